From an optimization exercise on the open Yosys and OpenROAD flow, aimed at small area; shortcuts taken in it are not production practice. RTL that was checked went through simulation tests only; none was proved equivalent to the original. Runs are listed by start time; runs that overlapped did not see each other's results, and the first one shown may already differ from the original design. Not every run is shown, and edits may drop behaviour that the tests do not exercise. The RTL of runs 4 to 6 and 10 was laid out without a check of its function. Power and IR drop assume default switching activity.

## design/flow/config.mk

```make
export PLATFORM = sky130hd
export DESIGN_NAME = trigCoincTop
export DESIGN_NICKNAME = trigCoincTop
export VERILOG_FILES = /design/flow/design.v
export SDC_FILE = /design/flow/constraint.sdc
export NUM_CORES = 4
export LEC_CHECK = 0
export CAP_MARGIN = 20
export CORE_MARGIN = 2
export CORE_UTILIZATION = 40
export SLEW_MARGIN = 20
```

## design/flow/design.v

```verilog
`default_nettype none
package trigPkg;
   localparam int NUM_LANES  = 4;
   localparam int LANE_WIDTH = 16;
   localparam int SUM_WIDTH  = 8;
   localparam int ADDR_WIDTH = 9;
   localparam int DATA_WIDTH = 32;
   localparam logic [DATA_WIDTH-1:0] SYS_REVISION = 32'hB100_0001;
   localparam logic [DATA_WIDTH-1:0] BLOCK_FILL   = 32'h0000_0123;
   localparam logic [ADDR_WIDTH-1:0] REG_CSR          = 9'h000;
   localparam logic [ADDR_WIDTH-1:0] REG_VERSION      = 9'h001;
   localparam logic [ADDR_WIDTH-1:0] REG_OUTBLOCK     = 9'h003;
   localparam logic [ADDR_WIDTH-1:0] REG_COINC_RESULT = 9'h005;
   localparam logic [ADDR_WIDTH-1:0] REG_CLEAR        = 9'h009;
   localparam logic [ADDR_WIDTH-1:0] REG_NUMTRIG_LO   = 9'h00A;
   localparam logic [ADDR_WIDTH-1:0] REG_NUMTRIG_HI   = 9'h00B;
   localparam logic [ADDR_WIDTH-1:0] REG_TICKS_LO     = 9'h00C;
   localparam logic [ADDR_WIDTH-1:0] REG_TICKS_HI     = 9'h00D;
   localparam logic [ADDR_WIDTH-1:0] REG_COINC_MASK   = 9'h108;
   localparam logic [ADDR_WIDTH-1:0] REG_MULT_MASK    = 9'h110;
   localparam logic [ADDR_WIDTH-1:0] REG_PATTERN      = 9'h118;
   localparam logic [ADDR_WIDTH-1:0] REG_THRESHOLD    = 9'h120;
   localparam logic [1:0] BLK_CONFIG  = 2'd0;
   localparam logic [1:0] BLK_RESULTS = 2'd1;
endpackage
`default_nettype wire
`timescale 1ns/1ps
`default_nettype none
import trigPkg::*;
module trigLane
#(
   parameter int LANE_WIDTH = trigPkg::LANE_WIDTH
)
(
   input  logic                  proc_clk,
   input  logic                  rstN,
   input  logic [LANE_WIDTH-1:0] laneIn,
   input  logic [LANE_WIDTH-1:0] coincMask,
   input  logic [LANE_WIDTH-1:0] multMask,
   input  logic [LANE_WIDTH-1:0] pattern,
   input  logic [SUM_WIDTH-1:0]  threshold,
   output logic                  coincHit,
   output logic                  multHit,
   output logic [SUM_WIDTH-1:0]  sum
);
   localparam int GROUPS = LANE_WIDTH / 4;
   logic [LANE_WIDTH-1:0]   multMasked;
   logic                    coincNow;
   logic [GROUPS*3-1:0]     partNext;
   logic [GROUPS*3-1:0]     partSum;
   logic                    coincD1;
   logic [SUM_WIDTH-1:0]    thrD1;
   logic [SUM_WIDTH-1:0]    total;
   assign coincNow   = (laneIn & coincMask) == pattern;
   assign multMasked = laneIn & multMask;
   always_comb
   begin
      for (int g = 0; g < GROUPS; g++)
      begin
         partNext[3*g +: 3] = '0;
         for (int b = 0; b < 4; b++)
         begin
            partNext[3*g +: 3] = partNext[3*g +: 3] + {2'b00, multMasked[4*g + b]};
         end
      end
   end
   always_comb
   begin
      total = '0;
      for (int g = 0; g < GROUPS; g++)
      begin
         total = total + SUM_WIDTH'(partSum[3*g +: 3]);
      end
   end
   always_ff @(posedge proc_clk)
   begin
      partSum <= partNext;
      coincD1 <= coincNow;
      thrD1   <= threshold;
   end
   always_ff @(posedge proc_clk)
   begin
      if (!rstN)
      begin
         coincHit <= 1'b0;
         multHit  <= 1'b0;
         sum      <= '0;
      end
      else
      begin
         coincHit <= coincD1;
         sum      <= total;
         multHit  <= total >= thrD1;
      end
   end
endmodule
`default_nettype wire
`timescale 1ns/1ps
`default_nettype none
import trigPkg::*;
module trigResults
#(
   parameter int NUM_LANES = trigPkg::NUM_LANES
)
(
   input  logic                           proc_clk,
   input  logic                           rstN,
   input  logic [NUM_LANES-1:0]           coincHit,
   input  logic [NUM_LANES-1:0]           multHit,
   input  logic [NUM_LANES*SUM_WIDTH-1:0] sum,
   input  logic                           fastTrig,
   input  logic                           counterClr,
   input  logic                           runEnable,
   input  logic                           cntWrEn,
   input  logic [DATA_WIDTH/8-1:0]        cntWstrb,
   input  logic [DATA_WIDTH-1:0]          cntWrData,
   input  logic [ADDR_WIDTH-1:0]          rdAddr,
   output logic [DATA_WIDTH-1:0]          resultWord
);
   logic        ftA;
   logic        ftB;
   logic        ftRise;
   logic [63:0] numTrig;
   logic [63:0] runTicks;
   logic [15:0] coincWord;
   function automatic logic [31:0] mergeHalf(
      input logic [31:0] oldWord,
      input logic [31:0] newWord,
      input logic [3:0]  strb
   );
      logic [31:0] merged;
      merged = oldWord;
      for (int b = 0; b < 4; b++)
      begin
         if (strb[b])
         begin
            merged[8*b +: 8] = newWord[8*b +: 8];
         end
      end
      mergeHalf = merged;
   endfunction
   always_ff @(posedge proc_clk)
   begin
      if (!rstN)
      begin
         ftA <= 1'b0;
         ftB <= 1'b0;
      end
      else
      begin
         ftA <= fastTrig;
         ftB <= ftA;
      end
   end
   assign ftRise = ftA & ~ftB;
   always_ff @(posedge proc_clk)
   begin
      if (!rstN || counterClr)
      begin
         runTicks <= '0;
         numTrig  <= '0;
      end
      else
      begin
         if (cntWrEn && rdAddr == REG_TICKS_LO)
            runTicks[31:0] <= mergeHalf(runTicks[31:0], cntWrData, cntWstrb);
         else if (cntWrEn && rdAddr == REG_TICKS_HI)
            runTicks[63:32] <= mergeHalf(runTicks[63:32], cntWrData, cntWstrb);
         else
            runTicks <= runTicks + 64'd1;
         if (cntWrEn && rdAddr == REG_NUMTRIG_LO)
            numTrig[31:0] <= mergeHalf(numTrig[31:0], cntWrData, cntWstrb);
         else if (cntWrEn && rdAddr == REG_NUMTRIG_HI)
            numTrig[63:32] <= mergeHalf(numTrig[63:32], cntWrData, cntWstrb);
         else if (ftRise)
            numTrig <= numTrig + 64'd1;
      end
   end
   always_comb
   begin
      coincWord = '0;
      for (int i = 0; i < NUM_LANES; i++)
      begin
         coincWord[i]     = coincHit[i];
         coincWord[8 + i] = multHit[i];
      end
   end
   always_comb
   begin
      case (rdAddr)
         REG_CSR:          resultWord = DATA_WIDTH'(runEnable);
         REG_VERSION:      resultWord = SYS_REVISION;
         REG_COINC_RESULT: resultWord = DATA_WIDTH'(coincWord);
         REG_NUMTRIG_LO:   resultWord = numTrig[31:0];
         REG_NUMTRIG_HI:   resultWord = numTrig[63:32];
         REG_TICKS_LO:     resultWord = runTicks[31:0];
         REG_TICKS_HI:     resultWord = runTicks[63:32];
         default:          resultWord = '0;
      endcase
      for (int i = 0; i < NUM_LANES; i++)
      begin
         if (rdAddr == REG_MULT_MASK + ADDR_WIDTH'(i))
            resultWord = DATA_WIDTH'(sum[i*SUM_WIDTH +: SUM_WIDTH]);
      end
   end
endmodule
`default_nettype wire
`timescale 1ns/1ps
`default_nettype none
import trigPkg::*;
module trigRegBank
#(
   parameter int NUM_LANES  = trigPkg::NUM_LANES,
   parameter int LANE_WIDTH = trigPkg::LANE_WIDTH
)
(
   input  logic                            proc_clk,
   input  logic                            rstN,
   input  logic                            busWrEn,
   input  logic                            busRdEn,
   input  logic [DATA_WIDTH/8-1:0]         busWstrb,
   input  logic [ADDR_WIDTH-1:0]           busAddr,
   input  logic [DATA_WIDTH-1:0]           busWrData,
   input  logic [DATA_WIDTH-1:0]           resultWord,
   output logic [NUM_LANES*LANE_WIDTH-1:0] coincMask,
   output logic [NUM_LANES*LANE_WIDTH-1:0] multMask,
   output logic [NUM_LANES*LANE_WIDTH-1:0] pattern,
   output logic [NUM_LANES*SUM_WIDTH-1:0]  threshold,
   output logic                            counterClr,
   output logic [ADDR_WIDTH-1:0]           rdAddr,
   output logic [DATA_WIDTH-1:0]           rdData,
   output logic                            rdValid,
   output logic                            runEnable
);
   logic [15:0]           csrReg;
   logic [1:0]            outBlock;
   logic [DATA_WIDTH-1:0] cfgWord;
   function automatic logic [DATA_WIDTH-1:0] mergeBytes(
      input logic [DATA_WIDTH-1:0]   oldWord,
      input logic [DATA_WIDTH-1:0]   newWord,
      input logic [DATA_WIDTH/8-1:0] strb
   );
      logic [DATA_WIDTH-1:0] merged;
      merged = oldWord;
      for (int b = 0; b < DATA_WIDTH/8; b++)
      begin
         if (strb[b])
         begin
            merged[8*b +: 8] = newWord[8*b +: 8];
         end
      end
      mergeBytes = merged;
   endfunction
   assign rdAddr    = busAddr;
   assign runEnable = csrReg[0];
   always_ff @(posedge proc_clk)
   begin
      if (!rstN)
      begin
         csrReg     <= '0;
         outBlock   <= BLK_CONFIG;
         coincMask  <= '0;
         multMask   <= '0;
         pattern    <= '0;
         threshold  <= '0;
         counterClr <= 1'b0;
         rdValid    <= 1'b0;
      end
      else
      begin
         counterClr <= busWrEn && (busAddr == REG_CLEAR);
         rdValid    <= busRdEn;
         if (busWrEn)
         begin
            case (busAddr)
               REG_CSR:
                  csrReg <= 16'(mergeBytes(DATA_WIDTH'(csrReg), busWrData, busWstrb));
               REG_OUTBLOCK:
                  outBlock <= 2'(mergeBytes(DATA_WIDTH'(outBlock), busWrData, busWstrb));
               default:
                  ;
            endcase
            for (int i = 0; i < NUM_LANES; i++)
            begin
               if (busAddr == REG_COINC_MASK + ADDR_WIDTH'(i))
               begin
                  coincMask[i*LANE_WIDTH +: LANE_WIDTH] <= LANE_WIDTH'(mergeBytes(
                     DATA_WIDTH'(coincMask[i*LANE_WIDTH +: LANE_WIDTH]), busWrData, busWstrb));
               end
               if (busAddr == REG_MULT_MASK + ADDR_WIDTH'(i))
               begin
                  multMask[i*LANE_WIDTH +: LANE_WIDTH] <= LANE_WIDTH'(mergeBytes(
                     DATA_WIDTH'(multMask[i*LANE_WIDTH +: LANE_WIDTH]), busWrData, busWstrb));
               end
               if (busAddr == REG_PATTERN + ADDR_WIDTH'(i))
               begin
                  pattern[i*LANE_WIDTH +: LANE_WIDTH] <= LANE_WIDTH'(mergeBytes(
                     DATA_WIDTH'(pattern[i*LANE_WIDTH +: LANE_WIDTH]), busWrData, busWstrb));
               end
               if (busAddr == REG_THRESHOLD + ADDR_WIDTH'(i))
               begin
                  threshold[i*SUM_WIDTH +: SUM_WIDTH] <= SUM_WIDTH'(mergeBytes(
                     DATA_WIDTH'(threshold[i*SUM_WIDTH +: SUM_WIDTH]), busWrData, busWstrb));
               end
            end
         end
      end
   end
   always_comb
   begin
      case (busAddr)
         REG_CSR:      cfgWord = DATA_WIDTH'(csrReg);
         REG_OUTBLOCK: cfgWord = DATA_WIDTH'(outBlock);
         default:      cfgWord = '0;
      endcase
      for (int i = 0; i < NUM_LANES; i++)
      begin
         if (busAddr == REG_COINC_MASK + ADDR_WIDTH'(i))
            cfgWord = DATA_WIDTH'(coincMask[i*LANE_WIDTH +: LANE_WIDTH]);
         if (busAddr == REG_MULT_MASK + ADDR_WIDTH'(i))
            cfgWord = DATA_WIDTH'(multMask[i*LANE_WIDTH +: LANE_WIDTH]);
         if (busAddr == REG_PATTERN + ADDR_WIDTH'(i))
            cfgWord = DATA_WIDTH'(pattern[i*LANE_WIDTH +: LANE_WIDTH]);
         if (busAddr == REG_THRESHOLD + ADDR_WIDTH'(i))
            cfgWord = DATA_WIDTH'(threshold[i*SUM_WIDTH +: SUM_WIDTH]);
      end
   end
   always_ff @(posedge proc_clk)
   begin
      if (busRdEn)
      begin
         case (outBlock)
            BLK_CONFIG:  rdData <= cfgWord;
            BLK_RESULTS: rdData <= resultWord;
            default:     rdData <= BLOCK_FILL;
         endcase
      end
   end
endmodule
`default_nettype wire
`timescale 1ns/1ps
`default_nettype none
import trigPkg::*;
module trigCoincTop
#(
   parameter int NUM_LANES  = trigPkg::NUM_LANES,
   parameter int LANE_WIDTH = trigPkg::LANE_WIDTH
)
(
   input  logic                            proc_clk,
   input  logic                            rstN,
   input  logic                            busWrEn,
   input  logic                            busRdEn,
   input  logic [DATA_WIDTH/8-1:0]         busWstrb,
   input  logic [ADDR_WIDTH-1:0]           busAddr,
   input  logic [DATA_WIDTH-1:0]           busWrData,
   input  logic [NUM_LANES*LANE_WIDTH-1:0] trigIn,
   input  logic                            fastTrig,
   output logic [DATA_WIDTH-1:0]           rdData,
   output logic                            rdValid
);
   logic [NUM_LANES*LANE_WIDTH-1:0] coincMask;
   logic [NUM_LANES*LANE_WIDTH-1:0] multMask;
   logic [NUM_LANES*LANE_WIDTH-1:0] pattern;
   logic [NUM_LANES*SUM_WIDTH-1:0]  threshold;
   logic [NUM_LANES-1:0]            coincHit;
   logic [NUM_LANES-1:0]            multHit;
   logic [NUM_LANES*SUM_WIDTH-1:0]  sum;
   logic                            counterClr;
   logic                            runEnable;
   logic [ADDR_WIDTH-1:0]           rdAddr;
   logic [DATA_WIDTH-1:0]           resultWord;
   trigRegBank #(
      .NUM_LANES  (NUM_LANES),
      .LANE_WIDTH (LANE_WIDTH)
   ) uRegBank (
      .proc_clk   (proc_clk),
      .rstN       (rstN),
      .busWrEn    (busWrEn),
      .busRdEn    (busRdEn),
      .busWstrb   (busWstrb),
      .busAddr    (busAddr),
      .busWrData  (busWrData),
      .resultWord (resultWord),
      .coincMask  (coincMask),
      .multMask   (multMask),
      .pattern    (pattern),
      .threshold  (threshold),
      .counterClr (counterClr),
      .rdAddr     (rdAddr),
      .rdData     (rdData),
      .rdValid    (rdValid),
      .runEnable  (runEnable)
   );
   for (genvar i = 0; i < NUM_LANES; i++)
   begin : genLane
      trigLane #(
         .LANE_WIDTH (LANE_WIDTH)
      ) uLane (
         .proc_clk  (proc_clk),
         .rstN      (rstN),
         .laneIn    (trigIn[i*LANE_WIDTH +: LANE_WIDTH]),
         .coincMask (coincMask[i*LANE_WIDTH +: LANE_WIDTH]),
         .multMask  (multMask[i*LANE_WIDTH +: LANE_WIDTH]),
         .pattern   (pattern[i*LANE_WIDTH +: LANE_WIDTH]),
         .threshold (threshold[i*SUM_WIDTH +: SUM_WIDTH]),
         .coincHit  (coincHit[i]),
         .multHit   (multHit[i]),
         .sum       (sum[i*SUM_WIDTH +: SUM_WIDTH])
      );
   end
   trigResults #(
      .NUM_LANES (NUM_LANES)
   ) uResults (
      .proc_clk   (proc_clk),
      .rstN       (rstN),
      .coincHit   (coincHit),
      .multHit    (multHit),
      .sum        (sum),
      .fastTrig   (fastTrig),
      .counterClr (counterClr),
      .runEnable  (runEnable),
      .cntWrEn    (busWrEn),
      .cntWstrb   (busWstrb),
      .cntWrData  (busWrData),
      .rdAddr     (rdAddr),
      .resultWord (resultWord)
   );
endmodule
`default_nettype wire
```

## design/flow/constraint.sdc

```tcl
create_clock -name core_clock -period 5.0 [get_ports {proc_clk}]
set_input_delay 1.0000 -clock core_clock [delete_from_list [all_inputs] [get_ports {proc_clk}]]
set_output_delay 1.0000 -clock core_clock [all_outputs]
set_load 0.01 [all_outputs]
```

## design/flow/run.sh

```bash
#!/bin/bash
# synth_recipe.tcl (not shown) runs the flow's synth.tcl, then flattens the netlist and writes it again
# the make line also repeats each setting of config.mk as NAME=value (left out here)
make -C /OpenROAD-flow-scripts/flow DESIGN_CONFIG=/design/flow/config.mk WORK_HOME=/design/flow/orfs CLKGATE_MAP_FILE= SYNTH_SCRIPT=/design/flow/synth_recipe.tcl finish
```

==> reports/results.ini, run 1 <==
[timing]
holdWs_ps=360
fmax_mhz=240
skew_ps=49.9
min_period_over_period_pct=83.4
setup_viol=0
rsz0062_at_grt=false
hold_viol_final=0
slew_violations=0
tightestPinTransition_ps=1120
fin_ws_ps=831
min_period_ps=4170
relSlewSlack_pct=25.1
tns_ps=0

[worst_hold_path]
whs_endpoint=genLane[3].uLane.thrD1[6]$_DFF_P_
hold_path.class=reg -> reg
hp-start=uRegBank.threshold[30]$_SDFFE_PN0P_
hold_depth=0

[cts]
cts-root-buf=clkbuf_16
post_cts_resized=0
ctsLongestPathBuffers=3
clkLatencyLatePin_ps=670
cts_tree=built
post_cts_buffers=0
cts.sink_count=518
cts_max_level=2
hold_buffers=0
path_clk_slew_ps=60
numCtsBuffers=58

[synthesis]
syn_area_um2=27900
synth_edf_count=32
synth_warnings=3
ys_types=95
avgSynthCellArea_um2=8.04
synthArstFlopShare_pct=0
ys_ff_latch=518
ys_seq_area_share_pct=38.3
synth_ff_type=dfxtp_1
syn_inst=3468

[worst_setup_path]
worstSetupPathType=reg -> reg
cp_cell_sequence=ha_1 -> fa_1 -> inv_1 -> fa_1 -> inv_1 -> ha_1 -> fa_1 -> xor2_1 -> ha_1 -> o21ai_0 -> nand2b_1 -> a21oi_1 -> nor4_1
r2r_start=genLane[1].uLane.partSum[0]$_DFF_P_
cp_max_fo=2
critPathSlowestCell=xor2_1
reg2reg_to=genLane[1].uLane.multHit$_SDFF_PN0_
cp.arrival_ps=4630
max_stage_delay_ps=630
cp-start-kind=flop
cp-end-kind=flop
regToRegSetupSlack_ps=830
required_ps=5460
rr_worst_depth=13

[routing]
wl_met1_mm=45.4
viasPerCell=5.97
drt_wl_total_mm=111
drt_iter0_drc=3324
routed.top_layer=met5
ant_nets=0
wire_per_inst_um=24.6
wl_met3_mm=8.22
vias=26800
met2_length_mm=50.0
drc=0
dr.pass1.iters=7

[die]
row_count=96
initial_core_util_pct=40.5
io_pins=147
core_um2=68800
dieArea_um2=71900
fp.dieH_um=268
chipWidth_um=268

[place]
dpl_cell_area_um2=30200
place_hpwl_mm=79.9
port_buffers=146
numPlacedInstances=4387
dp_slack_ps=422
gp_congestion=0.985

[finish]
area_growth_syn_to_layout_pct=15.4
final_cell_mix=nand2_1, dfxtp_1, a21boi_0, a21oi_1, nor2_1
stdcell_area_um2=32200
drive_gt1_share_pct=6.77
final_common_cell=nand2_1
final_cell_count_no_fill=4495
fin_nets=3744

[power]
p_switching_w=0.00222
p_sw_share_pct=24.2
leakagePower_nw=11.3
p_comb_share_pct=5.5
pwr-share-seq_pct=45.9
internal_power_w=0.00696
powerDensity_nw_per_um2=285
ir_drop_mv=0.317
clock_power_share_pct=48.6

[grt]
overflow=0
groute.usage.overall_pct=30.2
antenna_found_initial=2
grt_pass1_vias=24900
grt_pass1_wl_mm=163
grt_max_degree=101

[run]
cap_violations=0

[outcome]
outcome=timing/DRC/antenna clean

## state kept, by name (all words and copies together), names as in the netlist
signal and count:
uRegBank.multMask 64, genLane.uLane.coincD1 4, uRegBank.coincMask 64, uRegBank.rdData 32, uRegBank.csrReg 16, genLane.uLane.multHit 4, uRegBank.counterClr 1, uResults.ftA 1
uResults.numTrig 64, uRegBank.outBlock 2, genLane.uLane.thrD1 32, genLane.uLane.partSum 48, uResults.ftB 1, genLane.uLane.coincHit 4, uRegBank.rdValid 1, genLane.uLane.sum 20
uRegBank.pattern 64, uResults.runTicks 64, uRegBank.threshold 32
## metal layers
metal | global-route usage, % | vias up
met5 | 0 | -
li1 | - | 12500
met3 | 3.79 | 328
met2 | 48.5 | 1322
met4 | 16.5 | 2
met1 | 39.6 | 12700
## synth_stat cells, drive strengths merged (8+ instances only)
library cell | number | area (um^2)
nand2 | 748 | 2810
dfxtp | 486 | 9730
a21boi | 241 | 1810
a21oi | 224 | 1120
clkbuf | 172 | 648
nor2 | 168 | 646
o21ai | 144 | 721
inv | 126 | 473
nand3 | 116 | 586
ha | 78 | 976
nand4 | 68 | 432
and2 | 67 | 419
xor2 | 67 | 587
buf | 59 | 298
nor3 | 52 | 317
a211oi | 44 | 335
a22oi | 44 | 330
a221oi | 38 | 333
and3 | 38 | 238
fa | 36 | 721
edfxtp | 32 | 961
nor4 | 31 | 264
o22ai | 31 | 194
a31oi | 30 | 188
a21o | 25 | 188
a222oi | 25 | 250
nand2b | 23 | 144
o31ai | 18 | 135
a22o | 17 | 149
o221ai | 17 | 149
mux2i | 16 | 160
nor2b | 16 | 100
o21a | 15 | 113
o211ai | 12 | 90.1
and4 | 11 | 96.3
o32ai | 11 | 96.3
or3 | 10 | 62.6
a221o | 9 | 90.1
or2 | 8 | 50.1
or4 | 8 | 71.3
## worst max-delay path by stage
stage                     depth (start not counted)                             endpoint  slack, ps                           startpoint
after global routing                             13  genLane[1].uLane.multHit$_SDFF_PN0_        830  genLane[1].uLane.partSum[0]$_DFF_P_
after floorplan                                  13  genLane[0].uLane.multHit$_SDFF_PN0_       1820  genLane[0].uLane.partSum[0]$_DFF_P_
final                                            13  genLane[1].uLane.multHit$_SDFF_PN0_        830  genLane[1].uLane.partSum[0]$_DFF_P_
after CTS                                        13  genLane[1].uLane.multHit$_SDFF_PN0_        960  genLane[1].uLane.partSum[0]$_DFF_P_
after detailed placement                          8     uRegBank.rdData[1]$_SDFFCE_PN1P_        420                           busAddr[0]
after global placement                            8     uRegBank.rdData[1]$_SDFFCE_PN1P_        410                           busAddr[0]
## layout make-up
class	count	area (um^2)
repair buffers	219	1980
multi-input cells	2593	15900
clock inverters	19	255
well taps	931	1160
clock buffers	87	1730
diodes	2	5.00
inverters	126	473
fillers	6787	36600
flip-flops and latches	518	10700
## power by group through the flow
stage               Sequential, W  Combinational, W  Clock [W]
floorplan                 0.00430          0.000200          0
global placement          0.00430          0.000497          0
detailed placement        0.00430          0.000495          0
CTS                       0.00421          0.000496    0.00450
global route              0.00421          0.000521    0.00468
finish                    0.00421          0.000507    0.00446
## metrics by stage
| step | power, W | util, % |
|---|---|---|
| after floorplan | 0.00450 | - |
| after global placement | 0.00480 | 43.9 |
| after detailed placement | 0.00480 | 43.9 |
| after CTS | 0.00921 | 46.7 |
| after global routing | 0.00941 | 46.7 |
| final | 0.00918 | 46.8 |
## kinds of logic (layout without fill, tap and decap cells)
kind of cell / count (synthesis) / count (layout) / synth area share (%)
other: 0 / 2 / 0
muxes: 19 / 19 / 0.695
buffers and inverters: 357 / 451 / 5.09
adders and majority gates: 114 / 114 / 6.08
DFF: 518 / 518 / 38.3
and+or+nand+nor: 1388 / 1388 / 23.1
xor gates and xnor gates: 73 / 73 / 2.29
AOI/OAI and AO/OA: 999 / 999 / 24.4
## worst max-delay path: cells and delay by family, from the launching register on
| kind | cells | cell delay, ps |
|---|---|---|
| AOI/OAI and AO/OA | 2 | 150 |
| xor gates and xnor gates | 1 | 630 |
| adders and majority gates | 6 | 2140 |
| buffers and inverters | 2 | 110 |
| DFF | 1 | 300 |
| and+or+nand+nor | 2 | 650 |
==> run 2, diff against run 1 <==
==> design/flow/design.v (replaced) <==
`default_nettype none
package trigPkg;
   localparam int NUM_LANES  = 4;
   localparam int LANE_WIDTH = 16;
   localparam int SUM_WIDTH  = 8;
   localparam int ADDR_WIDTH = 9;
   localparam int DATA_WIDTH = 32;
   localparam logic [DATA_WIDTH-1:0] SYS_REVISION = 32'hB100_0001;
   localparam logic [DATA_WIDTH-1:0] BLOCK_FILL   = 32'h0000_0123;
   localparam logic [ADDR_WIDTH-1:0] REG_CSR          = 9'h000;
   localparam logic [ADDR_WIDTH-1:0] REG_VERSION      = 9'h001;
   localparam logic [ADDR_WIDTH-1:0] REG_OUTBLOCK     = 9'h003;
   localparam logic [ADDR_WIDTH-1:0] REG_COINC_RESULT = 9'h005;
   localparam logic [ADDR_WIDTH-1:0] REG_CLEAR        = 9'h009;
   localparam logic [ADDR_WIDTH-1:0] REG_NUMTRIG_LO   = 9'h00A;
   localparam logic [ADDR_WIDTH-1:0] REG_NUMTRIG_HI   = 9'h00B;
   localparam logic [ADDR_WIDTH-1:0] REG_TICKS_LO     = 9'h00C;
   localparam logic [ADDR_WIDTH-1:0] REG_TICKS_HI     = 9'h00D;
   localparam logic [ADDR_WIDTH-1:0] REG_COINC_MASK   = 9'h108;
   localparam logic [ADDR_WIDTH-1:0] REG_MULT_MASK    = 9'h110;
   localparam logic [ADDR_WIDTH-1:0] REG_PATTERN      = 9'h118;
   localparam logic [ADDR_WIDTH-1:0] REG_THRESHOLD    = 9'h120;
   localparam logic [1:0] BLK_CONFIG  = 2'd0;
   localparam logic [1:0] BLK_RESULTS = 2'd1;
endpackage
`default_nettype wire
`timescale 1ns/1ps
`default_nettype none
import trigPkg::*;
module trigLane
#(
   parameter int LANE_WIDTH = trigPkg::LANE_WIDTH
)
(
   input  logic [LANE_WIDTH-1:0] laneIn,
   input  logic [LANE_WIDTH-1:0] coincMask,
   input  logic [LANE_WIDTH-1:0] multMask,
   input  logic [LANE_WIDTH-1:0] pattern,
   input  logic [SUM_WIDTH-1:0]  threshold,
   output logic                  coincHit,
   output logic                  multHit,
   output logic [4:0]            sum
);
   function automatic logic [1:0] fullAdd(input logic a, input logic b, input logic c);
      fullAdd = {(a & b) | (a & c) | (b & c), a ^ b ^ c};
   endfunction
   function automatic logic [4:0] popCount16(input logic [15:0] x);
      logic [1:0] l1 [5];
      logic [1:0] t1, t2, e, u1, u2, u3, g, v, w;
      for (int k = 0; k < 5; k++)
         l1[k] = fullAdd(x[3*k], x[3*k+1], x[3*k+2]);
      t1 = fullAdd(l1[0][0], l1[1][0], l1[2][0]);
      t2 = fullAdd(l1[3][0], l1[4][0], x[15]);
      e  = {t1[0] & t2[0], t1[0] ^ t2[0]};
      u1 = fullAdd(l1[0][1], l1[1][1], l1[2][1]);
      u2 = fullAdd(l1[3][1], l1[4][1], t1[1]);
      u3 = fullAdd(t2[1], e[1], u1[0]);
      g  = {u2[0] & u3[0], u2[0] ^ u3[0]};
      v  = fullAdd(u1[1], u2[1], u3[1]);
      w  = {v[0] & g[1], v[0] ^ g[1]};
      popCount16 = {v[1] & w[1], v[1] ^ w[1], w[0], g[0], e[0]};
   endfunction
   assign coincHit = (laneIn & coincMask) == pattern;
   assign sum      = popCount16(laneIn & multMask);
   assign multHit  = (threshold[7:5] == 3'd0) && (sum >= threshold[4:0]);
endmodule
`default_nettype wire
`timescale 1ns/1ps
`default_nettype none
import trigPkg::*;
module trigCoincTop
#(
   parameter int NUM_LANES  = trigPkg::NUM_LANES,
   parameter int LANE_WIDTH = trigPkg::LANE_WIDTH
)
(
   input  logic                            proc_clk,
   input  logic                            rstN,
   input  logic                            busWrEn,
   input  logic                            busRdEn,
   input  logic [DATA_WIDTH/8-1:0]         busWstrb,
   input  logic [ADDR_WIDTH-1:0]           busAddr,
   input  logic [DATA_WIDTH-1:0]           busWrData,
   input  logic [NUM_LANES*LANE_WIDTH-1:0] trigIn,
   input  logic                            fastTrig,
   output logic [DATA_WIDTH-1:0]           rdData,
   output logic                            rdValid
);
   logic [15:0]           csrReg;
   logic [1:0]            outBlock;
   logic [LANE_WIDTH-1:0] coincMask [NUM_LANES];
   logic [LANE_WIDTH-1:0] multMask  [NUM_LANES];
   logic [LANE_WIDTH-1:0] pattern   [NUM_LANES];
   logic [SUM_WIDTH-1:0]  threshold [NUM_LANES];
   logic                  counterClr;
   logic [DATA_WIDTH-1:0] wrData;
   assign wrData = busWrData & {DATA_WIDTH{rstN}};
   function automatic logic wrByte(
      input logic [ADDR_WIDTH-1:0] addr,
      input int                    b
   );
      wrByte = !rstN || (busWrEn && busAddr == addr && busWstrb[b]);
   endfunction
   always_ff @(posedge proc_clk)
   begin
      for (int b = 0; b < 2; b++)
      begin
         if (wrByte(REG_CSR, b))
            csrReg[8*b +: 8] <= wrData[8*b +: 8];
      end
      if (wrByte(REG_OUTBLOCK, 0))
         outBlock <= wrData[1:0];
      for (int i = 0; i < NUM_LANES; i++)
      begin
         for (int b = 0; b < 2; b++)
         begin
            if (wrByte(REG_COINC_MASK + ADDR_WIDTH'(i), b))
               coincMask[i][8*b +: 8] <= wrData[8*b +: 8];
            if (wrByte(REG_MULT_MASK + ADDR_WIDTH'(i), b))
               multMask[i][8*b +: 8] <= wrData[8*b +: 8];
            if (wrByte(REG_PATTERN + ADDR_WIDTH'(i), b))
               pattern[i][8*b +: 8] <= wrData[8*b +: 8];
         end
         if (wrByte(REG_THRESHOLD + ADDR_WIDTH'(i), 0))
            threshold[i] <= wrData[7:0];
      end
   end
   always_ff @(posedge proc_clk)
   begin
      counterClr <= rstN && busWrEn && (busAddr == REG_CLEAR);
      rdValid    <= rstN && busRdEn;
   end
   logic [NUM_LANES-1:0] coincHit;
   logic [NUM_LANES-1:0] multHit;
   logic [4:0]           sum [NUM_LANES];
   for (genvar i = 0; i < NUM_LANES; i++)
   begin : genLane
      trigLane #(
         .LANE_WIDTH (LANE_WIDTH)
      ) uLane (
         .laneIn    (trigIn[i*LANE_WIDTH +: LANE_WIDTH]),
         .coincMask (coincMask[i]),
         .multMask  (multMask[i]),
         .pattern   (pattern[i]),
         .threshold (threshold[i]),
         .coincHit  (coincHit[i]),
         .multHit   (multHit[i]),
         .sum       (sum[i])
      );
   end
   logic        ftA;
   logic        ftB;
   logic [63:0] numTrig;
   logic [63:0] runTicks;
   function automatic logic [63:0] inc64(input logic [63:0] q);
      logic c;
      c = 1'b1;
      for (int i = 0; i < 64; i++)
      begin
         inc64[i] = q[i] ^ c;
         c        = c & q[i];
      end
   endfunction
   always_ff @(posedge proc_clk)
   begin
      ftA <= rstN && fastTrig;
      ftB <= rstN && ftA;
   end
   always_ff @(posedge proc_clk)
   begin
      if (!rstN || counterClr)
      begin
         runTicks <= '0;
         numTrig  <= '0;
      end
      else
      begin
         if (busWrEn && busAddr == REG_TICKS_LO)
         begin
            for (int b = 0; b < 4; b++)
               if (busWstrb[b])
                  runTicks[8*b +: 8] <= busWrData[8*b +: 8];
         end
         else if (busWrEn && busAddr == REG_TICKS_HI)
         begin
            for (int b = 0; b < 4; b++)
               if (busWstrb[b])
                  runTicks[32 + 8*b +: 8] <= busWrData[8*b +: 8];
         end
         else
            runTicks <= inc64(runTicks);
         if (busWrEn && busAddr == REG_NUMTRIG_LO)
         begin
            for (int b = 0; b < 4; b++)
               if (busWstrb[b])
                  numTrig[8*b +: 8] <= busWrData[8*b +: 8];
         end
         else if (busWrEn && busAddr == REG_NUMTRIG_HI)
         begin
            for (int b = 0; b < 4; b++)
               if (busWstrb[b])
                  numTrig[32 + 8*b +: 8] <= busWrData[8*b +: 8];
         end
         else if (ftA && !ftB)
            numTrig <= inc64(numTrig);
      end
   end
   logic [DATA_WIDTH-1:0] cfgWord;
   logic [DATA_WIDTH-1:0] resultWord;
   always_comb
   begin
      case (busAddr)
         REG_CSR:      cfgWord = DATA_WIDTH'(csrReg);
         REG_OUTBLOCK: cfgWord = DATA_WIDTH'(outBlock);
         default:      cfgWord = '0;
      endcase
      for (int i = 0; i < NUM_LANES; i++)
      begin
         if (busAddr == REG_COINC_MASK + ADDR_WIDTH'(i))
            cfgWord = DATA_WIDTH'(coincMask[i]);
         if (busAddr == REG_MULT_MASK + ADDR_WIDTH'(i))
            cfgWord = DATA_WIDTH'(multMask[i]);
         if (busAddr == REG_PATTERN + ADDR_WIDTH'(i))
            cfgWord = DATA_WIDTH'(pattern[i]);
         if (busAddr == REG_THRESHOLD + ADDR_WIDTH'(i))
            cfgWord = DATA_WIDTH'(threshold[i]);
      end
   end
   always_comb
   begin
      case (busAddr)
         REG_CSR:          resultWord = DATA_WIDTH'(csrReg[0]);
         REG_VERSION:      resultWord = SYS_REVISION;
         REG_COINC_RESULT: resultWord = DATA_WIDTH'({4'd0, multHit, 4'd0, coincHit});
         REG_NUMTRIG_LO:   resultWord = numTrig[31:0];
         REG_NUMTRIG_HI:   resultWord = numTrig[63:32];
         REG_TICKS_LO:     resultWord = runTicks[31:0];
         REG_TICKS_HI:     resultWord = runTicks[63:32];
         default:          resultWord = '0;
      endcase
      for (int i = 0; i < NUM_LANES; i++)
      begin
         if (busAddr == REG_MULT_MASK + ADDR_WIDTH'(i))
            resultWord = DATA_WIDTH'(sum[i]);
      end
   end
   always_ff @(posedge proc_clk)
   begin
      case (outBlock)
         BLK_CONFIG:  rdData <= cfgWord;
         BLK_RESULTS: rdData <= resultWord;
         default:     rdData <= BLOCK_FILL;
      endcase
   end
endmodule
`default_nettype wire
==> reports/results.ini, run 2 <==
[worst_setup_path]
cp-end-kind=flop
max_stage_delay_ps=330  ; -300 ps
critPathSlowestCell=dfxtp_2
cp_max_fo=2  ; unchanged
critPathTopFamily=adder cells
worstSetupPathType=reg -> reg
cp-start-kind=flop
cp.arrival_ps=10960  ; +6330 ps
path_buf_inv=0  ; -2
path_common_cell=ha_4
required_ps=5450  ; about the same

[routing]
ant_nets=0  ; unchanged
drt_wl_total_mm=79.3  ; -28%
dr.pass1.iters=5  ; -2
drt_iter0_drc=2008  ; -40%
drc=0  ; unchanged
viasPerCell=5.93  ; -0.68%
vias=18600  ; -31%
wire_per_inst_um=25.3  ; +3.1%

[synthesis]
synth.most_common_cell=nand2_1
syn_area_um2=22100  ; -21%
synth_warnings=12  ; +9
ys_seq_area_share_pct=47.8  ; +9.4 points
syn_inst=2088  ; -40%
synth_ff_type=edfxtp_1
synth_edf_count=242  ; +660%
avgSynthCellArea_um2=10.6  ; +32%
netlist.area_leader.share_pct=32.9  ; -2.0 points
synth.largest_area_cell=edfxtp_1
ys_types=80  ; -16%
synthArstFlopShare_pct=0  ; unchanged
synth_common_cells=nand2_1, edfxtp_1, nor2_1
synth.area.top_cells=edfxtp_1, dfxtp_1, ha_1, nand2_1, fa_1
ys_ff_latch=406  ; -22%

[power]
p_switching_w=0.00250  ; +13%
pwr-share-seq_pct=42.6  ; -3.3 points
leakagePower_nw=10.5  ; -7.0%
p_comb_share_pct=17.9  ; +12 points
clock_power_share_pct=39.5  ; -9.1 points
internal_power_w=0.00672  ; -3.4%
p_sw_share_pct=27.2  ; +2.9 points
power_w=0.00922  ; +0.49%
powerDensity_nw_per_um2=319  ; +12%
ir_drop_mv=0.252  ; -21%

[place]
gp_congestion=0.928  ; -5.8%
place_hpwl_mm=59.0  ; -26%
port_buffers=146  ; unchanged

[cts]
ctsLongestPathBuffers=3  ; unchanged
cts_max_level=2  ; unchanged
post_cts_buffers=0  ; unchanged
cts-root-buf=clkbuf_16
cts_tree=built
hold_buffers=0  ; unchanged
clkLatencyLatePin_ps=600  ; -70 ps
numCtsBuffers=49  ; -16%
path_clk_slew_ps=60  ; about the same
cts.sink_count=406  ; -22%

[grt]
grt_max_degree=85  ; -16%
grt_pass1_wl_mm=117  ; -28%
groute.usage.overall_pct=27.7  ; -2.5 points
grt_pass1_vias=18700  ; -25%
antenna_found_initial=4  ; +2
overflow=0  ; unchanged

[timing]
skew_ps=19.3  ; -30.7 ps
hold_viol_final=0  ; unchanged
min_period_over_period_pct=210  ; +130 points
min_period_ps=10520  ; +6350 ps
fmax_mhz=95.1  ; -60%
slew_violations=0  ; unchanged
holdWs_ps=466  ; +106 ps
rsz0062_at_grt=true
setup_viol=73  ; +73
tightestPinTransition_ps=1230  ; +111 ps
fin_ws_ps=-5520  ; -6350 ps
relSlewSlack_pct=18.0  ; -7.1 points

[die]
dieArea_um2=57100  ; -21%
core_um2=54900  ; -20%
chipWidth_um=239  ; -11%
initial_core_util_pct=40.3  ; -0.27 points
row_count=86  ; -10%
io_pins=147  ; unchanged
fp.dieH_um=239  ; -11%

[run]
cap_violations=0  ; unchanged

[finish]
fin_nets=2702  ; -28%
final_common_cell=nand2_1
utilization_pct=52.7  ; +6.0 points
final_cell_mix=nand2_1, edfxtp_1, buf_4, nor2_1, dfxtp_1
area_growth_syn_to_layout_pct=31.0
drive_gt1_share_pct=20.8  ; +14 points

[worst_hold_path]
hold_path.class=reg -> reg

[outcome]
outcome=finished with violations
check.faults=negative setup slack

[run 2: changes by cell type after synthesis, sizes merged, moves of 62 or more]
cell and change:
nand3 -87, dfxtp -322, nand2 -454, a311oi +65, o21ai -62, a21boi -239, clkbuf -111, a21oi -165
ha +82, edfxtp +210
[run 2: kinds of logic after synthesis]
| group | Yosys count | share of synthesized area, % |
|---|---|---|
| XOR/XNOR | 65 | 2.58 |
| AO/OA/AOI/OAI | 474 | 15.8 |
| buffers and inverters | 184 | 3.53 |
| flip-flops | 406 | 47.8 |
| multiplexers | 55 | 2.49 |
| adder cells (fa/ha/maj) | 204 | 13.0 |
| AND/OR/NAND/NOR | 700 | 14.8 |
[run 2: per-layer routing]
| metal | track usage, % | vias to the layer above | share of wire [%] |
|---|---|---|---|
| li1 | - | 8382 | - |
| met1 | 34.6 | 9210 | 39 |
| met2 | 47.1 | 779 | 49 |
| met3 | 4.95 | 176 | 7.5 |
| met4 | 11.5 | 4 | 4.3 |
| met5 | 0 | - | 0.035 |
[run 2: stage by stage]
stage | instance area, um^2 | TNS (ps) | instances | setup WS [ps]
2_1_floorplan | 23600 | -187210 | 2088 | -5120
3_3_place_gp | 27100 | -206000 | 3036 | -5450
3_5_place_dp | 27100 | -214190 | 3036 | -5550
4_1_cts | 28800 | -211320 | 3126 | -5550
5_1_grt | 28900 | -221970 | 3127 | -5730
6_report | 28900 | -209330 | 3128 | -5520
[run 2: what timing repair did]
item,CTS,global route
resized for setup,14,33
endpoints found under the setup margin,77,81
pin swaps,14,26
[run 2: path summary, 6_finish.rpt]
path,cells past startpoint,end,from,slack [ps]
worst max-delay path,65,numTrig[63]$_SDFFE_PP0P_,numTrig[1]$_SDFFE_PP0P_,-5520
worst min-delay path,1,ftB$_DFF_P_,ftA$_DFF_P_,470
worst max register to register,65,numTrig[63]$_SDFFE_PP0P_,numTrig[1]$_SDFFE_PP0P_,-5520
worst min register to register,1,ftB$_DFF_P_,ftA$_DFF_P_,470
[run 2: final cells by class]
| class | instances | area (um^2) |
|---|---|---|
| Antenna cell | 1 | 2.50 |
| Clock buffer | 69 | 1420 |
| Clock inverter | 21 | 210 |
| Fill cell | 4828 | 25900 |
| Inverter | 67 | 251 |
| Multi-Input combinational cell | 1498 | 12500 |
| Sequential cell | 406 | 10600 |
| Tap cell | 704 | 881 |
| Timing Repair Buffer | 362 | 3080 |
[run 2: power by group through the flow]
stage,Combinational (W),Sequential [W],Clock [W]
2_1_floorplan,0.000818,0.00394,0
3_3_place_gp,0.00153,0.00398,0
3_5_place_dp,0.00156,0.00399,0
4_1_cts,0.00162,0.00392,0.00370
5_1_grt,0.00180,0.00394,0.00384
6_report,0.00165,0.00393,0.00365
==> run 3, diff against run 2 <==
--- a/design/flow/design.v
+++ b/design/flow/design.v
@@ -153,13 +153,4 @@
    logic [63:0] numTrig;
    logic [63:0] runTicks;
-   function automatic logic [63:0] inc64(input logic [63:0] q);
-      logic c;
-      c = 1'b1;
-      for (int i = 0; i < 64; i++)
-      begin
-         inc64[i] = q[i] ^ c;
-         c        = c & q[i];
-      end
-   endfunction
    always_ff @(posedge proc_clk)
    begin
@@ -167,41 +158,46 @@
       ftB <= rstN && ftA;
    end
-   always_ff @(posedge proc_clk)
-   begin
-      if (!rstN || counterClr)
-      begin
-         runTicks <= '0;
-         numTrig  <= '0;
-      end
-      else
-      begin
-         if (busWrEn && busAddr == REG_TICKS_LO)
+   logic        cntZero;
+   logic [31:0] cntData;
+   logic        ldTickLo, ldTickHi, ldTrigLo, ldTrigHi;
+   logic [7:0]  tickSel;
+   logic [7:0]  trigSel;
+   logic [63:0] tickInc;
+   logic [63:0] trigInc;
+   assign cntZero  = !rstN || counterClr;
+   assign cntData  = busWrData & {32{!cntZero}};
+   assign ldTickLo = busWrEn && busAddr == REG_TICKS_LO;
+   assign ldTickHi = busWrEn && busAddr == REG_TICKS_HI;
+   assign ldTrigLo = busWrEn && busAddr == REG_NUMTRIG_LO;
+   assign ldTrigHi = busWrEn && busAddr == REG_NUMTRIG_HI;
+   for (genvar b = 0; b < 4; b++)
+   begin : genSel
+      assign tickSel[b]     = cntZero || (ldTickLo && busWstrb[b]);
+      assign tickSel[b + 4] = cntZero || (ldTickHi && busWstrb[b]);
+      assign trigSel[b]     = cntZero || (ldTrigLo && busWstrb[b]);
+      assign trigSel[b + 4] = cntZero || (ldTrigHi && busWstrb[b]);
+   end
+   function automatic logic [63:0] inc64(input logic [63:0] q, input logic cin);
+      logic c;
+      for (int k = 0; k < 16; k++)
+      begin
+         c = cin;
+         for (int j = 0; j < k; j++)
+            c = c & (&q[4*j +: 4]);
+         for (int i = 4*k; i < 4*k + 4; i++)
          begin
-            for (int b = 0; b < 4; b++)
-               if (busWstrb[b])
-                  runTicks[8*b +: 8] <= busWrData[8*b +: 8];
+            inc64[i] = q[i] ^ c;
+            c        = c & q[i];
          end
-         else if (busWrEn && busAddr == REG_TICKS_HI)
-         begin
-            for (int b = 0; b < 4; b++)
-               if (busWstrb[b])
-                  runTicks[32 + 8*b +: 8] <= busWrData[8*b +: 8];
-         end
-         else
-            runTicks <= inc64(runTicks);
-         if (busWrEn && busAddr == REG_NUMTRIG_LO)
-         begin
-            for (int b = 0; b < 4; b++)
-               if (busWstrb[b])
-                  numTrig[8*b +: 8] <= busWrData[8*b +: 8];
-         end
-         else if (busWrEn && busAddr == REG_NUMTRIG_HI)
-         begin
-            for (int b = 0; b < 4; b++)
-               if (busWstrb[b])
-                  numTrig[32 + 8*b +: 8] <= busWrData[8*b +: 8];
-         end
-         else if (ftA && !ftB)
-            numTrig <= inc64(numTrig);
+      end
+   endfunction
+   assign tickInc = inc64(runTicks, !(ldTickLo || ldTickHi));
+   assign trigInc = inc64(numTrig, ftA && !ftB && !(ldTrigLo || ldTrigHi));
+   always_ff @(posedge proc_clk)
+   begin
+      for (int i = 0; i < 64; i++)
+      begin
+         runTicks[i] <= tickSel[i/8] ? cntData[i%32] : tickInc[i];
+         numTrig[i]  <= trigSel[i/8] ? cntData[i%32] : trigInc[i];
       end
    end
==> reports/results.ini, run 3 <==
[synthesis]
syn_inst=1979  ; -5.2%
synth_ff_type=edfxtp_1
netlist.area_leader.share_pct=34.7  ; +1.8 points
syn_area_um2=20900  ; -5.2%
ys_types=66  ; -18%
synthArstFlopShare_pct=0  ; unchanged
ys_ff_latch=406  ; unchanged
synth.most_common_cell=edfxtp_1
avgSynthCellArea_um2=10.6  ; about the same
synth_common_cells=edfxtp_1, nand2_1, dfxtp_1
synth_warnings=12  ; unchanged
ys_seq_area_share_pct=50.4  ; +2.6 points
synth_edf_count=242  ; unchanged
synth.area.top_cells=edfxtp_1, dfxtp_1, ha_1, fa_1, nand2_1
synth.largest_area_cell=edfxtp_1

[worst_setup_path]
cp.arrival_ps=5380  ; -5580 ps
crit_path_start=trigIn[11]
cp-end-kind=flop
reg2reg_to=rdData[8]$_DFF_P_
cp_max_fo=2  ; unchanged
regToRegSetupSlack_ps=520  ; +6040 ps
r2r_start=multMask[0][11]$_DFFE_PP_
worstSetupPathType=in -> reg
cp-start-kind=input port
rr_worst_depth=15  ; -77%
required_ps=5480  ; +30 ps

[power]
p_switching_w=0.00234  ; -6.4%
p_comb_share_pct=16.3  ; -1.6 points
ir_drop_mv=0.267  ; +6.1%
p_sw_share_pct=26.9  ; -0.27 points
pwr-share-seq_pct=44.3  ; +1.7 points
internal_power_w=0.00637  ; -5.1%
clock_power_share_pct=39.4  ; about the same
power_w=0.00872  ; -5.5%
powerDensity_nw_per_um2=338  ; +6.0%
leakagePower_nw=9.84  ; -6.1%

[die]
core_um2=51500  ; -6.1%
chipWidth_um=233  ; -2.6%
fp.dieH_um=233  ; -2.6%
initial_core_util_pct=40.7  ; +0.41 points
dieArea_um2=54200  ; -5.1%
row_count=83  ; -3.5%
io_pins=147  ; unchanged

[grt]
antenna_found_initial=1  ; -3
grt_max_degree=65  ; -24%
grt_pass1_wl_mm=111  ; -5.8%
overflow=0  ; unchanged
grt_pass1_vias=17500  ; -6.6%
groute.usage.overall_pct=27.8  ; +0.14 points

[finish]
area_growth_syn_to_layout_pct=23.2
antennaDiodeCount=0  ; -1
final_cell_mix=edfxtp_1, nand2_1, buf_4, dfxtp_1, clkdlybuf4s50_1
fin_nets=2537  ; -6.1%
fill_cells=4770  ; -1.2%
final_common_cell=edfxtp_1
drive_gt1_share_pct=12.2  ; -8.6 points

[routing]
wire_per_inst_um=25.5  ; +0.54%
ant_nets=0  ; unchanged
vias=17500  ; -5.5%
viasPerCell=5.91  ; -0.32%
drt_wl_total_mm=75.5  ; -4.7%
drt_iter0_drc=1891  ; -5.8%
drc=0  ; unchanged
dr.pass1.iters=8  ; +3

[cts]
hold_buffers=0  ; unchanged
cts_tree=built
post_cts_buffers=0  ; unchanged
path_clk_slew_ps=60  ; about the same
numCtsBuffers=47  ; -4.1%
cts-root-buf=clkbuf_16
cts.sink_count=406  ; unchanged
ctsLongestPathBuffers=3  ; unchanged
cts_max_level=2  ; unchanged
clkLatencyLatePin_ps=600  ; about the same

[timing]
rsz0062_at_grt=false
relSlewSlack_pct=22.2  ; +4.3 points
hold_viol_final=0  ; unchanged
min_period_ps=4900  ; -5620 ps
setup_viol=0  ; -100%
fmax_mhz=204  ; +110%
slew_violations=0  ; unchanged
min_period_over_period_pct=97.9  ; -110 points
tns_ps=0  ; +209330 ps
holdWs_ps=452  ; -14.0 ps
skew_ps=34.7  ; +15.5 ps
tightestPinTransition_ps=1170  ; -63.8 ps

[worst_hold_path]
hp-start=ftA$_DFF_P_
whs_endpoint=ftB$_DFF_P_
hold_path.class=reg -> reg
hold_depth=1  ; unchanged

[outcome]
outcome=timing/DRC/antenna clean

[place]
port_buffers=146  ; unchanged
gp_congestion=0.942  ; +1.5%
place_hpwl_mm=56.8  ; -3.7%

[run]
cap_violations=0  ; unchanged

run 3: per-layer routing:
| metal | up-vias | part of all wire (%) | wire length [um] | global-route usage, % |
|---|---|---|---|---|
| met5 | - | 0.017 | 13 | 0 |
| met4 | 2 | 4.9 | 3710 | 13.2 |
| met3 | 172 | 7.6 | 5740 | 4.73 |
| met2 | 815 | 47 | 35700 | 46.1 |
| met1 | 8615 | 40 | 30300 | 35.3 |
| li1 | 7919 | - | - | - |
run 3: what timing repair did:
item | 4_1_cts | 5_1_grt
pin swaps | 4 | 6
endpoints found under the setup margin | 2 | 5
resized for setup | 3 | 10
run 3: critical path: stages:
cell             delay (ps)
clkdlybuf4s50_1         420
and2_1                  180
fa_1                    550
inv_1                    60
fa_1                    490
inv_1                    80
ha_1                    230
fa_2                    370
fa_2                    570
ha_4                    210
ha_1                    260
nor2b_1                 140
o21ai_1                 120
a211o_1                 140
a21oi_1                  70
or4_1                   510
run 3: logic make-up after synthesis:
| family | after synthesis | share of synthesized area (%) |
|---|---|---|
| compound gates | 457 | 14.4 |
| flops | 406 | 50.4 |
| simple gates | 665 | 15.9 |
| buf+inv | 179 | 3.28 |
| fa+ha+maj | 176 | 12.1 |
| xor+xnor | 96 | 4.01 |
run 3: per-stage QoR:
| stage | instance area (um^2) | cells | util, % | setup slack [ps] |
|---|---|---|---|---|
| after global routing | 25800 | 2964 | 50.1 | 9.05 |
| after floorplan | 20900 | 1979 | - | 75.4 |
| after CTS | 25800 | 2964 | 50.0 | 10.3 |
| after detailed placement | 24200 | 2878 | 47.0 | -808 |
| final | 25800 | 2964 | 50.1 | 103 |
| after global placement | 24200 | 2878 | 47.0 | -694 |
run 3: worst max path at each step:
stage | endpoint | depth (start not counted) | slack (ps)
after detailed placement | rdData[2]$_DFF_P_ | 17 | -810
after global placement | rdData[2]$_DFF_P_ | 17 | -690
after floorplan | rdData[8]$_DFF_P_ | 15 | 80
after CTS | rdData[8]$_DFF_P_ | 16 | 10
after global routing | rdData[2]$_DFF_P_ | 17 | 9
final | rdData[8]$_DFF_P_ | 16 | 100
run 3: power groups by stage:
stage | logic (W) | registers, W | clock network [W]
2_1_floorplan | 0.000723 | 0.00387 | 0
3_3_place_gp | 0.00135 | 0.00392 | 0
3_5_place_dp | 0.00137 | 0.00393 | 0
4_1_cts | 0.00140 | 0.00386 | 0.00348
5_1_grt | 0.00156 | 0.00387 | 0.00360
6_report | 0.00142 | 0.00386 | 0.00344
run 3: area by class of cell:
type,count,area [um^2],share of cell area (%)
multi-input cells,1394,9820,38.1
well taps,680,851,3.30
clock buffers,67,1360,5.28
inverters,82,308,1.19
flip-flops and latches,406,10600,40.9
repair buffers,316,2750,10.6
clock inverters,19,164,0.635
==> run 4, diff against run 3 <==
--- a/design/flow/design.v
+++ b/design/flow/design.v
@@ -45,19 +45,23 @@
       fullAdd = {(a & b) | (a & c) | (b & c), a ^ b ^ c};
    endfunction
+   function automatic logic [1:0] halfAdd(input logic a, input logic b);
+      halfAdd = {a & b, a ^ b};
+   endfunction
    function automatic logic [4:0] popCount16(input logic [15:0] x);
       logic [1:0] l1 [5];
-      logic [1:0] t1, t2, e, u1, u2, u3, g, v, w;
+      logic [1:0] a1, a2, d1, b0, g1, g2, f, m, p, q;
       for (int k = 0; k < 5; k++)
          l1[k] = fullAdd(x[3*k], x[3*k+1], x[3*k+2]);
-      t1 = fullAdd(l1[0][0], l1[1][0], l1[2][0]);
-      t2 = fullAdd(l1[3][0], l1[4][0], x[15]);
-      e  = {t1[0] & t2[0], t1[0] ^ t2[0]};
-      u1 = fullAdd(l1[0][1], l1[1][1], l1[2][1]);
-      u2 = fullAdd(l1[3][1], l1[4][1], t1[1]);
-      u3 = fullAdd(t2[1], e[1], u1[0]);
-      g  = {u2[0] & u3[0], u2[0] ^ u3[0]};
-      v  = fullAdd(u1[1], u2[1], u3[1]);
-      w  = {v[0] & g[1], v[0] ^ g[1]};
-      popCount16 = {v[1] & w[1], v[1] ^ w[1], w[0], g[0], e[0]};
+      a1 = fullAdd(l1[0][0], l1[1][0], l1[2][0]);
+      a2 = fullAdd(l1[3][0], l1[4][0], x[15]);
+      d1 = fullAdd(l1[0][1], l1[1][1], l1[2][1]);
+      b0 = halfAdd(a1[0], a2[0]);
+      g1 = fullAdd(a1[1], a2[1], d1[0]);
+      g2 = halfAdd(l1[3][1], l1[4][1]);
+      f  = fullAdd(b0[1], g1[0], g2[0]);
+      m  = fullAdd(d1[1], g1[1], g2[1]);
+      p  = halfAdd(f[1], m[0]);
+      q  = halfAdd(p[1], m[1]);
+      popCount16 = {q[1], q[0], p[0], f[0], b0[0]};
    endfunction
    assign coincHit = (laneIn & coincMask) == pattern;
==> design/flow/flow/run.sh (new file) <==
#!/bin/bash
# Own layout flow: the standard ORFS flow (standard.sh, unchanged synthesis),
# with single-drive port buffers, plain (not timing-driven) global placement and a
# clock tree of clkbuf_8 without dummy loads.
set -uo pipefail
cd "$(dirname "$0")/.."
bash standard.sh \
  "GPL_TIMING_DRIVEN=0" \
  "BUFFER_PORTS_ARGS=-buffer_cell sky130_fd_sc_hd__buf_1" \
  "CTS_ARGS=-sink_clustering_enable -repair_clock_nets -dont_use_dummy_load -buf_list sky130_fd_sc_hd__clkbuf_8 -sink_clustering_size 18 -sink_clustering_max_diameter 50" \
  finish > flow_make.log 2>&1
rc=$?
tail -40 flow_make.log
exit $rc
==> design/flow/standard.sh (new file) <==
#!/bin/bash
# synth_recipe.tcl (not shown) runs the flow's synth.tcl, then flattens the netlist and writes it again
# the make line also repeats each setting of config.mk as NAME=value (left out here)
make -C /OpenROAD-flow-scripts/flow DESIGN_CONFIG=/design/flow/config.mk WORK_HOME=/design/flow/orfs CLKGATE_MAP_FILE= SYNTH_SCRIPT=/design/flow/synth_recipe.tcl "${@:-finish}"
removed: design/flow/run.sh
==> reports/results.ini, run 4 <==
[synthesis]
synth.most_common_cell=nand2_1
synth.largest_area_cell=edfxtp_1
synth_ff_type=edfxtp_1
avgSynthCellArea_um2=10.5  ; -0.59%
ys_seq_area_share_pct=50.3  ; -0.084 points
synth_warnings=12  ; unchanged
synth_edf_count=242  ; unchanged
syn_inst=1994  ; +0.76%
synthArstFlopShare_pct=0  ; unchanged
ys_types=75  ; +14%
syn_area_um2=21000  ; +0.17%
netlist.area_leader.share_pct=34.6  ; -0.058 points
synth_common_cells=nand2_1, edfxtp_1, dfxtp_1
ys_ff_latch=406  ; unchanged
synth.area.top_cells=edfxtp_1, dfxtp_1, ha_1, nand2_1, fa_1

[die]
io_pins=147  ; unchanged
core_um2=51600  ; +0.20%
row_count=83  ; unchanged
fp.dieH_um=233  ; about the same
dieArea_um2=54300  ; +0.16%
chipWidth_um=233  ; about the same
initial_core_util_pct=40.7  ; about the same

[cts]
cts_tree=built
cts-root-buf=clkbuf_8
cts.sink_count=406  ; unchanged
path_clk_slew_ps=100  ; +40 ps
hold_buffers=0  ; unchanged
post_cts_buffers=0  ; unchanged
numCtsBuffers=50  ; +6.4%
post_cts_resized=0  ; -3
cts_max_level=2  ; unchanged
ctsLongestPathBuffers=3  ; unchanged
clkLatencyLatePin_ps=690  ; +90 ps

[routing]
drt_iter0_drc=1989  ; +5.2%
vias=17300  ; -1.0%
dr.pass1.iters=6  ; -2
viasPerCell=6.05  ; +2.3%
wire_per_inst_um=26.1  ; +2.5%
ant_nets=0  ; unchanged
drc=0  ; unchanged
drt_wl_total_mm=74.9  ; -0.82%

[grt]
grt_max_degree=20  ; -69%
groute.usage.overall_pct=27.6  ; -0.22 points
overflow=0  ; unchanged
grt_pass1_wl_mm=109  ; -1.1%
grt_pass1_vias=17300  ; -1.1%
antenna_found_initial=3  ; +2

[timing]
hold_viol_final=0  ; unchanged
relSlewSlack_pct=19.6  ; -2.6 points
slew_violations=0  ; unchanged
tightestPinTransition_ps=1210  ; +39.5 ps
min_period_ps=4630  ; -266 ps
fmax_mhz=216  ; +5.7%
min_period_over_period_pct=92.6  ; -5.3 points
holdWs_ps=447  ; -5.10 ps
skew_ps=102  ; +66.8 ps
setup_viol=0  ; unchanged
rsz0062_at_grt=false

[outcome]
outcome=timing/DRC/antenna clean

[finish]
area_growth_syn_to_layout_pct=10.2
fin_nets=2480  ; -2.2%
utilization_pct=44.8  ; -5.3 points
drive_gt1_share_pct=5.26  ; -7.0 points
final_common_cell=nand2_1
final_cell_count_no_fill=2869  ; -3.2%
final_cell_mix=nand2_1, edfxtp_1, dfxtp_1, buf_1, ha_1
fill_cells=4953  ; +3.8%
stdcell_area_um2=23100  ; -10%

[worst_setup_path]
cp_max_fo=2  ; unchanged
cp.arrival_ps=5210  ; -170 ps
cp-end-kind=flop
cp-start-kind=input port
worstSetupPathType=in -> reg
required_ps=5580  ; +100 ps

[worst_hold_path]
hold_path.class=reg -> reg

[place]
numPlacedInstances=2818  ; -2.1%
port_buffers=139  ; -4.8%
gp_congestion=0.970  ; +3.0%
dpl_cell_area_um2=22400  ; -7.4%
place_hpwl_mm=57.8  ; +1.8%

[power]
powerDensity_nw_per_um2=305  ; -9.6%
leakagePower_nw=8.59  ; -13%
ir_drop_mv=0.244  ; -8.6%
power_w=0.00706  ; -19%

[run]
cap_violations=0  ; unchanged

## run 4: cell types whose count changed after synthesis, moves of 12 or more
cell,delta
nand2_1,+34
inv_1,+12
xnor2_1,-30
clkbuf_1,-14
o21ai_0,-12
xor2_1,+30
and2_1,-26
buf_2,+17
## run 4: area by class of cell
class	instances	area [um^2]	share of cell area, %
Antenna cell	1	2.50	0.0108
Clock buffer	50	688	2.98
Buffer	102	427	1.84
Timing Repair Buffer	144	554	2.40
Tap cell	680	851	3.68
Inverter	95	357	1.54
Sequential cell	406	10600	45.6
Multi-Input combinational cell	1391	9700	41.9
## run 4: power by group
| group | leakage (nW) | switching (W) | internal [W] |
|---|---|---|---|
| Combinational | 4.58 | 0.000741 | 0.000410 |
| Clock | 0.360 | 0.00118 | 0.000881 |
| Sequential | 3.66 | 0.000115 | 0.00374 |
## run 4: final timing paths
| check | start | endpoint | slack (ps) | cells past startpoint |
|---|---|---|---|---|
| setup / recovery | trigIn[14] | rdData[8]$_DFF_P_ | 370 | 17 |
| hold reg to reg | runTicks[62]$_DFF_P_ | rdData[30]$_DFF_P_ | 450 | 2 |
| hold / removal | runTicks[62]$_DFF_P_ | rdData[30]$_DFF_P_ | 450 | 2 |
| setup reg to reg | multMask[0][8]$_DFFE_PP_ | rdData[8]$_DFF_P_ | 410 | 13 |
## run 4: worst max-delay path, cell delays in order
cell      delay (ps)
buf_1             90
and2_1           180
fa_1             530
inv_1             50
fa_1             480
inv_1            120
fa_1             420
inv_1             80
fa_1             170
inv_1             40
ha_1             170
ha_1             340
ha_1             300
o21ai_0           90
a211oi_1         540
nor2_1           230
o221ai_1         350
## run 4: layer usage
layer	GRT usage, %	wire length, um
met5	0	10
met4	12.6	3330
met3	5.13	6470
met2	45.5	35000
met1	35.1	30100
## run 4: cells by family after synthesis
group / after synthesis / synth area share (%)
simple gates: 664 / 15.5
compound gates: 454 / 14.4
flops: 406 / 50.3
buf+inv: 197 / 3.73
fa+ha+maj: 176 / 12.1
xor+xnor: 96 / 4.01
mux: 1 / 0.0477
## run 4: metrics by stage
step                TNS (ps)  setup WS [ps]
CTS                        0            447
detailed placement      -409           -265
global placement        -288           -288
global route               0            202
floorplan                  0            721
finish                     0            369
==> run 5, diff against run 4 <==
==> design/flow/flow/run.sh (replaced) <==
#!/bin/bash
# Own layout flow: the standard ORFS flow (standard.sh, unchanged synthesis),
# with synthesis buffers removed at floorplan, single-drive port buffers, plain (not timing-driven) global placement and a
# clock tree of clkbuf_8 without dummy loads.
set -uo pipefail
cd "$(dirname "$0")/.."
bash standard.sh \
  "GPL_TIMING_DRIVEN=0" "REMOVE_ABC_BUFFERS=1" \
  "BUFFER_PORTS_ARGS=-buffer_cell sky130_fd_sc_hd__buf_1" \
  "CTS_ARGS=-sink_clustering_enable -repair_clock_nets -dont_use_dummy_load -buf_list sky130_fd_sc_hd__clkbuf_8 -sink_clustering_size 18 -sink_clustering_max_diameter 50" \
  finish > flow_make.log 2>&1
rc=$?
tail -40 flow_make.log
exit $rc
==> reports/results.ini, run 5 <==
[outcome]
outcome=timing/DRC/antenna clean

[cts]
hold_buffers=0  ; unchanged
cts_max_level=2  ; unchanged
path_clk_slew_ps=70  ; -30 ps
cts.sink_count=406  ; unchanged
ctsLongestPathBuffers=3  ; unchanged
clkLatencyLatePin_ps=670  ; -20 ps
cts-root-buf=clkbuf_8
post_cts_resized=0  ; unchanged
numCtsBuffers=49  ; -2.0%
cts_tree=built
post_cts_buffers=0  ; unchanged

[die]
dieArea_um2=54300  ; unchanged
chipWidth_um=233  ; unchanged
row_count=83  ; unchanged
io_pins=147  ; unchanged
initial_core_util_pct=40.7  ; unchanged
core_um2=51600  ; unchanged
fp.dieH_um=233  ; unchanged

[worst_setup_path]
critPathTopFamily=simple AND/OR/NAND/NOR gates
critPathSlowestCell=or4_1
cp-start-kind=input port
max_stage_delay_ps=770  ; +230 ps
path_common_cell=ha_1
cp_max_fo=9  ; +7
cp-end-kind=flop
cp.arrival_ps=5050  ; -160 ps
required_ps=5580  ; about the same
worstSetupPathType=in -> reg
cp_cell_sequence=buf_1 -> nor3_2 -> nand2_1 -> o41ai_2 -> nor4_2 -> nand2_1 -> or4_1 -> nor4_1 -> ha_1 -> ha_1 -> ha_1 -> xnor2_1 -> a211oi_1
path_buf_inv=1  ; -4

[power]
pwr-share-seq_pct=54.9  ; +0.4 points
leakagePower_nw=8.59  ; about the same
p_switching_w=0.00201  ; -1.1%
p_comb_share_pct=16.3  ; about the same
p_sw_share_pct=28.6  ; -0.15 points
ir_drop_mv=0.188  ; -23%
powerDensity_nw_per_um2=304  ; -0.49%
clock_power_share_pct=28.8  ; -0.3 points
internal_power_w=0.00501  ; -0.37%

[synthesis]
synth_common_cells=nand2_1, edfxtp_1, dfxtp_1
netlist.area_leader.share_pct=34.6  ; unchanged
syn_area_um2=21000  ; unchanged
synth.largest_area_cell=edfxtp_1
synth.most_common_cell=nand2_1
synthArstFlopShare_pct=0  ; unchanged
ys_seq_area_share_pct=50.3  ; unchanged
synth_warnings=12  ; unchanged
synth.area.top_cells=edfxtp_1, dfxtp_1, ha_1, nand2_1, fa_1
syn_inst=1994  ; unchanged
ys_types=75  ; unchanged
ys_ff_latch=406  ; unchanged
avgSynthCellArea_um2=10.5  ; unchanged
synth_edf_count=242  ; unchanged
synth_ff_type=edfxtp_1

[routing]
ant_nets=0  ; unchanged
wire_per_inst_um=25.4  ; -2.9%
viasPerCell=6.11  ; +1.0%
drt_wl_total_mm=71.0  ; -5.2%
drc=0  ; unchanged
vias=17100  ; -1.4%
dr.pass1.iters=6  ; unchanged
drt_iter0_drc=1988  ; -0.050%

[finish]
final_cell_count_no_fill=2801  ; -2.4%
fill_cells=4927  ; -0.52%
fin_nets=2411  ; -2.8%
final_cell_mix=nand2_1, edfxtp_1, dfxtp_1, buf_1, ha_1
drive_gt1_share_pct=6.28  ; +1.0 points
multi_input_area_um2=9810  ; +1.1%
register_area_um2=10600  ; unchanged
area_growth_syn_to_layout_pct=10.1  ; about the same
final_common_cell=nand2_1

[grt]
antenna_found_initial=1  ; -2
grt_pass1_vias=16700  ; -3.8%
grt_max_degree=65  ; +230%
overflow=0  ; unchanged
grt_pass1_wl_mm=104  ; -4.9%
groute.usage.overall_pct=25.9  ; -1.7 points

[timing]
relSlewSlack_pct=22.7  ; +3.2 points
setup_viol=0  ; unchanged
hold_viol_final=0  ; unchanged
skew_ps=80.8  ; -20.8 ps
slew_violations=0  ; unchanged
min_period_over_period_pct=89.4  ; -3.2 points
fmax_mhz=224  ; +3.6%
rsz0062_at_grt=false
tns_ps=0  ; unchanged
min_period_ps=4470  ; -159 ps
tightestPinTransition_ps=1160  ; -47.3 ps

[worst_hold_path]
hold_path.class=reg -> reg

[place]
place_hpwl_mm=52.6  ; -9.0%
gp_congestion=0.920  ; -5.2%
port_buffers=146  ; +5.0%
numPlacedInstances=2750  ; -2.4%

[run]
cap_violations=0  ; unchanged

[run 5: worst paths after layout]
kind	startpoint	endpoint	slack [ps]	depth (start not counted)
worst min-delay path	ftA$_DFF_P_	ftB$_DFF_P_	470	1
worst max register to register	multMask[2][1]$_DFFE_PP_	rdData[4]$_DFF_P_	700	11
worst min register to register	ftA$_DFF_P_	ftB$_DFF_P_	470	1
worst max-delay path	busAddr[4]	runTicks[63]$_DFF_P_	530	13
[run 5: through the flow]
stage	cell area [um^2]	utilization, %	hold slack, ps	power, W	worst slack, ps
after global routing	23100	44.8	503	0.00733	381
final	23100	44.8	466	0.00702	528
after floorplan	20600	-	436	0.00454	-647
after detailed placement	22400	43.4	467	0.00504	-89.9
after CTS	23100	44.7	478	0.00705	615
after global placement	22000	42.5	457	0.00500	-4490
[run 5: cells by family (layout without fill, tap and decap cells)]
| family | Yosys count | after routing | share of synthesized area [%] |
|---|---|---|---|
| simple gates | 664 | 664 | 15.5 |
| xor+xnor | 96 | 96 | 4.01 |
| mux | 1 | 1 | 0.0477 |
| other cells | 0 | 2 | 0 |
| flops | 406 | 406 | 50.3 |
| compound gates | 454 | 454 | 14.4 |
| buf+inv | 197 | 322 | 3.73 |
| fa+ha+maj | 176 | 176 | 12.1 |
[run 5: metal layers]
metal | part of all wire (%) | wire (um) | GRT usage, %
met1 | 39 | 27600 | 32.5
met2 | 47 | 33500 | 42.1
met3 | 9.2 | 6560 | 6.25
met4 | 4.8 | 3380 | 12.1
met5 | 0 | 0 | 0
[run 5: final cells by class]
class	instances	area share, %
Antenna cell	2	0.0217
Clock buffer	49	2.92
Inverter	95	1.54
Multi-Input combinational cell	1391	42.5
Sequential cell	406	45.7
Tap cell	680	3.68
Timing Repair Buffer	178	3.73
[run 5: power groups by stage]
stage | combinational [W] | sequential [W] | clock, W
final | 0.00114 | 0.00385 | 0.00203
after global routing | 0.00128 | 0.00386 | 0.00219
after CTS | 0.00113 | 0.00385 | 0.00207
after detailed placement | 0.00112 | 0.00392 | 0
after global placement | 0.00108 | 0.00392 | 0
after floorplan | 0.000670 | 0.00387 | 0
==> run 6, diff against run 5 <==
--- a/design/flow/design.v
+++ b/design/flow/design.v
@@ -45,23 +45,19 @@
       fullAdd = {(a & b) | (a & c) | (b & c), a ^ b ^ c};
    endfunction
-   function automatic logic [1:0] halfAdd(input logic a, input logic b);
-      halfAdd = {a & b, a ^ b};
-   endfunction
    function automatic logic [4:0] popCount16(input logic [15:0] x);
       logic [1:0] l1 [5];
-      logic [1:0] a1, a2, d1, b0, g1, g2, f, m, p, q;
+      logic [1:0] t1, t2, e, u1, u2, u3, g, v, w;
       for (int k = 0; k < 5; k++)
          l1[k] = fullAdd(x[3*k], x[3*k+1], x[3*k+2]);
-      a1 = fullAdd(l1[0][0], l1[1][0], l1[2][0]);
-      a2 = fullAdd(l1[3][0], l1[4][0], x[15]);
-      d1 = fullAdd(l1[0][1], l1[1][1], l1[2][1]);
-      b0 = halfAdd(a1[0], a2[0]);
-      g1 = fullAdd(a1[1], a2[1], d1[0]);
-      g2 = halfAdd(l1[3][1], l1[4][1]);
-      f  = fullAdd(b0[1], g1[0], g2[0]);
-      m  = fullAdd(d1[1], g1[1], g2[1]);
-      p  = halfAdd(f[1], m[0]);
-      q  = halfAdd(p[1], m[1]);
-      popCount16 = {q[1], q[0], p[0], f[0], b0[0]};
+      t1 = fullAdd(l1[0][0], l1[1][0], l1[2][0]);
+      t2 = fullAdd(l1[3][0], l1[4][0], x[15]);
+      e  = {t1[0] & t2[0], t1[0] ^ t2[0]};
+      u1 = fullAdd(l1[0][1], l1[1][1], l1[2][1]);
+      u2 = fullAdd(l1[3][1], l1[4][1], t1[1]);
+      u3 = fullAdd(t2[1], e[1], u1[0]);
+      g  = {u2[0] & u3[0], u2[0] ^ u3[0]};
+      v  = fullAdd(u1[1], u2[1], u3[1]);
+      w  = {v[0] & g[1], v[0] ^ g[1]};
+      popCount16 = {v[1] & w[1], v[1] ^ w[1], w[0], g[0], e[0]};
    endfunction
    assign coincHit = (laneIn & coincMask) == pattern;
@@ -206,50 +202,37 @@
       end
    end
-   logic [DATA_WIDTH-1:0] cfgWord;
-   logic [DATA_WIDTH-1:0] resultWord;
+   logic cfgBlk, resBlk, fillBlk;
+   logic [DATA_WIDTH-1:0] rdNext;
+   assign cfgBlk  = outBlock == BLK_CONFIG;
+   assign resBlk  = outBlock == BLK_RESULTS;
+   assign fillBlk = outBlock[1];
+   function automatic logic at(input logic [ADDR_WIDTH-1:0] addr);
+      at = busAddr == addr;
+   endfunction
    always_comb
    begin
-      case (busAddr)
-         REG_CSR:      cfgWord = DATA_WIDTH'(csrReg);
-         REG_OUTBLOCK: cfgWord = DATA_WIDTH'(outBlock);
-         default:      cfgWord = '0;
-      endcase
+      rdNext = '0;
+      rdNext |= {DATA_WIDTH{fillBlk}} & BLOCK_FILL;
+      rdNext |= {DATA_WIDTH{cfgBlk && at(REG_CSR)}} & DATA_WIDTH'(csrReg);
+      rdNext |= {DATA_WIDTH{cfgBlk && at(REG_OUTBLOCK)}} & DATA_WIDTH'(outBlock);
       for (int i = 0; i < NUM_LANES; i++)
       begin
-         if (busAddr == REG_COINC_MASK + ADDR_WIDTH'(i))
-            cfgWord = DATA_WIDTH'(coincMask[i]);
-         if (busAddr == REG_MULT_MASK + ADDR_WIDTH'(i))
-            cfgWord = DATA_WIDTH'(multMask[i]);
-         if (busAddr == REG_PATTERN + ADDR_WIDTH'(i))
-            cfgWord = DATA_WIDTH'(pattern[i]);
-         if (busAddr == REG_THRESHOLD + ADDR_WIDTH'(i))
-            cfgWord = DATA_WIDTH'(threshold[i]);
-      end
-   end
-   always_comb
-   begin
-      case (busAddr)
-         REG_CSR:          resultWord = DATA_WIDTH'(csrReg[0]);
-         REG_VERSION:      resultWord = SYS_REVISION;
-         REG_COINC_RESULT: resultWord = DATA_WIDTH'({4'd0, multHit, 4'd0, coincHit});
-         REG_NUMTRIG_LO:   resultWord = numTrig[31:0];
-         REG_NUMTRIG_HI:   resultWord = numTrig[63:32];
-         REG_TICKS_LO:     resultWord = runTicks[31:0];
-         REG_TICKS_HI:     resultWord = runTicks[63:32];
-         default:          resultWord = '0;
-      endcase
-      for (int i = 0; i < NUM_LANES; i++)
-      begin
-         if (busAddr == REG_MULT_MASK + ADDR_WIDTH'(i))
-            resultWord = DATA_WIDTH'(sum[i]);
-      end
-   end
-   always_ff @(posedge proc_clk)
-   begin
-      case (outBlock)
-         BLK_CONFIG:  rdData <= cfgWord;
-         BLK_RESULTS: rdData <= resultWord;
-         default:     rdData <= BLOCK_FILL;
-      endcase
+         rdNext |= {DATA_WIDTH{cfgBlk && at(REG_COINC_MASK + ADDR_WIDTH'(i))}} & DATA_WIDTH'(coincMask[i]);
+         rdNext |= {DATA_WIDTH{cfgBlk && at(REG_MULT_MASK + ADDR_WIDTH'(i))}} & DATA_WIDTH'(multMask[i]);
+         rdNext |= {DATA_WIDTH{cfgBlk && at(REG_PATTERN + ADDR_WIDTH'(i))}} & DATA_WIDTH'(pattern[i]);
+         rdNext |= {DATA_WIDTH{cfgBlk && at(REG_THRESHOLD + ADDR_WIDTH'(i))}} & DATA_WIDTH'(threshold[i]);
+         rdNext |= {DATA_WIDTH{resBlk && at(REG_MULT_MASK + ADDR_WIDTH'(i))}} & DATA_WIDTH'(sum[i]);
+      end
+      rdNext |= {DATA_WIDTH{resBlk && at(REG_CSR)}} & DATA_WIDTH'(csrReg[0]);
+      rdNext |= {DATA_WIDTH{resBlk && at(REG_VERSION)}} & SYS_REVISION;
+      rdNext |= {DATA_WIDTH{resBlk && at(REG_COINC_RESULT)}} & DATA_WIDTH'({4'd0, multHit, 4'd0, coincHit});
+      rdNext |= {DATA_WIDTH{resBlk && at(REG_NUMTRIG_LO)}} & numTrig[31:0];
+      rdNext |= {DATA_WIDTH{resBlk && at(REG_NUMTRIG_HI)}} & numTrig[63:32];
+      rdNext |= {DATA_WIDTH{resBlk && at(REG_TICKS_LO)}} & runTicks[31:0];
+      rdNext |= {DATA_WIDTH{resBlk && at(REG_TICKS_HI)}} & runTicks[63:32];
+   end
+   always_ff @(posedge proc_clk)
+   begin
+      rdData <= rdNext;
    end
 endmodule
--- a/design/flow/config.mk
+++ b/design/flow/config.mk
@@ -6,4 +6,5 @@
 export NUM_CORES = 4
 export LEC_CHECK = 0
+export ABC_AREA = 1
 export CAP_MARGIN = 20
 export CORE_MARGIN = 2
==> reports/results.ini, run 6 <==
[outcome]
outcome=timing/DRC/antenna clean

[timing]
fmax_mhz=204  ; -8.7%
hold_viol_final=0  ; unchanged
min_period_ps=4900  ; +425 ps
setup_viol=0  ; unchanged
relSlewSlack_pct=12.8  ; -9.9 points
tns_ps=0  ; unchanged
min_period_over_period_pct=97.9  ; +8.5 points
tightestPinTransition_ps=1280  ; +116 ps
skew_ps=80.1  ; -0.655 ps
slew_violations=0  ; unchanged
rsz0062_at_grt=false

[power]
powerDensity_nw_per_um2=319  ; +5.0%
ir_drop_mv=0.189  ; +0.86%
leakagePower_nw=9.96  ; +16%

[worst_hold_path]
hp-start=ftA$_DFF_P_
hold_depth=2  ; +1
hold_path.class=reg -> reg
whs_endpoint=ftB$_DFF_P_

[synthesis]
synth.most_common_cell=nand2_1
syn_inst=2131  ; +6.9%
synth_ff_type=edfxtp_1
syn_area_um2=20700  ; -1.3%
synth.area.top_cells=edfxtp_1, dfxtp_1, nand2_1, ha_1, inv_1
synth_common_cells=nand2_1, inv_1, edfxtp_1
synth_warnings=12  ; unchanged
synth_edf_count=242  ; unchanged
netlist.area_leader.share_pct=35.1  ; +0.45 points
ys_ff_latch=406  ; unchanged
ys_types=50  ; -33%
ys_seq_area_share_pct=50.9  ; +0.65 points
avgSynthCellArea_um2=9.72  ; -7.6%
synth.largest_area_cell=edfxtp_1
synthArstFlopShare_pct=0  ; unchanged

[routing]
drc=0  ; unchanged
wire_per_inst_um=22.3  ; -12%
vias=15900  ; -6.9%
dr.pass1.iters=6  ; unchanged
viasPerCell=5.35  ; -12%
drt_wl_total_mm=66.3  ; -6.6%
ant_nets=0  ; unchanged
drt_iter0_drc=1543  ; -22%

[worst_setup_path]
regToRegSetupSlack_ps=210  ; -490 ps
cp_max_fo=2  ; -7
required_ps=5450  ; -130 ps
critPathSlowestCell=a2111oi_1
critPathTopFamily=adder cells
r2r_start=multMask[2][5]$_DFFE_PP_
path_common_cell=fa_1
max_stage_delay_ps=780  ; about the same
rr_worst_depth=15  ; +4
cp-end-kind=flop
cp_cell_sequence=buf_1 -> nand2_1 -> inv_1 -> fa_1 -> inv_1 -> fa_1 -> inv_1 -> ha_1 -> fa_1 -> fa_1 -> ha_1 -> ha_1 -> nand2_1 -> nand4_1 -> a2111oi_1 -> nand4_1
worstSetupPathType=in -> reg
cp-start-kind=input port
reg2reg_to=rdData[4]$_DFF_P_
path_buf_inv=4  ; +3
cp.arrival_ps=5340  ; +290 ps

[cts]
numCtsBuffers=47  ; -4.1%
cts_max_level=2  ; unchanged
path_clk_slew_ps=90  ; +20 ps
post_cts_buffers=0  ; unchanged
hold_buffers=0  ; unchanged
cts.sink_count=406  ; unchanged
cts_tree=built
post_cts_resized=0  ; unchanged
clkLatencyLatePin_ps=670  ; about the same
cts-root-buf=clkbuf_8
ctsLongestPathBuffers=3  ; unchanged

[place]
gp_congestion=0.986  ; +7.2%
port_buffers=146  ; unchanged
place_hpwl_mm=51.3  ; -2.5%
dpl_cell_area_um2=22100  ; -1.2%

[die]
row_count=83  ; unchanged
fp.dieH_um=232  ; -0.63%
initial_core_util_pct=40.4  ; -0.28 points
chipWidth_um=232  ; -0.63%
io_pins=147  ; unchanged
core_um2=51300  ; -0.60%
dieArea_um2=53600  ; -1.3%

[finish]
final_common_cell=nand2_1
final_cell_mix=nand2_1, inv_1, edfxtp_1, dfxtp_1, o21ai_0
area_growth_syn_to_layout_pct=10.1  ; about the same
utilization_pct=44.5  ; -0.32 points
drive_gt1_share_pct=5.10  ; -1.2 points
stdcell_area_um2=22800  ; -1.3%
fin_nets=2585  ; +7.2%

[grt]
grt_pass1_vias=15600  ; -6.2%
antenna_found_initial=8  ; +7
grt_pass1_wl_mm=97.1  ; -6.6%
overflow=0  ; unchanged
groute.usage.overall_pct=24.8  ; -1.2 points
grt_max_degree=32  ; -51%

[run]
cap_violations=0  ; unchanged

==> run 6: cell count changes after synthesis, sizes merged, moves of 14 or more <==
| cell | delta |
|---|---|
| nand2 | +286 |
| a211oi | -17 |
| inv | +211 |
| a222oi | -36 |
| a22oi | -39 |
| and2 | -31 |
| a21oi | -85 |
| nor3 | -35 |
| nand2b | -24 |
| nand3 | -67 |
| clkbuf | -43 |
| o2111ai | +18 |
| or3 | -14 |
| o21ai | +65 |
==> run 6: worst register-to-register path: cells and delay by family, from the launching register on <==
kind,cells,cell delay (ps)
buffers and inverters,3,160
and+or+nand+nor,4,610
DFF,1,460
AOI/OAI and AO/OA,1,780
adders and majority gates,7,2560
==> run 6: cell families after synthesis <==
logic type,Yosys count,synth area share [%]
and+or+nand+nor,759,16.0
DFF,406,50.9
buffers and inverters,356,6.62
AOI/OAI and AO/OA,340,10.3
adders and majority gates,176,12.2
xor gates and xnor gates,94,3.97
==> run 6: final cells by class <==
class	instances	area (um^2)
multi-input cells	1369	8840
well taps	680	851
fillers	5017	28500
clock buffers	47	647
repair buffers	164	748
flip-flops and latches	406	10600
diodes	5	12.5
inverters	307	1150
==> run 6: power by group <==
group	switching, W	total, W	leakage, nW	internal (W)
Combinational	0.000840	0.00133	5.93	0.000488
Sequential	0.000153	0.00397	3.69	0.00382
Clock	0.00115	0.00198	0.338	0.000833
Total	0.00214	0.00728	9.96	0.00514
==> run 6: metal layers <==
metal / wire length (um) / track usage (%) / vias to the layer above
li1: - / - / 7510
met2: 30800 / 40.3 / 680
met1: 26800 / 31.8 / 7591
met5: 33 / 0 / -
met4: 2800 / 9.50 / 6
met3: 5950 / 6.03 / 142
==> run 6: worst max path at each step <==
stage,startpoint,endpoint,slack [ps],depth (start not counted)
after global routing,trigIn[55],rdData[11]$_DFF_P_,6,17
after floorplan,trigIn[56],rdData[11]$_DFF_P_,410,16
after CTS,trigIn[55],rdData[11]$_DFF_P_,150,17
after global placement,rstN,numTrig[47]$_DFF_P_,-1520,6
final,trigIn[40],rdData[4]$_DFF_P_,100,16
after detailed placement,trigIn[55],rdData[11]$_DFF_P_,-520,17
==> run 6: stage by stage <==
step / setup slack [ps] / total power [W] / std cells / hold slack [ps]
6_report: 103 / 0.00728 / 2978 / 441
5_1_grt: 6.04 / 0.00763 / 2973 / 462
4_1_cts: 154 / 0.00731 / 2973 / 440
3_5_place_dp: -521 / 0.00535 / 2926 / 425
3_3_place_gp: -1520 / 0.00530 / 2908 / 422
2_1_floorplan: 406 / 0.00482 / 2082 / 412
==> run 7, diff against run 6 <==
--- a/design/flow/design.v
+++ b/design/flow/design.v
@@ -23,4 +23,20 @@
    localparam logic [1:0] BLK_CONFIG  = 2'd0;
    localparam logic [1:0] BLK_RESULTS = 2'd1;
+   localparam int SRC_FILL     = 0;
+   localparam int SRC_CSR      = 1;
+   localparam int SRC_OUTBLOCK = 2;
+   localparam int SRC_RUN      = 3;
+   localparam int SRC_VERSION  = 4;
+   localparam int SRC_FLAGS    = 5;
+   localparam int SRC_TRIG_LO  = 6;
+   localparam int SRC_TRIG_HI  = 7;
+   localparam int SRC_TICK_LO  = 8;
+   localparam int SRC_TICK_HI  = 9;
+   localparam int SRC_COINC    = 10;
+   localparam int SRC_MULT     = 14;
+   localparam int SRC_PAT      = 18;
+   localparam int SRC_THR      = 22;
+   localparam int SRC_SUM      = 26;
+   localparam int RD_SRCS      = 30;
 endpackage
 `default_nettype wire
@@ -69,4 +85,47 @@
 `default_nettype none
 import trigPkg::*;
+module trigReadMux
+(
+   input  logic [RD_SRCS-1:0]      sel,
+   input  logic [15:0]             csrReg,
+   input  logic [1:0]              outBlock,
+   input  logic [4*16-1:0]         coincMask,
+   input  logic [4*16-1:0]         multMask,
+   input  logic [4*16-1:0]         pattern,
+   input  logic [4*8-1:0]          threshold,
+   input  logic [4*5-1:0]          sum,
+   input  logic [3:0]              coincHit,
+   input  logic [3:0]              multHit,
+   input  logic [63:0]             numTrig,
+   input  logic [63:0]             runTicks,
+   output logic [DATA_WIDTH-1:0]   rdNext
+);
+   always_comb
+   begin
+      rdNext = '0;
+      rdNext |= {DATA_WIDTH{sel[SRC_FILL]}} & BLOCK_FILL;
+      rdNext |= {DATA_WIDTH{sel[SRC_CSR]}} & DATA_WIDTH'(csrReg);
+      rdNext |= {DATA_WIDTH{sel[SRC_OUTBLOCK]}} & DATA_WIDTH'(outBlock);
+      for (int i = 0; i < 4; i++)
+      begin
+         rdNext |= {DATA_WIDTH{sel[SRC_COINC + i]}} & DATA_WIDTH'(coincMask[16*i +: 16]);
+         rdNext |= {DATA_WIDTH{sel[SRC_MULT + i]}} & DATA_WIDTH'(multMask[16*i +: 16]);
+         rdNext |= {DATA_WIDTH{sel[SRC_PAT + i]}} & DATA_WIDTH'(pattern[16*i +: 16]);
+         rdNext |= {DATA_WIDTH{sel[SRC_THR + i]}} & DATA_WIDTH'(threshold[8*i +: 8]);
+         rdNext |= {DATA_WIDTH{sel[SRC_SUM + i]}} & DATA_WIDTH'(sum[5*i +: 5]);
+      end
+      rdNext |= {DATA_WIDTH{sel[SRC_RUN]}} & DATA_WIDTH'(csrReg[0]);
+      rdNext |= {DATA_WIDTH{sel[SRC_VERSION]}} & SYS_REVISION;
+      rdNext |= {DATA_WIDTH{sel[SRC_FLAGS]}} & DATA_WIDTH'({4'd0, multHit, 4'd0, coincHit});
+      rdNext |= {DATA_WIDTH{sel[SRC_TRIG_LO]}} & numTrig[31:0];
+      rdNext |= {DATA_WIDTH{sel[SRC_TRIG_HI]}} & numTrig[63:32];
+      rdNext |= {DATA_WIDTH{sel[SRC_TICK_LO]}} & runTicks[31:0];
+      rdNext |= {DATA_WIDTH{sel[SRC_TICK_HI]}} & runTicks[63:32];
+   end
+endmodule
+`default_nettype wire
+`timescale 1ns/1ps
+`default_nettype none
+import trigPkg::*;
 module trigCoincTop
 #(
@@ -202,34 +261,45 @@
       end
    end
-   logic cfgBlk, resBlk, fillBlk;
+   logic cfgBlk, resBlk;
+   logic [RD_SRCS-1:0]    rdSel;
    logic [DATA_WIDTH-1:0] rdNext;
-   assign cfgBlk  = outBlock == BLK_CONFIG;
-   assign resBlk  = outBlock == BLK_RESULTS;
-   assign fillBlk = outBlock[1];
-   function automatic logic at(input logic [ADDR_WIDTH-1:0] addr);
-      at = busAddr == addr;
-   endfunction
+   assign cfgBlk = outBlock == BLK_CONFIG;
+   assign resBlk = outBlock == BLK_RESULTS;
    always_comb
    begin
-      rdNext = '0;
-      rdNext |= {DATA_WIDTH{fillBlk}} & BLOCK_FILL;
-      rdNext |= {DATA_WIDTH{cfgBlk && at(REG_CSR)}} & DATA_WIDTH'(csrReg);
-      rdNext |= {DATA_WIDTH{cfgBlk && at(REG_OUTBLOCK)}} & DATA_WIDTH'(outBlock);
+      rdSel[SRC_FILL]     = outBlock[1];
+      rdSel[SRC_CSR]      = cfgBlk && busAddr == REG_CSR;
+      rdSel[SRC_OUTBLOCK] = cfgBlk && busAddr == REG_OUTBLOCK;
+      rdSel[SRC_RUN]      = resBlk && busAddr == REG_CSR;
+      rdSel[SRC_VERSION]  = resBlk && busAddr == REG_VERSION;
+      rdSel[SRC_FLAGS]    = resBlk && busAddr == REG_COINC_RESULT;
+      rdSel[SRC_TRIG_LO]  = resBlk && busAddr == REG_NUMTRIG_LO;
+      rdSel[SRC_TRIG_HI]  = resBlk && busAddr == REG_NUMTRIG_HI;
+      rdSel[SRC_TICK_LO]  = resBlk && busAddr == REG_TICKS_LO;
+      rdSel[SRC_TICK_HI]  = resBlk && busAddr == REG_TICKS_HI;
       for (int i = 0; i < NUM_LANES; i++)
       begin
-         rdNext |= {DATA_WIDTH{cfgBlk && at(REG_COINC_MASK + ADDR_WIDTH'(i))}} & DATA_WIDTH'(coincMask[i]);
-         rdNext |= {DATA_WIDTH{cfgBlk && at(REG_MULT_MASK + ADDR_WIDTH'(i))}} & DATA_WIDTH'(multMask[i]);
-         rdNext |= {DATA_WIDTH{cfgBlk && at(REG_PATTERN + ADDR_WIDTH'(i))}} & DATA_WIDTH'(pattern[i]);
-         rdNext |= {DATA_WIDTH{cfgBlk && at(REG_THRESHOLD + ADDR_WIDTH'(i))}} & DATA_WIDTH'(threshold[i]);
-         rdNext |= {DATA_WIDTH{resBlk && at(REG_MULT_MASK + ADDR_WIDTH'(i))}} & DATA_WIDTH'(sum[i]);
-      end
-      rdNext |= {DATA_WIDTH{resBlk && at(REG_CSR)}} & DATA_WIDTH'(csrReg[0]);
-      rdNext |= {DATA_WIDTH{resBlk && at(REG_VERSION)}} & SYS_REVISION;
-      rdNext |= {DATA_WIDTH{resBlk && at(REG_COINC_RESULT)}} & DATA_WIDTH'({4'd0, multHit, 4'd0, coincHit});
-      rdNext |= {DATA_WIDTH{resBlk && at(REG_NUMTRIG_LO)}} & numTrig[31:0];
-      rdNext |= {DATA_WIDTH{resBlk && at(REG_NUMTRIG_HI)}} & numTrig[63:32];
-      rdNext |= {DATA_WIDTH{resBlk && at(REG_TICKS_LO)}} & runTicks[31:0];
-      rdNext |= {DATA_WIDTH{resBlk && at(REG_TICKS_HI)}} & runTicks[63:32];
-   end
+         rdSel[SRC_COINC + i] = cfgBlk && busAddr == REG_COINC_MASK + ADDR_WIDTH'(i);
+         rdSel[SRC_MULT + i]  = cfgBlk && busAddr == REG_MULT_MASK + ADDR_WIDTH'(i);
+         rdSel[SRC_PAT + i]   = cfgBlk && busAddr == REG_PATTERN + ADDR_WIDTH'(i);
+         rdSel[SRC_THR + i]   = cfgBlk && busAddr == REG_THRESHOLD + ADDR_WIDTH'(i);
+         rdSel[SRC_SUM + i]   = resBlk && busAddr == REG_MULT_MASK + ADDR_WIDTH'(i);
+      end
+   end
+   trigReadMux uReadMux (
+      .sel       (rdSel),
+      .csrReg    (csrReg),
+      .outBlock  (outBlock),
+      .coincMask ({coincMask[3], coincMask[2], coincMask[1], coincMask[0]}),
+      .multMask  ({multMask[3], multMask[2], multMask[1], multMask[0]}),
+      .pattern   ({pattern[3], pattern[2], pattern[1], pattern[0]}),
+      .threshold ({threshold[3], threshold[2], threshold[1], threshold[0]}),
+      .sum       ({sum[3], sum[2], sum[1], sum[0]}),
+      .coincHit  (coincHit),
+      .multHit   (multHit),
+      .numTrig   (numTrig),
+      .runTicks  (runTicks),
+      .rdNext    (rdNext)
+   );
    always_ff @(posedge proc_clk)
    begin
==> design/flow/flow/run.sh (replaced) <==
#!/bin/bash
# Own layout flow: the standard ORFS flow (standard.sh, unchanged synthesis),
# with synthesis buffers removed at floorplan, single-drive port buffers, plain (not timing-driven) global placement and a
# clock tree of clkbuf_16 without dummy loads.
set -uo pipefail
cd "$(dirname "$0")/.."
bash standard.sh \
  "GPL_TIMING_DRIVEN=0" "REMOVE_ABC_BUFFERS=1" \
  "BUFFER_PORTS_ARGS=-buffer_cell sky130_fd_sc_hd__buf_1" \
  "CTS_ARGS=-sink_clustering_enable -repair_clock_nets -dont_use_dummy_load -buf_list sky130_fd_sc_hd__clkbuf_16 -sink_clustering_size 28 -sink_clustering_max_diameter 70" \
  finish > flow_make.log 2>&1
rc=$?
tail -40 flow_make.log
exit $rc
--- a/design/flow/config.mk
+++ b/design/flow/config.mk
@@ -6,7 +6,8 @@
 export NUM_CORES = 4
 export LEC_CHECK = 0
-export ABC_AREA = 1
-export CAP_MARGIN = 20
+export CAP_MARGIN = 5
 export CORE_MARGIN = 2
 export CORE_UTILIZATION = 40
-export SLEW_MARGIN = 20
+export SLEW_MARGIN = 5
+export SYNTH_HIERARCHICAL = 1
+export SYNTH_MINIMUM_KEEP_SIZE = 0
==> reports/results.ini, run 7 <==
[timing]
hold_viol_final=0  ; unchanged
skew_ps=42.8  ; -37.4 ps
min_period_over_period_pct=96.9  ; -1.1 points
fin_ws_ps=157  ; +53.7 ps
tightestPinTransition_ps=1470  ; +194 ps
slew_violations=0  ; unchanged
setup_viol=0  ; unchanged
fmax_mhz=206  ; +1.1%
rsz0062_at_grt=true
relSlewSlack_pct=1.73  ; -11 points
tns_ps=0  ; unchanged
min_period_ps=4840  ; -53.7 ps

[cts]
clkLatencyLatePin_ps=620  ; -50 ps
post_cts_buffers=0  ; unchanged
path_clk_slew_ps=100  ; about the same
cts_tree=built
cts_max_level=1  ; -1
cts.sink_count=406  ; unchanged
cts-root-buf=clkbuf_16
ctsLongestPathBuffers=3  ; unchanged
numCtsBuffers=30  ; -36%

[power]
internal_power_w=0.00522  ; +1.6%
power_w=0.00725  ; -0.43%
p_comb_share_pct=16.6  ; -1.6 points
powerDensity_nw_per_um2=317  ; -0.53%
ir_drop_mv=0.245  ; +29%
clock_power_share_pct=30.3  ; +3.1 points
pwr-share-seq_pct=53.0  ; -1.5 points
leakagePower_nw=8.87  ; -11%
p_switching_w=0.00203  ; -5.3%
p_sw_share_pct=28.0  ; -1.4 points

[routing]
drt_wl_total_mm=73.3  ; +11%
viasPerCell=6.01  ; +12%
dr.pass1.iters=6  ; unchanged
vias=15700  ; -1.4%
wire_per_inst_um=28.1  ; +26%
drt_iter0_drc=1731  ; +12%
drc=0  ; unchanged
ant_nets=0  ; unchanged

[synthesis]
syn_area_um2=20300  ; -1.8%
synth_common_cells=edfxtp_1, dfxtp_1, nand2_1
synth.most_common_cell=edfxtp_1
synthArstFlopShare_pct=0  ; unchanged
synth.largest_area_cell=edfxtp_1
synth_ff_type=edfxtp_1
synth.area.top_cells=edfxtp_1, dfxtp_1, ha_1, fa_1, a22oi_1
syn_inst=1804  ; -15%
synth_warnings=19  ; +7
avgSynthCellArea_um2=11.3  ; +16%
netlist.area_leader.share_pct=35.7  ; +0.63 points
ys_ff_latch=406  ; unchanged
ys_seq_area_share_pct=51.8  ; +0.91 points
ys_types=52  ; +4.0%
synth_edf_count=242  ; unchanged

[place]
port_buffers=146  ; unchanged
gp_congestion=0.993  ; +0.64%
place_hpwl_mm=57.0  ; +11%
dp_slack_ps=-776  ; -255 ps
numPlacedInstances=2583  ; -12%

[finish]
final_common_cell=edfxtp_1
antennaDiodeCount=0  ; -5
fin_nets=2233  ; -14%
area_growth_syn_to_layout_pct=12.2
drive_gt1_share_pct=7.26  ; +2.2 points
final_cell_mix=edfxtp_1, dfxtp_1, nand2_1, buf_1, ha_1
final_cell_count_no_fill=2613  ; -12%
fill_cells=4673  ; -6.9%
utilization_pct=45.5  ; +1.0 points

[worst_setup_path]
cp-end-kind=flop
cp_cell_sequence=buf_1 -> and2_1 -> fa_1 -> inv_1 -> fa_1 -> inv_1 -> ha_1 -> fa_1 -> inv_1 -> fa_1 -> inv_1 -> ha_1 -> ha_1 -> ha_1 -> and2_1 -> o21ai_1 -> o21ai_2 -> a221oi_1 -> and3_1 -> nand4_1
worstSetupPathType=in -> reg
max_stage_delay_ps=610  ; -170 ps
cp-start-kind=input port
critPathSlowestCell=fa_1
required_ps=5460  ; about the same
cp_max_fo=2  ; unchanged
cp.arrival_ps=5300  ; -40 ps

[grt]
grt_pass1_vias=15400  ; -1.4%
grt_max_degree=54  ; +69%
groute.usage.overall_pct=27.4  ; +2.6 points
grt_pass1_wl_mm=104  ; +7.5%
overflow=0  ; unchanged
antenna_found_initial=3  ; -5

[outcome]
outcome=timing/DRC/antenna clean

[die]
initial_core_util_pct=40.6  ; +0.19 points
core_um2=50200  ; -2.2%
dieArea_um2=52700  ; -1.7%
chipWidth_um=230  ; -0.87%
fp.dieH_um=230  ; -0.87%
row_count=82  ; -1.2%
io_pins=147  ; unchanged

[run]
cap_violations=0  ; unchanged

[worst_hold_path]
hold_path.class=reg -> reg

==> run 7: cell count changes after synthesis, moves of 28 or more <==
cell	change
nand2_1	-382
and2_1	+58
inv_1	-221
nand3_1	+63
nand4_1	+41
o21ai_0	-59
clkbuf_1	+28
a22oi_1	+110
==> run 7: layout make-up <==
type / count / area, um^2 / area share, %
repair buffers: 194 / 1140 / 5.01
clock buffers: 30 / 751 / 3.29
well taps: 672 / 841 / 3.68
flip-flops and latches: 406 / 10600 / 46.2
inverters: 75 / 282 / 1.23
multi-input cells: 1236 / 9260 / 40.6
==> run 7: layer usage <==
layer / vias to the layer above / track usage, % / share of wire, %
li1: 6952 / - / -
met1: 7757 / 35.8 / 39
met2: 859 / 44.1 / 46
met3: 136 / 6.25 / 10
met4: 4 / 10.4 / 4.3
met5: - / 0 / 0.031
==> run 7: modules after synthesis, one instance, submodules excluded, excerpt <==
module	times used	area, um^2	cells
trigCoincTop	1	15100	1103
trigReadMux	1	2140	309
==> run 7: power by group through the flow <==
stage,sequential (W),combinational [W],clock (W)
floorplan,0.00387,0.000662,0
global placement,0.00391,0.00113,0
detailed placement,0.00391,0.00117,0
CTS,0.00384,0.00118,0.00222
global route,0.00386,0.00132,0.00233
finish,0.00384,0.00120,0.00220
==> run 7: worst paths after layout <==
kind,from,endpoint,slack (ps),cells after the start
setup / recovery,trigIn[25],rdData[9]$_DFF_P_,160,20
setup reg to reg,multMask[3][9]$_DFFE_PP_,rdData[11]$_DFF_P_,250,19
hold / removal,ftA$_DFF_P_,ftB$_DFF_P_,470,1
hold reg to reg,ftA$_DFF_P_,ftB$_DFF_P_,470,1
==> run 7: kinds of logic (layout without fill, tap and decap cells) <==
family	after synthesis	in the layout	synth area share, %
simple gates	591	591	15.2
flops	406	406	51.8
compound gates	349	349	11.8
fa+ha+maj	176	176	12.4
buf+inv	162	299	3.28
xor+xnor	96	96	4.28
mux	24	24	1.18
==> run 7: timing repair <==
item | CTS | global route
endpoints found under the setup margin | 1 | 4
resized for setup | 1 | 13
hold buffers | 0 | 0
==> run 7: worst max-delay path, delay by kind of cell <==
kind            cells  cell delay (ps)
simple gates        4              660
buf+inv             5              400
fa+ha+maj           8             2710
compound gates      3              530
==> run 7: metrics by stage <==
stage	hold WS, ps	instance area, um^2
after floorplan	436	20000
after global placement	452	21400
after detailed placement	460	22000
after CTS	472	22800
after global routing	495	22800
final	465	22800
==> run 8, diff against run 7 <==
==> design/flow/flow/run.sh (replaced) <==
#!/bin/bash
# Own layout flow: the standard ORFS flow (standard.sh, unchanged synthesis),
# with synthesis buffers removed at floorplan, single-drive port buffers, plain (not timing-driven) global placement and a
# clock tree of clkbuf_8 without dummy loads.
set -uo pipefail
cd "$(dirname "$0")/.."
bash standard.sh \
  "GPL_TIMING_DRIVEN=0" "REMOVE_ABC_BUFFERS=1" \
  "BUFFER_PORTS_ARGS=-buffer_cell sky130_fd_sc_hd__buf_1" \
  "CTS_ARGS=-sink_clustering_enable -repair_clock_nets -dont_use_dummy_load -buf_list sky130_fd_sc_hd__clkbuf_8 -sink_clustering_size 18 -sink_clustering_max_diameter 50" \
  finish > flow_make.log 2>&1
rc=$?
tail -40 flow_make.log
exit $rc
--- a/design/flow/config.mk
+++ b/design/flow/config.mk
@@ -6,8 +6,8 @@
 export NUM_CORES = 4
 export LEC_CHECK = 0
-export CAP_MARGIN = 5
+export CAP_MARGIN = 20
 export CORE_MARGIN = 2
 export CORE_UTILIZATION = 40
-export SLEW_MARGIN = 5
+export SLEW_MARGIN = 20
 export SYNTH_HIERARCHICAL = 1
 export SYNTH_MINIMUM_KEEP_SIZE = 0
==> reports/results.ini, run 8 <==
[synthesis]
synth_warnings=19  ; unchanged
ys_types=52  ; unchanged
synth_common_cells=edfxtp_1, dfxtp_1, nand2_1
synth_ff_type=edfxtp_1
synth.largest_area_cell=edfxtp_1
synthArstFlopShare_pct=0  ; unchanged
synth-compound-area-share_pct=11.8  ; unchanged
synth_comb_area_leader=simple AND/OR/NAND/NOR gates
muxShareOfSynthArea_pct=1.18  ; unchanged
synth.most_common_cell=edfxtp_1
ys_seq_area_share_pct=51.8  ; unchanged
yosys.area_share.simple_pct=15.2  ; unchanged
synth_fa_ha_area_share_pct=12.4  ; unchanged
syn_area_um2=20300  ; unchanged
netlist.area_leader.share_pct=35.7  ; unchanged
ys_ff_latch=406  ; unchanged
avgSynthCellArea_um2=11.3  ; unchanged
syn_inst=1804  ; unchanged
synth_edf_count=242  ; unchanged
synth_xor_xnor_area_share_pct=4.28  ; unchanged
synth.area.top_cells=edfxtp_1, dfxtp_1, ha_1, fa_1, a22oi_1

[power]
ir_drop_mv=0.198  ; -19%
powerDensity_nw_per_um2=311  ; -2.0%
leakagePower_nw=8.76  ; -1.2%

[die]
core_um2=50200  ; unchanged
fp.dieH_um=230  ; unchanged
row_count=82  ; unchanged
chipWidth_um=230  ; unchanged
dieArea_um2=52700  ; unchanged
initial_core_util_pct=40.6  ; unchanged
io_pins=147  ; unchanged

[routing]
vias=15700  ; -0.045%
drc=0  ; unchanged
drt_wl_total_mm=74.1  ; +1.1%
drt_iter0_drc=1805  ; +4.3%
wire_per_inst_um=28.4  ; +1.2%
ant_nets=0  ; unchanged
viasPerCell=6.01  ; about the same
dr.pass1.iters=7  ; +1

[finish]
register_area_um2=10600  ; unchanged
area_growth_syn_to_layout_pct=11.3
fin_nets=2231  ; -0.090%
final_cell_count_no_fill=2611  ; -0.077%
multi_input_area_um2=9360  ; +1.1%
fill_cells=4715  ; +0.90%
final_common_cell=edfxtp_1
final_cell_mix=edfxtp_1, dfxtp_1, nand2_1, buf_1, ha_1
drive_gt1_share_pct=8.10  ; +0.83 points
antennaDiodeCount=0  ; unchanged

[cts]
numCtsBuffers=46  ; +53%
ctsLongestPathBuffers=3  ; unchanged
clkLatencyLatePin_ps=650  ; +30 ps
path_clk_slew_ps=80  ; -20 ps
cts_max_level=2  ; +1
hold_buffers=0  ; unchanged
cts.sink_count=406  ; unchanged
cts-root-buf=clkbuf_8
cts_tree=built

[grt]
overflow=0  ; unchanged
grt_pass1_vias=15400  ; +0.23%
grt_pass1_wl_mm=106  ; +1.1%
grt_max_degree=34  ; -37%
antenna_found_initial=2  ; -1
groute.usage.overall_pct=27.8  ; +0.44 points

[place]
numPlacedInstances=2565  ; -0.70%
dp_slack_ps=-763  ; +13.0 ps
gp_congestion=0.993  ; unchanged
port_buffers=146  ; unchanged
place_hpwl_mm=55.8  ; -2.0%

[timing]
hold_viol_final=0  ; unchanged
skew_ps=65.2  ; +22.5 ps
min_period_ps=4820  ; -25.6 ps
fin_ws_ps=183  ; +25.6 ps
setup_viol=0  ; unchanged
tightestPinTransition_ps=1280  ; -192 ps
rsz0062_at_grt=false
fmax_mhz=208  ; +0.53%
slew_violations=0  ; unchanged
min_period_over_period_pct=96.3  ; -0.51 points
relSlewSlack_pct=14.6  ; +13 points

[worst_setup_path]
max_stage_delay_ps=610  ; about the same
cp_max_fo=2  ; unchanged
required_ps=5470  ; about the same
cp_cell_sequence=buf_1 -> and2_1 -> fa_1 -> inv_1 -> fa_1 -> inv_1 -> ha_1 -> fa_1 -> inv_1 -> fa_1 -> inv_1 -> ha_1 -> ha_1 -> ha_1 -> and2_1 -> o21ai_1 -> o21ai_2 -> a221oi_1 -> and3_1 -> nand4_1
cp-start-kind=input port
cp.arrival_ps=5290  ; about the same
worstSetupPathType=in -> reg
critPathSlowestCell=fa_1
cp-end-kind=flop

[outcome]
outcome=timing/DRC/antenna clean

[worst_hold_path]
hold_path.class=reg -> reg

[run]
cap_violations=0  ; unchanged

==> run 8: worst paths after layout <==
check	from	cells past startpoint	end	slack, ps
worst max-delay path	trigIn[25]	20	rdData[9]$_DFF_P_	180
worst min register to register	ftA$_DFF_P_	1	ftB$_DFF_P_	460
worst min-delay path	ftA$_DFF_P_	1	ftB$_DFF_P_	460
worst max register to register	multMask[0][9]$_DFFE_PP_	20	rdData[8]$_DFF_P_	250
==> run 8: critical path: cells and delay by family <==
kind / cells / cell delay [ps]
and+or+nand+nor: 4 / 660
adders and majority gates: 8 / 2720
AOI/OAI and AO/OA: 3 / 500
buffers and inverters: 5 / 400
==> run 8: logic make-up after synthesis <==
kind of cell             after synthesis
flip-flops                           406
adder cells (fa/ha/maj)              176
multiplexers                          24
AO/OA/AOI/OAI                        349
buffers and inverters                162
XOR/XNOR                              96
AND/OR/NAND/NOR                      591
==> run 8: repair_timing <==
action / in CTS / in global routing
setup buffers: 0 / 0
resized for setup: 1 / 11
setup endpoints to repair: 1 / 4
==> run 8: stage by stage <==
step           util, %  TNS (ps)  hold WS (ps)  cell area [um^2]  power (W)
2_1_floorplan        -     -5870           436             20000    0.00453
3_3_place_gp      42.6   -425260           452             21400    0.00504
3_5_place_dp      43.8     -2500           460             22000    0.00509
4_1_cts           45.1         0           468             22600    0.00702
5_1_grt           45.1         0           491             22600    0.00728
6_report          45.1         0           462             22600    0.00704
==> run 8: cell type report <==
type / count / area share [%]
flip-flops and latches: 406 / 46.6
multi-input cells: 1236 / 41.3
repair buffers: 176 / 4.32
well taps: 672 / 3.71
clock buffers: 46 / 2.80
inverters: 75 / 1.24
==> run 8: modules after synthesis (local to each module, per instance), excerpt <==
module | cells inside | flip-flops and latches
trigReadMux | 309 | 0
trigCoincTop | 1103 | 406
==> run 8: per-layer routing <==
metal,up-vias,GRT usage [%],share of wire [%]
met2,844,44.1,45
met3,154,6.39,10
met4,2,11.7,4.4
li1,6945,-,-
met5,-,0,0.022
met1,7756,36.5,40
==> run 8: power breakdown <==
group	leakage (nW)	total, W	switching (W)	internal, W
sequential	3.66	0.00384	0.000111	0.00373
combinational	4.77	0.00121	0.000779	0.000435
clock	0.331	0.00198	0.00117	0.000815
total	8.76	0.00704	0.00206	0.00498
==> run 9, diff against run 8 <==
--- a/design/flow/flow/run.sh
+++ b/design/flow/flow/run.sh
@@ -8,5 +8,5 @@
   "GPL_TIMING_DRIVEN=0" "REMOVE_ABC_BUFFERS=1" \
   "BUFFER_PORTS_ARGS=-buffer_cell sky130_fd_sc_hd__buf_1" \
-  "CTS_ARGS=-sink_clustering_enable -repair_clock_nets -dont_use_dummy_load -buf_list sky130_fd_sc_hd__clkbuf_8 -sink_clustering_size 18 -sink_clustering_max_diameter 50" \
+  "CTS_ARGS=-sink_clustering_enable -repair_clock_nets -dont_use_dummy_load -buf_list sky130_fd_sc_hd__clkbuf_8 -sink_clustering_size 20 -sink_clustering_max_diameter 50" \
   finish > flow_make.log 2>&1
 rc=$?
--- a/design/flow/config.mk
+++ b/design/flow/config.mk
@@ -8,5 +8,5 @@
 export CAP_MARGIN = 20
 export CORE_MARGIN = 2
-export CORE_UTILIZATION = 40
+export CORE_UTILIZATION = 65
 export SLEW_MARGIN = 20
 export SYNTH_HIERARCHICAL = 1
==> reports/results.ini, run 9 <==
[timing]
min_period_over_period_pct=96.9  ; +0.53 points
hold_viol_final=0  ; unchanged
setup_viol=0  ; unchanged
tightestPinTransition_ps=1270  ; -4.92 ps
holdWs_ps=479  ; +16.5 ps
rsz0062_at_grt=false
fmax_mhz=206  ; -0.55%
min_period_ps=4840  ; +26.4 ps
skew_ps=71.6  ; +6.34 ps
relSlewSlack_pct=14.9  ; +0.33 points
slew_violations=0  ; unchanged

[worst_setup_path]
cp_max_fo=2  ; unchanged
rr_worst_depth=19  ; -5.0%
cp-start-kind=input port
cp-end-kind=flop
required_ps=5410  ; -60 ps
worstSetupPathType=in -> reg
cp.arrival_ps=5250  ; -40 ps

[synthesis]
synth.area.top_cells=edfxtp_1, dfxtp_1, ha_1, fa_1, a22oi_1
synthArstFlopShare_pct=0  ; unchanged
ys_ff_latch=406  ; unchanged
syn_inst=1804  ; unchanged
synth_ff_type=edfxtp_1
synth.most_common_cell=edfxtp_1
synth_common_cells=edfxtp_1, dfxtp_1, nand2_1
ys_types=52  ; unchanged
ys_seq_area_share_pct=51.8  ; unchanged
synth_edf_count=242  ; unchanged
synth.largest_area_cell=edfxtp_1
syn_area_um2=20300  ; unchanged
avgSynthCellArea_um2=11.3  ; unchanged
synth_warnings=19  ; unchanged
netlist.area_leader.share_pct=35.7  ; unchanged

[die]
core_um2=30700  ; -39%
io_pins=147  ; unchanged
chipWidth_um=181  ; -21%
row_count=64  ; -22%
fp.dieH_um=181  ; -21%
initial_core_util_pct=66.4  ; +26 points
dieArea_um2=32700  ; -38%

[cts]
hold_buffers=0  ; unchanged
cts.sink_count=406  ; unchanged
clkLatencyLatePin_ps=590  ; -60 ps
cts_max_level=2  ; unchanged
cts_tree=built
path_clk_slew_ps=90  ; about the same
numCtsBuffers=39  ; -15%
cts-root-buf=clkbuf_8
ctsLongestPathBuffers=3  ; unchanged

[routing]
dr.pass1.iters=7  ; unchanged
routed.top_layer=met4
vias=15900  ; +1.5%
ant_nets=0  ; unchanged
drc=0  ; unchanged
viasPerCell=6.83  ; +14%
wl_met3_mm=8.79  ; +19%
drt_wl_total_mm=66.1  ; -11%
met2_length_mm=29.8  ; -11%
wl_met1_mm=23.9  ; -20%
drt_iter0_drc=2672  ; +48%
wire_per_inst_um=28.3  ; -0.18%

[run]
cap_violations=0  ; unchanged

[finish]
area_growth_syn_to_layout_pct=8.98
drive_gt1_share_pct=7.12  ; -0.97 points
stdcell_area_um2=22200  ; -2.1%
utilization_pct=72.3  ; +27 points
register_area_um2=10600  ; unchanged
fin_nets=2229  ; -0.090%
final_cell_mix=edfxtp_1, dfxtp_1, nand2_1, buf_1, ha_1
final_common_cell=edfxtp_1
antennaDiodeCount=0  ; unchanged
final_cell_count_no_fill=2333  ; -11%
fill_cells=2301  ; -51%
multi_input_area_um2=9290  ; -0.75%

[grt]
grt_max_degree=45  ; +32%
antenna_found_initial=0  ; -2
grt_pass1_wl_mm=95.9  ; -9.1%
grt_pass1_vias=15200  ; -1.8%
groute.usage.overall_pct=40.1  ; +12 points
overflow=0  ; unchanged

[place]
place_hpwl_mm=50.7  ; -9.2%
dpl_cell_area_um2=21600  ; -1.6%
gp_congestion=0.977  ; -1.5%
port_buffers=146  ; unchanged
numPlacedInstances=2294  ; -11%

[power]
powerDensity_nw_per_um2=304  ; -2.2%
internal_power_w=0.00486  ; -2.5%
p_sw_share_pct=28.0  ; -1.2 points
leakagePower_nw=8.72  ; -0.44%
p_switching_w=0.00189  ; -8.3%
p_comb_share_pct=16.8  ; -0.4 points
pwr-share-seq_pct=57.0  ; +2.4 points
ir_drop_mv=0.242  ; +22%
clock_power_share_pct=26.1  ; -2.1 points

[worst_hold_path]
hold_path.class=reg -> reg
hold_depth=1  ; unchanged

[outcome]
outcome=timing/DRC/antenna clean

[run 9: cell counts after synthesis]
Identical to the previous run, type by type.
[run 9: cell type report]
| type | count | area share, % |
|---|---|---|
| Sequential cell | 406 | 47.6 |
| Multi-Input combinational cell | 1236 | 41.9 |
| Timing Repair Buffer | 181 | 4.59 |
| Clock buffer | 39 | 2.42 |
| Tap cell | 396 | 2.23 |
| Inverter | 75 | 1.27 |
[run 9: power by group through the flow]
stage	combinational (W)	sequential, W	clock, W
CTS	0.00111	0.00384	0.00176
detailed placement	0.00110	0.00391	0
floorplan	0.000662	0.00387	0
finish	0.00113	0.00385	0.00176
global placement	0.00104	0.00391	0
global route	0.00125	0.00386	0.00187
[run 9: kinds of logic (layout without fill, tap and decap cells)]
| kind of cell | after synthesis | after routing | share of synthesized area (%) |
|---|---|---|---|
| DFF | 406 | 406 | 51.8 |
| and+or+nand+nor | 591 | 591 | 15.2 |
| AOI/OAI and AO/OA | 349 | 349 | 11.8 |
| xor gates and xnor gates | 96 | 96 | 4.28 |
| adders and majority gates | 176 | 176 | 12.4 |
| buffers and inverters | 162 | 295 | 3.28 |
| muxes | 24 | 24 | 1.18 |
[run 9: path summary, 6_finish.rpt]
check	startpoint	end	slack, ps
worst min-delay path	ftA$_DFF_P_	ftB$_DFF_P_	480
worst min register to register	ftA$_DFF_P_	ftB$_DFF_P_	480
worst max register to register	multMask[3][9]$_DFFE_PP_	rdData[11]$_DFF_P_	230
worst max-delay path	trigIn[25]	rdData[9]$_DFF_P_	160
[run 9: critical path, cell delays in order]
cell      delay (ps)
buf_1            110
and2_1           170
fa_1             540
inv_1             60
fa_1             590
inv_1             60
ha_1             190
fa_1             380
inv_1             70
fa_1             410
inv_1             70
ha_1             150
ha_1             180
ha_1             250
and2_1           170
o21ai_1          150
o21ai_2          130
a221oi_2         260
and3_1           190
nand4_1          120
[run 9: per-stage QoR]
stage | setup TNS, ps | total power [W] | worst slack, ps
floorplan | -5870 | 0.00453 | -167
global placement | -391580 | 0.00495 | -4370
detailed placement | -1860 | 0.00501 | -589
CTS | 0 | 0.00671 | 65.5
global route | 0 | 0.00698 | 2.10
finish | 0 | 0.00675 | 156
[run 9: what timing repair did]
action                                  CTS  global route
resized for setup                         1             6
setup buffers                             0             0
endpoints found under the setup margin    1             4
[run 9: modules after synthesis, one instance, submodules excluded, excerpt]
module / cells inside / flip-flops and latches / times used / area [um^2]
trigCoincTop: 1103 / 406 / 1 / 15100
trigReadMux: 309 / 0 / 1 / 2140
[run 9: layer usage]
| layer | track usage [%] | up-vias |
|---|---|---|
| li1 | - | 6948 |
| met1 | 53.8 | 7588 |
| met2 | 63.7 | 1185 |
| met3 | 8.49 | 211 |
| met4 | 17.0 | 0 |
| met5 | 0 | - |
==> run 10, diff against run 9 <==
--- a/design/flow/design.v
+++ b/design/flow/design.v
@@ -61,23 +61,34 @@
       fullAdd = {(a & b) | (a & c) | (b & c), a ^ b ^ c};
    endfunction
+   function automatic logic [1:0] halfAdd(input logic a, input logic b);
+      halfAdd = {a & b, a ^ b};
+   endfunction
    function automatic logic [4:0] popCount16(input logic [15:0] x);
       logic [1:0] l1 [5];
-      logic [1:0] t1, t2, e, u1, u2, u3, g, v, w;
+      logic [1:0] a1, a2, d1, b0, g1, g2, f, m, p, q;
       for (int k = 0; k < 5; k++)
          l1[k] = fullAdd(x[3*k], x[3*k+1], x[3*k+2]);
-      t1 = fullAdd(l1[0][0], l1[1][0], l1[2][0]);
-      t2 = fullAdd(l1[3][0], l1[4][0], x[15]);
-      e  = {t1[0] & t2[0], t1[0] ^ t2[0]};
-      u1 = fullAdd(l1[0][1], l1[1][1], l1[2][1]);
-      u2 = fullAdd(l1[3][1], l1[4][1], t1[1]);
-      u3 = fullAdd(t2[1], e[1], u1[0]);
-      g  = {u2[0] & u3[0], u2[0] ^ u3[0]};
-      v  = fullAdd(u1[1], u2[1], u3[1]);
-      w  = {v[0] & g[1], v[0] ^ g[1]};
-      popCount16 = {v[1] & w[1], v[1] ^ w[1], w[0], g[0], e[0]};
+      a1 = fullAdd(l1[0][0], l1[1][0], l1[2][0]);
+      a2 = fullAdd(l1[3][0], l1[4][0], x[15]);
+      d1 = fullAdd(l1[0][1], l1[1][1], l1[2][1]);
+      b0 = halfAdd(a1[0], a2[0]);
+      g1 = fullAdd(a1[1], a2[1], d1[0]);
+      g2 = halfAdd(l1[3][1], l1[4][1]);
+      f  = fullAdd(b0[1], g1[0], g2[0]);
+      m  = fullAdd(d1[1], g1[1], g2[1]);
+      p  = halfAdd(f[1], m[0]);
+      q  = halfAdd(p[1], m[1]);
+      popCount16 = {q[1], q[0], p[0], f[0], b0[0]};
+   endfunction
+   function automatic logic atLeast5(input logic [4:0] a, input logic [4:0] b);
+      logic ge;
+      ge = a[0] | !b[0];
+      for (int i = 1; i < 5; i++)
+         ge = (a[i] & !b[i]) | ((a[i] | !b[i]) & ge);
+      atLeast5 = ge;
    endfunction
    assign coincHit = (laneIn & coincMask) == pattern;
    assign sum      = popCount16(laneIn & multMask);
-   assign multHit  = (threshold[7:5] == 3'd0) && (sum >= threshold[4:0]);
+   assign multHit  = (threshold[7:5] == 3'd0) && atLeast5(sum, threshold[4:0]);
 endmodule
 `default_nettype wire
==> design/flow/flow/run.sh (replaced) <==
#!/bin/bash
# Own layout flow: the standard ORFS flow (standard.sh, unchanged synthesis),
# with synthesis buffers removed at floorplan, single-drive port buffers, plain (not timing-driven) global placement and a
# clock tree of clkbuf_4 without dummy loads.
set -uo pipefail
cd "$(dirname "$0")/.."
bash standard.sh \
  "GPL_TIMING_DRIVEN=0" "REMOVE_ABC_BUFFERS=1" \
  "BUFFER_PORTS_ARGS=-buffer_cell sky130_fd_sc_hd__buf_1" \
  "CTS_ARGS=-sink_clustering_enable -repair_clock_nets -dont_use_dummy_load -buf_list sky130_fd_sc_hd__clkbuf_4 -sink_clustering_size 9 -sink_clustering_max_diameter 35" \
  finish > flow_make.log 2>&1
rc=$?
tail -40 flow_make.log
exit $rc
==> reports/results.ini, run 10 <==
[power]
power_w=0.00665  ; -1.4%
powerDensity_nw_per_um2=304  ; -0.13%
p_sw_share_pct=29.1  ; +1.1 points
leakagePower_nw=8.51  ; -2.4%
ir_drop_mv=0.174  ; -28%
pwr-share-seq_pct=57.9  ; +0.9 points
p_switching_w=0.00194  ; +2.5%
p_comb_share_pct=15.9  ; -0.9 points
internal_power_w=0.00471  ; -3.0%
clock_power_share_pct=26.2  ; about the same

[routing]
ant_nets=0  ; unchanged
drt_iter0_drc=2517  ; -5.8%
drt_wl_total_mm=66.9  ; +1.2%
drc=0  ; unchanged
viasPerCell=6.91  ; +1.2%
dr.pass1.iters=6  ; -1
vias=16300  ; +2.0%
wire_per_inst_um=28.5  ; +0.43%

[timing]
fmax_mhz=220  ; +6.6%
setup_viol=0  ; unchanged
tightestPinTransition_ps=1210  ; -59.6 ps
skew_ps=106  ; +34.5 ps
hold_viol_final=0  ; unchanged
min_period_ps=4540  ; -301 ps
rsz0062_at_grt=false
slew_violations=0  ; unchanged
min_period_over_period_pct=90.9  ; -6.0 points
relSlewSlack_pct=18.9  ; +4.0 points

[grt]
groute.usage.overall_pct=41.3  ; +1.2 points
overflow=0  ; unchanged
grt_max_degree=47  ; +4.4%
grt_pass1_wl_mm=98.1  ; +2.3%
antenna_found_initial=3  ; +3
grt_pass1_vias=15900  ; +4.6%

[synthesis]
ys_ff_latch=406  ; unchanged
ys_seq_area_share_pct=52.6  ; +0.76 points
synth_common_cells=edfxtp_1, dfxtp_1, nand2_1
synth_warnings=19  ; unchanged
avgSynthCellArea_um2=11.3  ; -0.17%
ys_types=51  ; -1.9%
netlist.area_leader.share_pct=36.2  ; +0.52 points
synth_edf_count=242  ; unchanged
synthArstFlopShare_pct=0  ; unchanged
synth.area.top_cells=edfxtp_1, dfxtp_1, ha_1, fa_1, a22oi_1
synth_ff_type=edfxtp_1
synth.most_common_cell=edfxtp_1
synth.largest_area_cell=edfxtp_1
syn_inst=1781  ; -1.3%
syn_area_um2=20100  ; -1.4%

[cts]
clkLatencyLatePin_ps=750  ; +160 ps
cts-root-buf=clkbuf_4
cts_max_level=3  ; +1
path_clk_slew_ps=90  ; about the same
numCtsBuffers=68  ; +74%
post_cts_buffers=0  ; unchanged
cts.sink_count=406  ; unchanged
hold_buffers=0  ; unchanged
cts_tree=built
ctsLongestPathBuffers=3  ; unchanged
post_cts_resized=0  ; -1

[place]
place_hpwl_mm=51.0  ; +0.57%
dpl_cell_area_um2=21400  ; -1.2%
port_buffers=146  ; unchanged
numPlacedInstances=2280  ; -0.61%
gp_congestion=1.04  ; +6.0%

[worst_setup_path]
regToRegSetupSlack_ps=460  ; +230 ps
reg2reg_to=rdData[11]$_DFF_P_
cp_max_fo=3  ; +1
cp-end-kind=flop
r2r_start=multMask[3][0]$_DFFE_PP_
cp.arrival_ps=5050  ; -200 ps
required_ps=5510  ; +100 ps
rr_worst_depth=15  ; -4
crit_path_start=trigIn[28]
cp-start-kind=input port
worstSetupPathType=in -> reg

[finish]
final_common_cell=edfxtp_1
area_growth_syn_to_layout_pct=9.12
fin_nets=2224  ; -0.22%
final_cell_mix=edfxtp_1, dfxtp_1, nand2_1, buf_1, nand3_1
drive_gt1_share_pct=8.30  ; +1.2 points
fill_cells=2322  ; +0.91%
multi_input_area_um2=9000  ; -3.2%
stdcell_area_um2=21900  ; -1.3%
register_area_um2=10600  ; unchanged
final_cell_count_no_fill=2352  ; +0.81%

[worst_hold_path]
hp-start=runTicks[62]$_DFF_P_
hold_path.class=reg -> reg
hold_depth=2  ; +1
whs_endpoint=rdData[30]$_DFF_P_

[die]
row_count=64  ; unchanged
fp.dieH_um=180  ; -0.71%
initial_core_util_pct=65.7  ; -0.62 points
dieArea_um2=32300  ; -1.4%
chipWidth_um=180  ; -0.71%
core_um2=30500  ; -0.52%
io_pins=147  ; unchanged

[run]
cap_violations=0  ; unchanged

[outcome]
outcome=timing/DRC/antenna clean

run 10: cell count changes after synthesis, moves of 5 or more:
cell     before  now
a21oi_1      12   24
mux2i_1      24   16
ha_1        132  112
nand2_1     155  146
nor3b_1       1    6
nor2b_1       7   15
nand4_1      79   85
run 10: logic make-up (layout without fill, tap and decap cells):
| logic type | count (synthesis) | count (layout) | synth area share [%] |
|---|---|---|---|
| AND/OR/NAND/NOR | 587 | 587 | 15.4 |
| buffers and inverters | 155 | 326 | 3.12 |
| AO/OA/AOI/OAI | 365 | 365 | 12.4 |
| adder cells (fa/ha/maj) | 156 | 156 | 11.4 |
| other | 0 | 4 | 0 |
| flip-flops | 406 | 406 | 52.6 |
| multiplexers | 16 | 16 | 0.799 |
| XOR/XNOR | 96 | 96 | 4.34 |
run 10: per-stage QoR:
stage / hold slack, ps / setup TNS [ps] / setup WS, ps / utilization, %
floorplan: 436 / -6060 / -169 / -
global placement: 446 / -440340 / -4290 / 68.0
detailed placement: 455 / -536 / -199 / 70.0
CTS: 447 / 0 / 510 / 71.7
global route: 455 / 0 / 294 / 71.7
finish: 440 / 0 / 457 / 71.7
run 10: metal layers:
| metal | part of all wire, % | vias to the layer above | GRT usage [%] |
|---|---|---|---|
| met4 | 5.9 | 0 | 20.7 |
| met1 | 35 | 7736 | 54.0 |
| met2 | 45 | 1293 | 64.7 |
| met5 | 0 | - | 0 |
| li1 | - | 6984 | - |
| met3 | 14 | 241 | 10.2 |
run 10: power by group through the flow:
stage          sequential, W  combinational [W]  clock (W)
3_5_place_dp         0.00392            0.00102          0
2_1_floorplan        0.00387           0.000574          0
3_3_place_gp         0.00391           0.000964          0
5_1_grt              0.00386            0.00113    0.00189
6_report             0.00385            0.00106    0.00174
4_1_cts              0.00384            0.00103    0.00174
run 10: worst max-delay path by stage:
stage	end	slack [ps]	cells after the start
after floorplan	runTicks[48]$_DFF_P_	-170	3
after detailed placement	rdData[10]$_DFF_P_	-200	16
after global placement	runTicks[57]$_DFF_P_	-4290	4
after CTS	rdData[9]$_DFF_P_	510	15
final	rdData[9]$_DFF_P_	460	16
after global routing	rdData[9]$_DFF_P_	290	16
run 10: worst max-delay path: stages:
cell,delay [ps]
buf_1,100
and2_1,200
fa_1,550
inv_1,60
fa_1,500
fa_1,570
inv_1,60
fa_1,380
ha_1,210
ha_1,340
nor3b_1,160
a21oi_1,110
a21oi_1,160
a221oi_1,310
and3_1,210
nand4_1,130
run 10: layout make-up:
| type | count | share of cell area, % |
|---|---|---|
| Sequential cell | 406 | 48.2 |
| Multi-Input combinational cell | 1220 | 41.1 |
| Timing Repair Buffer | 187 | 4.81 |
| Clock buffer | 68 | 2.33 |
| Tap cell | 396 | 2.26 |
| Inverter | 71 | 1.22 |
| Antenna cell | 4 | 0.0457 |
run 10: per-module statistics from Yosys, one instance, submodules excluded, excerpt:
module	cell area (um^2)	flip-flops and latches	cells inside	copies in the design
trigCoincTop	15000	406	1096	1
trigReadMux	2140	0	309	1
==> run 11, diff against run 10 <==
--- a/design/flow/design.v
+++ b/design/flow/design.v
@@ -59,5 +59,5 @@
 );
    function automatic logic [1:0] fullAdd(input logic a, input logic b, input logic c);
-      fullAdd = {(a & b) | (a & c) | (b & c), a ^ b ^ c};
+      fullAdd = {(a & b) | (c & (a ^ b)), (a ^ b) ^ c};
    endfunction
    function automatic logic [1:0] halfAdd(input logic a, input logic b);
==> design/flow/flow/run.sh (replaced) <==
#!/bin/bash
# Own layout flow: the standard ORFS flow (standard.sh, unchanged synthesis),
# with synthesis buffers removed at floorplan, single-drive port buffers, plain (not timing-driven) global placement and a
# clock tree of clkbuf_8 without dummy loads.
set -uo pipefail
cd "$(dirname "$0")/.."
bash standard.sh \
  "GPL_TIMING_DRIVEN=0" "REMOVE_ABC_BUFFERS=1" \
  "BUFFER_PORTS_ARGS=-buffer_cell sky130_fd_sc_hd__buf_1" \
  "CTS_ARGS=-sink_clustering_enable -repair_clock_nets -dont_use_dummy_load -buf_list sky130_fd_sc_hd__clkbuf_8 -sink_clustering_size 20 -sink_clustering_max_diameter 50" \
  finish > flow_make.log 2>&1
rc=$?
tail -40 flow_make.log
exit $rc
==> reports/results.ini, run 11 <==
[worst_setup_path]
path_common_cell=fa_1
rr_worst_depth=15  ; unchanged
cp.arrival_ps=5480  ; +430 ps
cp-end-kind=flop
critPathTopFamily=adder cells
max_stage_delay_ps=540  ; -30 ps
cp_cell_sequence=buf_1 -> and2_1 -> fa_1 -> inv_1 -> fa_1 -> fa_1 -> inv_1 -> fa_1 -> ha_1 -> ha_1 -> nor2_1 -> maj3_1 -> nor3_1 -> a221oi_1 -> and3_1 -> nand4_1
cp-start-kind=input port
worstSetupPathType=in -> reg
cp.depth=16  ; unchanged
path_buf_inv=3  ; unchanged
required_ps=5520  ; about the same
cp_max_fo=3  ; unchanged
critPathSlowestCell=fa_1

[grt]
grt_pass1_wl_mm=92.6  ; -5.6%
overflow=0  ; unchanged
groute.usage.overall_pct=40.4  ; -0.92 points
grt_pass1_vias=14700  ; -7.2%
grt_max_degree=46  ; -2.1%
antenna_found_initial=0  ; -3

[place]
place_hpwl_mm=48.7  ; -4.5%
dpl_cell_area_um2=21100  ; -1.0%
port_buffers=146  ; unchanged
gp_congestion=1.01  ; -2.2%
dp_slack_ps=-513  ; -314 ps

[cts]
cts_tree=built
numCtsBuffers=37  ; -46%
clkLatencyLatePin_ps=590  ; -160 ps
post_cts_buffers=0  ; unchanged
ctsLongestPathBuffers=3  ; unchanged
cts_max_level=2  ; -1
cts-root-buf=clkbuf_8
path_clk_slew_ps=110  ; +20 ps
hold_buffers=0  ; unchanged
post_cts_resized=0  ; unchanged
cts.sink_count=406  ; unchanged

[finish]
register_area_um2=10600  ; unchanged
final_cell_mix=edfxtp_1, nand2_1, dfxtp_1, buf_1, nand3_1
fill_cells=2266  ; -2.4%
final_common_cell=edfxtp_1
area_growth_syn_to_layout_pct=8.84
drive_gt1_share_pct=6.34  ; -2.0 points
antennaDiodeCount=0  ; -4
multi_input_area_um2=8910  ; -1.0%
stdcell_area_um2=21700  ; -1.1%
fin_nets=2164  ; -2.7%

[routing]
wire_per_inst_um=27.7  ; -2.6%
ant_nets=0  ; unchanged
vias=15600  ; -4.0%
drt_iter0_drc=2201  ; -13%
viasPerCell=6.82  ; -1.3%
drc=0  ; unchanged
drt_wl_total_mm=63.4  ; -5.2%
dr.pass1.iters=5  ; -1

[timing]
tns_ps=0  ; unchanged
relSlewSlack_pct=12.9  ; -6.0 points
rsz0062_at_grt=false
min_period_ps=4970  ; +422 ps
fin_ws_ps=34.9  ; -422 ps
setup_viol=0  ; unchanged
min_period_over_period_pct=99.3  ; +8.4 points
hold_viol_final=0  ; unchanged
tightestPinTransition_ps=1300  ; +89.0 ps
slew_violations=0  ; unchanged
fmax_mhz=201  ; -8.5%
skew_ps=68.6  ; -37.5 ps

[die]
fp.dieH_um=179  ; -0.39%
io_pins=147  ; unchanged
core_um2=30300  ; -0.53%
row_count=64  ; unchanged
chipWidth_um=179  ; -0.39%
dieArea_um2=32000  ; -0.78%
initial_core_util_pct=65.6  ; -0.18 points

[synthesis]
synth.area.top_cells=edfxtp_1, dfxtp_1, ha_1, fa_1, a22oi_1
avgSynthCellArea_um2=11.3  ; +0.50%
synth_warnings=19  ; unchanged
synth_common_cells=edfxtp_1, nand2_1, dfxtp_1
synth.most_common_cell=edfxtp_1
synth.largest_area_cell=edfxtp_1
syn_area_um2=19900  ; -0.80%
netlist.area_leader.share_pct=36.5  ; +0.29 points
synth_edf_count=242  ; unchanged
synthArstFlopShare_pct=0  ; unchanged
syn_inst=1758  ; -1.3%
ys_ff_latch=406  ; unchanged
ys_types=51  ; unchanged
ys_seq_area_share_pct=53.0  ; +0.42 points
synth_ff_type=edfxtp_1

[run]
cap_violations=0  ; unchanged

[worst_hold_path]
hold_depth=1  ; -1
hold_path.class=reg -> reg

[power]
powerDensity_nw_per_um2=304  ; +0.14%
ir_drop_mv=0.237  ; +36%
leakagePower_nw=8.30  ; -2.5%

[outcome]
outcome=timing/DRC/antenna clean

run 11: cell count changes after synthesis, moves of 5 or more:
cell     change
and2_1      -20
a21oi_1     -16
nor2_1       +5
nor2b_1      -8
inv_1       -20
nand2_1     +28
run 11: power by group:
group	leakage, nW	internal [W]	total, W	switching (W)
Sequential	3.66	0.00373	0.00386	0.000124
Combinational	4.38	0.000381	0.00103	0.000645
Clock	0.266	0.000664	0.00170	0.00104
run 11: through the flow:
| stage | hold slack (ps) | utilization, % | total power [W] | cells |
|---|---|---|---|---|
| floorplan | 436 | - | 0.00448 | 1674 |
| global placement | 444 | 67.8 | 0.00487 | 2216 |
| detailed placement | 450 | 69.7 | 0.00492 | 2251 |
| CTS | 473 | 71.3 | 0.00656 | 2288 |
| global route | 508 | 71.4 | 0.00680 | 2288 |
| finish | 467 | 71.4 | 0.00659 | 2288 |
run 11: area by class of cell:
cell class                      count  area share (%)
Tap cell                          396            2.29
Timing Repair Buffer              181            4.62
Multi-Input combinational cell   1217            41.1
Inverter                           51           0.884
Sequential cell                   406            48.7
Clock buffer                       37            2.35
run 11: final timing paths:
kind / from / endpoint / slack, ps
setup / recovery: trigIn[57] / rdData[11]$_DFF_P_ / 30
hold / removal: ftA$_DFF_P_ / ftB$_DFF_P_ / 470
setup reg to reg: multMask[3][9]$_DFFE_PP_ / rdData[11]$_DFF_P_ / 210
hold reg to reg: ftA$_DFF_P_ / ftB$_DFF_P_ / 470
run 11: worst reg2reg max path, delay by kind of cell (launching register included):
family	cells	cell delay, ps
AND/OR/NAND/NOR	5	1070
flip-flops	1	390
buffers and inverters	2	120
adder cells (fa/ha/maj)	7	2960
AO/OA/AOI/OAI	1	210
run 11: metal layers:
metal	GRT usage, %	part of all wire (%)
met5	0	0
met4	16.4	4.7
met3	11.0	14
met2	62.7	45
met1	54.0	36
run 11: per-module statistics from Yosys (local to each module, per instance), excerpt:
module        times used  flip-flops and latches
trigCoincTop           1                     406
trigReadMux            1                       0
run 11: kinds of logic after synthesis:
kind of cell	share of synthesized area, %
AOI/OAI and AO/OA	12.2
and+or+nand+nor	15.1
adders and majority gates	11.9
DFF	53.0
xor gates and xnor gates	4.23
buffers and inverters	2.77
muxes	0.805
==> run 12, diff against run 11 <==
==> design/flow/flow/run.sh (replaced) <==
#!/bin/bash
# Own layout flow: the standard ORFS flow (standard.sh, unchanged synthesis),
# with synthesis buffers removed at floorplan, single-drive port buffers, plain (not timing-driven) global placement and a
# clock tree of clkbuf_4 without dummy loads.
set -uo pipefail
cd "$(dirname "$0")/.."
bash standard.sh \
  "GPL_TIMING_DRIVEN=0" "REMOVE_ABC_BUFFERS=1" \
  "BUFFER_PORTS_ARGS=-buffer_cell sky130_fd_sc_hd__buf_1" \
  "CTS_ARGS=-sink_clustering_enable -repair_clock_nets -dont_use_dummy_load -buf_list sky130_fd_sc_hd__clkbuf_4 -sink_clustering_size 9 -sink_clustering_max_diameter 35" \
  finish > flow_make.log 2>&1
rc=$?
tail -40 flow_make.log
exit $rc
==> reports/results.ini, run 12 <==
[cts]
cts.sink_count=406  ; unchanged
post_cts_buffers=0  ; unchanged
cts_tree=built
post_cts_resized=0  ; unchanged
hold_buffers=0  ; unchanged
path_clk_slew_ps=70  ; -40 ps
clkLatencyLatePin_ps=720  ; +130 ps
numCtsBuffers=67  ; +81%
ctsLongestPathBuffers=3  ; unchanged
cts-root-buf=clkbuf_4
cts_max_level=3  ; +1

[finish]
drive_gt1_share_pct=7.80  ; +1.5 points
stdcell_area_um2=21700  ; about the same
area_growth_syn_to_layout_pct=8.82  ; about the same
fin_nets=2194  ; +1.4%
final_cell_mix=edfxtp_1, nand2_1, dfxtp_1, buf_1, nand3_1
fill_cells=2268  ; +0.088%
final_cell_count_no_fill=2319  ; +1.4%
final_common_cell=edfxtp_1

[outcome]
outcome=timing/DRC/antenna clean

[place]
port_buffers=146  ; unchanged
gp_congestion=1.01  ; unchanged
dp_slack_ps=-513  ; unchanged
numPlacedInstances=2251  ; unchanged
place_hpwl_mm=48.7  ; unchanged
dpl_cell_area_um2=21100  ; unchanged

[timing]
min_period_over_period_pct=95.6  ; -3.7 points
setup_viol=0  ; unchanged
rsz0062_at_grt=false
fin_ws_ps=221  ; +186 ps
holdWs_ps=460  ; -6.99 ps
hold_viol_final=0  ; unchanged
min_period_ps=4780  ; -186 ps
fmax_mhz=209  ; +3.9%
tightestPinTransition_ps=1200  ; -99.7 ps
slew_violations=0  ; unchanged
skew_ps=103  ; +34.1 ps
relSlewSlack_pct=19.6  ; +6.7 points

[routing]
drt_wl_total_mm=64.0  ; +0.88%
drt_iter0_drc=2330  ; +5.9%
viasPerCell=6.80  ; -0.33%
drc=0  ; unchanged
vias=15800  ; +1.0%
dr.pass1.iters=7  ; +2
ant_nets=0  ; unchanged
wire_per_inst_um=27.6  ; -0.47%

[synthesis]
synth_common_cells=edfxtp_1, nand2_1, dfxtp_1
syn_area_um2=19900  ; unchanged
synth.most_common_cell=edfxtp_1
synth_edf_count=242  ; unchanged
ys_ff_latch=406  ; unchanged
synth_warnings=19  ; unchanged
synth.area.top_cells=edfxtp_1, dfxtp_1, ha_1, fa_1, a22oi_1
synth_ff_type=edfxtp_1
synth.largest_area_cell=edfxtp_1
ys_seq_area_share_pct=53.0  ; unchanged
synthArstFlopShare_pct=0  ; unchanged
netlist.area_leader.share_pct=36.5  ; unchanged
syn_inst=1758  ; unchanged
ys_types=51  ; unchanged
avgSynthCellArea_um2=11.3  ; unchanged

[power]
ir_drop_mv=0.242  ; +2.0%
powerDensity_nw_per_um2=305  ; +0.15%
power_w=0.00660  ; +0.13%
leakagePower_nw=8.34  ; +0.51%

[worst_setup_path]
required_ps=5640  ; +120 ps
cp_cell_sequence=buf_1 -> and2_1 -> fa_1 -> inv_1 -> fa_1 -> fa_1 -> inv_1 -> fa_1 -> ha_1 -> ha_1 -> nor2_1 -> maj3_1 -> nor3_1 -> a221oi_1 -> and3_1 -> nand4_1
max_stage_delay_ps=540  ; about the same
cp-end-kind=flop
worstSetupPathType=in -> reg
critPathTopFamily=adder cells
path_common_cell=fa_1
cp_max_fo=3  ; unchanged
cp.arrival_ps=5420  ; -60 ps
cp-start-kind=input port
path_buf_inv=3  ; unchanged
critPathSlowestCell=fa_1

[die]
chipWidth_um=179  ; unchanged
dieArea_um2=32000  ; unchanged
initial_core_util_pct=65.6  ; unchanged
io_pins=147  ; unchanged
core_um2=30300  ; unchanged
fp.dieH_um=179  ; unchanged
row_count=64  ; unchanged

[grt]
groute.usage.overall_pct=40.8  ; +0.40 points
antenna_found_initial=1  ; +1
overflow=0  ; unchanged
grt_pass1_vias=15100  ; +2.6%
grt_pass1_wl_mm=93.4  ; +0.86%
grt_max_degree=46  ; unchanged

[worst_hold_path]
hold_path.class=reg -> reg

[run]
cap_violations=0  ; unchanged

-- run 12: cell counts after synthesis --
No cell type changed its count.
-- run 12: path summary, 6_finish.rpt --
check                             to  slack [ps]  depth (start not counted)                     start
hold / removal           ftB$_DFF_P_         460                          1               ftA$_DFF_P_
setup / recovery  rdData[11]$_DFF_P_         220                         16                trigIn[57]
hold reg to reg          ftB$_DFF_P_         460                          1               ftA$_DFF_P_
setup reg to reg  rdData[11]$_DFF_P_         250                         15  multMask[3][9]$_DFFE_PP_
-- run 12: worst register-to-register path: stages (launching register included) --
cell      delay, ps
edfxtp_1        380
and2_1          170
fa_1            540
inv_1            60
fa_1            500
fa_1            530
inv_1            60
fa_1            420
ha_1            230
ha_1            410
nor2_1           70
maj3_1          340
nor3_1          400
a221oi_1        200
and3_1          260
nand4_1          90
-- run 12: power breakdown --
group          internal (W)  switching (W)
logic              0.000382       0.000651
clock network      0.000617        0.00109
registers           0.00373       0.000123
-- run 12: routing by layer --
layer	GRT usage, %	part of all wire (%)
met5	0	0
met4	16.9	4.8
met3	12.3	14
met2	62.4	45
met1	54.3	36
-- run 12: final cells by class --
cell class	count	area (um^2)	area share [%]
Sequential cell	406	10600	48.7
Inverter	51	191	0.884
Clock buffer	67	503	2.32
Antenna cell	1	2.50	0.0116
Tap cell	396	495	2.29
Multi-Input combinational cell	1217	8910	41.1
Timing Repair Buffer	181	1000	4.62
-- run 12: kinds of logic (layout without fill, tap and decap cells) --
group	after synthesis	after routing	share of synthesized area (%)
simple gates	592	592	15.1
other cells	0	1	0
compound gates	349	349	12.2
xor+xnor	96	96	4.23
mux	16	16	0.805
flops	406	406	53.0
fa+ha+maj	164	164	11.9
buf+inv	135	299	2.77
-- run 12: per-module statistics from Yosys (local to each module, per instance), a selection --
module	flops+latches	area (um^2)	cells	times used
trigCoincTop	406	15000	1097	1
trigReadMux	0	2140	309	1
-- run 12: per-stage QoR --
step	utilization (%)	TNS (ps)
6_report	71.3	0
5_1_grt	71.3	0
2_1_floorplan	-	-6130
3_3_place_gp	67.8	-435880
3_5_place_dp	69.7	-1210
4_1_cts	71.3	0
==> run 13, diff against run 12 <==
--- a/design/flow/config.mk
+++ b/design/flow/config.mk
@@ -8,5 +8,5 @@
 export CAP_MARGIN = 20
 export CORE_MARGIN = 2
-export CORE_UTILIZATION = 65
+export CORE_UTILIZATION = 78
 export SLEW_MARGIN = 20
 export SYNTH_HIERARCHICAL = 1
==> reports/results.ini, run 13 <==
[synthesis]
ys_types=51  ; unchanged
synth.most_common_cell=edfxtp_1
netlist.area_leader.share_pct=36.5  ; unchanged
ys_seq_area_share_pct=53.0  ; unchanged
synthArstFlopShare_pct=0  ; unchanged
synth_edf_count=242  ; unchanged
synth.area.top_cells=edfxtp_1, dfxtp_1, ha_1, fa_1, a22oi_1
synth_common_cells=edfxtp_1, nand2_1, dfxtp_1
avgSynthCellArea_um2=11.3  ; unchanged
synth_ff_type=edfxtp_1
synth.largest_area_cell=edfxtp_1
synth_warnings=19  ; unchanged
ys_ff_latch=406  ; unchanged
syn_inst=1758  ; unchanged
syn_area_um2=19900  ; unchanged

[die]
dieArea_um2=26800  ; -16%
initial_core_util_pct=79.2  ; +14 points
core_um2=25100  ; -17%
fp.dieH_um=164  ; -8.5%
chipWidth_um=164  ; -8.5%
row_count=58  ; -9.4%
io_pins=147  ; unchanged

[finish]
area_growth_syn_to_layout_pct=8.10
fin_nets=2188  ; -0.27%
utilization_pct=85.7  ; +14 points
register_area_um2=10600  ; unchanged
final_common_cell=edfxtp_1
final_cell_mix=edfxtp_1, nand2_1, dfxtp_1, buf_1, nand3_1
multi_input_area_um2=8880  ; -0.25%
drive_gt1_share_pct=7.41  ; -0.39 points
fill_cells=1265  ; -44%
stdcell_area_um2=21500  ; -0.66%

[run]
cap_violations=0  ; unchanged

[timing]
fmax_mhz=204  ; -2.5%
skew_ps=74.7  ; -28.0 ps
slew_violations=0  ; unchanged
min_period_ps=4900  ; +121 ps
tightestPinTransition_ps=1260  ; +56.8 ps
fin_ws_ps=99.9  ; -121 ps
setup_viol=0  ; unchanged
hold_viol_final=0  ; unchanged
min_period_over_period_pct=98.0  ; +2.4 points
relSlewSlack_pct=15.8  ; -3.8 points
rsz0062_at_grt=false
holdWs_ps=435  ; -24.8 ps

[routing]
viasPerCell=7.51  ; +11%
vias=16900  ; +7.1%
drt_iter0_drc=3401  ; +46%
ant_nets=0  ; unchanged
drt_wl_total_mm=66.8  ; +4.5%
drc=0  ; unchanged
dr.pass1.iters=8  ; +1
wire_per_inst_um=29.7  ; +7.8%

[cts]
cts_max_level=2  ; -1
cts-root-buf=clkbuf_4
cts_tree=built
clkLatencyLatePin_ps=750  ; +30 ps
post_cts_buffers=0  ; unchanged
ctsLongestPathBuffers=3  ; unchanged
numCtsBuffers=57  ; -15%
path_clk_slew_ps=100  ; +30 ps
cts.sink_count=406  ; unchanged

[worst_setup_path]
r2r_start=multMask[3][11]$_DFFE_PP_
required_ps=5670  ; +30 ps
reg2reg_to=rdData[11]$_DFF_P_
cp-end-kind=flop
worstSetupPathType=reg -> reg
cp-start-kind=flop
cp.arrival_ps=5570  ; +150 ps
rr_worst_depth=15  ; unchanged
cp_max_fo=3  ; unchanged
regToRegSetupSlack_ps=100  ; -150 ps
crit_path_start=multMask[3][11]$_DFFE_PP_
endpoint=rdData[11]$_DFF_P_

[grt]
grt_pass1_vias=16200  ; +7.3%
overflow=0  ; unchanged
grt.met2_usage_pct=74.1  ; +12 points
groute.usage.overall_pct=50.2  ; +9.5 points
grt_use_met1_pct=63.4  ; +9.1 points
grt_max_degree=47  ; +2.2%
grt_util_met3_pct=19.3  ; +7.0 points
grt.busiest_layer=met2
antenna_found_initial=3  ; +2
grt_pass1_wl_mm=97.5  ; +4.4%

[place]
gp_congestion=1.08  ; +6.3%
dpl_cell_area_um2=21100  ; -0.37%
port_buffers=146  ; unchanged
dp_slack_ps=-567  ; -53.4 ps
place_hpwl_mm=50.5  ; +3.6%

[worst_hold_path]
hold_path.class=in -> reg

[power]
powerDensity_nw_per_um2=303  ; -0.54%
power_w=0.00652  ; -1.2%
leakagePower_nw=8.32  ; -0.32%
ir_drop_mv=0.268  ; +11%

[outcome]
outcome=timing/DRC/antenna clean

## run 13: cell counts after synthesis
Identical to the previous run, type by type.
## run 13: final cells by class
cell class / instances / area share, %
Antenna cell: 2 / 0.0233
Timing Repair Buffer: 185 / 4.81
Multi-Input combinational cell: 1217 / 41.3
Clock buffer: 57 / 1.99
Tap cell: 330 / 1.92
Inverter: 51 / 0.890
Sequential cell: 406 / 49.1
## run 13: logic make-up after synthesis
logic type | Yosys count | synth area share, %
and+or+nand+nor | 592 | 15.1
DFF | 406 | 53.0
AOI/OAI and AO/OA | 349 | 12.2
adders and majority gates | 164 | 11.9
buffers and inverters | 135 | 2.77
xor gates and xnor gates | 96 | 4.23
muxes | 16 | 0.805
## run 13: metrics by stage
stage	std cells	setup TNS, ps
finish	2248	0
global route	2247	0
CTS	2245	0
detailed placement	2188	-1310
global placement	2150	-398030
floorplan	1674	-6130
## run 13: per-module statistics from Yosys, one instance, submodules excluded, excerpt
module	copies in the design	flops+latches
trigReadMux	1	0
trigCoincTop	1	406
## run 13: power breakdown
| part | switching [W] | leakage [nW] | internal [W] |
|---|---|---|---|
| logic | 0.000678 | 4.40 | 0.000383 |
| clock network | 0.00107 | 0.262 | 0.000519 |
| registers | 0.000131 | 3.66 | 0.00373 |
| total | 0.00188 | 8.32 | 0.00463 |
## run 13: worst min-delay path by stage
| stage | startpoint | endpoint | cells past startpoint |
|---|---|---|---|
| after floorplan | ftA$_DFF_P_ | ftB$_DFF_P_ | 1 |
| after global placement | ftA$_DFF_P_ | ftB$_DFF_P_ | 1 |
| after detailed placement | runTicks[62]$_DFF_P_ | rdData[30]$_DFF_P_ | 2 |
| after CTS | busRdEn | rdValid$_DFF_P_ | 2 |
| after global routing | fastTrig | ftA$_DFF_P_ | 2 |
| final | busRdEn | rdValid$_DFF_P_ | 2 |
## run 13: critical path, cell delays in order (launching register included)
cell      delay, ps
edfxtp_1        420
and2_1          210
fa_1            500
inv_1            60
fa_1            590
fa_1            560
inv_1           100
fa_1            420
ha_1            220
ha_1            390
nor2_1           70
maj3_1          350
nor3_1          380
a221oi_1        200
and3_1          280
nand4_1          90
## run 13: metal layers
| layer | vias up | wire [um] |
|---|---|---|
| met3 | 380 | 11800 |
| met1 | 7867 | 21200 |
| met5 | - | 12 |
| met4 | 2 | 5270 |
| li1 | 6905 | - |
| met2 | 1737 | 28500 |
## run 13: repair_timing
action                     CTS  global route
setup endpoints to repair    0             1
hold buffers                 0             0
gates resized for setup      0             1
==> run 14, diff against run 13 <==
--- a/design/flow/design.v
+++ b/design/flow/design.v
@@ -138,4 +138,29 @@
 `timescale 1ns/1ps
 `default_nettype none
+module trigCountCtl
+(
+   input  logic        cntZero,
+   input  logic [3:0]  busWstrb,
+   input  logic [31:0] busData,
+   input  logic        ldTickLo,
+   input  logic        ldTickHi,
+   input  logic        ldTrigLo,
+   input  logic        ldTrigHi,
+   output logic [7:0]  tickSel,
+   output logic [7:0]  trigSel,
+   output logic [31:0] cntData
+);
+   assign cntData = busData & {32{!cntZero}};
+   for (genvar b = 0; b < 4; b++)
+   begin : genSel
+      assign tickSel[b]     = cntZero || (ldTickLo && busWstrb[b]);
+      assign tickSel[b + 4] = cntZero || (ldTickHi && busWstrb[b]);
+      assign trigSel[b]     = cntZero || (ldTrigLo && busWstrb[b]);
+      assign trigSel[b + 4] = cntZero || (ldTrigHi && busWstrb[b]);
+   end
+endmodule
+`default_nettype wire
+`timescale 1ns/1ps
+`default_nettype none
 import trigPkg::*;
 module trigCoincTop
@@ -236,16 +261,20 @@
    logic [63:0] trigInc;
    assign cntZero  = !rstN || counterClr;
-   assign cntData  = busWrData & {32{!cntZero}};
    assign ldTickLo = busWrEn && busAddr == REG_TICKS_LO;
    assign ldTickHi = busWrEn && busAddr == REG_TICKS_HI;
    assign ldTrigLo = busWrEn && busAddr == REG_NUMTRIG_LO;
    assign ldTrigHi = busWrEn && busAddr == REG_NUMTRIG_HI;
-   for (genvar b = 0; b < 4; b++)
-   begin : genSel
-      assign tickSel[b]     = cntZero || (ldTickLo && busWstrb[b]);
-      assign tickSel[b + 4] = cntZero || (ldTickHi && busWstrb[b]);
-      assign trigSel[b]     = cntZero || (ldTrigLo && busWstrb[b]);
-      assign trigSel[b + 4] = cntZero || (ldTrigHi && busWstrb[b]);
-   end
+   trigCountCtl uCountCtl (
+      .cntZero  (cntZero),
+      .busWstrb (busWstrb),
+      .busData  (busWrData),
+      .ldTickLo (ldTickLo),
+      .ldTickHi (ldTickHi),
+      .ldTrigLo (ldTrigLo),
+      .ldTrigHi (ldTrigHi),
+      .tickSel  (tickSel),
+      .trigSel  (trigSel),
+      .cntData  (cntData)
+   );
    function automatic logic [63:0] inc64(input logic [63:0] q, input logic cin);
       logic c;
--- a/design/flow/config.mk
+++ b/design/flow/config.mk
@@ -8,5 +8,5 @@
 export CAP_MARGIN = 20
 export CORE_MARGIN = 2
-export CORE_UTILIZATION = 78
+export CORE_UTILIZATION = 75
 export SLEW_MARGIN = 20
 export SYNTH_HIERARCHICAL = 1
==> reports/results.ini, run 14 <==
[die]
io_pins=147  ; unchanged
initial_core_util_pct=76.5  ; -2.7 points
row_count=59  ; +1.7%
dieArea_um2=27900  ; +4.1%
fp.dieH_um=167  ; +2.0%
core_um2=26100  ; +3.8%
chipWidth_um=167  ; +2.0%

[finish]
final_cell_count_no_fill=2155  ; -4.1%
final_common_cell=edfxtp_1
final_cell_mix=edfxtp_1, nand2_1, dfxtp_1, buf_1, ha_1
drive_gt1_share_pct=12.5  ; +5.1 points
fin_nets=2091  ; -4.4%
fill_cells=1465  ; +16%
area_growth_syn_to_layout_pct=7.63

[synthesis]
yosys.area_share.simple_pct=12.1  ; -3.0 points
synth_xor_xnor_area_share_pct=4.22  ; -0.0082 points
synth_warnings=19  ; unchanged
ys_seq_area_share_pct=52.9  ; -0.10 points
syn_inst=1656  ; -5.8%
synth_fa_ha_area_share_pct=11.9  ; -0.023 points
netlist.area_leader.share_pct=36.5  ; -0.071 points
synth.largest_area_cell=edfxtp_1
synth_ff_type=edfxtp_1
synth_comb_area_leader=simple AND/OR/NAND/NOR gates
synth.most_common_cell=edfxtp_1
synthArstFlopShare_pct=0  ; unchanged
synth.area.top_cells=edfxtp_1, dfxtp_1, ha_1, mux2_2, fa_1
synth-compound-area-share_pct=10.7  ; -1.5 points
synth_edf_count=242  ; unchanged
avgSynthCellArea_um2=12.0  ; +6.4%
synth_common_cells=edfxtp_1, nand2_1, dfxtp_1
ys_types=51  ; unchanged
syn_area_um2=19900  ; +0.19%
ys_ff_latch=406  ; unchanged
muxShareOfSynthArea_pct=5.42  ; +4.6 points

[power]
powerDensity_nw_per_um2=318  ; +5.1%
leakagePower_nw=8.23  ; -1.1%
ir_drop_mv=0.247  ; -7.8%

[timing]
skew_ps=73.0  ; -1.65 ps
relSlewSlack_pct=22.8  ; +7.0 points
tightestPinTransition_ps=1150  ; -111 ps
fin_ws_ps=198  ; +97.7 ps
rsz0062_at_grt=false
setup_viol=0  ; unchanged
min_period_ps=4800  ; -97.7 ps
min_period_over_period_pct=96.0  ; -2.0 points
hold_viol_final=0  ; unchanged
fmax_mhz=208  ; +2.0%
slew_violations=0  ; unchanged

[worst_setup_path]
crit_path_start=multMask[1][9]$_DFFE_PP_
rr_worst_depth=15  ; unchanged
max_stage_delay_ps=570  ; -20 ps
cp_cell_sequence=and2_1 -> fa_1 -> inv_1 -> fa_1 -> fa_1 -> inv_1 -> fa_1 -> ha_1 -> ha_1 -> nor2_1 -> maj3_1 -> nor3_1 -> a221oi_1 -> and3_1 -> nand4_1
required_ps=5640  ; -30 ps
path_common_cell=fa_1
worstSetupPathType=reg -> reg
critPathSlowestCell=fa_1
regToRegSetupSlack_ps=200  ; +100 ps
cp-start-kind=flop
cp_max_fo=3  ; unchanged
r2r_start=multMask[1][9]$_DFFE_PP_
cp-end-kind=flop
cp.arrival_ps=5440  ; -130 ps
critPathTopFamily=adder cells
path_buf_inv=2  ; unchanged
reg2reg_to=rdData[9]$_DFF_P_

[cts]
numCtsBuffers=58  ; +1.8%
path_clk_slew_ps=100  ; about the same
cts-root-buf=clkbuf_4
hold_buffers=0  ; unchanged
cts_tree=built
cts.sink_count=406  ; unchanged
ctsLongestPathBuffers=3  ; unchanged
cts_max_level=2  ; unchanged
post_cts_buffers=0  ; unchanged
post_cts_resized=0  ; unchanged
clkLatencyLatePin_ps=760  ; about the same

[routing]
viasPerCell=7.20  ; -4.1%
wire_per_inst_um=29.7  ; -0.27%
ant_nets=0  ; unchanged
drc=0  ; unchanged
dr.pass1.iters=8  ; unchanged
vias=15500  ; -8.1%
drt_wl_total_mm=63.9  ; -4.4%
drt_iter0_drc=2928  ; -14%

[place]
numPlacedInstances=2096  ; -4.2%
dp_slack_ps=-350  ; +217 ps
port_buffers=146  ; unchanged
place_hpwl_mm=49.6  ; -1.7%
gp_congestion=1.01  ; -6.1%

[worst_hold_path]
hp-start=ftA$_DFF_P_
hold_depth=1  ; -1
hold_path.class=reg -> reg
whs_endpoint=ftB$_DFF_P_

[grt]
groute.usage.overall_pct=45.9  ; -4.3 points
grt_pass1_wl_mm=94.0  ; -3.5%
grt_pass1_vias=15600  ; -3.4%
overflow=0  ; unchanged
antenna_found_initial=1  ; -2
grt_max_degree=51  ; +8.5%

[outcome]
outcome=timing/DRC/antenna clean

[run]
cap_violations=0  ; unchanged

## run 14: per-stage QoR
step | TNS [ps] | util, % | total power, W | hold slack [ps] | cell area [um^2]
2_1_floorplan | 0 | - | 0.00477 | 436 | 19600
3_3_place_gp | -8290 | 78.9 | 0.00518 | 446 | 20500
3_5_place_dp | -808 | 80.6 | 0.00526 | 466 | 21000
4_1_cts | 0 | 82.3 | 0.00676 | 455 | 21400
5_1_grt | 0 | 82.3 | 0.00707 | 483 | 21500
6_report | 0 | 82.3 | 0.00683 | 461 | 21500
## run 14: cells by family after synthesis
| group | count (synthesis) |
|---|---|
| flip-flops | 406 |
| AO/OA/AOI/OAI | 288 |
| buffers and inverters | 125 |
| multiplexers | 96 |
| AND/OR/NAND/NOR | 481 |
| XOR/XNOR | 96 |
| adder cells (fa/ha/maj) | 164 |
## run 14: how the worst max path moves through the flow
| stage | to | slack [ps] | cells after the start |
|---|---|---|---|
| after floorplan | rdData[9]$_DFF_P_ | 460 | 15 |
| after global placement | rdData[9]$_DFF_P_ | -570 | 6 |
| after detailed placement | rdData[9]$_DFF_P_ | -350 | 16 |
| after CTS | rdData[9]$_DFF_P_ | 330 | 15 |
| after global routing | rdData[9]$_DFF_P_ | 230 | 15 |
| final | rdData[9]$_DFF_P_ | 200 | 15 |
## run 14: modules after synthesis (local to each module, per instance), excerpt
module,flip-flops and latches,area (um^2),times used,cells inside
trigCoincTop,406,14700,1,942
trigReadMux,0,2140,1,309
trigCountCtl,0,364,1,53
## run 14: power by group
part | switching [W] | total [W] | internal [W] | leakage [nW]
Clock | 0.00105 | 0.00158 | 0.000529 | 0.267
Combinational | 0.000695 | 0.00118 | 0.000481 | 4.27
Sequential | 0.000245 | 0.00407 | 0.00383 | 3.69
## run 14: final cells by class
class | count | area (um^2) | area share [%]
inverter | 51 | 191 | 0.892
antenna | 1 | 2.50 | 0.0117
tap | 335 | 419 | 1.95
clock buffer | 58 | 435 | 2.03
sequential | 406 | 10600 | 49.2
multi-input combinational | 1125 | 8900 | 41.5
timing repair buffer | 179 | 952 | 4.44
## run 14: routing by layer
metal | share of wire, % | GRT usage (%) | up-vias
met2 | 44 | 70.2 | 1430
li1 | - | - | 6480
met5 | 0 | 0 | -
met3 | 16 | 15.7 | 302
met1 | 32 | 57.4 | 7309
met4 | 7.0 | 26.1 | 0
==> run 15, diff against run 14 <==
--- a/design/flow/config.mk
+++ b/design/flow/config.mk
@@ -8,5 +8,5 @@
 export CAP_MARGIN = 20
 export CORE_MARGIN = 2
-export CORE_UTILIZATION = 75
+export CORE_UTILIZATION = 65
 export SLEW_MARGIN = 20
 export SYNTH_HIERARCHICAL = 1
==> reports/results.ini, run 15 <==
[outcome]
outcome=timing/DRC/antenna clean

[power]
clock_power_share_pct=24.5  ; +1.3 points
ir_drop_mv=0.211  ; -15%
p_comb_share_pct=16.8  ; -0.4 points
power_w=0.00693  ; +1.4%
leakagePower_nw=8.26  ; +0.34%
p_switching_w=0.00201  ; +1.0%
p_sw_share_pct=29.1  ; -0.11 points
internal_power_w=0.00491  ; +1.5%
pwr-share-seq_pct=58.7  ; -0.9 points
powerDensity_nw_per_um2=321  ; +0.71%

[place]
port_buffers=146  ; unchanged
gp_congestion=0.964  ; -4.7%
dp_slack_ps=-509  ; -159 ps
place_hpwl_mm=49.0  ; -1.2%

[timing]
fmax_mhz=212  ; +2.0%
min_period_over_period_pct=94.2  ; -1.9 points
hold_viol_final=0  ; unchanged
setup_viol=0  ; unchanged
slew_violations=0  ; unchanged
skew_ps=98.0  ; +25.0 ps
fin_ws_ps=291  ; +93.4 ps
rsz0062_at_grt=false
tightestPinTransition_ps=1120  ; -28.3 ps
min_period_ps=4710  ; -93.4 ps
tns_ps=0  ; unchanged
relSlewSlack_pct=25.1  ; +2.3 points

[die]
io_pins=147  ; unchanged
core_um2=30400  ; +17%
chipWidth_um=179  ; +7.2%
dieArea_um2=32100  ; +15%
initial_core_util_pct=65.5  ; -11 points
fp.dieH_um=179  ; +7.2%
row_count=64  ; +8.5%

[routing]
drt_wl_total_mm=62.9  ; -1.7%
ant_nets=0  ; unchanged
drc=0  ; unchanged
wire_per_inst_um=28.3  ; -4.6%
viasPerCell=6.75  ; -6.2%
vias=15000  ; -3.3%
drt_iter0_drc=2164  ; -26%
dr.pass1.iters=9  ; +1

[worst_setup_path]
required_ps=5630  ; about the same
cp-end-kind=flop
worstSetupPathType=in -> reg
cp.arrival_ps=5340  ; -100 ps
cp_max_fo=3  ; unchanged
cp-start-kind=input port

[finish]
final_cell_mix=edfxtp_1, nand2_1, dfxtp_1, buf_1, ha_1
area_growth_syn_to_layout_pct=8.34
fin_nets=2096  ; +0.24%
final_common_cell=edfxtp_1
fill_cells=2241  ; +53%
drive_gt1_share_pct=12.8  ; +0.29 points

[cts]
numCtsBuffers=66  ; +14%
cts_tree=built
clkLatencyLatePin_ps=720  ; -40 ps
path_clk_slew_ps=90  ; about the same
ctsLongestPathBuffers=3  ; unchanged
cts_max_level=3  ; +1
cts.sink_count=406  ; unchanged
cts-root-buf=clkbuf_4

[synthesis]
ys_ff_latch=406  ; unchanged
synth_ff_type=edfxtp_1
synth.largest_area_cell=edfxtp_1
synth_edf_count=242  ; unchanged
syn_area_um2=19900  ; unchanged
synth.most_common_cell=edfxtp_1
ys_seq_area_share_pct=52.9  ; unchanged
syn_inst=1656  ; unchanged
synth_warnings=19  ; unchanged
netlist.area_leader.share_pct=36.5  ; unchanged
synth.area.top_cells=edfxtp_1, dfxtp_1, ha_1, mux2_2, fa_1
synth_common_cells=edfxtp_1, nand2_1, dfxtp_1
ys_types=51  ; unchanged
synthArstFlopShare_pct=0  ; unchanged
avgSynthCellArea_um2=12.0  ; unchanged

[grt]
antenna_found_initial=2  ; +1
overflow=0  ; unchanged
grt.met2_usage_pct=61.7  ; -8.5 points
groute.usage.overall_pct=40.0  ; -5.9 points
grt_max_degree=47  ; -7.8%
grt_pass1_wl_mm=91.0  ; -3.3%
grt_use_met1_pct=53.1  ; -4.3 points
grt_pass1_vias=14400  ; -7.5%
grt.busiest_layer=met2
grt_util_met3_pct=10.9  ; -4.9 points

[run]
cap_violations=0  ; unchanged

[worst_hold_path]
hold_path.class=reg -> reg

[run 15: changes by cell type in the layout (fill, tap and decap cells not counted), sizes merged]
cell / change
buf: -3
clkbuf: +8
[run 15: final timing paths]
check / from / to / slack [ps] / depth (start not counted)
setup / recovery: trigIn[57] / rdData[11]$_DFF_P_ / 290 / 16
hold / removal: ftA$_DFF_P_ / ftB$_DFF_P_ / 490 / 1
setup reg to reg: multMask[3][9]$_DFFE_PP_ / rdData[11]$_DFF_P_ / 350 / 15
hold reg to reg: ftA$_DFF_P_ / ftB$_DFF_P_ / 490 / 1
[run 15: logic make-up (layout without fill, tap and decap cells)]
group           count (synthesis)  count (layout)  share of synthesized area, %
fa+ha+maj                     164             164                          11.9
buf+inv                       125             293                          2.72
simple gates                  481             481                          12.1
flops                         406             406                          52.9
compound gates                288             288                          10.7
other cells                     0               1                             0
xor+xnor                       96              96                          4.22
mux                            96              96                          5.42
[run 15: modules after synthesis (local to each module, per instance), excerpt]
module,flip-flops and latches,area (um^2),cells inside
trigCoincTop,406,14700,942
trigReadMux,0,2140,309
trigCountCtl,0,364,53
[run 15: critical path, stage by stage]
cell      delay [ps]
buf_1            110
and2_1           190
fa_1             540
inv_1             60
fa_1             500
fa_1             530
inv_1             50
fa_1             390
ha_1             210
ha_1             360
nor2_1            70
maj3_1           350
nor3_1           420
a221oi_1         210
and3_1           240
nand4_1           90
[run 15: routing by layer]
metal  routed length [um]  up-vias
met5                   15        -
met4                 3170        2
met3                 8460      173
met2                28200     1093
met1                23000     7229
li1                     -     6505
[run 15: stage by stage]
stage	util, %	area [um^2]	cells	hold slack (ps)
after floorplan	-	19600	1582	436
after global placement	67.8	20600	2124	448
after detailed placement	69.3	21100	2154	476
after CTS	70.9	21600	2220	467
after global routing	71.0	21600	2221	511
final	71.0	21600	2221	491
[run 15: power by group through the flow]
stage / registers (W) / clock network, W / logic (W)
after floorplan: 0.00403 / 0 / 0.000744
after global placement: 0.00412 / 0 / 0.00109
after detailed placement: 0.00412 / 0 / 0.00114
after CTS: 0.00405 / 0.00171 / 0.00114
after global routing: 0.00408 / 0.00186 / 0.00127
final: 0.00407 / 0.00170 / 0.00116
[run 15: cell type report]
type | instances | area (um^2) | share of cell area (%)
Antenna cell | 1 | 2.50 | 0.0116
Timing Repair Buffer | 176 | 945 | 4.37
Sequential cell | 406 | 10600 | 48.8
Clock buffer | 66 | 495 | 2.29
Multi-Input combinational cell | 1125 | 8920 | 41.3
Inverter | 51 | 191 | 0.886
Tap cell | 396 | 495 | 2.29
[run 15: what timing repair did]
action | in CTS | in global routing
hold buffers | 0 | 0
endpoints found under the setup margin | 0 | 1
resized for setup | 0 | 1
setup buffers | 0 | 0
==> run 16, diff against run 15 <==
--- a/design/flow/flow/run.sh
+++ b/design/flow/flow/run.sh
@@ -8,5 +8,5 @@
   "GPL_TIMING_DRIVEN=0" "REMOVE_ABC_BUFFERS=1" \
   "BUFFER_PORTS_ARGS=-buffer_cell sky130_fd_sc_hd__buf_1" \
-  "CTS_ARGS=-sink_clustering_enable -repair_clock_nets -dont_use_dummy_load -buf_list sky130_fd_sc_hd__clkbuf_4 -sink_clustering_size 9 -sink_clustering_max_diameter 35" \
+  "CTS_ARGS=-sink_clustering_enable -repair_clock_nets -dont_use_dummy_load -buf_list sky130_fd_sc_hd__clkbuf_4 -sink_clustering_size 10 -sink_clustering_max_diameter 35" \
   finish > flow_make.log 2>&1
 rc=$?
--- a/design/flow/config.mk
+++ b/design/flow/config.mk
@@ -8,5 +8,5 @@
 export CAP_MARGIN = 20
 export CORE_MARGIN = 2
-export CORE_UTILIZATION = 65
+export CORE_UTILIZATION = 75
 export SLEW_MARGIN = 20
 export SYNTH_HIERARCHICAL = 1
==> reports/results.ini, run 16 <==
[outcome]
outcome=timing/DRC/antenna clean

[timing]
slew_violations=0  ; unchanged
min_period_ps=4720  ; +14.8 ps
rsz0062_at_grt=false
tightestPinTransition_ps=1130  ; +7.79 ps
min_period_over_period_pct=94.5  ; +0.30 points
tns_ps=0  ; unchanged
skew_ps=57.5  ; -40.4 ps
relSlewSlack_pct=24.6  ; -0.52 points
setup_viol=0  ; unchanged
fmax_mhz=212  ; -0.31%
hold_viol_final=0  ; unchanged

[routing]
drc=0  ; unchanged
vias=15400  ; +2.9%
ant_nets=0  ; unchanged
dr.pass1.iters=9  ; unchanged
viasPerCell=7.18  ; +6.2%
drt_iter0_drc=2878  ; +33%
drt_wl_total_mm=63.7  ; +1.3%
wire_per_inst_um=29.6  ; +4.6%

[finish]
fill_cells=1478  ; -34%
final_common_cell=edfxtp_1
stdcell_area_um2=21400  ; -0.76%
drive_gt1_share_pct=12.4  ; -0.44 points
area_growth_syn_to_layout_pct=7.51
multi_input_area_um2=8900  ; -0.15%
fin_nets=2088  ; -0.38%
final_cell_count_no_fill=2152  ; -3.1%
register_area_um2=10600  ; unchanged
final_cell_mix=edfxtp_1, nand2_1, dfxtp_1, buf_1, ha_1

[synthesis]
ys_types=51  ; unchanged
synth_common_cells=edfxtp_1, nand2_1, dfxtp_1
synth_warnings=19  ; unchanged
synth.most_common_cell=edfxtp_1
ys_seq_area_share_pct=52.9  ; unchanged
synthArstFlopShare_pct=0  ; unchanged
synth.area.top_cells=edfxtp_1, dfxtp_1, ha_1, mux2_2, fa_1
avgSynthCellArea_um2=12.0  ; unchanged
synth_edf_count=242  ; unchanged
ys_ff_latch=406  ; unchanged
synth_ff_type=edfxtp_1
syn_inst=1656  ; unchanged
netlist.area_leader.share_pct=36.5  ; unchanged
synth.largest_area_cell=edfxtp_1
syn_area_um2=19900  ; unchanged

[die]
row_count=59  ; -7.8%
initial_core_util_pct=76.5  ; +11 points
chipWidth_um=167  ; -6.7%
dieArea_um2=27900  ; -13%
io_pins=147  ; unchanged
fp.dieH_um=167  ; -6.7%
core_um2=26100  ; -14%

[worst_setup_path]
worstSetupPathType=reg -> reg
cp-end-kind=flop
path_common_cell=fa_1
cp_cell_sequence=and2_1 -> fa_1 -> inv_1 -> fa_1 -> fa_1 -> inv_1 -> fa_1 -> ha_1 -> ha_1 -> nor2_1 -> maj3_1 -> nor3_1 -> a221oi_1 -> and3_1 -> nand4_1
cp-start-kind=flop
rr_worst_depth=15  ; unchanged
required_ps=5670  ; +40 ps
cp.arrival_ps=5400  ; +60 ps
path_buf_inv=2  ; -1
critPathTopFamily=adder cells
reg2reg_to=rdData[9]$_DFF_P_
regToRegSetupSlack_ps=280  ; -70 ps
r2r_start=multMask[1][11]$_DFFE_PP_
critPathSlowestCell=fa_1
cp_max_fo=3  ; unchanged
max_stage_delay_ps=560  ; +20 ps

[cts]
post_cts_buffers=0  ; unchanged
cts-root-buf=clkbuf_4
cts_max_level=2  ; -1
clkLatencyLatePin_ps=750  ; +30 ps
cts.sink_count=406  ; unchanged
cts_tree=built
ctsLongestPathBuffers=3  ; unchanged
numCtsBuffers=55  ; -17%
post_cts_resized=0  ; unchanged
hold_buffers=0  ; unchanged
path_clk_slew_ps=110  ; +20 ps

[power]
ir_drop_mv=0.276  ; +31%
powerDensity_nw_per_um2=317  ; -1.0%
leakagePower_nw=8.22  ; -0.50%
power_w=0.00680  ; -1.8%

[grt]
groute.usage.overall_pct=45.7  ; +5.7 points
antenna_found_initial=1  ; -1
grt_max_degree=51  ; +8.5%
overflow=0  ; unchanged
grt_pass1_wl_mm=93.5  ; +2.8%
grt_pass1_vias=15600  ; +7.8%

[worst_hold_path]
hp-start=busRdEn
hold_path.class=in -> reg
hold_depth=2  ; +1
whs_endpoint=rdValid$_DFF_P_

[place]
port_buffers=146  ; unchanged
dpl_cell_area_um2=21000  ; -0.35%
gp_congestion=1.01  ; +4.9%
numPlacedInstances=2096  ; -2.7%
place_hpwl_mm=49.6  ; +1.3%

[run]
cap_violations=0  ; unchanged

## run 16: Yosys stat by module, one instance, submodules excluded, a selection
module | area, um^2 | cells | flops+latches
trigCoincTop | 14700 | 942 | 406
trigReadMux | 2140 | 309 | 0
trigCountCtl | 364 | 53 | 0
## run 16: through the flow
stage | util (%) | hold slack [ps] | setup slack (ps)
after CTS | 82.2 | 430 | 343
after detailed placement | 80.6 | 466 | -350
after global placement | 78.9 | 446 | -574
after global routing | 82.2 | 464 | 262
after floorplan | - | 436 | 463
final | 82.2 | 445 | 276
## run 16: per-layer routing
layer / vias up / GRT usage, % / wire length (um)
met4: 0 / 25.5 / 4300
met2: 1490 / 70.3 / 28500
met5: - / 0 / 0
met1: 7191 / 57.3 / 20600
met3: 289 / 15.0 / 10300
li1: 6473 / - / -
## run 16: layout make-up
type / count / share of cell area (%)
inverter: 51 / 0.893
timing repair buffer: 179 / 4.44
sequential: 406 / 49.2
clock buffer: 55 / 1.93
antenna: 1 / 0.0117
multi-input combinational: 1125 / 41.5
tap: 335 / 1.96
## run 16: how the worst max path moves through the flow
stage | from | end | slack, ps | cells after the start
2_1_floorplan | trigIn[25] | rdData[9]$_DFF_P_ | 460 | 15
4_1_cts | multMask[1][9]$_DFFE_PP_ | rdData[9]$_DFF_P_ | 340 | 15
5_1_grt | multMask[1][9]$_DFFE_PP_ | rdData[9]$_DFF_P_ | 260 | 15
6_report | multMask[1][11]$_DFFE_PP_ | rdData[9]$_DFF_P_ | 280 | 15
3_5_place_dp | trigIn[25] | rdData[9]$_DFF_P_ | -350 | 16
3_3_place_gp | busAddr[5] | rdData[9]$_DFF_P_ | -570 | 6
## run 16: power breakdown
| group | total, W | leakage (nW) | switching [W] | internal, W |
|---|---|---|---|---|
| Combinational | 0.00117 | 4.27 | 0.000694 | 0.000480 |
| Sequential | 0.00407 | 3.69 | 0.000244 | 0.00383 |
| Clock | 0.00156 | 0.253 | 0.00106 | 0.000502 |
| Total | 0.00680 | 8.22 | 0.00199 | 0.00481 |
## run 16: cell families after synthesis
group                      after synthesis  share of synthesized area [%]
and+or+nand+nor                        481                           12.1
DFF                                    406                           52.9
AOI/OAI and AO/OA                      288                           10.7
adders and majority gates              164                           11.9
buffers and inverters                  125                           2.72
xor gates and xnor gates                96                           4.22
muxes                                   96                           5.42
==> run 17, diff against run 16 <==
--- a/design/flow/flow/run.sh
+++ b/design/flow/flow/run.sh
@@ -8,5 +8,5 @@
   "GPL_TIMING_DRIVEN=0" "REMOVE_ABC_BUFFERS=1" \
   "BUFFER_PORTS_ARGS=-buffer_cell sky130_fd_sc_hd__buf_1" \
-  "CTS_ARGS=-sink_clustering_enable -repair_clock_nets -dont_use_dummy_load -buf_list sky130_fd_sc_hd__clkbuf_4 -sink_clustering_size 10 -sink_clustering_max_diameter 35" \
+  "CTS_ARGS=-sink_clustering_enable -repair_clock_nets -dont_use_dummy_load -buf_list sky130_fd_sc_hd__clkbuf_4 -sink_clustering_size 9 -sink_clustering_max_diameter 35" \
   finish > flow_make.log 2>&1
 rc=$?
--- a/design/flow/config.mk
+++ b/design/flow/config.mk
@@ -8,5 +8,5 @@
 export CAP_MARGIN = 20
 export CORE_MARGIN = 2
-export CORE_UTILIZATION = 75
+export CORE_UTILIZATION = 80
 export SLEW_MARGIN = 20
 export SYNTH_HIERARCHICAL = 1
==> reports/results.ini, run 17 <==
[finish]
fill_cells=1144  ; -23%
fin_nets=2084  ; -0.19%
drive_gt1_share_pct=12.1  ; -0.30 points
area_growth_syn_to_layout_pct=7.14
final_common_cell=edfxtp_1
stdcell_area_um2=21400  ; -0.35%
final_cell_mix=edfxtp_1, nand2_1, dfxtp_1, buf_1, ha_1
final_cell_count_no_fill=2138  ; -0.65%

[run]
cap_violations=0  ; unchanged

[cts]
ctsLongestPathBuffers=3  ; unchanged
path_clk_slew_ps=100  ; about the same
cts_max_level=2  ; unchanged
hold_buffers=0  ; unchanged
post_cts_buffers=0  ; unchanged
cts-root-buf=clkbuf_4
post_cts_resized=0  ; unchanged
numCtsBuffers=56  ; +1.8%
clkLatencyLatePin_ps=730  ; -20 ps
cts_tree=built
cts.sink_count=406  ; unchanged

[timing]
min_period_over_period_pct=95.6  ; +1.1 points
tightestPinTransition_ps=1200  ; +75.2 ps
fmax_mhz=209  ; -1.1%
relSlewSlack_pct=19.2  ; -5.3 points
min_period_ps=4780  ; +54.5 ps
skew_ps=42.4  ; -15.1 ps
setup_viol=0  ; unchanged
rsz0062_at_grt=false
slew_violations=0  ; unchanged
hold_viol_final=0  ; unchanged

[die]
core_um2=24400  ; -6.4%
initial_core_util_pct=81.7  ; +5.2 points
fp.dieH_um=162  ; -3.1%
chipWidth_um=162  ; -3.1%
row_count=57  ; -3.4%
dieArea_um2=26200  ; -6.1%
io_pins=147  ; unchanged

[grt]
antenna_found_initial=2  ; +1
groute.usage.overall_pct=49.7  ; +4.1 points
grt_pass1_wl_mm=94.7  ; +1.2%
grt_max_degree=53  ; +3.9%
overflow=0  ; unchanged
grt_pass1_vias=16100  ; +3.4%

[synthesis]
synth_edf_count=242  ; unchanged
syn_inst=1656  ; unchanged
synth_common_cells=edfxtp_1, nand2_1, dfxtp_1
netlist.area_leader.share_pct=36.5  ; unchanged
ys_types=51  ; unchanged
avgSynthCellArea_um2=12.0  ; unchanged
ys_seq_area_share_pct=52.9  ; unchanged
synth_ff_type=edfxtp_1
synth.most_common_cell=edfxtp_1
ys_ff_latch=406  ; unchanged
synthArstFlopShare_pct=0  ; unchanged
syn_area_um2=19900  ; unchanged
synth_warnings=19  ; unchanged
synth.largest_area_cell=edfxtp_1
synth.area.top_cells=edfxtp_1, dfxtp_1, ha_1, mux2_2, fa_1

[power]
ir_drop_mv=0.256  ; -7.4%
powerDensity_nw_per_um2=320  ; +0.84%
leakagePower_nw=8.18  ; -0.39%

[routing]
drc=0  ; unchanged
dr.pass1.iters=11  ; +2
vias=16000  ; +3.9%
viasPerCell=7.50  ; +4.5%
ant_nets=0  ; unchanged
drt_wl_total_mm=64.5  ; +1.3%
wire_per_inst_um=30.2  ; +2.0%
drt_iter0_drc=3020  ; +4.9%

[place]
gp_congestion=1.04  ; +2.8%
dpl_cell_area_um2=20900  ; -0.39%
port_buffers=146  ; unchanged
place_hpwl_mm=49.0  ; -1.2%
numPlacedInstances=2080  ; -0.76%

[worst_setup_path]
cp-start-kind=input port
worstSetupPathType=in -> reg
cp_max_fo=3  ; unchanged
cp.arrival_ps=5440  ; +40 ps
required_ps=5670  ; about the same
cp-end-kind=flop

[worst_hold_path]
hold_path.class=in -> reg

[outcome]
outcome=timing/DRC/antenna clean

==> run 17: cell counts after synthesis <==
No cell type changed its count.
==> run 17: where the power goes <==
part	total (W)	internal [W]	leakage [nW]	switching [W]
Clock	0.00156	0.000511	0.258	0.00105
Sequential	0.00408	0.00383	3.69	0.000250
Combinational	0.00120	0.000479	4.23	0.000719
Total	0.00684	0.00482	8.18	0.00202
==> run 17: modules after synthesis (local to each module, per instance), a selection <==
module	area (um^2)	copies in the design	flops+latches	cells
trigCoincTop	14700	1	406	942
trigReadMux	2140	1	0	309
trigCountCtl	364	1	0	53
==> run 17: worst paths after layout <==
kind,depth (start not counted),startpoint,to,slack [ps]
setup / recovery,16,trigIn[26],rdData[9]$_DFF_P_,220
hold / removal,2,busRdEn,rdValid$_DFF_P_,480
setup reg to reg,15,multMask[1][10]$_DFFE_PP_,rdData[9]$_DFF_P_,230
hold reg to reg,2,numTrig[60]$_DFF_P_,rdData[28]$_DFF_P_,510
==> run 17: stage by stage <==
step | power, W | setup slack [ps] | util [%] | setup TNS [ps] | hold WS (ps)
global route | 0.00702 | 165 | 87.6 | 0 | 483
floorplan | 0.00477 | 463 | - | 0 | 436
CTS | 0.00673 | 345 | 87.5 | 0 | 481
detailed placement | 0.00526 | -355 | 85.8 | -739 | 474
finish | 0.00684 | 222 | 87.6 | 0 | 476
global placement | 0.00517 | -502 | 84.2 | -5700 | 446
==> run 17: area by class of cell <==
| class | instances | area, um^2 | share of cell area (%) |
|---|---|---|---|
| repair buffers | 174 | 882 | 4.13 |
| diodes | 2 | 5.00 | 0.0234 |
| clock buffers | 56 | 420 | 1.97 |
| flip-flops and latches | 406 | 10600 | 49.4 |
| well taps | 324 | 405 | 1.90 |
| multi-input cells | 1125 | 8900 | 41.7 |
| inverters | 51 | 191 | 0.896 |
==> run 17: critical path: stages <==
cell and delay, ps:
buf_1 130, and2_1 220, fa_1 550, inv_1 80
fa_1 500, fa_1 540, inv_1 60, fa_1 410
ha_1 210, ha_1 370, nor2_1 60, maj3_1 350
nor3_1 500, a221oi_1 160, and3_1 230, nand4_1 80
==> run 17: routing by layer <==
layer | vias to the layer above | part of all wire, % | track usage (%)
met5 | - | 0.10 | 1.70
met4 | 2 | 8.5 | 32.6
met3 | 405 | 17 | 18.2
met2 | 1720 | 43 | 74.9
met1 | 7437 | 31 | 60.7
li1 | 6475 | - | -
==> run 17: cell families after synthesis <==
logic type / synth area share (%)
AO/OA/AOI/OAI: 10.7
flip-flops: 52.9
buffers and inverters: 2.72
XOR/XNOR: 4.22
adder cells (fa/ha/maj): 11.9
multiplexers: 5.42
AND/OR/NAND/NOR: 12.1

static timing again, ports no longer ideal:
No port has a modelled driver above. Below, the same layouts with a new extraction and two added sets of constraints.
Step 1, drivers: a clkbuf_16 drives proc_clk and a buf_2 each remaining input, both assumed.
Step 2 times the ports against the registers' clock, not the clock port: input delays grow and output delays shrink by t, the midpoint of the rising clock arrivals with the driver on.
a / b / c = no drivers / after step 1 / after step 2; a / b = the first two.
run	t (ns)	setup WS [ns]	pins driven straight from the clock port
run 1	0.706	0.831 / 0.831 / 0.322	1
run 2	0.653	-5.517 / -5.517 / -5.517	1
run 3	0.642	0.103 / 0.138 / -0.504	1
run 4	0.702	0.369 / 0.404 / -0.298	1
run 5	0.690	0.528 / 0.563 / -0.127	1
run 6	0.681	0.103 / 0.135 / -0.547	1
run 7	0.655	0.157 / 0.188 / -0.467	1
run 8	0.677	0.183 / 0.215 / -0.462	1
run 9	0.609	0.156 / 0.182 / -0.427	1
run 10	0.742	0.457 / 0.459 / -0.258	1
run 11	0.613	0.035 / 0.068 / -0.545	1
run 12	0.726	0.221 / 0.250 / -0.475	1
run 13	0.761	0.100 / 0.100 / -0.621	1
run 14	0.764	0.198 / 0.198 / -0.528	1
run 15	0.718	0.291 / 0.321 / -0.396	1
run 16	0.769	0.276 / 0.276 / -0.459	1
run 17	0.762	0.222 / 0.227 / -0.521	1
Met with ideal ports but missed after step 2: setup timing in 15 of these runs. For run 17, which loses most, drivers alone change the setup slack by +0.005 ns; drivers and shift together by -0.743 ns.
